This design comes from an exercise in tuning for small area on the open sky130 flow, not from production work.
RTL that was checked went through simulation tests only; none was proved equivalent to the original.
Order is by start time. A run may have started before the one above it ended, and the first run may already hold edits.
Some runs may be left out. An edit can pass the tests and still lose a function that they never use.
Only the layout flow was run in runs 14 and 15; the RTL was not checked for function there.
Power figures rest on the tool's default switching activity, not on a simulated workload.

==> flow/design.v <==
`default_nettype none
package cpu_pkg;
    localparam int WORD_W = 32;
    localparam int REG_W  = 5;
    localparam int OP_W   = 5;
    typedef logic [WORD_W-1:0] word_t;     
    typedef logic [WORD_W-1:0] insn_t;
    typedef logic [REG_W-1:0]  reg_idx_t;
    typedef logic [OP_W-1:0]   opcode_t;
    typedef logic [OP_W-1:0]   alu_op_t;
    typedef enum logic [1:0] {FWD_RF, FWD_MEM, FWD_WB} fwd_sel_t;
    localparam opcode_t OP_RTYPE = 5'd0;
    localparam opcode_t OP_J     = 5'd1;
    localparam opcode_t OP_BNE   = 5'd2;
    localparam opcode_t OP_JAL   = 5'd3;
    localparam opcode_t OP_JR    = 5'd4;
    localparam opcode_t OP_ADDI  = 5'd5;
    localparam opcode_t OP_BLT   = 5'd6;
    localparam opcode_t OP_SW    = 5'd7;
    localparam opcode_t OP_LW    = 5'd8;
    localparam alu_op_t ALU_ADD = 5'd0;
    localparam alu_op_t ALU_SUB = 5'd1;
    localparam alu_op_t ALU_AND = 5'd2;
    localparam alu_op_t ALU_OR  = 5'd3;
    localparam alu_op_t ALU_SLL = 5'd4;
    localparam alu_op_t ALU_SRA = 5'd5;
    localparam int OPC_HI   = 31;
    localparam int OPC_LO   = 27;
    localparam int RD_HI    = 26;
    localparam int RD_LO    = 22;
    localparam int RS_HI    = 21;
    localparam int RS_LO    = 17;
    localparam int RT_HI    = 16;
    localparam int RT_LO    = 12;
    localparam int SHAMT_HI = 11;
    localparam int SHAMT_LO = 7;
    localparam int FUNC_HI  = 6;
    localparam int FUNC_LO  = 2;
    localparam int IMM_HI   = 16;    
    localparam int IMM_LO   = 0;
    localparam int TGT_HI   = 26;    
    localparam int TGT_LO   = 0;
    localparam reg_idx_t LINK_REG = 5'd31;    
    localparam insn_t    NOP_INSN = '0;       
endpackage
`default_nettype wire
`timescale 1ns/1ns
`default_nettype none
module fetch_stage (
    input  logic           clock,
    input  logic           rst_n,
    input  logic           stall,
    input  logic           redirect,
    input  cpu_pkg::word_t redirect_pc,
    input  cpu_pkg::insn_t q_imem,
    output cpu_pkg::word_t address_imem,
    output cpu_pkg::insn_t fd_insn,
    output cpu_pkg::word_t fd_pc_next
);
    cpu_pkg::word_t pc;
    cpu_pkg::word_t pc_plus1;
    assign pc_plus1     = pc + 32'd1;    
    assign address_imem = pc;
    always_ff @(posedge clock) begin
        if (!rst_n) begin
            pc <= '0;
        end else if (redirect) begin
            pc <= redirect_pc;
        end else if (!stall) begin
            pc <= pc_plus1;
        end
    end
    always_ff @(posedge clock) begin
        if (!rst_n) begin
            fd_insn <= cpu_pkg::NOP_INSN;
        end else if (redirect) begin
            fd_insn <= cpu_pkg::NOP_INSN;           
        end else if (!stall) begin
            fd_insn <= q_imem;
        end
    end
    always_ff @(posedge clock) begin
        if (!stall) begin
            fd_pc_next <= pc_plus1;        
        end
    end
endmodule
`default_nettype wire
`timescale 1ns/1ns
`default_nettype none
module decode_stage (
    input  logic              clock,
    input  logic              rst_n,
    input  logic              stall,
    input  logic              flush,
    input  cpu_pkg::insn_t    fd_insn,
    input  cpu_pkg::word_t    fd_pc_next,
    input  cpu_pkg::word_t    data_readRegA,
    input  cpu_pkg::word_t    data_readRegB,
    input  logic              wb_fwd_a,
    input  logic              wb_fwd_b,
    input  cpu_pkg::word_t    data_writeReg,
    output cpu_pkg::reg_idx_t ctrl_readRegA,
    output cpu_pkg::reg_idx_t ctrl_readRegB,
    output cpu_pkg::insn_t    dx_insn,
    output cpu_pkg::word_t    dx_pc_next,
    output cpu_pkg::word_t    dx_a,
    output cpu_pkg::word_t    dx_b,
    output cpu_pkg::word_t    dx_imm,
    output cpu_pkg::reg_idx_t dx_src_a,
    output cpu_pkg::reg_idx_t dx_src_b
);
    cpu_pkg::opcode_t  opcode;
    logic     is_branch;
    logic     reads_rd_b;    
    cpu_pkg::reg_idx_t rd;
    cpu_pkg::reg_idx_t rs;
    cpu_pkg::reg_idx_t rt;
    cpu_pkg::word_t    a_val;
    cpu_pkg::word_t    b_val;
    cpu_pkg::word_t    imm_ext;
    assign opcode     = fd_insn[cpu_pkg::OPC_HI:cpu_pkg::OPC_LO];
    assign rd         = fd_insn[cpu_pkg::RD_HI:cpu_pkg::RD_LO];
    assign rs         = fd_insn[cpu_pkg::RS_HI:cpu_pkg::RS_LO];
    assign rt         = fd_insn[cpu_pkg::RT_HI:cpu_pkg::RT_LO];
    assign is_branch  = (opcode == cpu_pkg::OP_BNE) || (opcode == cpu_pkg::OP_BLT);
    assign reads_rd_b = (opcode == cpu_pkg::OP_SW) || (opcode == cpu_pkg::OP_JR);
    assign ctrl_readRegA = is_branch ? rd : rs;
    assign ctrl_readRegB = is_branch ? rs : (reads_rd_b ? rd : rt);
    assign a_val   = wb_fwd_a ? data_writeReg : data_readRegA;
    assign b_val   = wb_fwd_b ? data_writeReg : data_readRegB;
    assign imm_ext = {{(cpu_pkg::WORD_W-cpu_pkg::IMM_HI-1){fd_insn[cpu_pkg::IMM_HI]}}, fd_insn[cpu_pkg::IMM_HI:cpu_pkg::IMM_LO]};
    always_ff @(posedge clock) begin
        if (!rst_n || stall || flush) begin
            dx_insn  <= cpu_pkg::NOP_INSN;          
            dx_src_a <= '0;
            dx_src_b <= '0;
        end else begin
            dx_insn  <= fd_insn;
            dx_src_a <= ctrl_readRegA;     
            dx_src_b <= ctrl_readRegB;
        end
    end
    always_ff @(posedge clock) begin
        dx_pc_next <= fd_pc_next;
        dx_a       <= a_val;
        dx_b       <= b_val;
        dx_imm     <= imm_ext;
    end
endmodule
`default_nettype wire
`timescale 1ns/1ns
`default_nettype none
module hazard_unit (
    input  cpu_pkg::reg_idx_t ctrl_readRegA,
    input  cpu_pkg::reg_idx_t ctrl_readRegB,
    input  cpu_pkg::reg_idx_t dx_src_a,
    input  cpu_pkg::reg_idx_t dx_src_b,
    input  cpu_pkg::insn_t    dx_insn,
    input  cpu_pkg::reg_idx_t xm_dest,
    input  logic              xm_writes,
    input  cpu_pkg::reg_idx_t wb_dest,
    input  logic              wb_writes,
    input  logic              redirect,
    output logic              stall,
    output logic              flush,
    output logic              wb_fwd_a,
    output logic              wb_fwd_b,
    output cpu_pkg::fwd_sel_t fwd_a,
    output cpu_pkg::fwd_sel_t fwd_b
);
    cpu_pkg::reg_idx_t dx_rd;
    logic     dx_is_load;
    function automatic logic [1:0] pick_fwd(input cpu_pkg::reg_idx_t src, input cpu_pkg::reg_idx_t m_dest,
                                          input logic m_wr, input cpu_pkg::reg_idx_t w_dest,
                                          input logic w_wr);
        cpu_pkg::fwd_sel_t sel;
        sel = cpu_pkg::FWD_RF;
        if (m_wr && src == m_dest) begin
            sel = cpu_pkg::FWD_MEM;
        end else if (w_wr && src == w_dest) begin
            sel = cpu_pkg::FWD_WB;
        end
        pick_fwd = sel;
    endfunction
    assign fwd_a = cpu_pkg::fwd_sel_t'(pick_fwd(dx_src_a, xm_dest, xm_writes, wb_dest, wb_writes));
    assign fwd_b = cpu_pkg::fwd_sel_t'(pick_fwd(dx_src_b, xm_dest, xm_writes, wb_dest, wb_writes));
    assign wb_fwd_a = wb_writes && (ctrl_readRegA == wb_dest);
    assign wb_fwd_b = wb_writes && (ctrl_readRegB == wb_dest);
    assign dx_rd      = dx_insn[cpu_pkg::RD_HI:cpu_pkg::RD_LO];
    assign dx_is_load = (dx_insn[cpu_pkg::OPC_HI:cpu_pkg::OPC_LO] == cpu_pkg::OP_LW);
    assign stall      = dx_is_load && (dx_rd != '0)
                        && ((dx_rd == ctrl_readRegA) || (dx_rd == ctrl_readRegB));
    assign flush = redirect;    
endmodule
`default_nettype wire
`timescale 1ns/1ns
`default_nettype none
module execute_stage (
    input  logic              clock,
    input  logic              rst_n,
    input  cpu_pkg::insn_t    dx_insn,
    input  cpu_pkg::word_t    dx_pc_next,
    input  cpu_pkg::word_t    dx_a,
    input  cpu_pkg::word_t    dx_b,
    input  cpu_pkg::word_t    dx_imm,
    input  cpu_pkg::fwd_sel_t fwd_a,
    input  cpu_pkg::fwd_sel_t fwd_b,
    input  cpu_pkg::word_t    xm_value,
    input  cpu_pkg::word_t    wb_value,
    output logic              redirect,
    output cpu_pkg::word_t    redirect_pc,
    output cpu_pkg::insn_t    xm_insn,
    output cpu_pkg::word_t    xm_result,
    output cpu_pkg::word_t    xm_store_data
);
    cpu_pkg::opcode_t                      opcode;
    cpu_pkg::alu_op_t                      alu_op;
    logic [cpu_pkg::SHAMT_HI-cpu_pkg::SHAMT_LO:0]   shamt;
    logic                         uses_imm;    
    logic                         is_jal;
    logic                         is_jump;
    logic                         taken;
    cpu_pkg::word_t                        op_a;
    cpu_pkg::word_t                        op_b;
    cpu_pkg::word_t                        alu_b;
    cpu_pkg::word_t                        alu_out;
    cpu_pkg::word_t                        br_target;
    cpu_pkg::word_t                        jmp_target;
    function automatic logic [31:0] pick_operand(input cpu_pkg::fwd_sel_t sel, input cpu_pkg::word_t rf,
                                           input cpu_pkg::word_t mem, input cpu_pkg::word_t wb);
        cpu_pkg::word_t val;
        case (sel)
            cpu_pkg::FWD_MEM: val = mem;
            cpu_pkg::FWD_WB:  val = wb;
            default: val = rf;
        endcase
        pick_operand = val;
    endfunction
    assign op_a = pick_operand(fwd_a, dx_a, xm_value, wb_value);
    assign op_b = pick_operand(fwd_b, dx_b, xm_value, wb_value);
    assign opcode   = dx_insn[cpu_pkg::OPC_HI:cpu_pkg::OPC_LO];
    assign shamt    = dx_insn[cpu_pkg::SHAMT_HI:cpu_pkg::SHAMT_LO];
    assign uses_imm = (opcode == cpu_pkg::OP_ADDI) || (opcode == cpu_pkg::OP_LW) || (opcode == cpu_pkg::OP_SW);
    assign alu_op   = (opcode == cpu_pkg::OP_RTYPE) ? dx_insn[cpu_pkg::FUNC_HI:cpu_pkg::FUNC_LO] : cpu_pkg::ALU_ADD;
    assign alu_b    = uses_imm ? dx_imm : op_b;
    always_comb begin
        case (alu_op)
            cpu_pkg::ALU_ADD: alu_out = op_a + alu_b;
            cpu_pkg::ALU_SUB: alu_out = op_a - alu_b;
            cpu_pkg::ALU_AND: alu_out = op_a & alu_b;
            cpu_pkg::ALU_OR:  alu_out = op_a | alu_b;
            cpu_pkg::ALU_SLL: alu_out = op_a << shamt;
            cpu_pkg::ALU_SRA: alu_out = cpu_pkg::word_t'($signed(op_a) >>> shamt);
            default: alu_out = '0;           
        endcase
    end
    assign taken = ((opcode == cpu_pkg::OP_BNE) && (op_a != op_b))
                   || ((opcode == cpu_pkg::OP_BLT) && ($signed(op_a) < $signed(op_b)));
    assign is_jal     = (opcode == cpu_pkg::OP_JAL);
    assign is_jump    = (opcode == cpu_pkg::OP_J) || is_jal || (opcode == cpu_pkg::OP_JR);
    assign br_target  = dx_pc_next + dx_imm;
    assign jmp_target = (opcode == cpu_pkg::OP_JR) ? op_b       
                        : {{(cpu_pkg::WORD_W-cpu_pkg::TGT_HI-1){dx_insn[cpu_pkg::TGT_HI]}}, dx_insn[cpu_pkg::TGT_HI:cpu_pkg::TGT_LO]};
    assign redirect    = taken || is_jump;
    assign redirect_pc = taken ? br_target : jmp_target;
    always_ff @(posedge clock) begin
        if (!rst_n) begin
            xm_insn <= cpu_pkg::NOP_INSN;
        end else begin
            xm_insn <= dx_insn;
        end
    end
    always_ff @(posedge clock) begin
        xm_result     <= is_jal ? dx_pc_next : alu_out;    
        xm_store_data <= op_b;
    end
endmodule
`default_nettype wire
`timescale 1ns/1ns
`default_nettype none
module mem_wb_stage (
    input  logic              clock,
    input  logic              rst_n,
    input  cpu_pkg::insn_t    xm_insn,
    input  cpu_pkg::word_t    xm_result,
    input  cpu_pkg::word_t    xm_store_data,
    input  cpu_pkg::word_t    q_dmem,
    output cpu_pkg::word_t    address_dmem,
    output cpu_pkg::word_t    data,
    output logic              wren,
    output cpu_pkg::reg_idx_t xm_dest,
    output logic              xm_writes,
    output cpu_pkg::word_t    xm_value,
    output logic              ctrl_writeEnable,
    output cpu_pkg::reg_idx_t ctrl_writeReg,
    output cpu_pkg::word_t    data_writeReg
);
    cpu_pkg::opcode_t  opcode;
    logic     is_load;
    logic     mw_load;
    logic     mw_writes;
    cpu_pkg::reg_idx_t mw_dest;
    cpu_pkg::word_t    mw_result;
    cpu_pkg::word_t    mw_loaded;
    assign opcode  = xm_insn[cpu_pkg::OPC_HI:cpu_pkg::OPC_LO];
    assign is_load = (opcode == cpu_pkg::OP_LW);
    assign address_dmem = xm_result;
    assign data         = xm_store_data;
    assign wren         = (opcode == cpu_pkg::OP_SW);
    assign xm_dest   = (opcode == cpu_pkg::OP_JAL) ? cpu_pkg::LINK_REG : xm_insn[cpu_pkg::RD_HI:cpu_pkg::RD_LO];
    assign xm_writes = ((opcode == cpu_pkg::OP_RTYPE) || (opcode == cpu_pkg::OP_ADDI) || is_load
                        || (opcode == cpu_pkg::OP_JAL)) && (xm_dest != '0);    
    assign xm_value  = xm_result;    
    always_ff @(posedge clock) begin
        if (!rst_n) begin
            mw_writes <= 1'b0;
            mw_load   <= 1'b0;
            mw_dest   <= '0;
        end else begin
            mw_writes <= xm_writes;
            mw_load   <= is_load;
            mw_dest   <= xm_dest;
        end
    end
    always_ff @(posedge clock) begin
        mw_result <= xm_result;
        mw_loaded <= q_dmem;
    end
    assign ctrl_writeEnable = mw_writes;
    assign ctrl_writeReg    = mw_dest;
    assign data_writeReg    = mw_load ? mw_loaded : mw_result;
endmodule
`default_nettype wire
`timescale 1ns/1ns
`default_nettype none
module processor (
    input  logic              clock,
    input  logic              rst_n,
    output cpu_pkg::word_t    address_imem,
    input  cpu_pkg::insn_t    q_imem,
    output cpu_pkg::word_t    address_dmem,
    output cpu_pkg::word_t    data,
    output logic              wren,
    input  cpu_pkg::word_t    q_dmem,
    output logic              ctrl_writeEnable,
    output cpu_pkg::reg_idx_t ctrl_writeReg,
    output cpu_pkg::reg_idx_t ctrl_readRegA,
    output cpu_pkg::reg_idx_t ctrl_readRegB,
    output cpu_pkg::word_t    data_writeReg,
    input  cpu_pkg::word_t    data_readRegA,
    input  cpu_pkg::word_t    data_readRegB
);
    cpu_pkg::insn_t    fd_insn;
    cpu_pkg::word_t    fd_pc_next;
    logic     stall;
    logic     flush;
    logic     redirect;
    cpu_pkg::word_t    redirect_pc;
    logic     wb_fwd_a;
    logic     wb_fwd_b;
    cpu_pkg::insn_t    dx_insn;
    cpu_pkg::word_t    dx_pc_next;
    cpu_pkg::word_t    dx_a;
    cpu_pkg::word_t    dx_b;
    cpu_pkg::word_t    dx_imm;
    cpu_pkg::reg_idx_t dx_src_a;
    cpu_pkg::reg_idx_t dx_src_b;
    cpu_pkg::fwd_sel_t fwd_a;
    cpu_pkg::fwd_sel_t fwd_b;
    cpu_pkg::insn_t    xm_insn;
    cpu_pkg::word_t    xm_result;
    cpu_pkg::word_t    xm_store_data;
    cpu_pkg::reg_idx_t xm_dest;
    logic     xm_writes;
    cpu_pkg::word_t    xm_value;
    fetch_stage fetch_i (
        .clock(clock), .rst_n(rst_n), .stall(stall), .redirect(redirect),
        .redirect_pc(redirect_pc), .q_imem(q_imem), .address_imem(address_imem),
        .fd_insn(fd_insn), .fd_pc_next(fd_pc_next)
    );
    decode_stage decode_i (
        .clock(clock), .rst_n(rst_n), .stall(stall), .flush(flush),
        .fd_insn(fd_insn), .fd_pc_next(fd_pc_next),
        .data_readRegA(data_readRegA), .data_readRegB(data_readRegB),
        .wb_fwd_a(wb_fwd_a), .wb_fwd_b(wb_fwd_b), .data_writeReg(data_writeReg),
        .ctrl_readRegA(ctrl_readRegA), .ctrl_readRegB(ctrl_readRegB),
        .dx_insn(dx_insn), .dx_pc_next(dx_pc_next), .dx_a(dx_a), .dx_b(dx_b),
        .dx_imm(dx_imm), .dx_src_a(dx_src_a), .dx_src_b(dx_src_b)
    );
    hazard_unit hazard_i (
        .ctrl_readRegA(ctrl_readRegA), .ctrl_readRegB(ctrl_readRegB),
        .dx_src_a(dx_src_a), .dx_src_b(dx_src_b), .dx_insn(dx_insn),
        .xm_dest(xm_dest), .xm_writes(xm_writes),
        .wb_dest(ctrl_writeReg), .wb_writes(ctrl_writeEnable), .redirect(redirect),
        .stall(stall), .flush(flush), .wb_fwd_a(wb_fwd_a), .wb_fwd_b(wb_fwd_b),
        .fwd_a(fwd_a), .fwd_b(fwd_b)
    );
    execute_stage execute_i (
        .clock(clock), .rst_n(rst_n), .dx_insn(dx_insn), .dx_pc_next(dx_pc_next),
        .dx_a(dx_a), .dx_b(dx_b), .dx_imm(dx_imm), .fwd_a(fwd_a), .fwd_b(fwd_b),
        .xm_value(xm_value), .wb_value(data_writeReg),
        .redirect(redirect), .redirect_pc(redirect_pc), .xm_insn(xm_insn),
        .xm_result(xm_result), .xm_store_data(xm_store_data)
    );
    mem_wb_stage mem_wb_i (
        .clock(clock), .rst_n(rst_n), .xm_insn(xm_insn), .xm_result(xm_result),
        .xm_store_data(xm_store_data), .q_dmem(q_dmem),
        .address_dmem(address_dmem), .data(data), .wren(wren),
        .xm_dest(xm_dest), .xm_writes(xm_writes), .xm_value(xm_value),
        .ctrl_writeEnable(ctrl_writeEnable), .ctrl_writeReg(ctrl_writeReg),
        .data_writeReg(data_writeReg)
    );
endmodule
`default_nettype wire
==> flow/run.sh <==
#!/bin/bash
# synth_recipe.tcl (not shown) runs the flow's synth.tcl, then flattens the netlist and writes it again
# the make line also repeats each setting of config.mk as NAME=value (left out here)
make -C /OpenROAD-flow-scripts/flow DESIGN_CONFIG=/design/flow/config.mk WORK_HOME=/design/flow/orfs CLKGATE_MAP_FILE= SYNTH_SCRIPT=/design/flow/synth_recipe.tcl finish
==> flow/config.mk <==
export PLATFORM = sky130hd
export DESIGN_NAME = processor
export DESIGN_NICKNAME = processor
export VERILOG_FILES = /design/flow/design.v
export SDC_FILE = /design/flow/constraint.sdc
export NUM_CORES = 4
export LEC_CHECK = 0
export CAP_MARGIN = 20
export CORE_MARGIN = 2
export CORE_UTILIZATION = 40
export SLEW_MARGIN = 20
==> flow/constraint.sdc <==
create_clock -name core_clock -period 10.0 [get_ports {clock}]
set_input_delay 2.0000 -clock core_clock [delete_from_list [all_inputs] [get_ports {clock}]]
set_output_delay 2.0000 -clock core_clock [all_outputs]
set_load 0.01 [all_outputs]
==> metrics.md, run 1 <==
| Metric | Value |
|---|---|
| Status | complete, no violations |
| Remaining DRCs | 0 |
| Filler Cell Count | 5909 |
| Total chip power | 0.00788 W |
| # rows | 91 |
| Vias | 25251 |
| Critical path endpoint | fetch_i.pc[22]$_SDFFE_PN0P_ |
| Port Buf Inserts | 274 |
| Clock Latency Late Sink | 0.61 ns |
| PD cells | 261 nW/µm² |
| Starting Density | 0.403 |
| Setup crit start kind | flip-flop |
| Register area share after synthesis | 0.332 |
| Setup CP Type | reg -> reg |
| Post_cts resized | 0 |
| CP Launch Point | execute_i.xm_insn[23]$_SDFF_PN0_ |
| First-pass GRT wire length | 185000 µm |
| Clk slew on worst S/H paths | 0.06 ns |
| Reg2Reg Depth | 17 |
| Mapped cell area | 24800 µm² |
| Via-to-Cell Ratio | 6.45 |
| Fin crit share | 0.814 |
| RSZ-0062 raised after global routing | false |
| Initial DRT Pass Iterations | 7 |
| Htree depth | 2 |
| Library cells used by synthesis | 102 |
| CP arrival | 8.68 ns |
| Yosys warns | 5 |
| Die H | 253 µm |
| CTS Hold Bufs | 0 |
| Most frequent cells in the layout | dfxtp_1 (358), clkdlybuf4s50_1 (274), nor2_1 (259), nand2_1 (210), o21ai_0 (158) |
| Maximum vdd drop | 0.160 mV |
| Most common cell after layout, fill and taps aside | dfxtp_1 |
| CP Capture Type | flip-flop |
| Buffer count from post-CTS setup fixing | 0 |
| Ys async rst share | 0 |
| Post-synth top area share | 0.293 |
| Die Span X | 253 µm |
| Largest cells by area after synthesis | dfxtp_1 (29%), mux2_2 (6.3%), mux2i_1 (6.2%), ha_1 (5.0%), nor2_1 (3.9%) |
| Die footprint | 64100 µm² |
| Fin Clk Skew | 0.0294 ns |
| P_leak | 12.5 nW |
| Synth-to-layout area growth | 21.6% |
| Io pins | 275 |
| Worst-case clock buffer depth | 3 |
| Synth area leader | dfxtp_1 |
| Total GRT Usage | 0.404 |
| Cells after synthesis | 2800 |
| Post-Route WL | 132000 µm |
| Finish-stage setup viols | 0 |
| Share of layout cells above drive strength 1 | 0.123 |
| Final Slew Violations | 0 |
| Fmax | 123 MHz |
| Top FF cell, synth | dfxtp_1 |
| Critical path fanouts, max | 30 |
| Num CTS Buffers | 46 |
| GPL Wtd Cong | 1.06 |
| Placeable core area | 61600 µm² |
| Fin util | 0.490 |
| WHS Path Cells | 0 |
| Worst R2R Setup Slack | 1.86 ns |
| R2r startpoint | execute_i.xm_insn[23]$_SDFF_PN0_ |
| Hpwl dp | 102000 µm |
| Syn nets | 3031 |
| Worst hold path class | reg -> reg |
| Number of flops mapped to enable cells by yosys | 32 |
| Setup TNS | 0 ns |
| Hold Vio Cnt, Final | 0 |
| Final worst path period need | 8.14 ns |
| Yosys reg bits | 396 |
| Antenna violations before repair | 9 |
| Avg Cell Area, Syn | 8.87 µm² |
| Root buffer cell | clkbuf_16 |
| CP required | 10.53 ns |
| Max_cap viols | 0 |
| TritonCTS clock tree | built |
| Total gr overflow | 0 |
| Vias in the first global route | 24377 |
| Critical R2R Capture | fetch_i.pc[22]$_SDFFE_PN0P_ |
| Routed wire per std cell | 33.7 µm |
| Final ANT Viol Nets | 0 |
| Worst slew pin tran | 1.27 ns |
| TritonCTS Sinks | 396 |
| Largest net degree at the start of global routing | 56 |
| DR iter-0 viols | 2819 |
| Layout net count | 3270 |
| Worst slew margin | 0.147 |
==> area by class of cell <==
cell class | count | area [µm²] | area share
clock buffer | 63 | 1320 | 0.0436
sequential | 396 | 8260 | 0.273
clock inverter | 21 | 280 | 0.00928
inverter | 112 | 420 | 0.0139
multi-input combinational | 2148 | 15600 | 0.518
antenna | 4 | 10.0 | 0.000331
tap | 837 | 1050 | 0.0347
timing repair buffer | 335 | 3220 | 0.107
==> metal layers <==
layer  track usage  routed length, µm  part of all wire  vias up
met3        0.0736              10900             0.083      419
met2         0.629              58100              0.44     1593
met5             0                 47           0.00036        -
li1              -                  -                 -    10811
met4         0.294              11400             0.087        4
met1         0.502              51400              0.39    12424
==> worst min path at each step <==
| stage | from | to | slack [ns] |
|---|---|---|---|
| after global placement | fetch_i.fd_pc_next[23]$_DFFE_PN_ | decode_i.dx_pc_next[23]$_DFF_P_ | 0.32 |
| after detailed placement | fetch_i.fd_pc_next[13]$_DFFE_PN_ | decode_i.dx_pc_next[13]$_DFF_P_ | 0.33 |
| after floorplan | fetch_i.fd_pc_next[0]$_DFFE_PN_ | decode_i.dx_pc_next[0]$_DFF_P_ | 0.32 |
| after CTS | fetch_i.fd_pc_next[13]$_DFFE_PN_ | decode_i.dx_pc_next[13]$_DFF_P_ | 0.33 |
| after global routing | fetch_i.fd_pc_next[7]$_DFFE_PN_ | decode_i.dx_pc_next[7]$_DFF_P_ | 0.35 |
| final | fetch_i.fd_pc_next[13]$_DFFE_PN_ | decode_i.dx_pc_next[13]$_DFF_P_ | 0.33 |
==> flip-flops by register name, indices dropped and copies added, names as in the netlist, 10 cells and up <==
signal                   count
fetch_i.fd_pc_next          32
execute_i.xm_insn           10
execute_i.xm_result         32
decode_i.dx_pc_next         32
fetch_i.fd_insn             32
mem_wb_i.mw_result          32
fetch_i.pc                  32
decode_i.dx_insn            32
decode_i.dx_imm             17
mem_wb_i.mw_loaded          32
decode_i.dx_b               32
execute_i.xm_store_data     32
decode_i.dx_a               32
==> cells by family after synthesis <==
kind of cell	after synthesis	synth area share
AOI/OAI and AO/OA	739	0.202
xor gates and xnor gates	159	0.0566
adders and majority gates	106	0.0535
buffers and inverters	256	0.0414
DFF	396	0.332
muxes	335	0.159
and+or+nand+nor	809	0.156
==> stage by stage <==
step | hold WS, ns | cells | instance area (µm²) | setup WS [ns]
floorplan | 0.323 | 2800 | 24800 | 4.12
global placement | 0.324 | 3825 | 28500 | 1.74
detailed placement | 0.327 | 3825 | 28500 | 1.88
CTS | 0.333 | 3909 | 30100 | 1.84
global route | 0.346 | 3912 | 30200 | 1.89
finish | 0.332 | 3916 | 30200 | 1.86
==> Yosys cell counts (all sizes together) (39+ instances only) <==
master,instances
a211oi,49
a21o,49
a21oi,149
and2,68
buf,39
clkbuf,105
dfxtp,364
ha,99
inv,109
mux2,141
mux2i,165
nand2,212
nand3,52
nor2,261
nor3,59
o21ai,168
xnor2,87
xor2,71
==> power by group <==
part	internal, W	leakage, nW	switching, W
Sequential	0.00191	3.42	0.000380
Combinational	0.00142	8.35	0.00237
Clock	0.00106	0.779	0.000745
Total	0.00439	12.5	0.00349
==> worst max-delay path, stage by stage, from the launching register on <==
cell and delay, ns:
dfxtp_1 0.37, nor4_1 0.53, a21oi_1 0.13, mux2_2 0.31, nand4b_4 0.26, buf_4 0.51, mux2i_1 0.82, inv_1 0.45
ha_1 0.43, and4_1 0.21, nand2_1 0.13, nor4_1 0.75, a211oi_1 0.27, o21ai_0 0.30, mux2i_2 0.76, nand2_1 0.72
a222oi_1 0.83, a41o_1 0.27
==> inputs of run 2 (changes only) <==
==> flow/design.v (replaced) <==
`default_nettype none
package cpu_pkg;
    localparam int WORD_W = 32;
    localparam int REG_W  = 5;
    localparam int OP_W   = 5;
    typedef logic [WORD_W-1:0] word_t;     
    typedef logic [WORD_W-1:0] insn_t;
    typedef logic [REG_W-1:0]  reg_idx_t;
    typedef logic [OP_W-1:0]   opcode_t;
    typedef logic [OP_W-1:0]   alu_op_t;
    typedef enum logic [1:0] {FWD_RF, FWD_MEM, FWD_WB} fwd_sel_t;
    localparam opcode_t OP_RTYPE = 5'd0;
    localparam opcode_t OP_J     = 5'd1;
    localparam opcode_t OP_BNE   = 5'd2;
    localparam opcode_t OP_JAL   = 5'd3;
    localparam opcode_t OP_JR    = 5'd4;
    localparam opcode_t OP_ADDI  = 5'd5;
    localparam opcode_t OP_BLT   = 5'd6;
    localparam opcode_t OP_SW    = 5'd7;
    localparam opcode_t OP_LW    = 5'd8;
    localparam alu_op_t ALU_ADD = 5'd0;
    localparam alu_op_t ALU_SUB = 5'd1;
    localparam alu_op_t ALU_AND = 5'd2;
    localparam alu_op_t ALU_OR  = 5'd3;
    localparam alu_op_t ALU_SLL = 5'd4;
    localparam alu_op_t ALU_SRA = 5'd5;
    localparam int OPC_HI   = 31;
    localparam int OPC_LO   = 27;
    localparam int RD_HI    = 26;
    localparam int RD_LO    = 22;
    localparam int RS_HI    = 21;
    localparam int RS_LO    = 17;
    localparam int RT_HI    = 16;
    localparam int RT_LO    = 12;
    localparam int SHAMT_HI = 11;
    localparam int SHAMT_LO = 7;
    localparam int FUNC_HI  = 6;
    localparam int FUNC_LO  = 2;
    localparam int IMM_HI   = 16;    
    localparam int IMM_LO   = 0;
    localparam int TGT_HI   = 26;    
    localparam int TGT_LO   = 0;
    localparam reg_idx_t LINK_REG = 5'd31;    
    localparam insn_t    NOP_INSN = '0;       
endpackage
`default_nettype wire
`timescale 1ns/1ns
`default_nettype none
module processor (
    input  logic        clock,
    input  logic        rst_n,
    output logic [31:0] address_imem,
    input  logic [31:0] q_imem,
    output logic [31:0] address_dmem,
    output logic [31:0] data,
    output logic        wren,
    input  logic [31:0] q_dmem,
    output logic        ctrl_writeEnable,
    output logic [4:0]  ctrl_writeReg,
    output logic [4:0]  ctrl_readRegA,
    output logic [4:0]  ctrl_readRegB,
    output logic [31:0] data_writeReg,
    input  logic [31:0] data_readRegA,
    input  logic [31:0] data_readRegB
);
    localparam logic [2:0] S_F = 3'd0, S_E1 = 3'd1, S_E2 = 3'd2, S_M = 3'd3, S_P = 3'd4;
    logic [31:0] pc;      
    logic [31:0] x;       
    logic [31:0] y;       
    logic [4:0]  ra;      
    logic [2:0]  st;
    logic        we_r;
    logic        wren_r;
    logic        taken_r;
    logic [4:0]  op, rd, rs, rt, sh, fn;
    assign op = q_imem[31:27];
    assign rd = q_imem[26:22];
    assign rs = q_imem[21:17];
    assign rt = q_imem[16:12];
    assign sh = q_imem[11:7];
    assign fn = q_imem[6:2];
    logic is_r, is_j, is_bne, is_jal, is_jr, is_addi, is_blt, is_sw, is_lw;
    assign is_r    = (op == 5'd0);
    assign is_j    = (op == 5'd1);
    assign is_bne  = (op == 5'd2);
    assign is_jal  = (op == 5'd3);
    assign is_jr   = (op == 5'd4);
    assign is_addi = (op == 5'd5);
    assign is_blt  = (op == 5'd6);
    assign is_sw   = (op == 5'd7);
    assign is_lw   = (op == 5'd8);
    logic [31:0] imm, tgt;
    assign imm = {{15{q_imem[16]}}, q_imem[16:0]};
    assign tgt = {{5{q_imem[26]}}, q_imem[26:0]};
    logic [31:0] port;
    assign port = data_readRegA;
    logic [31:0] op1, op2, sum;
    logic        cin;
    always_comb begin
        op1 = pc;
        op2 = 32'd0;
        cin = 1'b1;
        if (st == S_P) begin
            if (is_j || is_jal) begin
                op1 = 32'd0;
                op2 = tgt;
                cin = 1'b0;
            end else if (is_jr) begin
                op1 = y;
                cin = 1'b0;
            end else if (taken_r) begin
                op2 = imm;
            end
        end else if (!is_jal) begin
            op1 = y;
            if (is_r && fn == 5'd0) begin
                op2 = port;
                cin = 1'b0;
            end else if (is_r || is_bne || is_blt) begin
                op2 = ~port;
            end else begin
                op2 = imm;
                cin = 1'b0;
            end
        end
    end
    assign sum = op1 + op2 + {31'd0, cin};
    logic eq, lt, taken;
    assign eq    = (sum == 32'd0);
    assign lt    = (y[31] ^ port[31]) ? y[31] : sum[31];    
    assign taken = (is_bne && !eq) || (is_blt && !lt && !eq);
    logic [31:0] alu;
    always_comb begin
        alu = sum;
        if (is_r) begin
            case (fn)
                5'd0, 5'd1: alu = sum;
                5'd2: alu = y & port;
                5'd3: alu = y | port;
                5'd4: alu = y << sh;
                5'd5: alu = $signed(y) >>> sh;
                default: alu = 32'd0;
            endcase
        end
    end
    logic writes;
    assign writes = (is_r || is_addi || is_lw || is_jal) && ((rd != 5'd0) || is_jal);
    always_ff @(posedge clock) begin
        x <= (st == S_M) ? q_dmem : alu;
        y <= port;
        case (st)
            S_F:     ra <= rs;
            S_E1:    ra <= is_r ? rt : rd;
            default: ra <= is_jal ? 5'd31 : rd;
        endcase
        taken_r <= taken;
    end
    always_ff @(posedge clock) begin
        if (!rst_n) begin
            st     <= S_F;
            pc     <= 32'd0;
            we_r   <= 1'b0;
            wren_r <= 1'b0;
        end else begin
            we_r   <= 1'b0;
            wren_r <= 1'b0;
            case (st)
                S_F:  st <= S_E1;
                S_E1: st <= S_E2;
                S_E2: begin
                    st     <= is_lw ? S_M : S_P;
                    we_r   <= writes && !is_lw;
                    wren_r <= is_sw;
                end
                S_M: begin
                    st   <= S_P;
                    we_r <= writes;
                end
                default: begin
                    st <= S_F;
                    pc <= sum;
                end
            endcase
        end
    end
    assign address_imem     = pc;
    assign address_dmem     = x;
    assign data             = y;
    assign wren             = wren_r;
    assign ctrl_writeEnable = we_r;
    assign ctrl_writeReg    = ra;
    assign data_writeReg    = x;
    assign ctrl_readRegA    = ra;
    assign ctrl_readRegB    = ra;
endmodule
`default_nettype wire
==> run 2 against run 1 <==
  * Sequential cell count down 289
  * Utilization up 0.96 points
  * Non-clock buffer count down 71
  * Clock power down 78%
  * Global-route usage down 8.5 points
  * Sequential share of layout area down 11 points
  * Largest cell class unchanged
  * First-iteration DRC count down 49%
  * Clock skew down 0.016 ns
  * Hold slack better by 0.22 ns
  * Die area down 56%
  * Combinational power down 74%
==> metrics.md, run 2 <==
| Metric | Value |
|---|---|
| Worst R2R Setup Slack | 4.49 ns (was 1.86 ns) |
| Hold Vio Cnt, Final | 0 (unchanged) |
| Max_cap viols | 0 (unchanged) |
| Port Buf Inserts | 242 (was 274) |
| P_leak | 5.02 nW (was 12.5 nW) |
| Num CTS Buffers | 9 (was 46) |
| Post_cts resized | 0 (unchanged) |
| CP required | 10.24 ns (was 10.53 ns) |
| Setup crit start kind | input port (was flip-flop) |
| Die H | 168 µm (was 253 µm) |
| R2r startpoint | st[0]$_SDFF_PN0_ (was execute_i.xm_insn[23]$_SDFF_PN0_) |
| Worst-case clock buffer depth | 2 (was 3) |
| PD cells | 144 nW/µm² (was 261 nW/µm²) |
| Synth-to-layout area growth | 23.8% (was 21.6%) |
| TritonCTS Sinks | 107 (was 396) |
| Setup CP Type | in -> reg (was reg -> reg) |
| Starting Density | 0.404 (was 0.403) |
| Top FF cell, synth | dfxtp_1 (unchanged) |
| Library cells used by synthesis | 75 (was 102) |
| Cells after synthesis | 1383 (was 2800) |
| Io pins | 275 (unchanged) |
| GPL Wtd Cong | 1.02 (was 1.06) |
| Final worst path period need | 7.87 ns (was 8.14 ns) |
| Syn nets | 1547 (was 3031) |
| DR iter-0 viols | 1432 (was 2819) |
| Most common cell after layout, fill and taps aside | clkdlybuf4s50_1 (was dfxtp_1) |
| First-pass GRT wire length | 68700 µm (was 185000 µm) |
| Cell with the most instances after synthesis | nor2_1 (was dfxtp_1) |
| Largest cells by area after synthesis | dfxtp_1 (20%), mux4_2 (9.8%), mux2i_1 (8.8%), a21oi_1 (6.7%), nor2_1 (6.1%) (was dfxtp_1 (29%), mux2_2 (6.3%), mux2i_1 (6.2%), ha_1 (5.0%), nor2_1 (3.9%)) |
| Initial DRT Pass Iterations | 8 (was 7) |
| Mapped cell area | 10800 µm² (was 24800 µm²) |
| Placement-stage worst setup slack | 1.88 ns (about the same) |
| Synth area leader | dfxtp_1 (unchanged) |
| Antenna violations before repair | 0 (was 9) |
| Yosys warns | 1 (was 5) |
| Worst hold path class | reg -> reg (unchanged) |
| Regs by FF count | pc: 32 flops, x: 32 flops, y: 32 flops |
| Die footprint | 28300 µm² (was 64100 µm²) |
| # rows | 60 (was 91) |
| CP Capture Type | flip-flop (unchanged) |
| Number of flops mapped to enable cells by yosys | 0 (was 32) |
| Final ANT Viol Nets | 0 (unchanged) |
| Most frequent cells in the layout | clkdlybuf4s50_1 (238), nor2_1 (176), a21oi_1 (145), nand2_1 (108), dfxtp_1 (106) (was dfxtp_1 (358), clkdlybuf4s50_1 (274), nor2_1 (259), nand2_1 (210), o21ai_0 (158)) |
| Worst slew pin tran | 1.04 ns (was 1.27 ns) |
| Ys async rst share | 0 (unchanged) |
| Via-to-Cell Ratio | 6.31 (was 6.45) |
| Post-synth top area share | 0.199 (was 0.293) |
| Fin crit share | 0.787 (was 0.814) |
| Share of layout cells above drive strength 1 | 0.0754 (was 0.123) |
| Total gr overflow | 0 (unchanged) |
| Final setup margin | 2.13 ns (was 1.86 ns) |
| WHS Path Cells | 2 (was 0) |
| Die Span X | 168 µm (was 253 µm) |
| Yosys reg bits | 107 (was 396) |
| Hold Path End | pc[3]$_SDFFE_PN0N_ (was decode_i.dx_pc_next[13]$_DFF_P_) |
| Fin Clk Skew | 0.0129 ns (was 0.0294 ns) |
| Register area share after synthesis | 0.199 (was 0.332) |
| Largest net degree at the start of global routing | 65 (was 56) |
| Clk slew on worst S/H paths | 0.08 ns (was 0.06 ns) |
| Layout net count | 1671 (was 3270) |
| CTS Hold Bufs | 0 (unchanged) |
| Top post-synthesis cells by count | nor2_1 (176), a21oi_1 (145), nand2_1 (108) (was dfxtp_1 (364), nor2_1 (259), nand2_1 (212)) |
| Post-Route WL | 46500 µm (was 132000 µm) |
| Remaining DRCs | 0 (unchanged) |
| Routed wire per std cell | 25.1 µm (was 33.7 µm) |
| Worst slew margin | 0.304 (was 0.147) |
| TritonCTS clock tree | built (unchanged) |
| Hold path start | pc[3]$_SDFFE_PN0N_ (was fetch_i.fd_pc_next[13]$_DFFE_PN_) |
| Status | complete, no violations (unchanged) |
| Critical path fanouts, max | 33 (was 30) |
| Avg Cell Area, Syn | 7.80 µm² (was 8.87 µm²) |
| Final Slew Violations | 0 (unchanged) |
| CP arrival | 8.12 ns (was 8.68 ns) |
| Hpwl dp | 35600 µm (was 102000 µm) |
| Total GRT Usage | 0.319 (was 0.404) |
| Critical R2R Capture | taken_r$_DFF_P_ (was fetch_i.pc[22]$_SDFFE_PN0P_) |
| Reg2Reg Depth | 20 (was 17) |
| RSZ-0062 raised after global routing | false (unchanged) |
| Vias in the first global route | 10880 (was 24377) |
| Vias | 11689 (was 25251) |
| Placeable core area | 26700 µm² (was 61600 µm²) |
| Root buffer cell | clkbuf_16 (unchanged) |
| Antenna Cells | 0 (was 4) |
| Fmax | 127 MHz (was 123 MHz) |
| Clock Latency Late Sink | 0.37 ns (was 0.61 ns) |
| Filler Cell Count | 2628 (was 5909) |
| Htree depth | 3 (was 2) |
| Maximum vdd drop | 0.0803 mV (was 0.160 mV) |
| Setup TNS | 0 ns (unchanged) |
| Finish-stage setup viols | 0 (unchanged) |
| Buffer count from post-CTS setup fixing | 0 (unchanged) |
run 2: cell types whose count changed in the layout (fill, tap and decap cells not counted), sizes merged, moves of 67 or more:
cell / change
mux2: -136
nor2: -85
ha: -67
nand2: -104
inv: -93
xnor2: -71
dfxtp: -257
mux2i: -70
run 2: metal layers:
metal / vias up / track usage / routed length [µm] / share of wire
li1: 5356 / - / - / -
met3: 97 / 0.0520 / 4010 / 0.086
met5: - / 0 / 0 / 0
met4: 0 / 0.127 / 2050 / 0.044
met1: 5553 / 0.436 / 19700 / 0.42
met2: 683 / 0.503 / 20700 / 0.45
run 2: where the power goes:
| group | internal [W] | switching, W | total [W] |
|---|---|---|---|
| Combinational | 0.000462 | 0.000516 | 0.000979 |
| Sequential | 0.000492 | 0.0000633 | 0.000555 |
| Clock | 0.000197 | 0.000193 | 0.000390 |
run 2: logic make-up after synthesis:
logic type,share of synthesized area
AOI/OAI and AO/OA,0.261
xor gates and xnor gates,0.0227
adders and majority gates,0.0696
buffers and inverters,0.0764
DFF,0.199
muxes,0.191
and+or+nand+nor,0.181
run 2: layout make-up:
cell class              instances  area (µm²)  area share
flip-flops and latches        107        2140       0.160
multi-input cells            1104        7850       0.587
inverters                      21        78.8     0.00590
clock inverters                 7        75.1     0.00562
clock buffers                   9         225      0.0169
well taps                     341         427      0.0319
repair buffers                264        2570       0.192
run 2: critical path: stages:
cell             delay [ns]
clkdlybuf4s50_1        0.55
or4_1                  0.72
nor4_4                 0.18
buf_4                  0.38
nand2b_1               0.16
buf_4                  0.33
nor2_1                 0.07
a21oi_1                0.12
nor2_1                 0.05
a21oi_1                0.19
fa_1                   0.21
inv_1                  0.06
fa_1                   0.49
a21o_1                 0.26
a31o_1                 0.24
a221o_1                0.43
xor2_1                 0.18
buf_4                  0.17
nor2_1                 0.10
nand4_1                0.16
or4_1                  0.49
nand4bb_1              0.23
nor4_2                 0.23
a21oi_1                0.11
run 2: worst max-delay path by stage:
stage	start	endpoint	slack, ns
2_1_floorplan	q_imem[4]	taken_r$_DFF_P_	3.36
6_report	q_imem[4]	taken_r$_DFF_P_	2.13
3_5_place_dp	q_imem[4]	taken_r$_DFF_P_	1.88
3_3_place_gp	q_imem[4]	taken_r$_DFF_P_	1.87
5_1_grt	q_imem[4]	taken_r$_DFF_P_	1.77
4_1_cts	q_imem[4]	taken_r$_DFF_P_	2.22
run 2: per-stage QoR:
step / std cells / util / hold WS, ns / total power, W / cell area (µm²)
4_1_cts: 1852 / 0.500 / 0.557 / 0.00192 / 13400
3_5_place_dp: 1836 / 0.489 / 0.541 / 0.00153 / 13100
3_3_place_gp: 1836 / 0.489 / 0.531 / 0.00152 / 13100
2_1_floorplan: 1383 / - / 0.550 / 0.00113 / 10800
5_1_grt: 1853 / 0.500 / 0.584 / 0.00201 / 13400
6_report: 1853 / 0.500 / 0.552 / 0.00192 / 13400
==> inputs of run 3 (changes only) <==
==> flow/flow/run.sh (new file) <==
#!/bin/bash
# Standard ORFS layout, except that the port buffers use the smallest buffer cell.
set -euo pipefail
export BUFFER_PORTS_ARGS="-buffer_cell sky130_fd_sc_hd__buf_1"
bash standard.sh "BUFFER_PORTS_ARGS=$BUFFER_PORTS_ARGS" finish > layout.log 2>&1
==> flow/standard.sh (new file) <==
#!/bin/bash
# synth_recipe.tcl (not shown) runs the flow's synth.tcl, then flattens the netlist and writes it again
# the make line also repeats each setting of config.mk as NAME=value (left out here)
make -C /OpenROAD-flow-scripts/flow DESIGN_CONFIG=/design/flow/config.mk WORK_HOME=/design/flow/orfs CLKGATE_MAP_FILE= SYNTH_SCRIPT=/design/flow/synth_recipe.tcl "${@:-finish}"
--- a/flow/config.mk
+++ b/flow/config.mk
@@ -7,5 +7,6 @@
 export LEC_CHECK = 0
 export CAP_MARGIN = 20
 export CORE_MARGIN = 2
-export CORE_UTILIZATION = 40
+export CORE_UTILIZATION = 70
+export PLACE_DENSITY = 0.75
 export SLEW_MARGIN = 20
removed: flow/run.sh
==> run 3 against run 2 <==
  * Clock skew is 0.0075 ns higher
  * Non-clock buffer count down 3
  * Largest power group unchanged
  * Sequential power about the same
  * Combinational power fell by 18%
  * Sequential share of layout area is 2.3 points higher
==> metrics.md, run 3 <==
| Metric | Value |
|---|---|
| Status | complete, no violations (unchanged) |
| CP arrival | 7.47 ns (was 8.12 ns) |
| WHS | 0.535 ns (was 0.552 ns) |
| Worst-case clock buffer depth | 2 (unchanged) |
| Post-synth top area share | 0.199 (unchanged) |
| Top post-synthesis cells by count | nor2_1 (176), a21oi_1 (145), nand2_1 (108) (unchanged) |
| Die H | 128 µm (was 168 µm) |
| Register area share after synthesis | 0.199 (unchanged) |
| Total gr overflow | 0 (unchanged) |
| Starting Density | 0.712 (was 0.404) |
| Port Buf Inserts | 242 (unchanged) |
| Ys async rst share | 0 (unchanged) |
| PD cells | 150 nW/µm² (was 144 nW/µm²) |
| Die Span X | 128 µm (was 168 µm) |
| Antenna violations before repair | 1 (was 0) |
| Final Slew Violations | 0 (unchanged) |
| Regs by FF count | pc: 32 flops, x: 32 flops, y: 32 flops (unchanged) |
| Worst path slowest cell | or4_1 (unchanged) |
| Syn nets | 1547 (unchanged) |
| CTS Hold Bufs | 0 (unchanged) |
| Maximum vdd drop | 0.0945 mV (was 0.0803 mV) |
| Avg Cell Area, Syn | 7.80 µm² (unchanged) |
| Yosys reg bits | 107 (unchanged) |
| Root buffer cell | clkbuf_16 (unchanged) |
| CP required | 10.24 ns (about the same) |
| Yosys warns | 1 (unchanged) |
| Library cells used by synthesis | 75 (unchanged) |
| Layout net count | 1668 (was 1671) |
| Setup crit start kind | input port (unchanged) |
| Crit-path max cell delay | 0.69 ns (was 0.72 ns) |
| RSZ-0062 raised after global routing | false (unchanged) |
| Most common cell after layout, fill and taps aside | buf_1 (was clkdlybuf4s50_1) |
| Hpwl dp | 31500 µm (was 35600 µm) |
| Worst hold path class | reg -> reg (unchanged) |
| Worst slew margin | 0.190 (was 0.304) |
| R2r startpoint | st[0]$_SDFF_PN0_ (unchanged) |
| Num CTS Buffers | 9 (unchanged) |
| P_leak | 4.37 nW (was 5.02 nW) |
| First-pass GRT wire length | 62900 µm (was 68700 µm) |
| Initial DRT Pass Iterations | 10 (was 8) |
| GPL Wtd Cong | 1.13 (was 1.02) |
| Hold Vio Cnt, Final | 0 (unchanged) |
| Most frequent cells in the layout | buf_1 (238), nor2_1 (176), a21oi_1 (145), nand2_1 (108), dfxtp_1 (106) (was clkdlybuf4s50_1 (238), nor2_1 (176), a21oi_1 (145), nand2_1 (108), dfxtp_1 (106)) |
| Synth-to-layout area growth | 8.23% (was 23.8%) |
| Number of flops mapped to enable cells by yosys | 0 (unchanged) |
| Hold path start | pc[2]$_SDFFE_PN0N_ (was pc[3]$_SDFFE_PN0N_) |
| Die footprint | 16400 µm² (was 28300 µm²) |
| Largest net degree at the start of global routing | 65 (unchanged) |
| Clock Latency Late Sink | 0.37 ns (about the same) |
| Vias | 12334 (was 11689) |
| Cell with the most instances after synthesis | nor2_1 (unchanged) |
| # rows | 45 (was 60) |
| Setup CP Type | in -> reg (unchanged) |
| TritonCTS clock tree | built (unchanged) |
| Remaining DRCs | 0 (unchanged) |
| Synth area leader | dfxtp_1 (unchanged) |
| Clk slew on worst S/H paths | 0.07 ns (was 0.08 ns) |
| Final ANT Viol Nets | 0 (unchanged) |
| Routed wire per std cell | 24.8 µm (was 25.1 µm) |
| Vias in the first global route | 10864 (was 10880) |
| Filler Cell Count | 1152 (was 2628) |
| TritonCTS Sinks | 107 (unchanged) |
| Cell mode on critical path | a21oi_1 |
| Via-to-Cell Ratio | 7.26 (was 6.31) |
| Finish-stage setup viols | 0 (unchanged) |
| Setup TNS | 0 ns (unchanged) |
| Buffer count from post-CTS setup fixing | 0 (unchanged) |
| Worst slew pin tran | 1.21 ns (was 1.04 ns) |
| Cells after synthesis | 1383 (unchanged) |
| CP Capture Type | flip-flop (unchanged) |
| CP Launch Point | q_imem[4] (unchanged) |
| Share of layout cells above drive strength 1 | 0.0729 (was 0.0754) |
| Largest cells by area after synthesis | dfxtp_1 (20%), mux4_2 (9.8%), mux2i_1 (8.8%), a21oi_1 (6.7%), nor2_1 (6.1%) (unchanged) |
| Mapped cell area | 10800 µm² (unchanged) |
| Placeable core area | 15100 µm² (was 26700 µm²) |
| DR iter-0 viols | 2652 (was 1432) |
| Crit path cell chain | buf_1, or4_1, nor4_4, nand2b_1, buf_4, nor2_1, a21oi_1, nor2_1, a21oi_1, fa_1, inv_1, fa_1, a21o_1, a221oi_1, nand2b_1, nor3_1, a211o_1, a211oi_1, xor2_1, nand4bb_1, nor4_2, a21oi_1 (was clkdlybuf4s50_1, or4_1, nor4_4, buf_4, nand2b_1, buf_4, nor2_1, a21oi_1, nor2_1, a21oi_1, fa_1, inv_1, fa_1, a21o_1, a31o_1, a221o_1, xor2_1, buf_4, nor2_1, nand4_1, or4_1, nand4bb_1, nor4_2, a21oi_1) |
| Fin crit share | 0.723 (was 0.787) |
| Top FF cell, synth | dfxtp_1 (unchanged) |
| Total GRT Usage | 0.503 (was 0.319) |
| Max_cap viols | 0 (unchanged) |
| Post-Route WL | 42100 µm (was 46500 µm) |
| Fin Clk Skew | 0.0204 ns (was 0.0129 ns) |
| Io pins | 275 (unchanged) |
| Fmax | 138 MHz (was 127 MHz) |
| Htree depth | 3 (unchanged) |
| Final worst path period need | 7.23 ns (was 7.87 ns) |
| Post_cts resized | 0 (unchanged) |
| Critical path fanouts, max | 32 (was 33) |
-- run 3: cell count changes in the layout (fill, tap and decap cells not counted) --
cell,change
buf_1,+238
buf_2,-3
buf_4,-3
clkbuf_2,+2
clkbuf_4,+1
clkbuf_8,+1
clkdlybuf4s50_1,-238
clkinv_1,+1
clkinv_2,-1
diode_2,+1
inv_2,-1
nor3_2,-1
nor3_4,+1
-- run 3: cell families after synthesis --
group	count (synthesis)	share of synthesized area
XOR/XNOR	28	0.0227
AO/OA/AOI/OAI	440	0.261
multiplexers	147	0.191
buffers and inverters	172	0.0764
flip-flops	107	0.199
AND/OR/NAND/NOR	424	0.181
adder cells (fa/ha/maj)	65	0.0696
-- run 3: power by group --
group | internal [W] | switching [W] | leakage, nW
clock | 0.000204 | 0.000187 | 0.142
combinational | 0.000291 | 0.000513 | 3.34
sequential | 0.000492 | 0.0000606 | 0.891
-- run 3: routing by layer --
layer	GRT usage	wire [µm]	up-vias	part of all wire
met5	0	0	-	0
met4	0.287	3270	0	0.078
met3	0.112	6160	255	0.15
met2	0.762	17900	1153	0.42
met1	0.665	14800	5573	0.35
li1	-	-	5353	-
-- run 3: worst paths after layout --
path | endpoint | slack [ns] | depth (start not counted)
worst min-delay path | pc[2]$_SDFFE_PN0N_ | 0.54 | 1
worst min register to register | pc[2]$_SDFFE_PN0N_ | 0.54 | 1
worst max register to register | taken_r$_DFF_P_ | 4.40 | 19
worst max-delay path | taken_r$_DFF_P_ | 2.77 | 22
-- run 3: area by class of cell --
class | instances | area, µm² | share of cell area
Inverter | 21 | 78.8 | 0.00675
Timing Repair Buffer | 261 | 1060 | 0.0906
Antenna cell | 1 | 2.50 | 0.000214
Clock buffer | 10 | 239 | 0.0205
Tap cell | 188 | 235 | 0.0201
Multi-Input combinational cell | 1104 | 7850 | 0.672
Sequential cell | 107 | 2140 | 0.184
Clock inverter | 6 | 70.1 | 0.00600
-- run 3: critical path: cells and delay by family --
| kind | cells | cell delay (ns) |
|---|---|---|
| simple gates | 9 | 1.88 |
| compound gates | 7 | 1.79 |
| fa+ha+maj | 2 | 0.73 |
| buf+inv | 3 | 0.59 |
| xor+xnor | 1 | 0.47 |
-- run 3: metrics by stage --
step	area [µm²]	worst slack (ns)	total power, W	utilization	std cells
2_1_floorplan	10800	3.36	0.00113	-	1383
6_report	11700	2.77	0.00175	0.771	1698
5_1_grt	11700	2.48	0.00182	0.771	1697
3_5_place_dp	11400	2.65	0.00133	0.750	1681
4_1_cts	11700	2.97	0.00171	0.771	1697
3_3_place_gp	11400	2.74	0.00131	0.750	1681
==> inputs of run 4 (changes only) <==
--- a/flow/design.v
+++ b/flow/design.v
@@ -63,7 +63,8 @@
     input  logic [31:0] data_readRegA,
     input  logic [31:0] data_readRegB
 );
-    localparam logic [2:0] S_F = 3'd0, S_E1 = 3'd1, S_E2 = 3'd2, S_M = 3'd3, S_P = 3'd4;
+    localparam logic [2:0] S_F = 3'd0, S_E1 = 3'd1, S_E2 = 3'd2, S_M = 3'd3, S_P = 3'd4,
+                           S_R1 = 3'd5, S_R2 = 3'd6, S_R3 = 3'd7;
     logic [31:0] pc;      
     logic [31:0] x;       
     logic [31:0] y;       
@@ -89,64 +90,124 @@
     assign is_blt  = (op == 5'd6);
     assign is_sw   = (op == 5'd7);
     assign is_lw   = (op == 5'd8);
-    logic [31:0] imm, tgt;
-    assign imm = {{15{q_imem[16]}}, q_imem[16:0]};
-    assign tgt = {{5{q_imem[26]}}, q_imem[26:0]};
+    logic in_p, in_m, in_r4;
+    assign in_p  = (st == S_P);
+    assign in_m  = (st == S_M);
+    assign in_r4 = (st == S_R1) || (st == S_R2) || (st == S_R3);
+    logic is_sub, is_cmp, to_tgt;
+    assign is_sub = is_r && (fn == 5'd1);
+    assign is_cmp = is_sub || is_bne || is_blt;       
+    assign to_tgt = is_j || is_jal;
+    logic use_pc, use_y, use_port, use_nport, use_imm, use_tgt, cin;
+    always_comb begin
+        if (!rst_n) begin
+            use_pc    = 1'b0;
+            use_y     = 1'b0;
+            use_port  = 1'b0;
+            use_nport = 1'b0;
+            use_imm   = 1'b0;
+            use_tgt   = 1'b0;
+            cin       = 1'b0;
+        end else if (in_p) begin
+            use_pc    = !(to_tgt || is_jr);
+            use_y     = is_jr;
+            use_port  = 1'b0;
+            use_nport = 1'b0;
+            use_imm   = taken_r;
+            use_tgt   = to_tgt;
+            cin       = !(to_tgt || is_jr);
+        end else begin
+            use_pc    = is_jal;
+            use_y     = !is_jal;
+            use_port  = is_r && !is_sub;
+            use_nport = is_cmp;
+            use_imm   = !is_jal && !is_r && !is_bne && !is_blt;
+            use_tgt   = 1'b0;
+            cin       = is_jal || is_cmp;
+        end
+    end
+    logic [31:0] immx;    
+    assign immx = {{5{use_tgt ? q_imem[26] : q_imem[16]}},
+                   use_tgt ? q_imem[26:17] : {10{q_imem[16]}}, q_imem[16:0]};
     logic [31:0] port;
     assign port = data_readRegA;
-    logic [31:0] op1, op2, sum;
-    logic        cin;
-    always_comb begin
-        op1 = pc;
-        op2 = 32'd0;
-        cin = 1'b1;
-        if (st == S_P) begin
-            if (is_j || is_jal) begin
-                op1 = 32'd0;
-                op2 = tgt;
-                cin = 1'b0;
-            end else if (is_jr) begin
-                op1 = y;
-                cin = 1'b0;
-            end else if (taken_r) begin
-                op2 = imm;
-            end
-        end else if (!is_jal) begin
-            op1 = y;
-            if (is_r && fn == 5'd0) begin
-                op2 = port;
-                cin = 1'b0;
-            end else if (is_r || is_bne || is_blt) begin
-                op2 = ~port;
-            end else begin
-                op2 = imm;
-                cin = 1'b0;
-            end
-        end
-    end
-    assign sum = op1 + op2 + {31'd0, cin};
+    logic [31:0] op1, op2;
+    assign op1 = ({32{use_pc}} & pc) | ({32{use_y}} & y);
+    assign op2 = ({32{use_port}} & port) | ({32{use_nport}} & ~port)
+               | ({32{use_imm || use_tgt}} & immx);
+    logic [31:0] pp, gg, sum;
+    logic [32:0] cc;
+    logic [7:0]  grp_g, grp_p;
+    logic [8:0]  grp_c;
+    assign pp = op1 ^ op2;
+    assign gg = op1 & op2;
+    always_comb begin
+        for (int k = 0; k < 8; k++) begin
+            grp_g[k] = gg[4*k+3] | (pp[4*k+3] & (gg[4*k+2] | (pp[4*k+2] & (gg[4*k+1] | (pp[4*k+1] & gg[4*k])))));
+            grp_p[k] = &pp[4*k +: 4];
+        end
+        grp_c[0] = cin;
+        for (int k = 0; k < 8; k++) grp_c[k+1] = grp_g[k] | (grp_p[k] & grp_c[k]);
+        for (int k = 0; k < 8; k++) begin
+            cc[4*k] = grp_c[k];
+            for (int j = 0; j < 3; j++) cc[4*k+j+1] = gg[4*k+j] | (pp[4*k+j] & cc[4*k+j]);
+        end
+        cc[32] = grp_c[8];
+    end
+    assign sum = pp ^ cc[31:0];
     logic eq, lt, taken;
-    assign eq    = (sum == 32'd0);
-    assign lt    = (y[31] ^ port[31]) ? y[31] : sum[31];    
+    assign eq    = &pp;                                      
+    assign lt    = (y[31] ^ port[31]) ? y[31] : sum[31];     
     assign taken = (is_bne && !eq) || (is_blt && !lt && !eq);
+    logic        is_sll, is_sra, is_shift;
+    logic [4:0]  rot;
+    logic [31:0] rotl, sh_out;
+    logic [3:0]  low_ok;      
+    logic [7:0]  nib_ok;      
+    logic        fill;
+    assign is_sll   = is_r && (fn == 5'd4);
+    assign is_sra   = is_r && (fn == 5'd5);
+    assign is_shift = is_sll || is_sra;
+    assign rot      = is_sra ? (5'd0 - sh) : sh;
+    assign fill     = is_sra && y[31];
+    always_comb begin
+        logic [63:0] dbl;
+        dbl  = {y, y} << rot[1:0];
+        rotl = dbl[63:32];
+        for (int i = 0; i < 4; i++) low_ok[i] = (2'(i) >= rot[1:0]);
+        for (int n = 0; n < 8; n++) nib_ok[n] = (n + int'(rot[4:2])) < 8;
+        for (int i = 0; i < 32; i++) begin
+            logic keep;
+            keep = nib_ok[i/4] && (i >= 4 || low_ok[i]);
+            if (is_sra) keep = !keep || (sh == 5'd0);
+            sh_out[i] = keep ? rotl[i] : fill;
+        end
+    end
+    logic en_sum, en_and, en_or;
+    assign en_sum = !is_r || (fn == 5'd0) || is_sub;
+    assign en_and = is_r && (fn == 5'd2);
+    assign en_or  = is_r && (fn == 5'd3);
     logic [31:0] alu;
-    always_comb begin
-        alu = sum;
-        if (is_r) begin
-            case (fn)
-                5'd0, 5'd1: alu = sum;
-                5'd2: alu = y & port;
-                5'd3: alu = y | port;
-                5'd4: alu = y << sh;
-                5'd5: alu = $signed(y) >>> sh;
-                default: alu = 32'd0;
-            endcase
-        end
-    end
+    assign alu = ({32{en_sum}} & sum) | ({32{en_and}} & y & port) | ({32{en_or}} & (y | port))
+               | ({32{is_shift}} & sh_out);
     logic writes;
     assign writes = (is_r || is_addi || is_lw || is_jal) && ((rd != 5'd0) || is_jal);
+    logic [2:0] after_e2, after_r16;
+    always_comb begin
+        case (rot[3:2])
+            2'd0:    after_r16 = S_P;
+            2'd1:    after_r16 = S_R1;
+            2'd2:    after_r16 = S_R2;
+            default: after_r16 = S_R3;
+        endcase
+        if (is_lw || (is_shift && rot[4])) after_e2 = S_M;
+        else if (is_shift)                after_e2 = after_r16;
+        else                              after_e2 = S_P;
+    end
     always_ff @(posedge clock) begin
-        x <= (st == S_M) ? q_dmem : alu;
+        if (in_m) x <= is_lw ? q_dmem : {x[15:0], x[31:16]};
+        else if (in_r4) x <= {x[27:0], x[31:28]};
+        else x <= alu;
         y <= port;
         case (st)
             S_F:     ra <= rs;
@@ -156,9 +217,13 @@
         taken_r <= taken;
     end
     always_ff @(posedge clock) begin
+        if (!rst_n || in_p) begin
+            pc <= sum;
+        end
+    end
+    always_ff @(posedge clock) begin
         if (!rst_n) begin
             st     <= S_F;
-            pc     <= 32'd0;
             we_r   <= 1'b0;
             wren_r <= 1'b0;
         end else begin
@@ -168,18 +233,21 @@
                 S_F:  st <= S_E1;
                 S_E1: st <= S_E2;
                 S_E2: begin
-                    st     <= is_lw ? S_M : S_P;
-                    we_r   <= writes && !is_lw;
+                    st     <= after_e2;
+                    we_r   <= writes && (after_e2 == S_P);
                     wren_r <= is_sw;
                 end
                 S_M: begin
+                    st   <= is_lw ? S_P : after_r16;
+                    we_r <= writes && (is_lw || after_r16 == S_P);
+                end
+                S_R3: st <= S_R2;
+                S_R2: st <= S_R1;
+                S_R1: begin
                     st   <= S_P;
                     we_r <= writes;
                 end
-                default: begin
-                    st <= S_F;
-                    pc <= sum;
-                end
+                default: st <= S_F;
             endcase
         end
     end
--- a/flow/config.mk
+++ b/flow/config.mk
@@ -7,6 +7,6 @@
 export LEC_CHECK = 0
 export CAP_MARGIN = 20
 export CORE_MARGIN = 2
-export CORE_UTILIZATION = 70
-export PLACE_DENSITY = 0.75
+export CORE_UTILIZATION = 60
+export PLACE_DENSITY = 0.7
 export SLEW_MARGIN = 20
==> run 4 against run 3 <==
  * Routed wire length fell by 22%
  * First-iteration DRC count is 54% lower
  * Sequential share of layout area up 6.9 points
  * Clock-buffer cell count is 1 higher
  * Global-route usage decreased by 9.4 points
  * Total power shrank 16%
  * Cell count fell by 25%
  * Synthesized cell count fell by 32%
  * Sequential power grew 9.2%
  * Register-to-register slack lost 1.4 ns
  * Critical path type unchanged
==> metrics.md, run 4 <==
| Metric | Value |
|---|---|
| Status | complete, no violations (unchanged) |
| Worst slew pin tran | 1.06 ns (was 1.21 ns) |
| Cells after synthesis | 936 (was 1383) |
| Fin crit share | 0.810 (was 0.723) |
| Vias in the first global route | 7996 (was 10864) |
| Via-to-Cell Ratio | 7.02 (was 7.26) |
| First-pass GRT wire length | 48800 µm (was 62900 µm) |
| Avg Cell Area, Syn | 9.37 µm² (was 7.80 µm²) |
| Post-Route WL | 32800 µm (was 42100 µm) |
| DP Cell Count | 1262 (was 1681) |
| Synth-to-layout area growth | 11.2% (was 8.23%) |
| Critical path fanouts, max | 18 (was 32) |
| Buf/Inv on CP | 2 (was 3) |
| Worst R2R Setup Slack | 3.03 ns (was 4.40 ns) |
| Register area share after synthesis | 0.281 (was 0.199) |
| PD cells | 150 nW/µm² (about the same) |
| Worst slew margin | 0.289 (was 0.190) |
| Vias | 8971 (was 12334) |
| Port Buf Inserts | 242 (unchanged) |
| Fmax | 124 MHz (was 138 MHz) |
| TritonCTS Sinks | 107 (unchanged) |
| Starting Density | 0.608 (was 0.712) |
| Final worst path period need | 8.10 ns (was 7.23 ns) |
| GPL Wtd Cong | 0.955 (was 1.13) |
| Root buffer cell | clkbuf_16 (unchanged) |
| Post_cts resized | 0 (unchanged) |
| Max_cap viols | 0 (unchanged) |
| Clock share of power | 0.247 (was 0.223) |
| Fin Clk Skew | 0.0175 ns (was 0.0204 ns) |
| Hpwl dp | 24600 µm (was 31500 µm) |
| Finish-stage setup viols | 0 (unchanged) |
| Antenna Cells | 0 (was 1) |
| Yosys reg bits | 107 (unchanged) |
| Htree depth | 3 (unchanged) |
| Largest net degree at the start of global routing | 40 (was 65) |
| P_leak | 3.89 nW (was 4.37 nW) |
| TritonCTS clock tree | built (unchanged) |
| Top post-synthesis cells by count | dfxtp_1 (75), nand2_1 (60), clkbuf_1 (58) (was nor2_1 (176), a21oi_1 (145), nand2_1 (108)) |
| Top FF cell, synth | dfxtp_1 (unchanged) |
| Regs by FF count | pc: 32 flops, x: 32 flops, y: 32 flops (unchanged) |
| NetSw | 0.000568 W (was 0.000760 W) |
| Most common cell after layout, fill and taps aside | buf_1 (unchanged) |
| Seq pwr share | 0.414 (was 0.316) |
| Internal power | 0.000892 W (was 0.000987 W) |
| Cell with the most instances after synthesis | dfxtp_1 (was nor2_1) |
| Num CTS Buffers | 9 (unchanged) |
| Die H | 125 µm (was 128 µm) |
| Remaining DRCs | 0 (unchanged) |
| Routed wire per std cell | 25.6 µm (was 24.8 µm) |
| CP arrival | 8.40 ns (was 7.47 ns) |
| Sw Ratio | 0.389 (was 0.435) |
| RSZ-0062 raised after global routing | false (unchanged) |
| CP delay by family, top | compound AO/OA/AOI/OAI gates (was simple AND/OR/NAND/NOR gates) |
| Io pins | 275 (unchanged) |
| Library cells used by synthesis | 80 (was 75) |
| Most frequent cells in the layout | buf_1 (240), dfxtp_1 (75), nand2_1 (60), mux2i_1 (51), a21oi_1 (50) (was buf_1 (238), nor2_1 (176), a21oi_1 (145), nand2_1 (108), dfxtp_1 (106)) |
| Post-synth top area share | 0.171 (was 0.199) |
| Placeable core area | 14400 µm² (was 15100 µm²) |
| Share of layout cells above drive strength 1 | 0.0878 (was 0.0729) |
| Synth area leader | dfxtp_1 (unchanged) |
| Gate power share | 0.339 (was 0.460) |
| Yosys warns | 29 (was 1) |
| Total chip power | 0.00146 W (was 0.00175 W) |
| Die Span X | 125 µm (was 128 µm) |
| Mapped cell area | 8770 µm² (was 10800 µm²) |
| Final ANT Viol Nets | 0 (unchanged) |
| Worst path slowest cell | nor4_1 (was or4_1) |
| Clk slew on worst S/H paths | 0.08 ns (was 0.07 ns) |
| Syn nets | 1125 (was 1547) |
| Worst-case clock buffer depth | 2 (unchanged) |
| Hold Vio Cnt, Final | 0 (unchanged) |
| Worst hold path class | reg -> reg (unchanged) |
| Initial DRT Pass Iterations | 5 (was 10) |
| Number of flops mapped to enable cells by yosys | 32 (was 0) |
| Buffer count from post-CTS setup fixing | 0 (unchanged) |
| Setup CP Type | in -> reg (unchanged) |
| Total GRT Usage | 0.410 (was 0.503) |
| # rows | 44 (was 45) |
| DR iter-0 viols | 1222 (was 2652) |
| Clock Latency Late Sink | 0.37 ns (about the same) |
| Largest cells by area after synthesis | dfxtp_1 (17%), edfxtp_1 (11%), mux2i_1 (5.8%), fa_1 (5.5%), ha_1 (5.0%) (was dfxtp_1 (20%), mux4_2 (9.8%), mux2i_1 (8.8%), a21oi_1 (6.7%), nor2_1 (6.1%)) |
| Maximum vdd drop | 0.0871 mV (was 0.0945 mV) |
| WHS | 0.595 ns (was 0.535 ns) |
| Finished Layout Cells | 1278 (was 1698) |
| CP Capture Type | flip-flop (unchanged) |
| Final Slew Violations | 0 (unchanged) |
| Ys async rst share | 0 (unchanged) |
| Fin util | 0.676 (was 0.771) |
| Crit-path max cell delay | 0.91 ns (was 0.69 ns) |
| Total gr overflow | 0 (unchanged) |
| Antenna violations before repair | 1 (unchanged) |
| Setup crit start kind | input port (unchanged) |
| Layout net count | 1278 (was 1668) |
| Crit path cell chain | buf_1, nor4_1, nand3_1, a21o_1, buf_4, nor2_1, a221o_1, ha_1, a21o_1, a21o_1, a21oi_1, o21bai_1, a221o_1, a221oi_1, o21ai_1, fa_1, fa_1, fa_1, xnor3_1, nand2b_4, a21oi_2 (was buf_1, or4_1, nor4_4, nand2b_1, buf_4, nor2_1, a21oi_1, nor2_1, a21oi_1, fa_1, inv_1, fa_1, a21o_1, a221oi_1, nand2b_1, nor3_1, a211o_1, a211oi_1, xor2_1, nand4bb_1, nor4_2, a21oi_1) |
| Setup TNS | 0 ns (unchanged) |
| Die footprint | 15600 µm² (was 16400 µm²) |
| CTS Hold Bufs | 0 (unchanged) |
| CP required | 10.30 ns (was 10.24 ns) |
[run 4: changes by cell type after synthesis, moves of 23 or more]
cell,delta
clkbuf_1,-30
dfxtp_1,-32
mux4_2,-38
mux2_2,+23
nor2_1,-138
mux2i_1,-44
and3_1,+26
o2111ai_1,+30
a21oi_1,-93
edfxtp_1,+32
nor2b_1,-27
nand2_1,-48
maj3_1,-31
o21ai_0,-74
[run 4: cell families (layout without fill, tap and decap cells)]
kind of cell    Yosys count  in the layout  synth area share
compound gates          333            333             0.279
xor+xnor                 12             12            0.0136
fa+ha+maj                59             59             0.105
buf+inv                 135            293            0.0799
flops                   107            107             0.281
mux                      89             89             0.119
simple gates            201            201             0.123
[run 4: metal layers]
metal | part of all wire | global-route usage
met1 | 0.40 | 0.574
met2 | 0.43 | 0.609
met3 | 0.12 | 0.0863
met4 | 0.047 | 0.188
met5 | 0.00040 | 0
[run 4: per-stage QoR]
stage	setup WS, ns	cell area, µm²
after global routing	1.63	9750
after detailed placement	1.70	9460
after floorplan	2.42	8770
after CTS	2.02	9750
after global placement	1.72	9460
final	1.90	9750
[run 4: area by class of cell]
cell class	instances	area [µm²]
clock inverters	5	46.3
fillers	1247	4680
flip-flops and latches	107	2460
clock buffers	11	243
well taps	184	230
inverters	16	60.1
multi-input cells	694	5650
repair buffers	261	1050
[run 4: final timing paths]
path,startpoint,to,cells past startpoint
max,q_imem[5],x[31]$_DFF_P_,21
min,x[26]$_DFF_P_,x[30]$_DFF_P_,2
max reg2reg,st[0]$_SDFF_PN0_,x[31]$_DFF_P_,21
min reg2reg,x[26]$_DFF_P_,x[30]$_DFF_P_,2
[run 4: worst reg2reg max path, cell delays in order, from the launching register on]
cell and delay, ns:
dfxtp_1 0.43, or3b_1 0.60, nand2_1 0.16, buf_4 0.32, a21o_1 0.61, buf_4 0.36, nor2_1 0.07, a221o_1 0.31
ha_1 0.30, a21o_1 0.18, a21o_1 0.16, a21oi_1 0.20, o21bai_1 0.09, a221o_1 0.41, a221oi_1 0.32, o21ai_1 0.18
fa_1 0.47, fa_1 0.47, fa_1 0.51, xnor3_1 0.44, nand2b_4 0.18, a21oi_2 0.13
[run 4: power groups by stage]
stage | clock (W) | sequential (W) | combinational (W)
3_5_place_dp | 0 | 0.000612 | 0.000479
4_1_cts | 0.000363 | 0.000602 | 0.000484
3_3_place_gp | 0 | 0.000610 | 0.000478
2_1_floorplan | 0 | 0.000604 | 0.000326
5_1_grt | 0.000379 | 0.000609 | 0.000530
6_report | 0.000361 | 0.000604 | 0.000495
==> inputs of run 5 (changes only) <==
==> flow/flow/run.sh (replaced) <==
#!/bin/bash
# Standard ORFS layout with two changes: ABC maps the logic with an area script
# (flow/area.abc), and the port buffers use the smallest buffer cell.
# Each tool's output goes to a log file in this folder.
set -euo pipefail
here=$(pwd)
# the standard synthesis script, with abc's -script replaced
cat > "$here/synth_area.tcl" <<EOF
proc abc {args} {
    set i [lsearch -exact \$args -script]
    if {\$i >= 0} {
        lset args [expr {\$i + 1}] {$here/flow/area.abc}
    }
    yosys abc {*}\$args
}
source {$here/synth_recipe.tcl}
EOF
export BUFFER_PORTS_ARGS="-buffer_cell sky130_fd_sc_hd__buf_1"
bash standard.sh "SYNTH_SCRIPT=$here/synth_area.tcl" synth > synth.log 2>&1
bash standard.sh "BUFFER_PORTS_ARGS=$BUFFER_PORTS_ARGS" finish > layout.log 2>&1
==> flow/flow/area.abc (new file) <==
strash
dch
amap
topo
==> run 5 against run 4 <==
  * Combinational power grew 39%
  * Total power grew 16%
  * Maximum frequency shrank 9.7%
  * Largest power group is now combinational cells
  * Utilization grew 4.4 points
  * First-iteration DRC count shrank 2.7%
  * Still clean
  * Highest routed layer is now met4
  * Sequential share of layout area grew 1.6 points
  * Sequential power grew 8.4%
  * Worst setup slack lost 0.87 ns
==> metrics.md, run 5 <==
| Metric | Value |
|---|---|
| Status | complete, no violations (unchanged) |
| Fmax | 112 MHz (was 124 MHz) |
| Die Span X | 118 µm (was 125 µm) |
| Die H | 118 µm (was 125 µm) |
| Final worst path period need | 8.96 ns (was 8.10 ns) |
| Port Buf Inserts | 242 (unchanged) |
| Crit-path max cell delay | 0.68 ns (was 0.91 ns) |
| Sw Ratio | 0.416 (was 0.389) |
| Regs by FF count | pc: 32 flops, x: 32 flops, y: 32 flops (unchanged) |
| Final Slew Violations | 0 (unchanged) |
| Register area share after synthesis | 0.314 (was 0.281) |
| Fin Clk Skew | 0.00796 ns (was 0.0175 ns) |
| Layout net count | 1386 (was 1278) |
| Ys async rst share | 0 (unchanged) |
| # rows | 41 (was 44) |
| Finish-stage setup viols | 0 (unchanged) |
| Library cells used by synthesis | 41 (was 80) |
| Vias in the first global route | 8184 (was 7996) |
| Fin util | 0.720 (was 0.676) |
| Worst slew margin | 0.330 (was 0.289) |
| GPL Wtd Cong | 0.992 (was 0.955) |
| Post-synth top area share | 0.191 (was 0.171) |
| TritonCTS clock tree | built (unchanged) |
| Filler Cell Count | 1121 (was 1247) |
| Num CTS Buffers | 9 (unchanged) |
| GR peak layer | met2 (unchanged) |
| CP Capture Type | flip-flop (unchanged) |
| NetSw | 0.000704 W (was 0.000568 W) |
| Post_cts resized | 0 (unchanged) |
| Syn nets | 1151 (was 1125) |
| Root buffer cell | clkbuf_16 (unchanged) |
| Most frequent cells in the layout | buf_1 (242), clkinv_1 (141), o22ai_1 (112), o21ai_0 (94), nor2_1 (83) (was buf_1 (240), dfxtp_1 (75), nand2_1 (60), mux2i_1 (51), a21oi_1 (50)) |
| Worst hold path class | reg -> reg (unchanged) |
| CP arrival | 9.19 ns (was 8.40 ns) |
| Avg Cell Area, Syn | 8.16 µm² (was 9.37 µm²) |
| Clk slew on worst S/H paths | 0.08 ns (about the same) |
| Top FF cell, synth | dfxtp_1 (unchanged) |
| Met3 Use GR | 0.0931 (was 0.0863) |
| Hold Vio Cnt, Final | 0 (unchanged) |
| Synth area leader | dfxtp_1 (unchanged) |
| Vias | 9163 (was 8971) |
| Synth-to-layout area growth | 16.7% (was 11.2%) |
| Io pins | 275 (unchanged) |
| Maximum vdd drop | 0.135 mV (was 0.0871 mV) |
| CP required | 10.23 ns (was 10.30 ns) |
| Cells after synthesis | 962 (was 936) |
| Final ANT Viol Nets | 0 (unchanged) |
| Worst path slowest cell | nor3_1 (was nor4_1) |
| Cell with the most instances after synthesis | clkinv_1 (was dfxtp_1) |
| Number of flops mapped to enable cells by yosys | 32 (unchanged) |
| Seq pwr share | 0.388 (was 0.414) |
| Max_cap viols | 0 (unchanged) |
| Via-to-Cell Ratio | 6.67 (was 7.02) |
| TritonCTS Sinks | 107 (unchanged) |
| Placeable core area | 12700 µm² (was 14400 µm²) |
| Gate power share | 0.406 (was 0.339) |
| DR iter-0 viols | 1189 (was 1222) |
| Setup crit start kind | input port (unchanged) |
| Critical path fanouts, max | 22 (was 18) |
| PD cells | 185 nW/µm² (was 150 nW/µm²) |
| CP delay by family, top | compound AO/OA/AOI/OAI gates (unchanged) |
| Top post-synthesis cells by count | clkinv_1 (141), o22ai_1 (112), o21ai_0 (95) (was dfxtp_1 (75), nand2_1 (60), clkbuf_1 (58)) |
| Die footprint | 14000 µm² (was 15600 µm²) |
| Clock Latency Late Sink | 0.36 ns (was 0.37 ns) |
| Largest cells by area after synthesis | dfxtp_1 (19%), edfxtp_1 (12%), o22ai_1 (8.9%), clkinv_1 (6.7%), fa_1 (6.1%) (was dfxtp_1 (17%), edfxtp_1 (11%), mux2i_1 (5.8%), fa_1 (5.5%), ha_1 (5.0%)) |
| Largest net degree at the start of global routing | 55 (was 40) |
| Buffer count from post-CTS setup fixing | 0 (unchanged) |
| First-pass GRT wire length | 45200 µm (was 48800 µm) |
| Worst slew pin tran | 0.999 ns (was 1.06 ns) |
| Fin crit share | 0.896 (was 0.810) |
| Routed wire per std cell | 21.6 µm (was 25.6 µm) |
| Most common cell after layout, fill and taps aside | buf_1 (unchanged) |
| Remaining DRCs | 0 (unchanged) |
| RSZ-0062 raised after global routing | false (unchanged) |
| Setup TNS | 0 ns (unchanged) |
| Antenna violations before repair | 0 (was 1) |
| Yosys warns | 29 (unchanged) |
| M2 GR Usage | 0.637 (was 0.609) |
| Buf/Inv on CP | 7 (was 2) |
| Met1 usage | 0.553 (was 0.574) |
| Htree depth | 3 (unchanged) |
| Share of layout cells above drive strength 1 | 0.0391 (was 0.0878) |
| Multi-input gate area | 4580 µm² (was 5650 µm²) |
| Antenna Cells | 0 (unchanged) |
| CTS Hold Bufs | 0 (unchanged) |
| Worst-case clock buffer depth | 2 (unchanged) |
| Yosys reg bits | 107 (unchanged) |
| P_leak | 3.33 nW (was 3.89 nW) |
| Setup CP Type | in -> reg (unchanged) |
| Internal power | 0.000986 W (was 0.000892 W) |
| Total gr overflow | 0 (unchanged) |
| Hpwl dp | 22100 µm (was 24600 µm) |
| Sequential cell area | 2460 µm² (unchanged) |
| Mapped cell area | 7850 µm² (was 8770 µm²) |
| Starting Density | 0.617 (was 0.608) |
| Initial DRT Pass Iterations | 6 (was 5) |
| Total GRT Usage | 0.409 (was 0.410) |
| Clock share of power | 0.206 (was 0.247) |
| Post-Route WL | 29600 µm (was 32800 µm) |
==> run 5: layer usage <==
metal | vias to the layer above | part of all wire
li1 | 4138 | -
met1 | 4225 | 0.39
met2 | 690 | 0.45
met3 | 110 | 0.12
met4 | 0 | 0.043
met5 | - | 0
==> run 5: cell type report <==
| cell class | instances | area share |
|---|---|---|
| flip-flops and latches | 107 | 0.269 |
| clock inverters | 6 | 0.00505 |
| repair buffers | 266 | 0.119 |
| inverters | 141 | 0.0578 |
| well taps | 172 | 0.0235 |
| clock buffers | 10 | 0.0261 |
| multi-input cells | 672 | 0.500 |
==> run 5: worst paths after layout <==
kind | end | slack, ns | start | cells after the start
worst max-delay path | x[31]$_DFF_P_ | 1.04 | q_imem[29] | 29
worst min-delay path | x[1]$_DFF_P_ | 0.53 | x[29]$_DFF_P_ | 2
worst max register to register | x[31]$_DFF_P_ | 2.39 | st[0]$_SDFF_PN0_ | 26
worst min register to register | x[1]$_DFF_P_ | 0.53 | x[29]$_DFF_P_ | 2
==> run 5: kinds of logic (layout without fill, tap and decap cells) <==
logic type | after synthesis | in the layout | share of synthesized area
and+or+nand+nor | 186 | 186 | 0.102
DFF | 107 | 107 | 0.314
adders and majority gates | 59 | 59 | 0.117
AOI/OAI and AO/OA | 427 | 427 | 0.360
buffers and inverters | 183 | 423 | 0.108
==> run 5: through the flow <==
stage          area, µm²  setup slack, ns  std cells  hold WS, ns  power, W
2_1_floorplan       7850             1.11        962        0.524   0.00112
3_3_place_gp        8870            0.876       1358        0.519   0.00132
3_5_place_dp        8870            0.806       1358        0.516   0.00133
4_1_cts             9160             1.13       1374        0.526   0.00167
5_1_grt             9160            0.593       1374        0.560   0.00178
6_report            9160             1.04       1374        0.531   0.00169
==> run 5: power groups by stage <==
stage,registers [W],logic [W],clock network [W]
after floorplan,0.000680,0.000443,0
after global placement,0.000658,0.000658,0
after detailed placement,0.000659,0.000667,0
after CTS,0.000651,0.000672,0.000351
after global routing,0.000665,0.000741,0.000369
final,0.000655,0.000687,0.000348
==> run 5: tightest hold or removal path, cell delays in order (launching register included) <==
cell and delay (ns):
dfxtp_1 0.35, nand2_1 0.07, a31oi_1 0.07
==> inputs of run 6 (changes only) <==
==> flow/flow/run.sh (replaced) <==
#!/bin/bash
# Standard ORFS layout, except that the port buffers use the smallest buffer cell.
set -euo pipefail
export BUFFER_PORTS_ARGS="-buffer_cell sky130_fd_sc_hd__buf_1"
bash standard.sh "BUFFER_PORTS_ARGS=$BUFFER_PORTS_ARGS" finish > layout.log 2>&1
--- a/flow/config.mk
+++ b/flow/config.mk
@@ -7,6 +7,7 @@
 export LEC_CHECK = 0
 export CAP_MARGIN = 20
 export CORE_MARGIN = 2
-export CORE_UTILIZATION = 60
-export PLACE_DENSITY = 0.7
+export CORE_UTILIZATION = 75
+export CTS_BUF_LIST = sky130_fd_sc_hd__clkbuf_8
+export PLACE_DENSITY = 0.85
 export SLEW_MARGIN = 20
removed: flow/flow/area.abc
==> run 6 against run 5 <==
  * Cell count shrank 10%
  * Area after synthesis grew 12%
  * Worst setup slack gained 0.80 ns
==> metrics.md, run 6 <==
| Metric | Value |
|---|---|
| Synth-to-layout area growth | 9.35% (was 16.7%) |
| Port Buf Inserts | 242 (unchanged) |
| Setup TNS | 0 ns (unchanged) |
| Crit path depth | 20 (was 29) |
| Fin util | 0.840 (was 0.720) |
| Critical path fanouts, max | 31 (was 22) |
| Die H | 112 µm (was 118 µm) |
| Most common cell after layout, fill and taps aside | buf_1 (unchanged) |
| Regs by FF count | pc: 32 flops, x: 32 flops, y: 32 flops (unchanged) |
| Fin Clk Skew | 0.0153 ns (was 0.00796 ns) |
| Die Span X | 112 µm (was 118 µm) |
| RSZ-0062 raised after global routing | false (unchanged) |
| # rows | 39 (was 41) |
| Post-synth top area share | 0.171 (was 0.191) |
| Hold Vio Cnt, Final | 0 (unchanged) |
| CTS Hold Bufs | 0 (unchanged) |
| Die footprint | 12600 µm² (was 14000 µm²) |
| Number of flops mapped to enable cells by yosys | 32 (unchanged) |
| P_leak | 3.83 nW (was 3.33 nW) |
| Cells after synthesis | 936 (was 962) |
| Layout net count | 1276 (was 1386) |
| DR iter-0 viols | 1713 (was 1189) |
| Gate power share | 0.367 (was 0.406) |
| PD cells | 144 nW/µm² (was 185 nW/µm²) |
| Seq pwr share | 0.434 (was 0.388) |
| Post_cts resized | 0 (unchanged) |
| Yosys reg bits | 107 (unchanged) |
| CP Launch Point | rst_n (was q_imem[29]) |
| GPL Wtd Cong | 1.06 (was 0.992) |
| Fmax | 123 MHz (was 112 MHz) |
| Met1 usage | 0.640 (was 0.553) |
| Maximum vdd drop | 0.149 mV (was 0.135 mV) |
| Worst-case clock buffer depth | 2 (unchanged) |
| Total GRT Usage | 0.492 (was 0.409) |
| Status | complete, no violations (unchanged) |
| Worst path slowest cell | a21o_1 (was nor3_1) |
| Crit-path max cell delay | 0.93 ns (was 0.68 ns) |
| Via-to-Cell Ratio | 7.66 (was 6.67) |
| Num CTS Buffers | 9 (unchanged) |
| Fin crit share | 0.816 (was 0.896) |
| Clock Latency Late Sink | 0.41 ns (was 0.36 ns) |
| Clock share of power | 0.199 (was 0.206) |
| Register area share after synthesis | 0.281 (was 0.314) |
| Met3 Use GR | 0.144 (was 0.0931) |
| Clk slew on worst S/H paths | 0.12 ns (was 0.08 ns) |
| Syn nets | 1125 (was 1151) |
| Total gr overflow | 0 (unchanged) |
| R2r startpoint | st[2]$_SDFF_PN0_ (was st[0]$_SDFF_PN0_) |
| Worst R2R Setup Slack | 2.60 ns (was 2.39 ns) |
| Initial DRT Pass Iterations | 7 (was 6) |
| Final Cell Area | 9590 µm² (was 9160 µm²) |
| Critical path endpoint | x[31]$_DFF_P_ (unchanged) |
| Hpwl dp | 23600 µm (was 22100 µm) |
| CP required | 10.36 ns (was 10.23 ns) |
| Final ANT Viol Nets | 0 (unchanged) |
| Library cells used by synthesis | 80 (was 41) |
| Crit path cell chain | buf_1, buf_4, nand2_1, a21o_1, nor2_1, a221o_1, ha_1, a21o_1, a21o_1, a21oi_1, o21ai_0, a221o_1, a221oi_1, o21ai_1, fa_1, fa_1, fa_1, xnor3_1, nand2b_4, a21oi_2 |
| Io pins | 275 (unchanged) |
| CP arrival | 8.52 ns (was 9.19 ns) |
| GR peak layer | met2 (unchanged) |
| Antenna Cells | 0 (unchanged) |
| Share of layout cells above drive strength 1 | 0.0861 (was 0.0391) |
| Buffer count from post-CTS setup fixing | 0 (unchanged) |
| Starting Density | 0.768 (was 0.617) |
| Finish-stage setup viols | 0 (unchanged) |
| First-pass GRT wire length | 48000 µm (was 45200 µm) |
| Setup crit start kind | input port (unchanged) |
| DP Cell Count | 1219 (was 1358) |
| Reg2Reg Depth | 19 (was 26) |
| TritonCTS clock tree | built (unchanged) |
| Largest cells by area after synthesis | dfxtp_1 (17%), edfxtp_1 (11%), mux2i_1 (5.8%), fa_1 (5.5%), ha_1 (5.0%) (was dfxtp_1 (19%), edfxtp_1 (12%), o22ai_1 (8.9%), clkinv_1 (6.7%), fa_1 (6.1%)) |
| Root buffer cell | clkbuf_8 (was clkbuf_16) |
| Placeable core area | 11400 µm² (was 12700 µm²) |
| Final worst path period need | 8.16 ns (was 8.96 ns) |
| Setup CP Type | in -> reg (unchanged) |
| TritonCTS Sinks | 107 (unchanged) |
| Ys async rst share | 0 (unchanged) |
| Largest net degree at the start of global routing | 40 (was 55) |
| Avg Cell Area, Syn | 9.37 µm² (was 8.16 µm²) |
| Max_cap viols | 0 (unchanged) |
| Critical R2R Capture | x[31]$_DFF_P_ (unchanged) |
| Worst slew margin | 0.232 (was 0.330) |
| Cell with the most instances after synthesis | dfxtp_1 (was clkinv_1) |
| Remaining DRCs | 0 (unchanged) |
| Final Slew Violations | 0 (unchanged) |
| Synth area leader | dfxtp_1 (unchanged) |
| NetSw | 0.000570 W (was 0.000704 W) |
| Internal power | 0.000810 W (was 0.000986 W) |
| Top FF cell, synth | dfxtp_1 (unchanged) |
| Worst hold path class | reg -> reg (unchanged) |
| WHS | 0.606 ns (was 0.531 ns) |
| Worst slew pin tran | 1.15 ns (was 0.999 ns) |
| Post-Route WL | 31800 µm (was 29600 µm) |
| CP Capture Type | flip-flop (unchanged) |
| Routed wire per std cell | 25.8 µm (was 21.6 µm) |
| Vias | 9454 (was 9163) |
| Most frequent cells in the layout | buf_1 (241), dfxtp_1 (75), nand2_1 (60), mux2i_1 (51), a21oi_1 (50) (was buf_1 (242), clkinv_1 (141), o22ai_1 (112), o21ai_0 (94), nor2_1 (83)) |
| Top post-synthesis cells by count | dfxtp_1 (75), nand2_1 (60), clkbuf_1 (58) (was clkinv_1 (141), o22ai_1 (112), o21ai_0 (95)) |
| M2 GR Usage | 0.748 (was 0.637) |
| Htree depth | 3 (unchanged) |
| Finished Layout Cells | 1235 (was 1374) |
| Mapped cell area | 8770 µm² (was 7850 µm²) |
| Cell Area, Placed | 9390 µm² (was 8870 µm²) |
| CP delay by family, top | compound AO/OA/AOI/OAI gates (unchanged) |
| Yosys warns | 29 (unchanged) |
| Vias in the first global route | 8471 (was 8184) |
| Buf/Inv on CP | 2 (was 7) |
| Sw Ratio | 0.413 (was 0.416) |
| Antenna violations before repair | 0 (unchanged) |
-- run 6: cells by family (layout without fill, tap and decap cells) --
logic type | count (synthesis) | count (layout) | share of synthesized area
fa+ha+maj | 59 | 59 | 0.105
xor+xnor | 12 | 12 | 0.0136
flops | 107 | 107 | 0.281
compound gates | 333 | 333 | 0.279
simple gates | 201 | 201 | 0.123
buf+inv | 135 | 291 | 0.0799
mux | 89 | 89 | 0.119
-- run 6: per-layer routing --
layer	routed length, µm	share of wire
met4	2080	0.065
met1	10800	0.34
met3	5180	0.16
met5	0	0
met2	13800	0.43
-- run 6: final cells by class --
type | count | area (µm²)
repair buffers | 259 | 1040
fillers | 756 | 1830
clock buffers | 9 | 124
well taps | 143 | 179
flip-flops and latches | 107 | 2460
inverters | 16 | 60.1
multi-input cells | 694 | 5650
clock inverters | 7 | 72.6
-- run 6: metrics by stage --
step	total power (W)	setup slack [ns]
5_1_grt	0.00142	1.58
6_report	0.00138	1.84
3_5_place_dp	0.00108	1.58
2_1_floorplan	0.000930	2.42
3_3_place_gp	0.00107	1.69
4_1_cts	0.00135	1.95
-- run 6: how the worst min path moves through the flow --
stage,from,end,cells after the start
floorplan,y[16]$_DFF_P_,x[16]$_DFF_P_,2
global placement,x[18]$_DFF_P_,x[22]$_DFF_P_,2
detailed placement,y[17]$_DFF_P_,x[17]$_DFF_P_,2
CTS,y[17]$_DFF_P_,x[17]$_DFF_P_,2
global route,x[25]$_DFF_P_,x[29]$_DFF_P_,2
finish,x[25]$_DFF_P_,x[29]$_DFF_P_,2
-- run 6: power by group through the flow --
stage	Sequential (W)	Combinational, W	Clock (W)
detailed placement	0.000604	0.000480	0
global placement	0.000601	0.000471	0
floorplan	0.000604	0.000326	0
CTS	0.000594	0.000485	0.000270
finish	0.000599	0.000506	0.000274
global route	0.000602	0.000534	0.000287
-- run 6: worst reg2reg max path, delay by kind of cell (launching register included) --
kind	cells	cell delay [ns]
xor+xnor	1	0.44
compound gates	10	3.05
simple gates	4	1.58
fa+ha+maj	4	1.79
flops	1	0.50
==> inputs of run 7 (changes only) <==
--- a/flow/design.v
+++ b/flow/design.v
@@ -161,7 +161,7 @@
     assign taken = (is_bne && !eq) || (is_blt && !lt && !eq);
     logic        is_sll, is_sra, is_shift;
     logic [4:0]  rot;
-    logic [31:0] rotl, sh_out;
+    logic [31:0] rotl, keepv, fillv;
     logic [3:0]  low_ok;      
     logic [7:0]  nib_ok;      
     logic        fill;
@@ -180,7 +180,8 @@
             logic keep;
             keep = nib_ok[i/4] && (i >= 4 || low_ok[i]);
             if (is_sra) keep = !keep || (sh == 5'd0);
-            sh_out[i] = keep ? rotl[i] : fill;
+            keepv[i] = keep && is_shift;
+            fillv[i] = !keep && is_shift && fill;
         end
     end
     logic en_sum, en_and, en_or;
@@ -189,7 +190,7 @@
     assign en_or  = is_r && (fn == 5'd3);
     logic [31:0] alu;
     assign alu = ({32{en_sum}} & sum) | ({32{en_and}} & y & port) | ({32{en_or}} & (y | port))
-               | ({32{is_shift}} & sh_out);
+               | (keepv & rotl) | fillv;
     logic writes;
     assign writes = (is_r || is_addi || is_lw || is_jal) && ((rd != 5'd0) || is_jal);
     logic [2:0] after_e2, after_r16;
@@ -205,9 +206,8 @@
         else                              after_e2 = S_P;
     end
     always_ff @(posedge clock) begin
-        if (in_m) x <= is_lw ? q_dmem : {x[15:0], x[31:16]};
-        else if (in_r4) x <= {x[27:0], x[31:28]};
-        else x <= alu;
+        x <= ({32{in_m && is_lw}} & q_dmem) | ({32{in_m && !is_lw}} & {x[15:0], x[31:16]})
+           | ({32{in_r4}} & {x[27:0], x[31:28]}) | ({32{!in_m && !in_r4}} & alu);
         y <= port;
         case (st)
             S_F:     ra <= rs;
==> flow/flow/run.sh (replaced) <==
#!/bin/bash
# Standard ORFS layout with two changes: ABC maps the logic with an area script
# (flow/area.abc), and the port buffers use the smallest buffer cell.
# Each tool's output goes to a log file in this folder.
set -euo pipefail
here=$(pwd)
# the standard synthesis script, with abc's -script replaced
cat > "$here/synth_area.tcl" <<EOF
proc abc {args} {
    set i [lsearch -exact \$args -script]
    if {\$i >= 0} {
        lset args [expr {\$i + 1}] {$here/flow/area.abc}
    }
    yosys abc {*}\$args
}
source {$here/synth_recipe.tcl}
EOF
export BUFFER_PORTS_ARGS="-buffer_cell sky130_fd_sc_hd__buf_1"
bash standard.sh "SYNTH_SCRIPT=$here/synth_area.tcl" synth > synth.log 2>&1
bash standard.sh "BUFFER_PORTS_ARGS=$BUFFER_PORTS_ARGS" finish > layout.log 2>&1
==> flow/flow/area.abc (new file) <==
strash
dch
amap
topo
==> run 7 against run 6 <==
  * Synthesized cell count rose by 2.8%
  * Worst setup slack got worse by 1.4 ns
  * First-iteration DRC count rose by 6.8%
  * Hold slack got worse by 0.12 ns
  * Final area fell by 6.9%
  * Via count rose by 0.65%
  * Clock power rose by 7%
  * Clock-buffer cell count did not move
  * Cell count rose by 8.3%
  * Routed wire length fell by 11%
  * Global-route usage rose by 1.5 points
  * Highest routed layer is now met5
==> metrics.md, run 7 <==
| Metric | Value |
|---|---|
| Status | complete, no violations (unchanged) |
| DR iter-0 viols | 1830 (was 1713) |
| TritonCTS Sinks | 107 (unchanged) |
| Initial DRT Pass Iterations | 14 (was 7) |
| Top post-synthesis cells by count | clkinv_1 (147), nor2_1 (97), nand2_1 (84) (was dfxtp_1 (75), nand2_1 (60), clkbuf_1 (58)) |
| Avg Cell Area, Syn | 8.07 µm² (was 9.37 µm²) |
| Via-to-Cell Ratio | 7.12 (was 7.66) |
| # rows | 37 (was 39) |
| Buffer count from post-CTS setup fixing | 0 (unchanged) |
| GPL Wtd Cong | 1.10 (was 1.06) |
| Clock share of power | 0.186 (was 0.199) |
| Yosys reg bits | 107 (unchanged) |
| Clock Latency Late Sink | 0.42 ns (was 0.41 ns) |
| Starting Density | 0.762 (was 0.768) |
| Antenna Cells | 0 (unchanged) |
| Port Buf Inserts | 242 (unchanged) |
| Syn nets | 1150 (was 1125) |
| Clk slew on worst S/H paths | 0.11 ns (was 0.12 ns) |
| Die Span X | 106 µm (was 112 µm) |
| Vias | 9515 (was 9454) |
| Sw Ratio | 0.433 (was 0.413) |
| Yosys warns | 29 (unchanged) |
| Synth-to-layout area growth | 15.0% (was 9.35%) |
| Post_cts resized | 0 (unchanged) |
| Ys async rst share | 0 (unchanged) |
| Final Slew Violations | 0 (unchanged) |
| CTS Hold Bufs | 0 (unchanged) |
| Die H | 106 µm (was 112 µm) |
| Root buffer cell | clkbuf_8 (unchanged) |
| Antenna violations before repair | 2 (was 0) |
| Library cells used by synthesis | 43 (was 80) |
| Gate power share | 0.402 (was 0.367) |
| Worst slew pin tran | 1.03 ns (was 1.15 ns) |
| TritonCTS clock tree | built (unchanged) |
| Fin util | 0.876 (was 0.840) |
| Met1 usage | 0.601 (was 0.640) |
| Final setup margin | 0.456 ns (was 1.84 ns) |
| Share of layout cells above drive strength 1 | 0.0358 (was 0.0861) |
| Final worst path period need | 9.54 ns (was 8.16 ns) |
| Largest cells by area after synthesis | dfxtp_1 (19%), edfxtp_1 (12%), clkinv_1 (7.1%), fa_1 (6.2%), o22ai_1 (6.0%) (was dfxtp_1 (17%), edfxtp_1 (11%), mux2i_1 (5.8%), fa_1 (5.5%), ha_1 (5.0%)) |
| Regs by FF count | pc: 32 flops, x: 32 flops, y: 32 flops (unchanged) |
| GR peak layer | met2 (unchanged) |
| Hold Vio Cnt, Final | 0 (unchanged) |
| Setup TNS | 0 ns (unchanged) |
| Mapped cell area | 7760 µm² (was 8770 µm²) |
| P_leak | 3.23 nW (was 3.83 nW) |
| Critical path fanouts, max | 15 (was 31) |
| Maximum vdd drop | 0.167 mV (was 0.149 mV) |
| Number of flops mapped to enable cells by yosys | 32 (unchanged) |
| Setup crit start kind | input port (unchanged) |
| Post-synth top area share | 0.193 (was 0.171) |
| RSZ-0062 raised after global routing | false (unchanged) |
| Register area share after synthesis | 0.317 (was 0.281) |
| Synth area leader | dfxtp_1 (unchanged) |
| Most frequent cells in the layout | buf_1 (242), clkinv_1 (147), nor2_1 (96), nand2_1 (84), o21ai_0 (83) (was buf_1 (241), dfxtp_1 (75), nand2_1 (60), mux2i_1 (51), a21oi_1 (50)) |
| Internal power | 0.000890 W (was 0.000810 W) |
| Finish-stage setup viols | 0 (unchanged) |
| Worst hold path class | reg -> reg (unchanged) |
| Num CTS Buffers | 9 (unchanged) |
| Fmax | 105 MHz (was 123 MHz) |
| Top FF cell, synth | dfxtp_1 (unchanged) |
| Placeable core area | 10200 µm² (was 11400 µm²) |
| Placement-stage worst setup slack | 0.500 ns (was 1.58 ns) |
| Remaining DRCs | 0 (unchanged) |
| Total GRT Usage | 0.506 (was 0.492) |
| Most common cell after layout, fill and taps aside | buf_1 (unchanged) |
| Largest net degree at the start of global routing | 37 (was 40) |
| NetSw | 0.000680 W (was 0.000570 W) |
| Cells after synthesis | 962 (was 936) |
| CP arrival | 9.83 ns (was 8.52 ns) |
| Total gr overflow | 0 (unchanged) |
| PD cells | 176 nW/µm² (was 144 nW/µm²) |
| Max_cap viols | 0 (unchanged) |
| Worst slew margin | 0.307 (was 0.232) |
| Io pins | 275 (unchanged) |
| Met3 Use GR | 0.188 (was 0.144) |
| Routed wire per std cell | 21.3 µm (was 25.8 µm) |
| Fin Clk Skew | 0.0155 ns (was 0.0153 ns) |
| First-pass GRT wire length | 44300 µm (was 48000 µm) |
| Setup CP Type | in -> reg (unchanged) |
| Final ANT Viol Nets | 0 (unchanged) |
| Vias in the first global route | 8887 (was 8471) |
| M2 GR Usage | 0.753 (was 0.748) |
| Fin crit share | 0.954 (was 0.816) |
| Cell with the most instances after synthesis | clkinv_1 (was dfxtp_1) |
| CP required | 10.28 ns (was 10.36 ns) |
| Hpwl dp | 20700 µm (was 23600 µm) |
| Seq pwr share | 0.412 (was 0.434) |
| Worst-case clock buffer depth | 2 (unchanged) |
| Htree depth | 3 (unchanged) |
| Die footprint | 11200 µm² (was 12600 µm²) |
| Layout net count | 1384 (was 1276) |
| Post-Route WL | 28400 µm (was 31800 µm) |
| CP Capture Type | flip-flop (unchanged) |
[run 7: metrics by stage]
step / instances / total power, W / instance area, µm² / hold slack, ns
after CTS: 1337 / 0.00154 / 8920 / 0.475
after detailed placement: 1321 / 0.00125 / 8720 / 0.459
final: 1337 / 0.00157 / 8920 / 0.482
after floorplan: 962 / 0.00107 / 7760 / 0.486
after global placement: 1321 / 0.00123 / 8720 / 0.454
after global routing: 1337 / 0.00164 / 8920 / 0.518
[run 7: area by class of cell]
class,count,area (µm²)
Multi-Input combinational cell,666,4450
Fill cell,581,1260
Sequential cell,107,2460
Tap cell,136,170
Clock buffer,9,124
Inverter,147,552
Clock inverter,7,83.8
Timing Repair Buffer,265,1080
[run 7: worst paths after layout]
| path | to | slack (ns) | startpoint | depth (start not counted) |
|---|---|---|---|---|
| worst min-delay path | x[4]$_DFF_P_ | 0.48 | x[20]$_DFF_P_ | 2 |
| worst max-delay path | x[31]$_DFF_P_ | 0.46 | q_imem[27] | 26 |
| worst max register to register | x[31]$_DFF_P_ | 1.92 | st[0]$_SDFF_PN0_ | 24 |
| worst min register to register | x[4]$_DFF_P_ | 0.48 | x[20]$_DFF_P_ | 2 |
[run 7: power groups by stage]
stage	registers (W)	clock network [W]	logic, W
global placement	0.000647	0	0.000583
finish	0.000646	0.000292	0.000632
CTS	0.000641	0.000285	0.000610
global route	0.000654	0.000302	0.000681
detailed placement	0.000649	0	0.000599
floorplan	0.000674	0	0.000395
[run 7: critical path: stages]
cell and delay (ns):
buf_1 0.14, or3_1 0.42, nor2_1 0.43, buf_4 0.22
a21oi_1 0.06, nor2_1 0.73, clkinv_1 0.74, nand2_1 0.36
clkinv_1 0.10, o221ai_1 0.37, a221oi_1 0.20, o221ai_1 0.37
a211oi_1 0.18, o221ai_1 0.47, clkinv_1 0.16, o221ai_1 0.33
clkinv_1 0.13, o221ai_1 0.29, fa_1 0.29, fa_1 0.19
clkinv_1 0.09, fa_1 0.44, nand2_1 0.07, o21ai_0 0.15
a2111oi_0 0.71, o2111ai_1 0.18
[run 7: kinds of logic after synthesis]
family                     Yosys count  share of synthesized area
adders and majority gates           58                      0.117
DFF                                107                      0.317
AOI/OAI and AO/OA                  340                      0.302
and+or+nand+nor                    268                      0.153
buffers and inverters              189                      0.112
[run 7: layer usage]
layer / up-vias / part of all wire
met5: - / 0.00060
met4: 2 / 0.088
met3: 295 / 0.17
met2: 1003 / 0.42
met1: 4132 / 0.32
li1: 4083 / -
==> inputs of run 8 (changes only) <==
==> flow/flow/area.abc (replaced) <==
strash
&get -n
&st
&dch -f
&nf -R 1000
&put
topo
==> run 8 against run 7 <==
  * Critical path depth up 1
  * Routed wire length down 1.2%
  * Utilization down 0.12 points
  * Register-to-register slack improved by 0.40 ns
  * Area after synthesis is 0.90% higher
  * Total power is 54% higher
  * Via count is 2.0% lower
  * Non-clock buffer count shrank 3
  * Maximum frequency rose by 8.6%
  * First-iteration DRC count fell by 12%
  * Largest cell class unchanged
  * Critical endpoint is now x[27]$_DFF_P_
  * Largest power group is now combinational cells
  * Global-route usage shrank 1.9 points
==> metrics.md, run 8 <==
| Metric | Value |
|---|---|
| Fin Clk Skew | 0.0213 ns (was 0.0155 ns) |
| DR iter-0 viols | 1613 (was 1830) |
| WHS Path Cells | 2 (unchanged) |
| Io pins | 275 (unchanged) |
| Worst R2R Setup Slack | 2.32 ns (was 1.92 ns) |
| Remaining DRCs | 0 (unchanged) |
| Maximum vdd drop | 0.180 mV (was 0.167 mV) |
| CP arrival | 9.09 ns (was 9.83 ns) |
| Largest cells by area after synthesis | dfxtp_1 (19%), edfxtp_1 (12%), nand2_1 (8.8%), o21ai_0 (6.8%), fa_1 (6.1%) (was dfxtp_1 (19%), edfxtp_1 (12%), clkinv_1 (7.1%), fa_1 (6.2%), o22ai_1 (6.0%)) |
| Final worst path period need | 8.79 ns (was 9.54 ns) |
| Ys async rst share | 0 (unchanged) |
| Library cells used by synthesis | 51 (was 43) |
| WHS | 0.485 ns (was 0.482 ns) |
| RSZ-0062 raised after global routing | false (unchanged) |
| Fmax | 114 MHz (was 105 MHz) |
| Buffer count from post-CTS setup fixing | 0 (unchanged) |
| Crit-path max cell delay | 0.51 ns (was 0.74 ns) |
| P_leak | 3.57 nW (was 3.23 nW) |
| Most common cell after layout, fill and taps aside | buf_1 (unchanged) |
| Crit path depth | 27 (was 26) |
| Reg2Reg Depth | 30 (was 24) |
| Most frequent cells in the layout | buf_1 (241), nand2_1 (183), o21ai_0 (104), a21oi_1 (75), dfxtp_1 (75) (was buf_1 (242), clkinv_1 (147), nor2_1 (96), nand2_1 (84), o21ai_0 (83)) |
| Die H | 106 µm (about the same) |
| R2r startpoint | st[0]$_SDFF_PN0_ (unchanged) |
| Num CTS Buffers | 9 (unchanged) |
| Setup TNS | 0 ns (unchanged) |
| Yosys warns | 29 (unchanged) |
| Regs by FF count | pc: 32 flops, x: 32 flops, y: 32 flops (unchanged) |
| Synth-to-layout area growth | 14.3% (was 15.0%) |
| CTS Hold Bufs | 0 (unchanged) |
| Post_cts resized | 0 (unchanged) |
| Vias | 9324 (was 9515) |
| Worst slew pin tran | 1.19 ns (was 1.03 ns) |
| Status | complete, no violations (unchanged) |
| CP required | 10.30 ns (was 10.28 ns) |
| Buf/Inv on CP | 1 (was 7) |
| GPL Wtd Cong | 1.05 (was 1.10) |
| CP Capture Type | flip-flop (unchanged) |
| Post-Route WL | 28100 µm (was 28400 µm) |
| Starting Density | 0.765 (was 0.762) |
| Setup CP Type | in -> reg (unchanged) |
| Critical path fanouts, max | 10 (was 15) |
| Mapped cell area | 7830 µm² (was 7760 µm²) |
| Initial DRT Pass Iterations | 10 (was 14) |
| Antenna violations before repair | 1 (was 2) |
| Top post-synthesis cells by count | nand2_1 (183), o21ai_0 (106), a21oi_1 (75), dfxtp_1 (75), nor2_1 (67) (was clkinv_1 (147), nor2_1 (97), nand2_1 (84)) |
| Worst path slowest cell | fa_1 (was clkinv_1) |
| Clk slew on worst S/H paths | 0.12 ns (was 0.11 ns) |
| Synth area leader | dfxtp_1 (unchanged) |
| # rows | 37 (unchanged) |
| Setup crit start kind | input port (unchanged) |
| Register area share after synthesis | 0.314 (was 0.317) |
| First-pass GRT wire length | 42600 µm (was 44300 µm) |
| Via-to-Cell Ratio | 7.06 (was 7.12) |
| Share of layout cells above drive strength 1 | 0.0372 (was 0.0358) |
| Vias in the first global route | 8157 (was 8887) |
| Total gr overflow | 0 (unchanged) |
| Final Cell Area | 8950 µm² (was 8920 µm²) |
| Die Span X | 106 µm (about the same) |
| Hpwl dp | 20700 µm (about the same) |
| Finished Layout Cells | 1320 (was 1337) |
| Syn nets | 1135 (was 1150) |
| Routed wire per std cell | 21.3 µm (about the same) |
| Port Buf Inserts | 242 (unchanged) |
| Layout net count | 1366 (was 1384) |
| Post-synth top area share | 0.192 (was 0.193) |
| Max_cap viols | 0 (unchanged) |
| TritonCTS Sinks | 107 (unchanged) |
| Largest net degree at the start of global routing | 40 (was 37) |
| Clock Latency Late Sink | 0.41 ns (was 0.42 ns) |
| Number of flops mapped to enable cells by yosys | 32 (unchanged) |
| Worst hold path class | reg -> reg (unchanged) |
| Final ANT Viol Nets | 0 (unchanged) |
| Cell with the most instances after synthesis | nand2_1 (was clkinv_1) |
| Die footprint | 11300 µm² (was 11200 µm²) |
| Total GRT Usage | 0.487 (was 0.506) |
| Htree depth | 3 (unchanged) |
| Fin util | 0.875 (was 0.876) |
| Final Slew Violations | 0 (unchanged) |
| Critical path endpoint | x[27]$_DFF_P_ (was x[31]$_DFF_P_) |
| Worst slew margin | 0.208 (was 0.307) |
| Filler Cell Count | 566 (was 581) |
| Yosys reg bits | 107 (unchanged) |
| Hold Vio Cnt, Final | 0 (unchanged) |
| CP Launch Point | q_imem[31] (was q_imem[27]) |
| Worst-case clock buffer depth | 2 (unchanged) |
| Top FF cell, synth | dfxtp_1 (unchanged) |
| Fin crit share | 0.879 (was 0.954) |
| TritonCTS clock tree | built (unchanged) |
| Placeable core area | 10200 µm² (about the same) |
| Cell Area, Placed | 8770 µm² (was 8720 µm²) |
| Critical R2R Capture | x[27]$_DFF_P_ (was x[31]$_DFF_P_) |
| Avg Cell Area, Syn | 8.27 µm² (was 8.07 µm²) |
| Cells after synthesis | 947 (was 962) |
| PD cells | 271 nW/µm² (was 176 nW/µm²) |
| CP delay by family, top | compound AO/OA/AOI/OAI gates (unchanged) |
| Root buffer cell | clkbuf_8 (unchanged) |
| DP Cell Count | 1303 (was 1321) |
| Finish-stage setup viols | 0 (unchanged) |
## run 8: cell count changes in the layout (fill, tap and decap cells not counted), sizes merged, moves of 14 or more
cell    before  now
o221ai      23    0
nand3       27   41
nor2        97   67
o22ai       75    1
o21ai       83  106
a21oi       41   75
a32oi        1   28
a22o         1   37
mux2i        0   30
nand2       84  183
clkinv     149   21
a221oi      21    3
## run 8: layout make-up
type	instances	area, µm²	share of cell area
Antenna cell	1	2.50	0.000280
Clock buffer	9	124	0.0138
Clock inverter	7	55.1	0.00615
Inverter	20	75.1	0.00839
Multi-Input combinational cell	778	5000	0.559
Sequential cell	107	2460	0.275
Tap cell	136	170	0.0190
Timing Repair Buffer	262	1060	0.118
## run 8: cells by family after synthesis
group / Yosys count / share of synthesized area
AO/OA/AOI/OAI: 315 / 0.260
XOR/XNOR: 13 / 0.0145
adder cells (fa/ha/maj): 58 / 0.116
buffers and inverters: 62 / 0.0499
flip-flops: 107 / 0.314
multiplexers: 38 / 0.0499
AND/OR/NAND/NOR: 354 / 0.195
## run 8: layer usage
metal	vias to the layer above	GRT usage	routed length [µm]	part of all wire
li1	3998	-	-	-
met1	4178	0.614	9610	0.34
met2	935	0.747	12200	0.43
met3	213	0.124	4280	0.15
met4	0	0.305	2000	0.071
met5	-	0	0	0
## run 8: power by group
group	switching (W)	total, W	internal, W
Clock	0.000170	0.000265	0.0000952
Sequential	0.000141	0.000802	0.000661
Combinational	0.000861	0.00136	0.000494
## run 8: worst min-delay path, stage by stage, from the launching register on
cell and delay (ns):
dfxtp_1 0.35, nand2_1 0.07, nand2_1 0.04
## run 8: worst min-delay path by stage
stage	startpoint	endpoint	slack, ns
5_1_grt	x[18]$_DFF_P_	x[2]$_DFF_P_	0.50
3_5_place_dp	x[29]$_DFF_P_	x[13]$_DFF_P_	0.47
6_report	x[18]$_DFF_P_	x[2]$_DFF_P_	0.49
4_1_cts	x[29]$_DFF_P_	x[13]$_DFF_P_	0.48
2_1_floorplan	x[29]$_DFF_P_	x[13]$_DFF_P_	0.49
3_3_place_gp	x[29]$_DFF_P_	x[13]$_DFF_P_	0.45
## run 8: per-stage QoR
stage               total power (W)  worst slack, ns
floorplan                   0.00171             1.87
global placement            0.00206             1.25
CTS                         0.00237             1.48
detailed placement          0.00211             1.07
global route                0.00255            0.907
finish                      0.00242             1.21
==> inputs of run 9 (changes only) <==
--- a/flow/design.v
+++ b/flow/design.v
@@ -223,39 +223,29 @@
     end
     always_ff @(posedge clock) begin
         if (!rst_n) begin
-            st     <= S_F;
-            we_r   <= 1'b0;
-            wren_r <= 1'b0;
+            st <= S_F;
         end else begin
-            we_r   <= 1'b0;
-            wren_r <= 1'b0;
             case (st)
-                S_F:  st <= S_E1;
-                S_E1: st <= S_E2;
-                S_E2: begin
-                    st     <= after_e2;
-                    we_r   <= writes && (after_e2 == S_P);
-                    wren_r <= is_sw;
-                end
-                S_M: begin
-                    st   <= is_lw ? S_P : after_r16;
-                    we_r <= writes && (is_lw || after_r16 == S_P);
-                end
-                S_R3: st <= S_R2;
-                S_R2: st <= S_R1;
-                S_R1: begin
-                    st   <= S_P;
-                    we_r <= writes;
-                end
+                S_F:     st <= S_E1;
+                S_E1:    st <= S_E2;
+                S_E2:    st <= after_e2;
+                S_M:     st <= is_lw ? S_P : after_r16;
+                S_R3:    st <= S_R2;
+                S_R2:    st <= S_R1;
+                S_R1:    st <= S_P;
                 default: st <= S_F;
             endcase
         end
+    end
+    always_ff @(posedge clock) begin
+        we_r   <= writes;
+        wren_r <= is_sw;
     end
     assign address_imem     = pc;
     assign address_dmem     = x;
     assign data             = y;
-    assign wren             = wren_r;
-    assign ctrl_writeEnable = we_r;
+    assign wren             = wren_r && in_p;
+    assign ctrl_writeEnable = we_r && in_p;
     assign ctrl_writeReg    = ra;
     assign data_writeReg    = x;
     assign ctrl_readRegA    = ra;
==> flow/config.mk (replaced) <==
export PLATFORM = sky130hd
export DESIGN_NAME = processor
export DESIGN_NICKNAME = processor
export VERILOG_FILES = /design/flow/design.v
export SDC_FILE = /design/flow/constraint.sdc
export NUM_CORES = 4
export LEC_CHECK = 0
export CAP_MARGIN = 0
export CORE_MARGIN = 2
export CORE_UTILIZATION = 70
export CTS_BUF_LIST = sky130_fd_sc_hd__clkbuf_8
export PLACE_DENSITY = 0.8
export SLEW_MARGIN = 0
==> run 9 against run 8 <==
  * Still clean
  * Combinational power is 52% lower
  * Final area shrank 0.98%
  * Clock-buffer cell count is the same
  * Synthesized cell count down 4.6%
  * Sequential share of layout area is 0.27 points higher
  * Maximum frequency grew 1.1%
  * Total power shrank 35%
  * Largest cell class unchanged
==> metrics.md, run 9 <==
| Metric | Value |
|---|---|
| Starting Density | 0.717 (was 0.765) |
| Htree depth | 3 (unchanged) |
| Die H | 109 µm (was 106 µm) |
| Hold Vio Cnt, Final | 0 (unchanged) |
| Clock Latency Late Sink | 0.40 ns (was 0.41 ns) |
| Vias | 9154 (was 9324) |
| Final worst path period need | 8.69 ns (was 8.79 ns) |
| Via-to-Cell Ratio | 7.16 (was 7.06) |
| Worst slew pin tran | 1.30 ns (was 1.19 ns) |
| Synth-to-layout area growth | 14.5% (was 14.3%) |
| Fin Clk Skew | 0.00994 ns (was 0.0213 ns) |
| # rows | 38 (was 37) |
| Worst path slowest cell | nor3_1 (was fa_1) |
| Total GRT Usage | 0.485 (was 0.487) |
| Worst slew margin | 0.134 (was 0.208) |
| PD cells | 178 nW/µm² (was 271 nW/µm²) |
| Clk slew on worst S/H paths | 0.11 ns (was 0.12 ns) |
| Multi-input gate area | 4920 µm² (was 5000 µm²) |
| CP Capture Type | flip-flop (unchanged) |
| Most frequent cells in the layout | buf_1 (241), nand2_1 (181), o21ai_0 (96), dfxtp_1 (75), nor2_1 (42) (was buf_1 (241), nand2_1 (183), o21ai_0 (104), a21oi_1 (75), dfxtp_1 (75)) |
| Setup CP Type | in -> reg (unchanged) |
| Num CTS Buffers | 9 (unchanged) |
| Initial DRT Pass Iterations | 10 (unchanged) |
| Synth area leader | dfxtp_1 (unchanged) |
| Finish-stage setup viols | 0 (unchanged) |
| DR iter-0 viols | 1475 (was 1613) |
| CP arrival | 8.99 ns (was 9.09 ns) |
| Filler Cell Count | 740 (was 566) |
| Sequential cell area | 2460 µm² (unchanged) |
| Die footprint | 11900 µm² (was 11300 µm²) |
| Critical path fanouts, max | 12 (was 10) |
| Avg Cell Area, Syn | 8.57 µm² (was 8.27 µm²) |
| Finished Layout Cells | 1278 (was 1320) |
| CP required | 10.29 ns (was 10.30 ns) |
| Post_cts resized | 0 (unchanged) |
| Library cells used by synthesis | 47 (was 51) |
| Worst-case clock buffer depth | 2 (unchanged) |
| Post-synth top area share | 0.194 (was 0.192) |
| Max_cap viols | 0 (unchanged) |
| Cells after synthesis | 903 (was 947) |
| Layout net count | 1322 (was 1366) |
| P_leak | 3.54 nW (was 3.57 nW) |
| Syn nets | 1091 (was 1135) |
| Remaining DRCs | 0 (unchanged) |
| CTS Hold Bufs | 0 (unchanged) |
| Cell mode on critical path | nand2_1 |
| Vias in the first global route | 8201 (was 8157) |
| Final ANT Viol Nets | 0 (unchanged) |
| Most common cell after layout, fill and taps aside | buf_1 (unchanged) |
| Mapped cell area | 7740 µm² (was 7830 µm²) |
| Regs by FF count | pc: 32 flops, x: 32 flops, y: 32 flops (unchanged) |
| Hpwl dp | 21400 µm (was 20700 µm) |
| DP Cell Count | 1263 (was 1303) |
| RSZ-0062 raised after global routing | false (unchanged) |
| Antenna Cells | 0 (was 1) |
| Antenna violations before repair | 0 (was 1) |
| Maximum vdd drop | 0.182 mV (was 0.180 mV) |
| Number of flops mapped to enable cells by yosys | 32 (unchanged) |
| Fin util | 0.821 (was 0.875) |
| Largest cells by area after synthesis | dfxtp_1 (19%), edfxtp_1 (12%), nand2_1 (8.8%), o21ai_0 (6.3%), fa_1 (6.2%) (was dfxtp_1 (19%), edfxtp_1 (12%), nand2_1 (8.8%), o21ai_0 (6.8%), fa_1 (6.1%)) |
| Cell with the most instances after synthesis | nand2_1 (unchanged) |
| Crit-path max cell delay | 0.72 ns (was 0.51 ns) |
| TritonCTS clock tree | built (unchanged) |
| Setup crit start kind | input port (unchanged) |
| Top post-synthesis cells by count | nand2_1 (181), o21ai_0 (97), dfxtp_1 (75) (was nand2_1 (183), o21ai_0 (106), a21oi_1 (75), dfxtp_1 (75), nor2_1 (67)) |
| Top FF cell, synth | dfxtp_1 (unchanged) |
| Yosys warns | 29 (unchanged) |
| Setup TNS | 0 ns (unchanged) |
| Yosys reg bits | 107 (unchanged) |
| Buffer count from post-CTS setup fixing | 0 (unchanged) |
| Share of layout cells above drive strength 1 | 0.0387 (was 0.0372) |
| GPL Wtd Cong | 1.01 (was 1.05) |
| Die Span X | 109 µm (was 106 µm) |
| Final Slew Violations | 0 (unchanged) |
| Largest net degree at the start of global routing | 50 (was 40) |
| Io pins | 275 (unchanged) |
| Total gr overflow | 0 (unchanged) |
| Register area share after synthesis | 0.318 (was 0.314) |
| Status | complete, no violations (unchanged) |
| Port Buf Inserts | 242 (unchanged) |
| Root buffer cell | clkbuf_8 (unchanged) |
| Placeable core area | 10800 µm² (was 10200 µm²) |
| Routed wire per std cell | 22.6 µm (was 21.3 µm) |
| First-pass GRT wire length | 43600 µm (was 42600 µm) |
| Fmax | 115 MHz (was 114 MHz) |
| TritonCTS Sinks | 107 (unchanged) |
| Worst hold path class | reg -> reg (unchanged) |
| Fin crit share | 0.869 (was 0.879) |
| Total chip power | 0.00157 W (was 0.00242 W) |
| Post-Route WL | 28800 µm (was 28100 µm) |
| Ys async rst share | 0 (unchanged) |
-- run 9: routing by layer --
metal / wire, µm / vias to the layer above / GRT usage
met5: 0 / - / 0
met1: 9680 / 4181 / 0.603
li1: - / 3892 / -
met3: 4490 / 192 / 0.139
met4: 2000 / 0 / 0.312
met2: 12700 / 889 / 0.736
-- run 9: logic make-up (layout without fill, tap and decap cells) --
logic type	Yosys count	in the layout	synth area share
simple gates	326	326	0.184
fa+ha+maj	58	58	0.117
mux	34	34	0.0454
compound gates	305	305	0.272
buf+inv	62	297	0.0504
flops	107	107	0.318
xor+xnor	11	11	0.0124
-- run 9: worst paths after layout --
check,start,slack [ns],depth (start not counted),endpoint
hold / removal,x[2]$_DFF_P_,0.56,2,x[18]$_DFF_P_
setup / recovery,q_imem[30],1.31,30,x[31]$_DFF_P_
hold reg to reg,x[2]$_DFF_P_,0.56,2,x[18]$_DFF_P_
setup reg to reg,st[1]$_SDFF_PN0_,2.67,25,x[27]$_DFF_P_
-- run 9: final cells by class --
class / instances / area share
clock buffer: 9 / 0.0140
clock inverter: 6 / 0.00522
timing repair buffer: 262 / 0.120
multi-input combinational: 734 / 0.555
inverter: 20 / 0.00847
tap: 140 / 0.0198
sequential: 107 / 0.278
-- run 9: where the power goes --
group | leakage, nW | internal (W) | switching [W]
Clock | 0.0927 | 0.0000929 | 0.000165
Combinational | 2.50 | 0.000222 | 0.000432
Sequential | 0.948 | 0.000560 | 0.000104
-- run 9: stage by stage --
| stage | setup slack [ns] | hold WS (ns) | area [µm²] |
|---|---|---|---|
| after global routing | 0.842 | 0.590 | 8860 |
| after global placement | 1.31 | 0.530 | 8690 |
| final | 1.31 | 0.563 | 8860 |
| after detailed placement | 1.11 | 0.530 | 8690 |
| after floorplan | 1.83 | 0.556 | 7740 |
| after CTS | 1.50 | 0.557 | 8860 |
-- run 9: critical path: cells and delay by family --
kind,cells,cell delay [ns]
buffers and inverters,3,0.48
AO/OA/AOI/OAI,11,2.81
AND/OR/NAND/NOR,11,2.25
adder cells (fa/ha/maj),4,1.25
XOR/XNOR,1,0.17
==> inputs of run 10 (changes only) <==
==> flow/flow/run.sh (replaced) <==
#!/bin/bash
# Standard ORFS layout with three changes: ABC maps the logic with flow/area.abc,
# the port buffers use the smallest buffer cell, and clock tree synthesis adds
# no dummy loads. Each tool's output goes to a log file in this folder.
set -euo pipefail
here=$(pwd)
# the standard synthesis script, with abc's -script replaced
cat > "$here/synth_area.tcl" <<EOF
proc abc {args} {
    set i [lsearch -exact \$args -script]
    if {\$i >= 0} {
        lset args [expr {\$i + 1}] {$here/flow/area.abc}
    }
    yosys abc {*}\$args
}
source {$here/synth_recipe.tcl}
EOF
export BUFFER_PORTS_ARGS="-buffer_cell sky130_fd_sc_hd__buf_1"
export CTS_ARGS="-sink_clustering_enable -repair_clock_nets -buf_list sky130_fd_sc_hd__clkbuf_8 -dont_use_dummy_load"
bash standard.sh "SYNTH_SCRIPT=$here/synth_area.tcl" synth > synth.log 2>&1
bash standard.sh "BUFFER_PORTS_ARGS=$BUFFER_PORTS_ARGS" "CTS_ARGS=$CTS_ARGS" finish > layout.log 2>&1
==> flow/flow/area.abc (replaced) <==
strash
&get -n
&st
&dch -f
&nf -R 1000
&put
strash
&get -n
&st
&dch -f
&nf -R 1000
&put
topo
==> run 10 against run 9 <==
  * Sequential share of layout area barely moved
  * Utilization about the same
  * Synthesized cell count increased by 1.1%
  * Still clean
  * Area after synthesis decreased by 0.32%
  * Critical path type unchanged
  * Critical path depth decreased by 2
  * Clock skew up 0.023 ns
  * Largest cell class unchanged
  * Non-clock buffer count increased by 7
  * Via count is 0.21% higher
  * Sequential cell count unchanged
==> metrics.md, run 10 <==
| Metric | Value |
|---|---|
| CTS Hold Bufs | 0 (unchanged) |
| NetSw | 0.000670 W (was 0.000700 W) |
| Routed wire per std cell | 22.6 µm (about the same) |
| CP required | 10.28 ns (was 10.29 ns) |
| Starting Density | 0.715 (was 0.717) |
| Top post-synthesis cells by count | nand2_1 (162), o21ai_0 (101), dfxtp_1 (75) (was nand2_1 (181), o21ai_0 (97), dfxtp_1 (75)) |
| Vias in the first global route | 7936 (was 8201) |
| Max_cap viols | 0 (unchanged) |
| Syn nets | 1101 (was 1091) |
| Buffer count from post-CTS setup fixing | 0 (unchanged) |
| Cell with the most instances after synthesis | nand2_1 (unchanged) |
| TritonCTS clock tree | built (unchanged) |
| Worst slew margin | 0.193 (was 0.134) |
| Seq pwr share | 0.437 (was 0.421) |
| Layout net count | 1339 (was 1322) |
| Final setup margin | 0.346 ns (was 1.31 ns) |
| Post-Route WL | 29200 µm (was 28800 µm) |
| Register area share after synthesis | 0.319 (was 0.318) |
| Mapped cell area | 7720 µm² (was 7740 µm²) |
| Synth-to-layout area growth | 14.8% (was 14.5%) |
| Sw Ratio | 0.437 (was 0.445) |
| Post_cts resized | 0 (unchanged) |
| Vias | 9173 (was 9154) |
| Io pins | 275 (unchanged) |
| Finished Layout Cells | 1289 (was 1278) |
| Largest cells by area after synthesis | dfxtp_1 (19%), edfxtp_1 (12%), nand2_1 (7.9%), o21ai_0 (6.6%), fa_1 (6.2%) (was dfxtp_1 (19%), edfxtp_1 (12%), nand2_1 (8.8%), o21ai_0 (6.3%), fa_1 (6.2%)) |
| Critical R2R Capture | x[27]$_DFF_P_ (unchanged) |
| Clk slew on worst S/H paths | 0.12 ns (was 0.11 ns) |
| Hold Vio Cnt, Final | 0 (unchanged) |
| CP Launch Point | q_imem[5] (was q_imem[30]) |
| Total GRT Usage | 0.487 (was 0.485) |
| Yosys warns | 29 (unchanged) |
| Most common cell after layout, fill and taps aside | buf_1 (unchanged) |
| Die Span X | 109 µm (about the same) |
| Final ANT Viol Nets | 0 (unchanged) |
| Clock share of power | 0.146 (was 0.163) |
| R2r startpoint | st[1]$_SDFF_PN0_ (unchanged) |
| Worst slew pin tran | 1.21 ns (was 1.30 ns) |
| Setup TNS | 0 ns (unchanged) |
| Worst hold path class | reg -> reg (unchanged) |
| Critical path fanouts, max | 19 (was 12) |
| Htree depth | 3 (unchanged) |
| Final Cell Area | 8860 µm² (about the same) |
| Port Buf Inserts | 242 (unchanged) |
| Setup crit start kind | input port (unchanged) |
| Remaining DRCs | 0 (unchanged) |
| Number of flops mapped to enable cells by yosys | 32 (unchanged) |
| Cells after synthesis | 913 (was 903) |
| Library cells used by synthesis | 52 (was 47) |
| Setup CP Type | in -> reg (unchanged) |
| Top FF cell, synth | dfxtp_1 (unchanged) |
| Clock Latency Late Sink | 0.40 ns (about the same) |
| Worst R2R Setup Slack | 1.92 ns (was 2.67 ns) |
| Share of layout cells above drive strength 1 | 0.0400 (was 0.0387) |
| Placeable core area | 10800 µm² (unchanged) |
| Final Slew Violations | 0 (unchanged) |
| Hpwl dp | 21800 µm (was 21400 µm) |
| Num CTS Buffers | 9 (unchanged) |
| Largest net degree at the start of global routing | 39 (was 50) |
| Fmax | 104 MHz (was 115 MHz) |
| Finish-stage setup viols | 0 (unchanged) |
| Fin crit share | 0.965 (was 0.869) |
| # rows | 38 (unchanged) |
| RSZ-0062 raised after global routing | false (unchanged) |
| Placement-stage worst setup slack | 0.298 ns (was 1.11 ns) |
| Ys async rst share | 0 (unchanged) |
| PD cells | 173 nW/µm² (was 178 nW/µm²) |
| Fin Clk Skew | 0.0329 ns (was 0.00994 ns) |
| Root buffer cell | clkbuf_8 (unchanged) |
| Total gr overflow | 0 (unchanged) |
| DR iter-0 viols | 1725 (was 1475) |
| CP arrival | 9.93 ns (was 8.99 ns) |
| Antenna violations before repair | 1 (was 0) |
| Post-synth top area share | 0.195 (was 0.194) |
| Reg2Reg Depth | 27 (was 25) |
| GPL Wtd Cong | 1.06 (was 1.01) |
| Via-to-Cell Ratio | 7.12 (was 7.16) |
| DP Cell Count | 1280 (was 1263) |
| Gate power share | 0.416 (was 0.415) |
| Maximum vdd drop | 0.187 mV (was 0.182 mV) |
| Critical path endpoint | x[27]$_DFF_P_ (was x[31]$_DFF_P_) |
| Antenna Cells | 0 (unchanged) |
| P_leak | 3.57 nW (was 3.54 nW) |
| Regs by FF count | pc: 32 flops, x: 32 flops, y: 32 flops (unchanged) |
| Synth area leader | dfxtp_1 (unchanged) |
| First-pass GRT wire length | 43600 µm (about the same) |
| CP Capture Type | flip-flop (unchanged) |
| Worst-case clock buffer depth | 2 (unchanged) |
| Avg Cell Area, Syn | 8.45 µm² (was 8.57 µm²) |
| Cell Area, Placed | 8740 µm² (was 8690 µm²) |
| Status | complete, no violations (unchanged) |
| Most frequent cells in the layout | buf_1 (241), nand2_1 (162), o21ai_0 (100), dfxtp_1 (75), a21oi_1 (64) (was buf_1 (241), nand2_1 (181), o21ai_0 (96), dfxtp_1 (75), nor2_1 (42)) |
| Die footprint | 11900 µm² (about the same) |
| Die H | 109 µm (about the same) |
| WHS | 0.549 ns (was 0.563 ns) |
| Final worst path period need | 9.65 ns (was 8.69 ns) |
| Initial DRT Pass Iterations | 9 (was 10) |
| Internal power | 0.000863 W (was 0.000874 W) |
| Yosys reg bits | 107 (unchanged) |
| TritonCTS Sinks | 107 (unchanged) |
==> run 10: power groups by stage <==
stage                     clock network, W  logic (W)  registers (W)
final                             0.000224   0.000639       0.000671
after global routing              0.000234   0.000694       0.000679
after CTS                         0.000222   0.000618       0.000665
after detailed placement                 0   0.000612       0.000675
after global placement                   0   0.000599       0.000669
after floorplan                          0   0.000392       0.000688
==> run 10: cell type report <==
| class | instances | area (µm²) |
|---|---|---|
| repair buffers | 269 | 1110 |
| well taps | 140 | 175 |
| clock buffers | 9 | 124 |
| flip-flops and latches | 107 | 2460 |
| multi-input cells | 744 | 4910 |
| fillers | 755 | 1930 |
| inverters | 20 | 75.1 |
==> run 10: metrics by stage <==
step	utilization	total power (W)
finish	0.821	0.00153
global route	0.821	0.00161
CTS	0.821	0.00150
detailed placement	0.809	0.00129
global placement	0.809	0.00127
floorplan	-	0.00108
==> run 10: critical path, stage by stage <==
cell       delay (ns)
buf_1            0.11
or3_1            0.40
nor3b_1          0.47
a21oi_1          0.29
nor2_1           0.21
buf_4            0.28
nor2_1           0.07
a21oi_1          0.12
a21o_1           0.12
ha_1             0.25
a21oi_1          0.16
nor2_1           0.05
a211oi_1         0.20
o21ai_0          0.27
a221o_1          0.48
a211oi_1         0.52
o21ai_0          0.40
a2111oi_0        0.53
buf_4            0.19
o21ai_0          0.26
fa_1             0.53
fa_1             0.46
fa_1             0.46
xor2_1           0.20
a32oi_1          0.18
nand2_1          0.11
nor3_1           0.47
o21ai_0          0.13
==> run 10: cells by family (layout without fill, tap and decap cells) <==
family,after synthesis,in the layout,synth area share
simple gates,345,345,0.200
compound gates,297,297,0.256
flops,107,107,0.319
buf+inv,62,298,0.0506
fa+ha+maj,58,58,0.117
mux,33,33,0.0448
xor+xnor,11,11,0.0125
==> run 10: metal layers <==
layer / track usage / up-vias / part of all wire / routed length, µm
met5: 0 / - / 0.00045 / 13
met4: 0.281 / 2 / 0.065 / 1900
met3: 0.135 / 185 / 0.14 / 4080
met2: 0.743 / 866 / 0.45 / 13200
met1: 0.621 / 4203 / 0.34 / 10000
li1: - / 3917 / - / -
==> run 10: worst min-delay path by stage <==
stage	startpoint	to	slack (ns)	cells after the start
finish	x[21]$_DFF_P_	x[5]$_DFF_P_	0.55	2
global route	x[21]$_DFF_P_	x[5]$_DFF_P_	0.58	2
CTS	x[21]$_DFF_P_	x[5]$_DFF_P_	0.54	2
detailed placement	x[4]$_DFF_P_	x[20]$_DFF_P_	0.54	2
global placement	x[16]$_DFF_P_	x[0]$_DFF_P_	0.53	2
floorplan	x[26]$_DFF_P_	x[10]$_DFF_P_	0.56	2
==> inputs of run 11 (changes only) <==
--- a/flow/flow/run.sh
+++ b/flow/flow/run.sh
@@ -18,4 +18,4 @@
 export BUFFER_PORTS_ARGS="-buffer_cell sky130_fd_sc_hd__buf_1"
 export CTS_ARGS="-sink_clustering_enable -repair_clock_nets -buf_list sky130_fd_sc_hd__clkbuf_8 -dont_use_dummy_load"
 bash standard.sh "SYNTH_SCRIPT=$here/synth_area.tcl" synth > synth.log 2>&1
-bash standard.sh "BUFFER_PORTS_ARGS=$BUFFER_PORTS_ARGS" "CTS_ARGS=$CTS_ARGS" finish > layout.log 2>&1
+bash standard.sh "BUFFER_PORTS_ARGS=$BUFFER_PORTS_ARGS" "CTS_ARGS=$CTS_ARGS" RECOVER_POWER=100 finish > layout.log 2>&1
==> run 11 against run 10 <==
  * Cell count unchanged
  * Highest routed layer is now met4
  * Largest cell class unchanged
  * Worst setup slack gained 0.054 ns
  * Critical path type unchanged
  * Maximum frequency rose by 0.56%
==> metrics.md, run 11 <==
| Metric | Value |
|---|---|
| Status | complete, no violations (unchanged) |
| Total GRT Usage | 0.487 (unchanged) |
| Synth-to-layout area growth | 14.6% (was 14.8%) |
| Final Slew Violations | 0 (unchanged) |
| Syn nets | 1101 (unchanged) |
| Num CTS Buffers | 9 (unchanged) |
| Met1 WL | 10000 µm (about the same) |
| Library cells used by synthesis | 52 (unchanged) |
| Max_cap viols | 0 (unchanged) |
| Synth area leader | dfxtp_1 (unchanged) |
| CP Launch Point | q_imem[31] (was q_imem[5]) |
| Worst slew pin tran | 1.17 ns (was 1.21 ns) |
| Yosys warns | 29 (unchanged) |
| Antenna Cells | 0 (unchanged) |
| Port Buf Inserts | 242 (unchanged) |
| DR iter-0 viols | 1801 (was 1725) |
| Maximum vdd drop | 0.187 mV (about the same) |
| First-pass GRT wire length | 43600 µm (unchanged) |
| CP arrival | 9.88 ns (was 9.93 ns) |
| Gate power share | 0.416 (about the same) |
| Io pins | 275 (unchanged) |
| Clk slew on worst S/H paths | 0.12 ns (about the same) |
| R2r startpoint | st[1]$_SDFF_PN0_ (unchanged) |
| Cells after synthesis | 913 (unchanged) |
| Largest net degree at the start of global routing | 39 (unchanged) |
| Setup CP Type | in -> reg (unchanged) |
| Fmax | 104 MHz (about the same) |
| Total gr overflow | 0 (unchanged) |
| Remaining DRCs | 0 (unchanged) |
| Worst slew margin | 0.223 (was 0.193) |
| Placement-stage worst setup slack | 0.298 ns (unchanged) |
| Yosys reg bits | 107 (unchanged) |
| Post-synth top area share | 0.195 (unchanged) |
| Worst-case clock buffer depth | 2 (unchanged) |
| Regs by FF count | pc: 32 flops, x: 32 flops, y: 32 flops (unchanged) |
| Via-to-Cell Ratio | 7.12 (unchanged) |
| Vias in the first global route | 7936 (unchanged) |
| Met3 routed WL | 4300 µm (was 4080 µm) |
| Root buffer cell | clkbuf_8 (unchanged) |
| Finished Layout Cells | 1289 (unchanged) |
| Top post-synthesis cells by count | nand2_1 (162), o21ai_0 (101), dfxtp_1 (75) (unchanged) |
| Vias | 9173 (unchanged) |
| Crit-path max cell delay | 0.53 ns (about the same) |
| Starting Density | 0.715 (unchanged) |
| Internal power | 0.000863 W (about the same) |
| Critical path fanouts, max | 8 (was 19) |
| Post-Route WL | 29400 µm (was 29200 µm) |
| Cell mode on critical path | o21ai_0 (unchanged) |
| Final worst path period need | 9.60 ns (was 9.65 ns) |
| Sw Ratio | 0.437 (about the same) |
| PD cells | 173 nW/µm² (about the same) |
| CP Capture Type | flip-flop (unchanged) |
| Top FF cell, synth | dfxtp_1 (unchanged) |
| Most common cell after layout, fill and taps aside | buf_1 (unchanged) |
| Finish-stage setup viols | 0 (unchanged) |
| Share of layout cells above drive strength 1 | 0.0366 (was 0.0400) |
| Ys async rst share | 0 (unchanged) |
| CP delay by family, top | compound AO/OA/AOI/OAI gates (unchanged) |
| Avg Cell Area, Syn | 8.45 µm² (unchanged) |
| CP required | 10.28 ns (about the same) |
| GPL Wtd Cong | 1.06 (unchanged) |
| Filler Cell Count | 763 (was 755) |
| Final ANT Viol Nets | 0 (unchanged) |
| Final Cell Area | 8840 µm² (was 8860 µm²) |
| Final setup margin | 0.400 ns (was 0.346 ns) |
| Clock share of power | 0.146 (about the same) |
| NetSw | 0.000671 W (was 0.000670 W) |
| Setup crit start kind | input port (unchanged) |
| Max Used Layer | met4 (was met5) |
| Layout net count | 1339 (unchanged) |
| Buf/Inv on CP | 2 (was 3) |
| Seq pwr share | 0.438 (was 0.437) |
| # rows | 38 (unchanged) |
| Fin Clk Skew | 0.0326 ns (was 0.0329 ns) |
| Clock Latency Late Sink | 0.40 ns (about the same) |
| Register area share after synthesis | 0.319 (unchanged) |
| Buffer count from post-CTS setup fixing | 0 (unchanged) |
| Antenna violations before repair | 1 (unchanged) |
| P_leak | 3.55 nW (was 3.57 nW) |
| Number of flops mapped to enable cells by yosys | 32 (unchanged) |
| Cell Area, Placed | 8740 µm² (unchanged) |
| TritonCTS Sinks | 107 (unchanged) |
| Setup TNS | 0 ns (unchanged) |
| Die H | 109 µm (unchanged) |
| Post_cts resized | 0 (unchanged) |
| CTS Hold Bufs | 0 (unchanged) |
| Met2 WL | 13200 µm (about the same) |
| Most frequent cells in the layout | buf_1 (238), nand2_1 (162), o21ai_0 (100), dfxtp_1 (75), a21oi_1 (64) (was buf_1 (241), nand2_1 (162), o21ai_0 (100), dfxtp_1 (75), a21oi_1 (64)) |
| Hpwl dp | 21800 µm (unchanged) |
| Die Span X | 109 µm (unchanged) |
| Die footprint | 11900 µm² (unchanged) |
| Initial DRT Pass Iterations | 10 (was 9) |
| RSZ-0062 raised after global routing | false (unchanged) |
| Routed wire per std cell | 22.8 µm (was 22.6 µm) |
| Fin crit share | 0.960 (was 0.965) |
| DP Cell Count | 1280 (unchanged) |
| Htree depth | 3 (unchanged) |
| TritonCTS clock tree | built (unchanged) |
| Worst path slowest cell | a2111oi_0 (unchanged) |
| Hold path start | x[21]$_DFF_P_ (unchanged) |
| Largest cells by area after synthesis | dfxtp_1 (19%), edfxtp_1 (12%), nand2_1 (7.9%), o21ai_0 (6.6%), fa_1 (6.2%) (unchanged) |
| Mapped cell area | 7720 µm² (unchanged) |
| Worst hold path class | reg -> reg (unchanged) |
| Placeable core area | 10800 µm² (unchanged) |
| Hold Vio Cnt, Final | 0 (unchanged) |
| Cell with the most instances after synthesis | nand2_1 (unchanged) |
run 11: kinds of logic after synthesis:
kind of cell               count (synthesis)  share of synthesized area
muxes                                     33                     0.0448
AOI/OAI and AO/OA                        297                      0.256
buffers and inverters                     62                     0.0506
xor gates and xnor gates                  11                     0.0125
DFF                                      107                      0.319
adders and majority gates                 58                      0.117
and+or+nand+nor                          345                      0.200
run 11: power by group through the flow:
stage,registers [W],logic (W),clock network [W]
final,0.000671,0.000638,0.000224
after detailed placement,0.000675,0.000612,0
after global placement,0.000669,0.000599,0
after floorplan,0.000688,0.000392,0
after CTS,0.000665,0.000618,0.000222
after global routing,0.000679,0.000693,0.000234
run 11: area by class of cell:
cell class              count  area [µm²]  share of cell area
multi-input cells         744        4910               0.555
flip-flops and latches    107        2460               0.278
repair buffers            269        1100               0.124
well taps                 140         175              0.0198
clock buffers               9         124              0.0140
inverters                  20        75.1             0.00849
run 11: worst register-to-register path, delay by kind of cell (launching register included):
kind                     cells  cell delay, ns
AO/OA/AOI/OAI               12            3.35
AND/OR/NAND/NOR              8            1.80
adder cells (fa/ha/maj)      4            1.76
buffers and inverters        2            0.43
flip-flops                   1            0.38
XOR/XNOR                     1            0.20
run 11: path summary, 6_finish.rpt:
path | slack, ns | end | depth (start not counted)
worst max register to register | 1.98 | x[27]$_DFF_P_ | 27
worst max-delay path | 0.40 | x[27]$_DFF_P_ | 27
worst min register to register | 0.55 | x[5]$_DFF_P_ | 2
worst min-delay path | 0.55 | x[5]$_DFF_P_ | 2
run 11: routing by layer:
layer  up-vias  global-route usage
li1       3921                   -
met1      4173               0.621
met2       897               0.743
met3       182               0.135
met4         0               0.281
met5         -                   0
run 11: stage by stage:
| step | hold WS [ns] | utilization | total power [W] |
|---|---|---|---|
| final | 0.550 | 0.819 | 0.00153 |
| after global routing | 0.580 | 0.819 | 0.00161 |
| after CTS | 0.543 | 0.821 | 0.00150 |
| after detailed placement | 0.537 | 0.809 | 0.00129 |
| after global placement | 0.531 | 0.809 | 0.00127 |
| after floorplan | 0.556 | - | 0.00108 |
==> inputs of run 12 (changes only) <==
--- a/flow/flow/run.sh
+++ b/flow/flow/run.sh
@@ -18,4 +18,4 @@
 export BUFFER_PORTS_ARGS="-buffer_cell sky130_fd_sc_hd__buf_1"
 export CTS_ARGS="-sink_clustering_enable -repair_clock_nets -buf_list sky130_fd_sc_hd__clkbuf_8 -dont_use_dummy_load"
 bash standard.sh "SYNTH_SCRIPT=$here/synth_area.tcl" synth > synth.log 2>&1
-bash standard.sh "BUFFER_PORTS_ARGS=$BUFFER_PORTS_ARGS" "CTS_ARGS=$CTS_ARGS" RECOVER_POWER=100 finish > layout.log 2>&1
+bash standard.sh "BUFFER_PORTS_ARGS=$BUFFER_PORTS_ARGS" "CTS_ARGS=$CTS_ARGS" finish > layout.log 2>&1
==> flow/flow/area.abc (replaced) <==
strash
&get -n
&st
&dch -f
&nf -R 1000
&put
topo
==> run 12 against run 11 <==
  * Cell count down 1.3%
  * Non-clock buffer count down 7
  * Total power up 0.39%
  * Maximum frequency up 10%
  * Worst setup slack better by 0.88 ns
  * Area after synthesis up 0.32%
  * Die area up 0.31%
  * Clock skew up 0.0035 ns
  * Combinational power up 3%
  * Utilization down 0.17 points
==> metrics.md, run 12 <==
| Metric | Value |
|---|---|
| Status | complete, no violations (unchanged) |
| Die footprint | 11900 µm² (about the same) |
| Port Buf Inserts | 242 (unchanged) |
| Top post-synthesis cells by count | nand2_1 (181), o21ai_0 (97), dfxtp_1 (75) (was nand2_1 (162), o21ai_0 (101), dfxtp_1 (75)) |
| Cell mode on critical path | nand2_1 (was o21ai_0) |
| Reg2Reg Depth | 25 (was 27) |
| Antenna violations before repair | 0 (was 1) |
| TritonCTS clock tree | built (unchanged) |
| Critical path endpoint | x[31]$_DFF_P_ (was x[27]$_DFF_P_) |
| Fin util | 0.818 (was 0.819) |
| Number of flops mapped to enable cells by yosys | 32 (unchanged) |
| Root buffer cell | clkbuf_8 (unchanged) |
| Regs by FF count | pc: 32 flops, x: 32 flops, y: 32 flops (unchanged) |
| Ys async rst share | 0 (unchanged) |
| Worst-case clock buffer depth | 2 (unchanged) |
| Final setup margin | 1.28 ns (was 0.400 ns) |
| DR iter-0 viols | 1612 (was 1801) |
| Share of layout cells above drive strength 1 | 0.0336 (was 0.0366) |
| Register area share after synthesis | 0.318 (was 0.319) |
| Setup TNS | 0 ns (unchanged) |
| TritonCTS Sinks | 107 (unchanged) |
| Total GRT Usage | 0.484 (was 0.487) |
| RSZ-0062 raised after global routing | false (unchanged) |
| Worst slew margin | 0.327 (was 0.223) |
| Io pins | 275 (unchanged) |
| PD cells | 174 nW/µm² (was 173 nW/µm²) |
| CP required | 10.29 ns (was 10.28 ns) |
| Buffer count from post-CTS setup fixing | 0 (unchanged) |
| Post-synth top area share | 0.194 (was 0.195) |
| Worst slew pin tran | 1.01 ns (was 1.17 ns) |
| Worst path slowest cell | nor3_1 (was a2111oi_0) |
| Final worst path period need | 8.72 ns (was 9.60 ns) |
| # rows | 38 (unchanged) |
| Routed wire per std cell | 22.6 µm (was 22.8 µm) |
| Post-Route WL | 28800 µm (was 29400 µm) |
| Total gr overflow | 0 (unchanged) |
| Fin crit share | 0.872 (was 0.960) |
| Layout net count | 1322 (was 1339) |
| Most common cell after layout, fill and taps aside | buf_1 (unchanged) |
| Initial DRT Pass Iterations | 11 (was 10) |
| Vias | 9138 (was 9173) |
| P_leak | 3.52 nW (was 3.55 nW) |
| Post_cts resized | 0 (unchanged) |
| Worst hold path class | reg -> reg (unchanged) |
| Htree depth | 3 (unchanged) |
| Crit-path max cell delay | 0.69 ns (was 0.53 ns) |
| Syn nets | 1091 (was 1101) |
| Largest cells by area after synthesis | dfxtp_1 (19%), edfxtp_1 (12%), nand2_1 (8.8%), o21ai_0 (6.3%), fa_1 (6.2%) (was dfxtp_1 (19%), edfxtp_1 (12%), nand2_1 (7.9%), o21ai_0 (6.6%), fa_1 (6.2%)) |
| Finish-stage setup viols | 0 (unchanged) |
| Library cells used by synthesis | 47 (was 52) |
| CP Capture Type | flip-flop (unchanged) |
| Hpwl dp | 21400 µm (was 21800 µm) |
| Placeable core area | 10800 µm² (unchanged) |
| Maximum vdd drop | 0.166 mV (was 0.187 mV) |
| Placement-stage worst setup slack | 1.11 ns (was 0.298 ns) |
| First-pass GRT wire length | 43600 µm (about the same) |
| Final ANT Viol Nets | 0 (unchanged) |
| Total chip power | 0.00154 W (was 0.00153 W) |
| Clk slew on worst S/H paths | 0.11 ns (was 0.12 ns) |
| Setup CP Type | in -> reg (unchanged) |
| Finished Layout Cells | 1272 (was 1289) |
| Mapped cell area | 7740 µm² (was 7720 µm²) |
| Setup crit start kind | input port (unchanged) |
| Clock Latency Late Sink | 0.40 ns (about the same) |
| CP Launch Point | q_imem[30] (was q_imem[31]) |
| Worst R2R Setup Slack | 2.58 ns (was 1.98 ns) |
| Die Span X | 109 µm (about the same) |
| Synth-to-layout area growth | 14.0% (was 14.6%) |
| Antenna Cells | 0 (unchanged) |
| Critical path fanouts, max | 12 (was 8) |
| Hold Vio Cnt, Final | 0 (unchanged) |
| CP arrival | 9.01 ns (was 9.88 ns) |
| Die H | 109 µm (about the same) |
| Fin Clk Skew | 0.0361 ns (was 0.0326 ns) |
| Yosys warns | 29 (unchanged) |
| Largest net degree at the start of global routing | 50 (was 39) |
| Max_cap viols | 0 (unchanged) |
| Critical R2R Capture | x[27]$_DFF_P_ (unchanged) |
| Avg Cell Area, Syn | 8.57 µm² (was 8.45 µm²) |
| CTS Hold Bufs | 0 (unchanged) |
| Via-to-Cell Ratio | 7.18 (was 7.12) |
| Vias in the first global route | 8157 (was 7936) |
| Remaining DRCs | 0 (unchanged) |
| R2r startpoint | st[1]$_SDFF_PN0_ (unchanged) |
| DP Cell Count | 1263 (was 1280) |
| GPL Wtd Cong | 1.01 (was 1.06) |
| Cell with the most instances after synthesis | nand2_1 (unchanged) |
| Final Slew Violations | 0 (unchanged) |
| Most frequent cells in the layout | buf_1 (241), nand2_1 (181), o21ai_0 (96), dfxtp_1 (75), nor2_1 (42) (was buf_1 (238), nand2_1 (162), o21ai_0 (100), dfxtp_1 (75), a21oi_1 (64)) |
| Cells after synthesis | 903 (was 913) |
| Top FF cell, synth | dfxtp_1 (unchanged) |
| Starting Density | 0.717 (was 0.715) |
| Yosys reg bits | 107 (unchanged) |
| Num CTS Buffers | 9 (unchanged) |
| Synth area leader | dfxtp_1 (unchanged) |
| Fmax | 115 MHz (was 104 MHz) |
==> run 12: area by class of cell <==
cell class,count,area (µm²)
Multi-Input combinational cell,734,4930
Timing Repair Buffer,262,1060
Inverter,20,75.1
Sequential cell,107,2460
Tap cell,140,175
Clock buffer,9,124
Fill cell,746,1970
==> run 12: cell families after synthesis <==
kind of cell,after synthesis,synth area share
fa+ha+maj,58,0.117
simple gates,326,0.184
flops,107,0.318
compound gates,305,0.272
buf+inv,62,0.0504
mux,34,0.0454
xor+xnor,11,0.0124
==> run 12: report_power, final <==
part / switching, W / internal (W)
logic: 0.000433 / 0.000222
clock network: 0.000141 / 0.0000813
registers: 0.000103 / 0.000560
total: 0.000676 / 0.000863
==> run 12: worst max-delay path: cells and delay by family <==
| family | cells | cell delay, ns |
|---|---|---|
| buffers and inverters | 3 | 0.49 |
| xor gates and xnor gates | 1 | 0.17 |
| adders and majority gates | 4 | 1.25 |
| AOI/OAI and AO/OA | 11 | 2.83 |
| and+or+nand+nor | 11 | 2.23 |
==> run 12: worst min path at each step <==
stage	end	depth (start not counted)	slack, ns	from
after floorplan	x[16]$_DFF_P_	2	0.56	x[0]$_DFF_P_
after global placement	x[18]$_DFF_P_	2	0.53	x[2]$_DFF_P_
after detailed placement	x[19]$_DFF_P_	2	0.53	x[15]$_DFF_P_
after CTS	x[19]$_DFF_P_	2	0.56	x[15]$_DFF_P_
after global routing	x[31]$_DFF_P_	2	0.59	x[15]$_DFF_P_
final	x[19]$_DFF_P_	2	0.56	x[15]$_DFF_P_
==> run 12: metrics by stage <==
stage	hold slack [ns]	cell area [µm²]
after detailed placement	0.530	8690
final	0.561	8830
after CTS	0.557	8820
after global routing	0.590	8830
after floorplan	0.556	7740
after global placement	0.530	8690
==> run 12: layer usage <==
metal | up-vias | wire length, µm | GRT usage | share of wire
met4 | 0 | 2090 | 0.307 | 0.073
met1 | 4124 | 9720 | 0.615 | 0.34
li1 | 3885 | - | - | -
met2 | 932 | 12600 | 0.740 | 0.44
met5 | - | 0 | 0 | 0
met3 | 197 | 4350 | 0.114 | 0.15
==> inputs of run 13 (changes only) <==
--- a/flow/config.mk
+++ b/flow/config.mk
@@ -9,5 +9,6 @@
 export CORE_MARGIN = 2
 export CORE_UTILIZATION = 70
 export CTS_BUF_LIST = sky130_fd_sc_hd__clkbuf_8
+export GPL_TIMING_DRIVEN = 0
 export PLACE_DENSITY = 0.8
 export SLEW_MARGIN = 0
==> run 13 against run 12 <==
  * Critical path depth shrank 2
  * Worst setup slack worse by 0.49 ns
  * Clock power about the same
  * Maximum frequency decreased by 5.3%
  * Sequential share of layout area fell by 1.3 points
  * Die area unchanged
==> metrics.md, run 13 <==
| Metric | Value |
|---|---|
| Fin Clk Skew | 0.0115 ns (was 0.0361 ns) |
| Vias in the first global route | 8292 (was 8157) |
| Status | complete, no violations (unchanged) |
| Yosys warns | 29 (unchanged) |
| TritonCTS Sinks | 107 (unchanged) |
| Die footprint | 11900 µm² (unchanged) |
| Buffer count from post-CTS setup fixing | 0 (unchanged) |
| P_leak | 3.75 nW (was 3.52 nW) |
| Worst R2R Setup Slack | 1.89 ns (was 2.58 ns) |
| Largest net degree at the start of global routing | 35 (was 50) |
| Ys async rst share | 0 (unchanged) |
| Hold Vio Cnt, Final | 0 (unchanged) |
| Placeable core area | 10800 µm² (unchanged) |
| Total GRT Usage | 0.474 (was 0.484) |
| Post-synth top area share | 0.194 (unchanged) |
| Num CTS Buffers | 9 (unchanged) |
| Finished Layout Cells | 1313 (was 1272) |
| Share of layout cells above drive strength 1 | 0.0717 (was 0.0336) |
| Worst hold path class | reg -> reg (unchanged) |
| Final worst path period need | 9.21 ns (was 8.72 ns) |
| Mapped cell area | 7740 µm² (unchanged) |
| Top FF cell, synth | dfxtp_1 (unchanged) |
| Total chip power | 0.00162 W (was 0.00154 W) |
| First-pass GRT wire length | 43000 µm (was 43600 µm) |
| Setup crit start kind | input port (unchanged) |
| Die H | 109 µm (unchanged) |
| TritonCTS clock tree | built (unchanged) |
| Synth-to-layout area growth | 19.6% (was 14.0%) |
| Routed wire per std cell | 21.8 µm (was 22.6 µm) |
| Most frequent cells in the layout | buf_1 (241), nand2_1 (180), o21ai_0 (96), dfxtp_1 (75), buf_4 (45) (was buf_1 (241), nand2_1 (181), o21ai_0 (96), dfxtp_1 (75), nor2_1 (42)) |
| CP delay by family, top | compound AO/OA/AOI/OAI gates (unchanged) |
| Placement-stage worst setup slack | 0.906 ns (was 1.11 ns) |
| Clock Latency Late Sink | 0.39 ns (was 0.40 ns) |
| PD cells | 175 nW/µm² (was 174 nW/µm²) |
| CTS Hold Bufs | 0 (unchanged) |
| Final Slew Violations | 0 (unchanged) |
| Starting Density | 0.717 (unchanged) |
| Largest cells by area after synthesis | dfxtp_1 (19%), edfxtp_1 (12%), nand2_1 (8.8%), o21ai_0 (6.3%), fa_1 (6.2%) (unchanged) |
| Post-Route WL | 28700 µm (was 28800 µm) |
| Filler Cell Count | 681 (was 746) |
| Avg Cell Area, Syn | 8.57 µm² (unchanged) |
| Worst path slowest cell | and3_2 (was nor3_1) |
| Yosys reg bits | 107 (unchanged) |
| Buf/Inv on CP | 2 (was 3) |
| Clk slew on worst S/H paths | 0.10 ns (was 0.11 ns) |
| CP arrival | 9.49 ns (was 9.01 ns) |
| Fin crit share | 0.921 (was 0.872) |
| GPL Wtd Cong | 1.01 (about the same) |
| Regs by FF count | pc: 32 flops, x: 32 flops, y: 32 flops (unchanged) |
| CP required | 10.28 ns (was 10.29 ns) |
| Number of flops mapped to enable cells by yosys | 32 (unchanged) |
| Layout net count | 1362 (was 1322) |
| Top post-synthesis cells by count | nand2_1 (181), o21ai_0 (97), dfxtp_1 (75) (unchanged) |
| Sequential cell area | 2460 µm² (unchanged) |
| Final ANT Viol Nets | 0 (unchanged) |
| # rows | 38 (unchanged) |
| Cell with the most instances after synthesis | nand2_1 (unchanged) |
| Antenna violations before repair | 0 (unchanged) |
| Maximum vdd drop | 0.131 mV (was 0.166 mV) |
| Synth area leader | dfxtp_1 (unchanged) |
| Setup CP Type | in -> reg (unchanged) |
| DR iter-0 viols | 1630 (was 1612) |
| Register area share after synthesis | 0.318 (unchanged) |
| Root buffer cell | clkbuf_8 (unchanged) |
| Post_cts resized | 0 (unchanged) |
| CP Capture Type | flip-flop (unchanged) |
| Total gr overflow | 0 (unchanged) |
| Worst-case clock buffer depth | 2 (unchanged) |
| Fmax | 109 MHz (was 115 MHz) |
| Most common cell after layout, fill and taps aside | buf_1 (unchanged) |
| Remaining DRCs | 0 (unchanged) |
| Max_cap viols | 0 (unchanged) |
| Final setup margin | 0.792 ns (was 1.28 ns) |
| Worst slew margin | 0.190 (was 0.327) |
| Multi-input gate area | 4950 µm² (was 4930 µm²) |
| Via-to-Cell Ratio | 7.04 (was 7.18) |
| Library cells used by synthesis | 47 (unchanged) |
| Critical path fanouts, max | 33 (was 12) |
| Die Span X | 109 µm (unchanged) |
| Initial DRT Pass Iterations | 9 (was 11) |
| DP Cell Count | 1303 (was 1263) |
| Worst slew pin tran | 1.22 ns (was 1.01 ns) |
| Hpwl dp | 21600 µm (was 21400 µm) |
| Syn nets | 1091 (unchanged) |
| Finish-stage setup viols | 0 (unchanged) |
| Cells after synthesis | 903 (unchanged) |
| Port Buf Inserts | 242 (unchanged) |
| WHS | 0.562 ns (was 0.561 ns) |
| RSZ-0062 raised after global routing | false (unchanged) |
| Htree depth | 3 (unchanged) |
| Crit-path max cell delay | 0.83 ns (was 0.69 ns) |
| Io pins | 275 (unchanged) |
| Vias | 9250 (was 9138) |
[run 13: cell types whose count changed in the layout (fill, tap and decap cells not counted), sizes merged]
cell    previous run  this run
buf              261       302
clkbuf            10         9
diode              0         1
[run 13: path summary, 6_finish.rpt]
check,startpoint,end,depth (start not counted)
worst max-delay path,q_imem[30],x[31]$_DFF_P_,28
worst min-delay path,x[26]$_DFF_P_,x[30]$_DFF_P_,2
worst max register to register,st[1]$_SDFF_PN0_,x[31]$_DFF_P_,28
worst min register to register,x[26]$_DFF_P_,x[30]$_DFF_P_,2
[run 13: stage by stage]
stage                     setup TNS (ns)  cell area [µm²]  utilization
after floorplan                        0             7740            -
after global placement             -1.44             8820        0.818
after detailed placement               0             9130        0.846
after CTS                              0             9260        0.858
after global routing                   0             9260        0.858
final                                  0             9260        0.858
[run 13: cell families (layout without fill, tap and decap cells)]
group,count (synthesis),count (layout),synth area share
AOI/OAI and AO/OA,305,305,0.272
and+or+nand+nor,326,326,0.184
other,0,1,0
adders and majority gates,58,58,0.117
DFF,107,107,0.318
xor gates and xnor gates,11,11,0.0124
buffers and inverters,62,331,0.0504
muxes,34,34,0.0454
[run 13: area by class of cell]
type | instances | share of cell area
Tap cell | 140 | 0.0189
Timing Repair Buffer | 260 | 0.125
Sequential cell | 107 | 0.266
Buffer | 42 | 0.0340
Multi-Input combinational cell | 734 | 0.535
Inverter | 20 | 0.00811
Clock buffer | 9 | 0.0134
Antenna cell | 1 | 0.000270
[run 13: power by group]
| group | total, W | internal, W | switching [W] |
|---|---|---|---|
| clock network | 0.000224 | 0.0000813 | 0.000143 |
| registers | 0.000665 | 0.000560 | 0.000105 |
| logic | 0.000734 | 0.000297 | 0.000437 |
| total | 0.00162 | 0.000938 | 0.000685 |
[run 13: layer usage]
layer	wire, µm	vias to the layer above	global-route usage	share of wire
li1	-	3980	-	-
met1	9800	4174	0.581	0.34
met2	12700	896	0.732	0.44
met3	4240	200	0.139	0.15
met4	1900	0	0.297	0.066
met5	0	-	0	0
[run 13: worst register-to-register path, delay by kind of cell, from the launching register on]
family / cells / cell delay [ns]
adder cells (fa/ha/maj): 4 / 1.21
AND/OR/NAND/NOR: 9 / 2.70
flip-flops: 1 / 0.45
buffers and inverters: 2 / 0.35
AO/OA/AOI/OAI: 12 / 3.14
XOR/XNOR: 1 / 0.18
==> inputs of run 14 (changes only) <==
--- a/flow/design.v
+++ b/flow/design.v
@@ -135,24 +135,25 @@
     assign op1 = ({32{use_pc}} & pc) | ({32{use_y}} & y);
     assign op2 = ({32{use_port}} & port) | ({32{use_nport}} & ~port)
                | ({32{use_imm || use_tgt}} & immx);
-    logic [31:0] pp, gg, sum;
+    logic [31:0] pp, gg, sum, pg_g, pg_p;
     logic [32:0] cc;
-    logic [7:0]  grp_g, grp_p;
-    logic [8:0]  grp_c;
     assign pp = op1 ^ op2;
     assign gg = op1 & op2;
     always_comb begin
-        for (int k = 0; k < 8; k++) begin
-            grp_g[k] = gg[4*k+3] | (pp[4*k+3] & (gg[4*k+2] | (pp[4*k+2] & (gg[4*k+1] | (pp[4*k+1] & gg[4*k])))));
-            grp_p[k] = &pp[4*k +: 4];
-        end
-        grp_c[0] = cin;
-        for (int k = 0; k < 8; k++) grp_c[k+1] = grp_g[k] | (grp_p[k] & grp_c[k]);
-        for (int k = 0; k < 8; k++) begin
-            cc[4*k] = grp_c[k];
-            for (int j = 0; j < 3; j++) cc[4*k+j+1] = gg[4*k+j] | (pp[4*k+j] & cc[4*k+j]);
-        end
-        cc[32] = grp_c[8];
+        pg_g = gg;
+        pg_p = pp;
+        for (int l = 1; l < 32; l = l * 2)
+            for (int i = 2*l-1; i < 32; i += 2*l) begin
+                pg_g[i] = pg_g[i] | (pg_p[i] & pg_g[i-l]);
+                pg_p[i] = pg_p[i] & pg_p[i-l];
+            end
+        for (int l = 8; l >= 1; l = l / 2)
+            for (int i = 3*l-1; i < 32; i += 2*l) begin
+                pg_g[i] = pg_g[i] | (pg_p[i] & pg_g[i-l]);
+                pg_p[i] = pg_p[i] & pg_p[i-l];
+            end
+        cc[0] = cin;
+        for (int i = 0; i < 32; i++) cc[i+1] = pg_g[i] | (pg_p[i] & cin);
     end
     assign sum = pp ^ cc[31:0];
     logic eq, lt, taken;
--- a/flow/config.mk
+++ b/flow/config.mk
@@ -9,6 +9,5 @@
 export CORE_MARGIN = 2
 export CORE_UTILIZATION = 70
 export CTS_BUF_LIST = sky130_fd_sc_hd__clkbuf_8
-export GPL_TIMING_DRIVEN = 0
 export PLACE_DENSITY = 0.8
 export SLEW_MARGIN = 0
==> run 14 against run 13 <==
  * Total power fell by 7.0%
  * Hold slack worse by 0.084 ns
  * Clock-buffer cell count unchanged
  * Synthesized cell count grew 6.3%
  * Final area is 5.1% lower
  * Clock skew up 0.0056 ns
  * Routed wire length fell by 1.7%
  * Sequential power about the same
  * Via count down 0.88%
  * Cell count rose by 0.84%
==> metrics.md, run 14 <==
| Metric | Value |
|---|---|
| Status | complete, no violations (unchanged) |
| Critical path fanouts, max | 18 (was 33) |
| Initial DRT Pass Iterations | 8 (was 9) |
| Fin Clk Skew | 0.0171 ns (was 0.0115 ns) |
| Setup TNS | 0 ns (unchanged) |
| GPL Wtd Cong | 1.01 (about the same) |
| Layout net count | 1351 (was 1362) |
| Crit-path max cell delay | 0.76 ns (was 0.83 ns) |
| Post-Route WL | 28200 µm (was 28700 µm) |
| Finish-stage setup viols | 0 (unchanged) |
| CP arrival | 8.21 ns (was 9.49 ns) |
| Routed wire per std cell | 21.3 µm (was 21.8 µm) |
| Hold Vio Cnt, Final | 0 (unchanged) |
| TritonCTS Sinks | 107 (unchanged) |
| Starting Density | 0.717 (unchanged) |
| Final ANT Viol Nets | 0 (unchanged) |
| Setup crit start kind | input port (unchanged) |
| Io pins | 275 (unchanged) |
| Clock Latency Late Sink | 0.40 ns (was 0.39 ns) |
| Largest cells by area after synthesis | dfxtp_1 (19%), edfxtp_1 (12%), o21ai_0 (8.1%), nand2_1 (7.9%), ha_1 (5.5%) (was dfxtp_1 (19%), edfxtp_1 (12%), nand2_1 (8.8%), o21ai_0 (6.3%), fa_1 (6.2%)) |
| Vias | 9169 (was 9250) |
| WHS | 0.478 ns (was 0.562 ns) |
| R2r startpoint | st[1]$_SDFF_PN0_ (unchanged) |
| Worst slew margin | 0.209 (was 0.190) |
| DR iter-0 viols | 1404 (was 1630) |
| Placeable core area | 10800 µm² (unchanged) |
| Worst-case clock buffer depth | 2 (unchanged) |
| Cell with the most instances after synthesis | nand2_1 (unchanged) |
| Register area share after synthesis | 0.318 (unchanged) |
| Mapped cell area | 7740 µm² (unchanged) |
| Fin crit share | 0.795 (was 0.921) |
| Setup CP Type | in -> reg (unchanged) |
| Yosys reg bits | 107 (unchanged) |
| Met3 routed WL | 4380 µm (was 4240 µm) |
| Htree depth | 3 (unchanged) |
| TritonCTS clock tree | built (unchanged) |
| Via-to-Cell Ratio | 6.93 (was 7.04) |
| Die Span X | 109 µm (unchanged) |
| Regs by FF count | pc: 32 flops, x: 32 flops, y: 32 flops (unchanged) |
| PD cells | 172 nW/µm² (was 175 nW/µm²) |
| Antenna Cells | 0 (was 1) |
| Clk slew on worst S/H paths | 0.10 ns (about the same) |
| CP delay by family, top | compound AO/OA/AOI/OAI gates (unchanged) |
| First-pass GRT wire length | 42100 µm (was 43000 µm) |
| Most common cell after layout, fill and taps aside | buf_1 (unchanged) |
| Ys async rst share | 0 (unchanged) |
| Die H | 109 µm (unchanged) |
| Library cells used by synthesis | 51 (was 47) |
| RSZ-0062 raised after global routing | false (unchanged) |
| Vias in the first global route | 8061 (was 8292) |
| Die footprint | 11900 µm² (unchanged) |
| Worst slew pin tran | 1.18 ns (was 1.22 ns) |
| Top post-synthesis cells by count | nand2_1 (163), o21ai_0 (126), a21oi_1 (84) (was nand2_1 (181), o21ai_0 (97), dfxtp_1 (75)) |
| Largest net degree at the start of global routing | 37 (was 35) |
| Cells after synthesis | 960 (was 903) |
| Num CTS Buffers | 9 (unchanged) |
| Synth area leader | dfxtp_1 (unchanged) |
| Crit path cell chain | buf_1, nor3_1, and2_0, a21oi_1, nor2_1, buf_4, o21ai_0, nand2_1, ha_1, a21oi_1, nor2_1, a211oi_1, o2111ai_1, a221oi_1, o21ai_0, nand3_1, nand2_1, a21oi_1, xnor2_1, a32oi_1, o211ai_1, o21ai_0, nand3_1 |
| Met2 WL | 12300 µm (was 12700 µm) |
| Number of flops mapped to enable cells by yosys | 32 (unchanged) |
| Yosys warns | 29 (unchanged) |
| Placement-stage worst setup slack | 1.99 ns (was 0.906 ns) |
| Total GRT Usage | 0.465 (was 0.474) |
| Synth-to-layout area growth | 13.5% (was 19.6%) |
| # rows | 38 (unchanged) |
| Share of layout cells above drive strength 1 | 0.0287 (was 0.0717) |
| Total gr overflow | 0 (unchanged) |
| Antenna violations before repair | 0 (unchanged) |
| Top FF cell, synth | dfxtp_1 (unchanged) |
| Post_cts resized | 0 (unchanged) |
| Max Used Layer | met4 (unchanged) |
| Most frequent cells in the layout | buf_1 (241), nand2_1 (163), o21ai_0 (124), a21oi_1 (83), dfxtp_1 (75) (was buf_1 (241), nand2_1 (180), o21ai_0 (96), dfxtp_1 (75), buf_4 (45)) |
| Hold path start | x[2]$_DFF_P_ (was x[26]$_DFF_P_) |
| P_leak | 3.43 nW (was 3.75 nW) |
| Port Buf Inserts | 242 (unchanged) |
| CP Capture Type | flip-flop (unchanged) |
| CP required | 10.26 ns (was 10.28 ns) |
| Fmax | 126 MHz (was 109 MHz) |
| Remaining DRCs | 0 (unchanged) |
| Syn nets | 1125 (was 1091) |
| CTS Hold Bufs | 0 (unchanged) |
| Maximum vdd drop | 0.157 mV (was 0.131 mV) |
| Buf/Inv on CP | 2 (unchanged) |
| Buffer count from post-CTS setup fixing | 0 (unchanged) |
| Avg Cell Area, Syn | 8.06 µm² (was 8.57 µm²) |
| Worst hold path class | reg -> reg (unchanged) |
| Met1 WL | 9750 µm (was 9800 µm) |
| Max_cap viols | 0 (unchanged) |
| Post-synth top area share | 0.194 (unchanged) |
| Worst path slowest cell | nor2_1 (was and3_2) |
| CP Launch Point | q_imem[31] (was q_imem[30]) |
| Hpwl dp | 20800 µm (was 21600 µm) |
| Final Slew Violations | 0 (unchanged) |
| Final worst path period need | 7.95 ns (was 9.21 ns) |
| Final setup margin | 2.05 ns (was 0.792 ns) |
| Root buffer cell | clkbuf_8 (unchanged) |
run 14: cell types whose count changed in the layout (fill, tap and decap cells not counted), sizes merged, moves of 11 or more:
cell,delta
a211oi,-13
a21oi,+44
a221oi,+11
a222oi,-24
a22o,+11
a31oi,+22
a32oi,-23
buf,-46
fa,-23
nand2,-18
o21ai,+29
xnor2,+16
run 14: per-stage QoR:
stage          cells  total power [W]  utilization  area [µm²]
6_report        1324          0.00151        0.814        8780
3_3_place_gp    1315          0.00125        0.802        8660
5_1_grt         1324          0.00158        0.814        8780
4_1_cts         1324          0.00148        0.814        8780
2_1_floorplan    960          0.00109            -        7740
3_5_place_dp    1315          0.00127        0.802        8660
run 14: metal layers:
layer	global-route usage	vias up
li1	-	4094
met1	0.590	4057
met2	0.718	843
met3	0.131	175
met4	0.246	0
met5	0	-
run 14: path summary, 6_finish.rpt:
check	end	slack [ns]	cells past startpoint
worst max-delay path	x[27]$_DFF_P_	2.05	23
worst min-delay path	x[18]$_DFF_P_	0.48	2
worst max register to register	x[27]$_DFF_P_	3.62	22
worst min register to register	x[18]$_DFF_P_	0.48	2
run 14: worst min-delay path, stage by stage (launching register included):
cell     delay [ns]
dfxtp_1        0.35
nand2_1        0.06
nand2_1        0.04
run 14: final cells by class:
type,instances,area [µm²]
Sequential cell,107,2460
Fill cell,789,2010
Inverter,18,67.6
Timing Repair Buffer,257,1020
Multi-Input combinational cell,793,4930
Clock buffer,9,124
Tap cell,140,175
run 14: logic make-up after synthesis:
logic type / count (synthesis) / share of synthesized area
XOR/XNOR: 35 / 0.0396
AO/OA/AOI/OAI: 363 / 0.295
adder cells (fa/ha/maj): 35 / 0.0575
multiplexers: 40 / 0.0540
flip-flops: 107 / 0.318
AND/OR/NAND/NOR: 320 / 0.187
buffers and inverters: 60 / 0.0495
run 14: report_power, final:
group | switching, W | internal, W | total, W
Combinational | 0.000409 | 0.000213 | 0.000622
Sequential | 0.000101 | 0.000561 | 0.000662
Clock | 0.000145 | 0.0000813 | 0.000226
Total | 0.000654 | 0.000855 | 0.00151
==> inputs of run 15 (changes only) <==
==> flow/flow/area.abc (replaced) <==
strash
&get -n
&st
&dch -f
&nf -R 1000
&put
strash
&get -n
&st
&dch -f
&nf -R 1000
&put
topo
==> run 15 against run 14 <==
  * Still clean on timing, DRC and antenna
  * Final area decreased by 1.0%
  * Hold slack gained 0.0037 ns
  * Sequential cell count unchanged
  * Area after synthesis down 0.97%
  * Total power shrank 0.65%
  * Die area shrank 0.93%
  * Utilization down 0.45 points
  * Clock-buffer cell count did not move
  * Critical endpoint is now x[31]$_DFF_P_
==> metrics.md, run 15 <==
| Metric | Value |
|---|---|
| Final Slew Violations | 0 (unchanged) |
| Initial DRT Pass Iterations | 9 (was 8) |
| Vias in the first global route | 7946 (was 8061) |
| Sw Ratio | 0.429 (was 0.433) |
| Final worst path period need | 8.45 ns (was 7.95 ns) |
| Share of layout cells above drive strength 1 | 0.0268 (was 0.0287) |
| Seq pwr share | 0.437 (was 0.438) |
| Clock share of power | 0.145 (was 0.150) |
| CP arrival | 8.70 ns (was 8.21 ns) |
| Top FF cell, synth | dfxtp_1 (unchanged) |
| R2r startpoint | st[1]$_SDFF_PN0_ (unchanged) |
| NetSw | 0.000643 W (was 0.000654 W) |
| Total GRT Usage | 0.449 (was 0.465) |
| Starting Density | 0.713 (was 0.717) |
| Die Span X | 109 µm (about the same) |
| Avg Cell Area, Syn | 8.23 µm² (was 8.06 µm²) |
| Root buffer cell | clkbuf_8 (unchanged) |
| Via-to-Cell Ratio | 6.89 (was 6.93) |
| DR iter-0 viols | 1327 (was 1404) |
| Placement-stage worst setup slack | 1.64 ns (was 1.99 ns) |
| Remaining DRCs | 0 (unchanged) |
| Post_cts resized | 0 (unchanged) |
| Htree depth | 3 (unchanged) |
| Maximum vdd drop | 0.181 mV (was 0.157 mV) |
| Fin Clk Skew | 0.0243 ns (was 0.0171 ns) |
| Library cells used by synthesis | 51 (unchanged) |
| Largest net degree at the start of global routing | 42 (was 37) |
| Hold Vio Cnt, Final | 0 (unchanged) |
| Hold Path End | x[16]$_DFF_P_ (was x[18]$_DFF_P_) |
| Io pins | 275 (unchanged) |
| Total gr overflow | 0 (unchanged) |
| Num CTS Buffers | 9 (unchanged) |
| Status | complete, no violations (unchanged) |
| RSZ-0062 raised after global routing | false (unchanged) |
| Post-Route WL | 27200 µm (was 28200 µm) |
| Setup crit start kind | input port (unchanged) |
| Final ANT Viol Nets | 0 (unchanged) |
| Synth area leader | dfxtp_1 (unchanged) |
| Worst slew pin tran | 1.09 ns (was 1.18 ns) |
| Hpwl dp | 20300 µm (was 20800 µm) |
| Clock Latency Late Sink | 0.38 ns (was 0.40 ns) |
| Max_cap viols | 0 (unchanged) |
| Reg2Reg Depth | 25 (was 22) |
| Port Buf Inserts | 242 (unchanged) |
| Clk slew on worst S/H paths | 0.10 ns (about the same) |
| Yosys warns | 29 (unchanged) |
| Critical path fanouts, max | 12 (was 18) |
| Most common cell after layout, fill and taps aside | buf_1 (unchanged) |
| Buffer count from post-CTS setup fixing | 0 (unchanged) |
| Layout net count | 1323 (was 1351) |
| TritonCTS Sinks | 107 (unchanged) |
| P_leak | 3.49 nW (was 3.43 nW) |
| Vias | 8939 (was 9169) |
| Cell with the most instances after synthesis | nand2_1 (unchanged) |
| Top post-synthesis cells by count | nand2_1 (193), o21ai_0 (92), a21oi_1 (77) (was nand2_1 (163), o21ai_0 (126), a21oi_1 (84)) |
| PD cells | 172 nW/µm² (about the same) |
| Synth-to-layout area growth | 13.4% (was 13.5%) |
| Ys async rst share | 0 (unchanged) |
| Die footprint | 11800 µm² (was 11900 µm²) |
| Die H | 109 µm (about the same) |
| CTS Hold Bufs | 0 (unchanged) |
| Regs by FF count | pc: 32 flops, x: 32 flops, y: 32 flops (unchanged) |
| Final setup margin | 1.55 ns (was 2.05 ns) |
| Post-synth top area share | 0.196 (was 0.194) |
| Register area share after synthesis | 0.321 (was 0.318) |
| Total chip power | 0.00150 W (was 0.00151 W) |
| Placeable core area | 10700 µm² (was 10800 µm²) |
| Filler Cell Count | 736 (was 789) |
| Setup TNS | 0 ns (unchanged) |
| Hold path start | x[0]$_DFF_P_ (was x[2]$_DFF_P_) |
| Fmax | 118 MHz (was 126 MHz) |
| Fin crit share | 0.845 (was 0.795) |
| Mapped cell area | 7670 µm² (was 7740 µm²) |
| Gate power share | 0.418 (was 0.412) |
| Finish-stage setup viols | 0 (unchanged) |
| TritonCTS clock tree | built (unchanged) |
| Syn nets | 1097 (was 1125) |
| Routed wire per std cell | 21.0 µm (was 21.3 µm) |
| CP Capture Type | flip-flop (unchanged) |
| Worst-case clock buffer depth | 2 (unchanged) |
| GPL Wtd Cong | 1.02 (was 1.01) |
| Cells after synthesis | 932 (was 960) |
| WHS Path Cells | 2 (unchanged) |
| Largest cells by area after synthesis | dfxtp_1 (20%), edfxtp_1 (13%), nand2_1 (9.4%), o21ai_0 (6.0%), ha_1 (5.5%) (was dfxtp_1 (19%), edfxtp_1 (12%), o21ai_0 (8.1%), nand2_1 (7.9%), ha_1 (5.5%)) |
| First-pass GRT wire length | 40700 µm (was 42100 µm) |
| # rows | 38 (unchanged) |
| Setup CP Type | in -> reg (unchanged) |
| Most frequent cells in the layout | buf_1 (241), nand2_1 (193), o21ai_0 (91), a21oi_1 (77), dfxtp_1 (75) (was buf_1 (241), nand2_1 (163), o21ai_0 (124), a21oi_1 (83), dfxtp_1 (75)) |
| Antenna violations before repair | 0 (unchanged) |
| Worst R2R Setup Slack | 2.73 ns (was 3.62 ns) |
| Number of flops mapped to enable cells by yosys | 32 (unchanged) |
| Internal power | 0.000857 W (was 0.000855 W) |
| Critical R2R Capture | x[31]$_DFF_P_ (was x[27]$_DFF_P_) |
| Worst hold path class | reg -> reg (unchanged) |
| Worst slew margin | 0.273 (was 0.209) |
| Yosys reg bits | 107 (unchanged) |
| CP required | 10.24 ns (was 10.26 ns) |
[run 15: cell types whose count changed after synthesis, sizes merged, moves of 7 or more]
cell    previous run  this run
o21ai            126        92
nand2            163       193
maj3               0        29
a222oi             8        27
a31oi             27        13
nor3              17         7
a22o              42        33
nand3             35        26
nand4             15         7
a21oi             84        77
[run 15: metrics by stage]
| stage | hold slack (ns) | util | std cells | instance area [µm²] |
|---|---|---|---|---|
| global placement | 0.452 | 0.798 | 1287 | 8570 |
| global route | 0.499 | 0.809 | 1296 | 8690 |
| detailed placement | 0.469 | 0.798 | 1287 | 8570 |
| CTS | 0.477 | 0.809 | 1296 | 8690 |
| floorplan | 0.486 | - | 932 | 7670 |
| finish | 0.482 | 0.809 | 1297 | 8700 |
[run 15: area by class of cell]
cell class,count,area [µm²],share of cell area
Multi-Input combinational cell,768,4850,0.558
Inverter,15,56.3,0.00647
Sequential cell,107,2460,0.283
Timing Repair Buffer,257,1020,0.118
Antenna cell,1,2.50,0.000288
Clock buffer,9,124,0.0142
Tap cell,140,175,0.0201
[run 15: power by group through the flow]
stage,Sequential [W],Clock [W],Combinational (W)
floorplan,0.000689,0,0.000394
global placement,0.000654,0,0.000594
detailed placement,0.000662,0,0.000606
CTS,0.000651,0.000216,0.000610
global route,0.000666,0.000231,0.000679
finish,0.000655,0.000218,0.000627
[run 15: cell families after synthesis]
| kind of cell | count (synthesis) | synth area share |
|---|---|---|
| and+or+nand+nor | 323 | 0.181 |
| AOI/OAI and AO/OA | 310 | 0.265 |
| DFF | 107 | 0.321 |
| adders and majority gates | 64 | 0.0960 |
| buffers and inverters | 57 | 0.0485 |
| xor gates and xnor gates | 36 | 0.0411 |
| muxes | 35 | 0.0470 |
[run 15: worst max-delay path, cell delays in order]
cell and delay, ns:
buf_1 0.10, nor3_1 0.37, and2_0 0.57, nand4_1 0.61, nand2_1 0.21, o21ai_0 0.10
nand2_1 0.11, ha_1 0.27, a21oi_1 0.21, nor2_1 0.07, a211oi_1 0.32, nor2_1 0.07
a2111oi_0 0.81, o21ai_0 0.34, a221oi_1 0.46, o21ai_0 0.33, nand2b_1 0.16, o211ai_1 0.19
nand3_1 0.14, nand2_1 0.08, a21oi_1 0.18, xnor2_1 0.21, nor2b_1 0.09, o21ai_0 0.54
nand2_1 0.14
[run 15: per-layer routing]
metal	wire length [µm]	vias to the layer above	track usage
met5	0	-	0
met4	1340	0	0.254
met3	3790	117	0.0992
met2	12100	759	0.681
met1	10000	4108	0.594
li1	-	3955	-
[run 15: worst max-delay path by stage]
stage                     startpoint            end  slack (ns)  depth (start not counted)
after global placement    q_imem[31]  x[31]$_DFF_P_        1.78                         25
after global routing      q_imem[31]  x[31]$_DFF_P_        1.19                         25
after floorplan           q_imem[31]  x[11]$_DFF_P_        2.83                         23
after detailed placement  q_imem[31]  x[31]$_DFF_P_        1.64                         25
final                     q_imem[31]  x[31]$_DFF_P_        1.55                         25
after CTS                 q_imem[31]  x[31]$_DFF_P_        2.01                         25
==> inputs of run 16 (changes only) <==
--- a/flow/design.v
+++ b/flow/design.v
@@ -162,7 +162,7 @@
     assign taken = (is_bne && !eq) || (is_blt && !lt && !eq);
     logic        is_sll, is_sra, is_shift;
     logic [4:0]  rot;
-    logic [31:0] rotl, keepv, fillv;
+    logic [31:0] rotl, sh_out;
     logic [3:0]  low_ok;      
     logic [7:0]  nib_ok;      
     logic        fill;
@@ -181,8 +181,7 @@
             logic keep;
             keep = nib_ok[i/4] && (i >= 4 || low_ok[i]);
             if (is_sra) keep = !keep || (sh == 5'd0);
-            keepv[i] = keep && is_shift;
-            fillv[i] = !keep && is_shift && fill;
+            sh_out[i] = keep ? rotl[i] : fill;
         end
     end
     logic en_sum, en_and, en_or;
@@ -191,7 +190,7 @@
     assign en_or  = is_r && (fn == 5'd3);
     logic [31:0] alu;
     assign alu = ({32{en_sum}} & sum) | ({32{en_and}} & y & port) | ({32{en_or}} & (y | port))
-               | (keepv & rotl) | fillv;
+               | ({32{is_shift}} & sh_out);
     logic writes;
     assign writes = (is_r || is_addi || is_lw || is_jal) && ((rd != 5'd0) || is_jal);
     logic [2:0] after_e2, after_r16;
==> run 16 against run 15 <==
  * Hold slack improved by 0.041 ns
  * Still clean on timing, DRC and antenna
  * First-iteration DRC count fell by 8.7%
  * Synthesized cell count fell by 2.3%
  * Sequential power rose by 1%
  * Largest cell class unchanged
==> metrics.md, run 16 <==
| Metric | Value |
|---|---|
| Status | complete, no violations (unchanged) |
| # rows | 38 (unchanged) |
| Die Span X | 108 µm (was 109 µm) |
| Cell with the most instances after synthesis | nand2_1 (unchanged) |
| Share of layout cells above drive strength 1 | 0.0274 (was 0.0268) |
| Worst slew pin tran | 1.17 ns (was 1.09 ns) |
| Initial DRT Pass Iterations | 8 (was 9) |
| Hold path start | x[26]$_DFF_P_ (was x[0]$_DFF_P_) |
| Largest cells by area after synthesis | dfxtp_1 (20%), edfxtp_1 (13%), o21ai_0 (8.1%), nand2_1 (7.1%), ha_1 (5.8%) (was dfxtp_1 (20%), edfxtp_1 (13%), nand2_1 (9.4%), o21ai_0 (6.0%), ha_1 (5.5%)) |
| Final Slew Violations | 0 (unchanged) |
| NetSw | 0.000633 W (was 0.000643 W) |
| Worst path slowest cell | nor2_2 (was a2111oi_0) |
| Htree depth | 3 (unchanged) |
| Vias | 8594 (was 8939) |
| Number of flops mapped to enable cells by yosys | 32 (unchanged) |
| Crit-path max cell delay | 0.76 ns (was 0.81 ns) |
| Sequential cell area | 2460 µm² (unchanged) |
| Worst-case clock buffer depth | 2 (unchanged) |
| Worst hold path class | reg -> reg (unchanged) |
| Sw Ratio | 0.426 (was 0.429) |
| CP Launch Point | q_imem[30] (was q_imem[31]) |
| Io pins | 275 (unchanged) |
| Total chip power | 0.00149 W (was 0.00150 W) |
| Maximum vdd drop | 0.120 mV (was 0.181 mV) |
| TritonCTS Sinks | 107 (unchanged) |
| Finish-stage setup viols | 0 (unchanged) |
| Fin crit share | 0.817 (was 0.845) |
| Register area share after synthesis | 0.324 (was 0.321) |
| Buf/Inv on CP | 2 (was 1) |
| Num CTS Buffers | 9 (unchanged) |
| Post-synth top area share | 0.197 (was 0.196) |
| Final worst path period need | 8.17 ns (was 8.45 ns) |
| Ys async rst share | 0 (unchanged) |
| RSZ-0062 raised after global routing | false (unchanged) |
| Synth-to-layout area growth | 13.4% (about the same) |
| Clk slew on worst S/H paths | 0.11 ns (was 0.10 ns) |
| Hpwl dp | 19600 µm (was 20300 µm) |
| Internal power | 0.000852 W (was 0.000857 W) |
| CP Capture Type | flip-flop (unchanged) |
| Hold Vio Cnt, Final | 0 (unchanged) |
| Via-to-Cell Ratio | 6.75 (was 6.89) |
| PD cells | 172 nW/µm² (about the same) |
| Post_cts resized | 0 (unchanged) |
| Crit path cell chain | buf_1, nor3_1, and3_1, o21bai_1, nand2_1, nor2_2, a22o_1, ha_1, a21oi_1, nor2_1, a211oi_1, o22ai_1, a211oi_1, o21ai_0, a221oi_1, o21ai_0, and2_0, a21boi_0, clkinv_1, a21oi_1, xnor2_1, a21oi_1, o21ai_0 |
| DR iter-0 viols | 1212 (was 1327) |
| Fin Clk Skew | 0.0330 ns (was 0.0243 ns) |
| First-pass GRT wire length | 39300 µm (was 40700 µm) |
| Gate power share | 0.406 (was 0.418) |
| Remaining DRCs | 0 (unchanged) |
| Buffer count from post-CTS setup fixing | 0 (unchanged) |
| Syn nets | 1077 (was 1097) |
| Top post-synthesis cells by count | nand2_1 (144), o21ai_0 (123), a21oi_1 (75), dfxtp_1 (75), nor2_1 (63) (was nand2_1 (193), o21ai_0 (92), a21oi_1 (77)) |
| Seq pwr share | 0.446 (was 0.437) |
| Clock share of power | 0.148 (was 0.145) |
| DP Cell Count | 1264 (was 1287) |
| Filler Cell Count | 781 (was 736) |
| Layout net count | 1301 (was 1323) |
| Multi-input gate area | 4800 µm² (was 4850 µm²) |
| Critical path fanouts, max | 18 (was 12) |
| Total gr overflow | 0 (unchanged) |
| P_leak | 3.32 nW (was 3.49 nW) |
| Synth area leader | dfxtp_1 (unchanged) |
| Root buffer cell | clkbuf_8 (unchanged) |
| Setup crit start kind | input port (unchanged) |
| Mapped cell area | 7610 µm² (was 7670 µm²) |
| Routed wire per std cell | 20.8 µm (was 21.0 µm) |
| Final ANT Viol Nets | 0 (unchanged) |
| Total GRT Usage | 0.440 (was 0.449) |
| Starting Density | 0.711 (was 0.713) |
| Most common cell after layout, fill and taps aside | buf_1 (unchanged) |
| Die footprint | 11700 µm² (was 11800 µm²) |
| Port Buf Inserts | 242 (unchanged) |
| Most frequent cells in the layout | buf_1 (240), nand2_1 (144), o21ai_0 (122), a21oi_1 (75), dfxtp_1 (75) (was buf_1 (241), nand2_1 (193), o21ai_0 (91), a21oi_1 (77), dfxtp_1 (75)) |
| Yosys warns | 29 (unchanged) |
| Regs by FF count | pc: 32 flops, x: 32 flops, y: 32 flops (unchanged) |
| TritonCTS clock tree | built (unchanged) |
| Top FF cell, synth | dfxtp_1 (unchanged) |
| Post-Route WL | 26500 µm (was 27200 µm) |
| Worst slew margin | 0.210 (was 0.273) |
| Avg Cell Area, Syn | 8.35 µm² (was 8.23 µm²) |
| CP delay by family, top | compound AO/OA/AOI/OAI gates (unchanged) |
| CTS Hold Bufs | 0 (unchanged) |
| GPL Wtd Cong | 0.987 (was 1.02) |
| Largest net degree at the start of global routing | 41 (was 42) |
| Yosys reg bits | 107 (unchanged) |
| R2r startpoint | st[1]$_SDFF_PN0_ (unchanged) |
| CP arrival | 8.43 ns (was 8.70 ns) |
| Placeable core area | 10700 µm² (about the same) |
| Finished Layout Cells | 1274 (was 1297) |
| Cells after synthesis | 911 (was 932) |
| Vias in the first global route | 7495 (was 7946) |
| CP required | 10.26 ns (was 10.24 ns) |
| Fmax | 122 MHz (was 118 MHz) |
| Antenna violations before repair | 1 (was 0) |
| WHS | 0.522 ns (was 0.482 ns) |
| Max_cap viols | 0 (unchanged) |
| Setup TNS | 0 ns (unchanged) |
| Setup CP Type | in -> reg (unchanged) |
| Library cells used by synthesis | 47 (was 51) |
| Die H | 108 µm (was 109 µm) |
| Clock Latency Late Sink | 0.40 ns (was 0.38 ns) |
[run 16: changes by cell type after synthesis, moves of 5 or more]
| cell | change |
|---|---|
| a221oi_1 | +7 |
| o21a_1 | +13 |
| a22o_1 | +5 |
| nor3_1 | +8 |
| o21ai_0 | +31 |
| o211ai_1 | -5 |
| nand3_1 | -21 |
| a21o_1 | -6 |
| nand2_1 | -49 |
| nor2_1 | +14 |
[run 16: logic make-up after synthesis]
kind of cell,Yosys count,synth area share
buffers and inverters,56,0.0484
multiplexers,35,0.0474
adder cells (fa/ha/maj),65,0.0984
flip-flops,107,0.324
AND/OR/NAND/NOR,270,0.152
XOR/XNOR,31,0.0357
AO/OA/AOI/OAI,347,0.295
[run 16: worst paths after layout]
| check | endpoint | slack (ns) | cells past startpoint |
|---|---|---|---|
| hold reg to reg | x[10]$_DFF_P_ | 0.52 | 2 |
| setup / recovery | x[27]$_DFF_P_ | 1.83 | 23 |
| hold / removal | x[10]$_DFF_P_ | 0.52 | 2 |
| setup reg to reg | x[27]$_DFF_P_ | 3.30 | 23 |
[run 16: power by group through the flow]
stage,combinational [W],sequential [W],clock (W)
3_3_place_gp,0.000576,0.000662,0
5_1_grt,0.000654,0.000672,0.000229
3_5_place_dp,0.000586,0.000667,0
6_report,0.000603,0.000663,0.000219
2_1_floorplan,0.000386,0.000687,0
4_1_cts,0.000589,0.000657,0.000216
[run 16: cell type report]
cell class | count | area share
Multi-Input combinational cell | 748 | 0.557
Inverter | 14 | 0.00609
Clock buffer | 9 | 0.0144
Tap cell | 140 | 0.0203
Timing Repair Buffer | 255 | 0.117
Antenna cell | 1 | 0.000290
Sequential cell | 107 | 0.285
[run 16: routing by layer]
metal	part of all wire	vias up	track usage
met5	0	-	0
met4	0.051	0	0.255
met3	0.13	118	0.105
met2	0.45	641	0.679
met1	0.37	3938	0.562
li1	-	3897	-
[run 16: per-stage QoR]
step / cell area, µm² / util / worst slack, ns
after floorplan: 7610 / - / 3.04
after global placement: 8500 / 0.795 / 1.83
after detailed placement: 8500 / 0.795 / 1.71
after CTS: 8620 / 0.806 / 2.12
after global routing: 8620 / 0.806 / 1.56
final: 8630 / 0.806 / 1.83
[run 16: tightest hold or removal path, stage by stage, from the launching register on]
cell and delay, ns:
dfxtp_1 0.37, a222oi_1 0.08, o21ai_0 0.07
==> inputs of run 17 (changes only) <==
--- a/flow/config.mk
+++ b/flow/config.mk
@@ -7,7 +7,7 @@
 export LEC_CHECK = 0
 export CAP_MARGIN = 0
 export CORE_MARGIN = 2
-export CORE_UTILIZATION = 70
+export CORE_UTILIZATION = 78
 export CTS_BUF_LIST = sky130_fd_sc_hd__clkbuf_8
-export PLACE_DENSITY = 0.8
+export PLACE_DENSITY = 0.88
 export SLEW_MARGIN = 0
==> run 17 against run 16 <==
  * Still clean
  * Area after synthesis did not move
  * Register-to-register slack worse by 0.20 ns
  * Clock skew shrank 0.0012 ns
  * Via count up 5.7%
  * Die area shrank 9.9%
  * Synthesized cell count unchanged
  * First-iteration DRC count increased by 14%
  * Non-clock buffer count grew 1
  * Largest cell class unchanged
==> metrics.md, run 17 <==
| Metric | Value |
|---|---|
| Status | complete, no violations (unchanged) |
| Critical path fanouts, max | 13 (was 18) |
| Fmax | 119 MHz (was 122 MHz) |
| Largest net degree at the start of global routing | 41 (unchanged) |
| TritonCTS clock tree | built (unchanged) |
| Avg Cell Area, Syn | 8.35 µm² (unchanged) |
| Most common cell after layout, fill and taps aside | buf_1 (unchanged) |
| Top FF cell, synth | dfxtp_1 (unchanged) |
| Yosys warns | 29 (unchanged) |
| Die Span X | 103 µm (was 108 µm) |
| R2r startpoint | st[1]$_SDFF_PN0_ (unchanged) |
| CP delay by family, top | compound AO/OA/AOI/OAI gates (unchanged) |
| Buf/Inv on CP | 2 (unchanged) |
| Regs by FF count | pc: 32 flops, x: 32 flops, y: 32 flops (unchanged) |
| Htree depth | 3 (unchanged) |
| Worst-case clock buffer depth | 2 (unchanged) |
| Setup CP Type | in -> reg (unchanged) |
| DR iter-0 viols | 1379 (was 1212) |
| Syn nets | 1077 (unchanged) |
| Port Buf Inserts | 242 (unchanged) |
| Number of flops mapped to enable cells by yosys | 32 (unchanged) |
| Clk slew on worst S/H paths | 0.11 ns (about the same) |
| Total GRT Usage | 0.537 (was 0.440) |
| Synth-to-layout area growth | 13.4% (about the same) |
| Finished Layout Cells | 1268 (was 1274) |
| Max_cap viols | 0 (unchanged) |
| Total chip power | 0.00151 W (was 0.00149 W) |
| RSZ-0062 raised after global routing | false (unchanged) |
| Reg2Reg Depth | 23 (unchanged) |
| Yosys reg bits | 107 (unchanged) |
| Post_cts resized | 0 (unchanged) |
| Initial DRT Pass Iterations | 12 (was 8) |
| Worst hold path class | reg -> reg (unchanged) |
| Top post-synthesis cells by count | nand2_1 (144), o21ai_0 (123), a21oi_1 (75), dfxtp_1 (75), nor2_1 (63) (unchanged) |
| Setup TNS | 0 ns (unchanged) |
| # rows | 36 (was 38) |
| Largest cells by area after synthesis | dfxtp_1 (20%), edfxtp_1 (13%), o21ai_0 (8.1%), nand2_1 (7.1%), ha_1 (5.8%) (unchanged) |
| CP required | 10.26 ns (about the same) |
| Starting Density | 0.789 (was 0.711) |
| CP Capture Type | flip-flop (unchanged) |
| Die H | 103 µm (was 108 µm) |
| Final ANT Viol Nets | 0 (unchanged) |
| Die footprint | 10600 µm² (was 11700 µm²) |
| Io pins | 275 (unchanged) |
| TritonCTS Sinks | 107 (unchanged) |
| Buffer count from post-CTS setup fixing | 0 (unchanged) |
| GPL Wtd Cong | 1.09 (was 0.987) |
| Hold Vio Cnt, Final | 0 (unchanged) |
| Cell with the most instances after synthesis | nand2_1 (unchanged) |
| Vias | 9085 (was 8594) |
| Fin crit share | 0.840 (was 0.817) |
| Synth area leader | dfxtp_1 (unchanged) |
| P_leak | 3.33 nW (was 3.32 nW) |
| Hold path start | x[26]$_DFF_P_ (unchanged) |
| Finish-stage setup viols | 0 (unchanged) |
| Post-synth top area share | 0.197 (unchanged) |
| Remaining DRCs | 0 (unchanged) |
| Ys async rst share | 0 (unchanged) |
| Layout net count | 1302 (was 1301) |
| Mapped cell area | 7610 µm² (unchanged) |
| Share of layout cells above drive strength 1 | 0.0282 (was 0.0274) |
| Num CTS Buffers | 9 (unchanged) |
| Worst slew pin tran | 1.05 ns (was 1.17 ns) |
| Root buffer cell | clkbuf_8 (unchanged) |
| Crit path depth | 23 (unchanged) |
| Total gr overflow | 0 (unchanged) |
| Final Slew Violations | 0 (unchanged) |
| Hold Path End | x[10]$_DFF_P_ (unchanged) |
| Fin Clk Skew | 0.0318 ns (was 0.0330 ns) |
| WHS Path Cells | 2 (unchanged) |
| Via-to-Cell Ratio | 7.16 (was 6.75) |
| Final Cell Area | 8620 µm² (was 8630 µm²) |
| Hpwl dp | 20300 µm (was 19600 µm) |
| Worst slew margin | 0.293 (was 0.210) |
| Vias in the first global route | 8139 (was 7495) |
| Antenna violations before repair | 4 (was 1) |
| Most frequent cells in the layout | buf_1 (240), nand2_1 (144), o21ai_0 (122), a21oi_1 (75), dfxtp_1 (75) (unchanged) |
| CP arrival | 8.66 ns (was 8.43 ns) |
| PD cells | 175 nW/µm² (was 172 nW/µm²) |
| Final worst path period need | 8.40 ns (was 8.17 ns) |
| Clock Latency Late Sink | 0.40 ns (about the same) |
| Register area share after synthesis | 0.324 (unchanged) |
| Maximum vdd drop | 0.119 mV (was 0.120 mV) |
| Crit-path max cell delay | 0.78 ns (was 0.76 ns) |
| Routed wire per std cell | 22.3 µm (was 20.8 µm) |
| Cells after synthesis | 911 (unchanged) |
| Post-Route WL | 28300 µm (was 26500 µm) |
| Fin util | 0.895 (was 0.806) |
| Crit path cell chain | buf_1, nor3_1, and2_0, nand4_1, nand2_1, o21ai_0, nand2_1, ha_1, a21oi_1, nor2_1, a211oi_1, o22ai_1, a211oi_1, o21ai_0, a221oi_1, o31ai_1, nand3_1, nand2_1, a21oi_1, xor2_1, clkinv_1, a21oi_1, o21ai_0 (was buf_1, nor3_1, and3_1, o21bai_1, nand2_1, nor2_2, a22o_1, ha_1, a21oi_1, nor2_1, a211oi_1, o22ai_1, a211oi_1, o21ai_0, a221oi_1, o21ai_0, and2_0, a21boi_0, clkinv_1, a21oi_1, xnor2_1, a21oi_1, o21ai_0) |
| CTS Hold Bufs | 0 (unchanged) |
| Critical R2R Capture | x[31]$_DFF_P_ (was x[27]$_DFF_P_) |
| Setup crit start kind | input port (unchanged) |
| First-pass GRT wire length | 42600 µm (was 39300 µm) |
| Cell Area, Placed | 8500 µm² (about the same) |
| Worst R2R Setup Slack | 3.10 ns (was 3.30 ns) |
| Library cells used by synthesis | 47 (unchanged) |
| Placeable core area | 9640 µm² (was 10700 µm²) |
| Worst path slowest cell | nand4_1 (was nor2_2) |
| DP Cell Count | 1258 (was 1264) |
-- run 17: changes by cell type in the layout (fill, tap and decap cells not counted), sizes merged --
| cell | before | now |
|---|---|---|
| buf | 253 | 254 |
-- run 17: worst max-delay path by stage --
stage               endpoint  slack (ns)       start
2_1_floorplan  x[27]$_DFF_P_        3.04  q_imem[31]
3_3_place_gp   x[27]$_DFF_P_        1.80  q_imem[30]
3_5_place_dp   x[27]$_DFF_P_        1.63  q_imem[30]
4_1_cts        x[27]$_DFF_P_        2.06  q_imem[30]
5_1_grt        x[31]$_DFF_P_        1.37  q_imem[30]
6_report       x[31]$_DFF_P_        1.60  q_imem[30]
-- run 17: cell families after synthesis --
| logic type | count (synthesis) | share of synthesized area |
|---|---|---|
| xor gates and xnor gates | 31 | 0.0357 |
| adders and majority gates | 65 | 0.0984 |
| buffers and inverters | 56 | 0.0484 |
| AOI/OAI and AO/OA | 347 | 0.295 |
| DFF | 107 | 0.324 |
| and+or+nand+nor | 270 | 0.152 |
| muxes | 35 | 0.0474 |
-- run 17: tightest hold or removal path, cell delays in order (launching register included) --
cell and delay [ns]:
dfxtp_1 0.39, a222oi_1 0.08, o21ai_0 0.07
-- run 17: layout make-up --
cell class	count	area, µm²
antenna	1	2.50
timing repair buffer	256	1020
inverter	14	52.6
tap	133	166
clock buffer	9	124
multi-input combinational	748	4800
sequential	107	2460
fill	514	1010
-- run 17: layer usage --
layer | track usage | part of all wire | up-vias
met5 | 0 | 0.0034 | -
met4 | 0.361 | 0.078 | 6
met3 | 0.236 | 0.16 | 236
met2 | 0.785 | 0.43 | 891
met1 | 0.640 | 0.33 | 4055
li1 | - | - | 3897
-- run 17: metrics by stage --
stage	hold slack (ns)	setup slack [ns]
after global routing	0.601	1.37
after detailed placement	0.538	1.63
after floorplan	0.541	3.04
final	0.546	1.60
after global placement	0.511	1.80
after CTS	0.540	2.06
-- run 17: power by group --
group | leakage [nW] | internal (W) | total, W | switching, W
combinational | 2.32 | 0.000212 | 0.000621 | 0.000409
clock | 0.0647 | 0.0000813 | 0.000221 | 0.000139
sequential | 0.948 | 0.000560 | 0.000666 | 0.000106
total | 3.33 | 0.000853 | 0.00151 | 0.000654
==> inputs of run 18 (changes only) <==
==> flow/flow/area.abc (replaced) <==
strash
&get -n
&st
&dc2
&dch -f
&nf -R 1000
&put
strash
&get -n
&st
&dch -f
&nf -R 1000
&put
topo
--- a/flow/config.mk
+++ b/flow/config.mk
@@ -7,7 +7,7 @@
 export LEC_CHECK = 0
 export CAP_MARGIN = 0
 export CORE_MARGIN = 2
-export CORE_UTILIZATION = 78
+export CORE_UTILIZATION = 70
 export CTS_BUF_LIST = sky130_fd_sc_hd__clkbuf_8
-export PLACE_DENSITY = 0.88
+export PLACE_DENSITY = 0.8
 export SLEW_MARGIN = 0
==> run 18 against run 17 <==
  * First-iteration DRC count down 0.73%
  * Die area up 9.9%
  * Cell count down 2.3%
  * Hold slack worse by 0.086 ns
  * Global-route usage down 8.9 points
  * Synthesized cell count down 3.7%
  * Worst setup slack better by 0.47 ns
  * Critical path depth up 1
  * Critical path type unchanged
  * Critical endpoint is now taken_r$_DFF_P_
==> metrics.md, run 18 <==
| Metric | Value |
|---|---|
| Post-Route WL | 26900 µm (was 28300 µm) |
| Yosys warns | 29 (unchanged) |
| Total GRT Usage | 0.448 (was 0.537) |
| Largest net degree at the start of global routing | 38 (was 41) |
| GPL Wtd Cong | 1.05 (was 1.09) |
| Cell Area, Placed | 8460 µm² (was 8500 µm²) |
| Root buffer cell | clkbuf_8 (unchanged) |
| Worst R2R Setup Slack | 3.45 ns (was 3.10 ns) |
| Status | complete, no violations (unchanged) |
| Vias in the first global route | 7505 (was 8139) |
| PD cells | 211 nW/µm² (was 175 nW/µm²) |
| Yosys reg bits | 107 (unchanged) |
| R2r startpoint | st[1]$_SDFF_PN0_ (unchanged) |
| Avg Cell Area, Syn | 8.59 µm² (was 8.35 µm²) |
| Hold Path End | x[12]$_DFF_P_ (was x[10]$_DFF_P_) |
| Crit-path max cell delay | 0.79 ns (was 0.78 ns) |
| DR iter-0 viols | 1369 (was 1379) |
| Placeable core area | 10400 µm² (was 9640 µm²) |
| Worst-case clock buffer depth | 2 (unchanged) |
| Final Cell Area | 8590 µm² (was 8620 µm²) |
| Io pins | 275 (unchanged) |
| Starting Density | 0.726 (was 0.789) |
| Fin Clk Skew | 0.0327 ns (was 0.0318 ns) |
| CP arrival | 8.14 ns (was 8.66 ns) |
| RSZ-0062 raised after global routing | false (unchanged) |
| Setup crit start kind | input port (unchanged) |
| Port Buf Inserts | 242 (unchanged) |
| Share of layout cells above drive strength 1 | 0.0318 (was 0.0282) |
| First-pass GRT wire length | 40300 µm (was 42600 µm) |
| Register area share after synthesis | 0.327 (was 0.324) |
| Post-synthesis adder-cell area fraction | 0.102 (was 0.0984) |
| Final ANT Viol Nets | 0 (unchanged) |
| Number of flops mapped to enable cells by yosys | 32 (unchanged) |
| Num CTS Buffers | 9 (unchanged) |
| Post_cts resized | 0 (unchanged) |
| Cell with the most instances after synthesis | nand2_1 (unchanged) |
| Layout net count | 1270 (was 1302) |
| Most common cell after layout, fill and taps aside | buf_1 (unchanged) |
| Filler Cell Count | 705 (was 514) |
| TritonCTS Sinks | 107 (unchanged) |
| WHS Path Cells | 2 (unchanged) |
| Fmax | 126 MHz (was 119 MHz) |
| TritonCTS clock tree | built (unchanged) |
| Clk slew on worst S/H paths | 0.12 ns (was 0.11 ns) |
| Maximum vdd drop | 0.190 mV (was 0.119 mV) |
| Crit path cell chain | buf_1, nor3_1, and2_0, nand4_1, buf_4, nand2_1, o21ai_0, nand2_1, ha_1, and3_1, nand4_1, nor2_1, a21o_1, nand2b_1, o211ai_1, clkinv_1, o21ai_0, a31oi_1, o21ai_0, a21oi_1, xnor2_1, nand2b_1, a31oi_1, a31oi_1 (was buf_1, nor3_1, and2_0, nand4_1, nand2_1, o21ai_0, nand2_1, ha_1, a21oi_1, nor2_1, a211oi_1, o22ai_1, a211oi_1, o21ai_0, a221oi_1, o31ai_1, nand3_1, nand2_1, a21oi_1, xor2_1, clkinv_1, a21oi_1, o21ai_0) |
| Critical path fanouts, max | 19 (was 13) |
| Post-synthesis mux area share | 0.0515 (was 0.0474) |
| Worst path slowest cell | nand4_1 (unchanged) |
| Post-synth top area share | 0.199 (was 0.197) |
| Die footprint | 11600 µm² (was 10600 µm²) |
| Post-synthesis compound-gate area fraction | 0.289 (was 0.295) |
| Regs by FF count | pc: 32 flops, x: 32 flops, y: 32 flops (unchanged) |
| Worst slew margin | 0.215 (was 0.293) |
| Die H | 108 µm (was 103 µm) |
| Buffer count from post-CTS setup fixing | 0 (unchanged) |
| Remaining DRCs | 0 (unchanged) |
| Worst slew pin tran | 1.18 ns (was 1.05 ns) |
| Clock Latency Late Sink | 0.38 ns (was 0.40 ns) |
| Finish-stage setup viols | 0 (unchanged) |
| Critical R2R Capture | taken_r$_DFF_P_ (was x[31]$_DFF_P_) |
| XOR/XNOR Fraction of Synth Area | 0.0361 (was 0.0357) |
| Reg2Reg Depth | 23 (unchanged) |
| Max_cap viols | 0 (unchanged) |
| Most frequent cells in the layout | buf_1 (241), nand2_1 (118), o21ai_0 (112), dfxtp_1 (75), nor2_1 (71) (was buf_1 (240), nand2_1 (144), o21ai_0 (122), a21oi_1 (75), dfxtp_1 (75)) |
| Top post-synthesis cells by count | nand2_1 (118), o21ai_0 (113), dfxtp_1 (75) (was nand2_1 (144), o21ai_0 (123), a21oi_1 (75), dfxtp_1 (75), nor2_1 (63)) |
| Final Slew Violations | 0 (unchanged) |
| Setup CP Type | in -> reg (unchanged) |
| Largest family of logic cells by synthesized area | compound AO/OA/AOI/OAI gates (unchanged) |
| Fin crit share | 0.794 (was 0.840) |
| Routed wire per std cell | 21.7 µm (was 22.3 µm) |
| Hold path start | x[8]$_DFF_P_ (was x[26]$_DFF_P_) |
| Vias | 8665 (was 9085) |
| CP required | 10.20 ns (was 10.26 ns) |
| Top FF cell, synth | dfxtp_1 (unchanged) |
| Htree depth | 3 (unchanged) |
| Die Span X | 108 µm (was 103 µm) |
| Cells after synthesis | 877 (was 911) |
| Initial DRT Pass Iterations | 7 (was 12) |
| Synth-to-layout area growth | 14.0% (was 13.4%) |
| Hpwl dp | 19800 µm (was 20300 µm) |
| Synth area leader | dfxtp_1 (unchanged) |
| # rows | 37 (was 36) |
| Mapped cell area | 7530 µm² (was 7610 µm²) |
| CP Capture Type | flip-flop (unchanged) |
| Syn nets | 1043 (was 1077) |
| Antenna violations before repair | 0 (was 4) |
| Ys async rst share | 0 (unchanged) |
| CTS Hold Bufs | 0 (unchanged) |
| Final worst path period need | 7.94 ns (was 8.40 ns) |
| Via-to-Cell Ratio | 6.99 (was 7.16) |
| Hold Vio Cnt, Final | 0 (unchanged) |
| Worst hold path class | reg -> reg (unchanged) |
| Total gr overflow | 0 (unchanged) |
| P_leak | 3.35 nW (was 3.33 nW) |
| Largest cells by area after synthesis | dfxtp_1 (20%), edfxtp_1 (13%), o21ai_0 (7.5%), nand2_1 (5.9%), ha_1 (5.8%) (was dfxtp_1 (20%), edfxtp_1 (13%), o21ai_0 (8.1%), nand2_1 (7.1%), ha_1 (5.8%)) |
| Simple-gate share of the synthesized area | 0.146 (was 0.152) |
| Setup TNS | 0 ns (unchanged) |
| Library cells used by synthesis | 45 (was 47) |
## run 18: changes by cell type after synthesis, sizes merged, moves of 3 or more
cell	change
a211oi	-8
a21oi	-20
a221oi	+16
a22o	-6
a31oi	+5
mux2i	+5
nand2	-26
nand3	+3
nor2	+9
o211ai	-5
o21ai	-10
o31a	+11
or3	-4
## run 18: how the worst max path moves through the flow
stage / end / from / slack, ns
after CTS: x[31]$_DFF_P_ / q_imem[27] / 2.38
after global routing: taken_r$_DFF_P_ / q_imem[27] / 1.57
after global placement: x[31]$_DFF_P_ / q_imem[27] / 2.19
after floorplan: x[31]$_DFF_P_ / q_imem[31] / 2.44
final: taken_r$_DFF_P_ / q_imem[30] / 2.06
after detailed placement: x[31]$_DFF_P_ / q_imem[27] / 2.04
## run 18: cells by family after synthesis
logic type	Yosys count
compound gates	326
simple gates	254
flops	107
fa+ha+maj	67
buf+inv	54
mux	38
xor+xnor	31
## run 18: layout make-up
class	instances	area, µm²	share of cell area
diodes	1	2.50	0.000291
clock buffers	9	124	0.0144
inverters	12	45.0	0.00524
multi-input cells	716	4750	0.554
flip-flops and latches	107	2460	0.287
well taps	136	170	0.0198
repair buffers	258	1030	0.120
## run 18: per-stage QoR
step / util / hold WS [ns] / worst slack (ns) / std cells / power [W]
floorplan: - / 0.486 / 2.44 / 877 / 0.00132
global placement: 0.816 / 0.466 / 2.19 / 1229 / 0.00154
detailed placement: 0.816 / 0.476 / 2.04 / 1229 / 0.00156
CTS: 0.828 / 0.459 / 2.38 / 1238 / 0.00178
global route: 0.828 / 0.467 / 1.57 / 1238 / 0.00189
finish: 0.828 / 0.460 / 2.06 / 1239 / 0.00181
## run 18: per-layer routing
layer  wire length (µm)  up-vias  GRT usage
met4               1430        0      0.231
met5                  0        -          0
li1                   -     3814          -
met1               9990     3958      0.594
met2              11900      773      0.686
met3               3590      120     0.0975
## run 18: critical path: cells and delay by family
kind	cells	cell delay, ns
xor+xnor	1	0.34
compound gates	9	2.18
simple gates	10	2.64
fa+ha+maj	1	0.21
buf+inv	3	0.74
## run 18: report_power, final
part / switching [W] / internal [W] / leakage (nW)
clock: 0.000143 / 0.0000816 / 0.0647
sequential: 0.000141 / 0.000604 / 0.947
combinational: 0.000545 / 0.000297 / 2.34
total: 0.000829 / 0.000983 / 3.35
==> inputs of run 19 (changes only) <==
==> flow/flow/run.sh (replaced) <==
#!/bin/bash
# Standard ORFS layout with three changes: ABC maps the logic with flow/area.abc,
# the port buffers use the smallest buffer cell, and clock tree synthesis adds
# no dummy loads; after global routing the resizer downsizes cells with
# slack to spare (RECOVER_POWER). Each tool's output goes to a log file in this folder.
set -euo pipefail
here=$(pwd)
# the standard synthesis script, with abc's -script replaced
cat > "$here/synth_area.tcl" <<EOF
proc abc {args} {
    set i [lsearch -exact \$args -script]
    if {\$i >= 0} {
        lset args [expr {\$i + 1}] {$here/flow/area.abc}
    }
    yosys abc {*}\$args
}
source {$here/synth_recipe.tcl}
EOF
export BUFFER_PORTS_ARGS="-buffer_cell sky130_fd_sc_hd__buf_1"
export CTS_ARGS="-sink_clustering_enable -repair_clock_nets -buf_list sky130_fd_sc_hd__clkbuf_8 -dont_use_dummy_load"
bash standard.sh "SYNTH_SCRIPT=$here/synth_area.tcl" synth > synth.log 2>&1
bash standard.sh "BUFFER_PORTS_ARGS=$BUFFER_PORTS_ARGS" "CTS_ARGS=$CTS_ARGS" RECOVER_POWER=100 finish > layout.log 2>&1
==> run 19 against run 18 <==
  * Now fails the layout checks on capacitance limit, slew limit
  * Routed wire length fell by 0.14%
  * Final area is essentially flat
  * Global-route usage unchanged
  * Clock power barely moved
  * Clock-buffer cell count is the same
  * Cell count about the same
==> metrics.md, run 19 <==
| Metric | Value |
|---|---|
| Cells after synthesis | 877 (unchanged) |
| Status | finished with violations (was complete, no violations) |
| Hpwl dp | 19800 µm (unchanged) |
| CP required | 10.20 ns (about the same) |
| Die footprint | 11600 µm² (unchanged) |
| Internal power | 0.000984 W (was 0.000983 W) |
| TritonCTS clock tree | built (unchanged) |
| Fin Clk Skew | 0.0327 ns (about the same) |
| Remaining DRCs | 0 (unchanged) |
| Buffer count from post-CTS setup fixing | 0 (unchanged) |
| Placeable core area | 10400 µm² (unchanged) |
| Regs by FF count | pc: 32 flops, x: 32 flops, y: 32 flops (unchanged) |
| CP arrival | 9.01 ns (was 8.14 ns) |
| GPL Wtd Cong | 1.05 (unchanged) |
| Register area share after synthesis | 0.327 (unchanged) |
| Hold Vio Cnt, Final | 0 (unchanged) |
| Post-synthesis mux area share | 0.0515 (unchanged) |
| Share of layout cells above drive strength 1 | 0.0309 (was 0.0318) |
| Root buffer cell | clkbuf_8 (unchanged) |
| Critical path fanouts, max | 36 (was 19) |
| XOR/XNOR Fraction of Synth Area | 0.0361 (unchanged) |
| Failed Checks | capacitance limit, slew limit |
| Syn nets | 1043 (unchanged) |
| Gate power share | 0.465 (about the same) |
| Clock Latency Late Sink | 0.38 ns (about the same) |
| Total GRT Usage | 0.448 (unchanged) |
| Post-synthesis adder-cell area fraction | 0.102 (unchanged) |
| Antenna violations before repair | 0 (unchanged) |
| Fin crit share | 0.881 (was 0.794) |
| Setup CP Type | in -> reg (unchanged) |
| Io pins | 275 (unchanged) |
| Initial DRT Pass Iterations | 13 (was 7) |
| Maximum vdd drop | 0.190 mV (about the same) |
| Post_cts resized | 0 (unchanged) |
| Setup crit start kind | input port (unchanged) |
| Largest net degree at the start of global routing | 38 (unchanged) |
| Via-to-Cell Ratio | 6.97 (was 6.99) |
| Ys async rst share | 0 (unchanged) |
| Starting Density | 0.726 (unchanged) |
| Htree depth | 3 (unchanged) |
| Post-synth top area share | 0.199 (unchanged) |
| Vias | 8639 (was 8665) |
| RSZ-0062 raised after global routing | false (unchanged) |
| PD cells | 211 nW/µm² (about the same) |
| Synth-to-layout area growth | 14.0% (about the same) |
| P_leak | 3.35 nW (about the same) |
| CP delay by family, top | compound AO/OA/AOI/OAI gates (was simple AND/OR/NAND/NOR gates) |
| Simple-gate share of the synthesized area | 0.146 (unchanged) |
| Largest cells by area after synthesis | dfxtp_1 (20%), edfxtp_1 (13%), o21ai_0 (7.5%), nand2_1 (5.9%), ha_1 (5.8%) (unchanged) |
| Top FF cell, synth | dfxtp_1 (unchanged) |
| Most frequent cells in the layout | buf_1 (240), nand2_1 (118), o21ai_0 (112), dfxtp_1 (75), nor2_1 (71) (was buf_1 (241), nand2_1 (118), o21ai_0 (112), dfxtp_1 (75), nor2_1 (71)) |
| First-pass GRT wire length | 40300 µm (unchanged) |
| Final Slew Violations | 37 (was 0) |
| Clock share of power | 0.123 (was 0.124) |
| Die Span X | 108 µm (unchanged) |
| CTS Hold Bufs | 0 (unchanged) |
| Post-Route WL | 26900 µm (about the same) |
| Total chip power | 0.00181 W (about the same) |
| TritonCTS Sinks | 107 (unchanged) |
| Most common cell after layout, fill and taps aside | buf_1 (unchanged) |
| Mapped cell area | 7530 µm² (unchanged) |
| Final worst path period need | 8.81 ns (was 7.94 ns) |
| Worst path slowest cell | clkbuf_1 (was nand4_1) |
| Library cells used by synthesis | 45 (unchanged) |
| Clk slew on worst S/H paths | 0.12 ns (about the same) |
| Worst slew margin | -0.640 (was 0.215) |
| Number of flops mapped to enable cells by yosys | 32 (unchanged) |
| Layout net count | 1270 (unchanged) |
| Finish-stage setup viols | 0 (unchanged) |
| Port Buf Inserts | 242 (unchanged) |
| CP Capture Type | flip-flop (unchanged) |
| Yosys reg bits | 107 (unchanged) |
| Crit path cell chain | clkbuf_1, nand2_1, clkbuf_1, o31ai_4, buf_4, o21ai_0, nand2_1, ha_1, and3_1, nand4_1, nor2_1, a21o_1, nand2b_1, o211ai_1, clkinv_1, o21ai_0, a31oi_1, o21ai_0, a21oi_1, xnor2_1, nand2b_1, a31oi_1, a31oi_1 (was buf_1, nor3_1, and2_0, nand4_1, buf_4, nand2_1, o21ai_0, nand2_1, ha_1, and3_1, nand4_1, nor2_1, a21o_1, nand2b_1, o211ai_1, clkinv_1, o21ai_0, a31oi_1, o21ai_0, a21oi_1, xnor2_1, nand2b_1, a31oi_1, a31oi_1) |
| Routed wire per std cell | 21.7 µm (about the same) |
| Buf/Inv on CP | 4 (was 3) |
| DR iter-0 viols | 1394 (was 1369) |
| Largest family of logic cells by synthesized area | compound AO/OA/AOI/OAI gates (unchanged) |
| Num CTS Buffers | 9 (unchanged) |
| Sw Ratio | 0.457 (was 0.458) |
| # rows | 37 (unchanged) |
| Crit-path max cell delay | 1.76 ns (was 0.79 ns) |
| Worst-case clock buffer depth | 2 (unchanged) |
| Worst hold path class | reg -> reg (unchanged) |
| NetSw | 0.000827 W (was 0.000829 W) |
| Avg Cell Area, Syn | 8.59 µm² (unchanged) |
| Max_cap viols | 1 (was 0) |
| Yosys warns | 29 (unchanged) |
| Die H | 108 µm (unchanged) |
| Setup TNS | 0 ns (unchanged) |
| Fmax | 114 MHz (was 126 MHz) |
| Synth area leader | dfxtp_1 (unchanged) |
| Final ANT Viol Nets | 0 (unchanged) |
| Top post-synthesis cells by count | nand2_1 (118), o21ai_0 (113), dfxtp_1 (75) (unchanged) |
| Seq pwr share | 0.412 (was 0.411) |
| Cell with the most instances after synthesis | nand2_1 (unchanged) |
| Total gr overflow | 0 (unchanged) |
| Post-synthesis compound-gate area fraction | 0.289 (unchanged) |
| Worst slew pin tran | 2.46 ns (was 1.18 ns) |
| Vias in the first global route | 7505 (unchanged) |
-- run 19: cell counts after synthesis --
Identical to the previous run, type by type.
-- run 19: layout make-up --
class                      instances  area, µm²
antenna                            2       5.00
clock buffer                       9        124
fill                             705       1780
inverter                          12       45.0
multi-input combinational        716       4750
sequential                       107       2460
tap                              136        170
timing repair buffer             258       1030
-- run 19: power groups by stage --
stage          Sequential (W)  Combinational, W  Clock (W)
6_report             0.000746          0.000842   0.000223
5_1_grt              0.000757          0.000904   0.000235
4_1_cts              0.000739          0.000818   0.000220
3_5_place_dp         0.000750          0.000812          0
3_3_place_gp         0.000741          0.000796          0
2_1_floorplan        0.000772          0.000547          0
-- run 19: through the flow --
stage                     worst slack (ns)  hold slack (ns)  utilization  std cells  instance area (µm²)
final                                 1.19            0.460        0.828       1240                 8590
after global routing                 0.892            0.467        0.828       1238                 8580
after CTS                             2.38            0.459        0.828       1238                 8590
after detailed placement              2.04            0.476        0.816       1229                 8460
after global placement                2.19            0.466        0.816       1229                 8460
after floorplan                       2.44            0.486            -        877                 7530
-- run 19: cell families (layout without fill, tap and decap cells) --
group,Yosys count,after routing
AO/OA/AOI/OAI,326,326
adder cells (fa/ha/maj),67,67
other,0,2
multiplexers,38,38
XOR/XNOR,31,31
AND/OR/NAND/NOR,254,254
flip-flops,107,107
buffers and inverters,54,279
-- run 19: tightest hold or removal path, cell delays in order (launching register included) --
cell     delay, ns
dfxtp_1       0.35
nand2_1       0.06
nand2_1       0.04
-- run 19: routing by layer --
metal,vias to the layer above,routed length (µm),track usage,share of wire
met2,749,11900,0.686,0.44
met5,-,0,0,0
met3,127,3510,0.0975,0.13
met4,0,1490,0.231,0.055
met1,3946,10000,0.594,0.37
li1,3817,-,-,-
-- run 19: worst paths after layout --
path	startpoint	endpoint	slack [ns]	depth (start not counted)
setup / recovery	rst_n	taken_r$_DFF_P_	1.19	23
hold / removal	x[8]$_DFF_P_	x[12]$_DFF_P_	0.46	2
setup reg to reg	st[1]$_SDFF_PN0_	taken_r$_DFF_P_	2.23	24
hold reg to reg	x[8]$_DFF_P_	x[12]$_DFF_P_	0.46	2

## afterwards: timing with drivers on the ports
No port has a modelled driver above. Below, the same layouts with a new extraction and two added sets of constraints.
Step 1 assumes that a clkbuf_16 drives the clock port and a buf_2 every other input.
Step 2 adds t to the input delays and takes it off the output delays; t is the mean of the earliest and latest rising clock arrival at the registers after step 1. Input paths then give back, and output paths get back, about the clock's delay inside the block.
Three values: no drivers, after step 1, after step 2; two values: the first two.
run	shift t [ns]	slack for setup (ns)	hold WS [ns]	worst register clock-pin slew, ns
run 1	0.658	1.856 / 1.856 / 1.856	0.332 / 0.332 / 0.332	0.08 / 0.08
run 2	0.406	2.129 / 2.145 / 1.739	0.552 / 0.552 / 0.552	0.08 / 0.08
run 3	0.412	2.774 / 2.800 / 2.388	0.535 / 0.535 / 0.535	0.09 / 0.09
run 4	0.403	1.904 / 1.928 / 1.525	0.595 / 0.595 / 0.595	0.08 / 0.08
run 5	0.403	1.036 / 1.059 / 0.656	0.531 / 0.531 / 0.531	0.08 / 0.08
run 6	0.443	1.837 / 1.845 / 1.402	0.606 / 0.606 / 0.606	0.12 / 0.12
run 7	0.454	0.456 / 0.466 / 0.012	0.482 / 0.482 / 0.482	0.12 / 0.12
run 8	0.431	1.215 / 1.232 / 0.801	0.485 / 0.485 / 0.485	0.12 / 0.12
run 9	0.435	1.307 / 1.328 / 0.893	0.563 / 0.563 / 0.563	0.11 / 0.11
run 10	0.425	0.346 / 0.359 / -0.066	0.549 / 0.549 / 0.549	0.12 / 0.12
run 11	0.424	0.400 / 0.414 / -0.010	0.550 / 0.550 / 0.550	0.12 / 0.12
run 12	0.416	1.281 / 1.300 / 0.884	0.561 / 0.561 / 0.561	0.11 / 0.11
run 13	0.420	0.792 / 0.809 / 0.388	0.562 / 0.562 / 0.562	0.10 / 0.10
run 14	0.433	2.052 / 2.073 / 1.640	0.478 / 0.478 / 0.478	0.11 / 0.11
run 15	0.411	1.548 / 1.565 / 1.154	0.482 / 0.482 / 0.482	0.10 / 0.10
run 16	0.417	1.829 / 1.841 / 1.424	0.522 / 0.522 / 0.522	0.11 / 0.11
run 17	0.423	1.595 / 1.612 / 1.189	0.546 / 0.546 / 0.546	0.11 / 0.11
run 18	0.404	2.065 / 2.079 / 1.675	0.460 / 0.460 / 0.460	0.12 / 0.12
run 19	0.406	1.194 / 1.208 / 0.801	0.460 / 0.460 / 0.460	0.12 / 0.12
With both steps, setup timing fails in run 10 and run 11, where it was met with ideal ports. For run 7, which loses most, drivers alone change the setup slack by +0.010 ns; drivers and shift together by -0.444 ns.
